Background: an optimization exercise with open tools, aiming at small area, a short achievable clock period and few clock cycles per item. Do not read the settings as production practice.
The RTL was checked by simulation tests, not by an equivalence proof against the original design.
The runs stand in the order in which they began. Some may have run side by side, so a run need not build on the results above it, and the first need not be the original design.
The series may have gaps, and a smaller design here may also do less where the tests do not look.

==> design/flow/design.v <==
module pipelined_prime_sieve #(
	parameter int VALUE_BITS = 16,
	parameter int NUM_STAGES = 64
) (
	input  logic                  clk,
	input  logic                  arst_n,
	input  logic                  in_valid,
	output logic                  in_ready,
	input  logic [VALUE_BITS-1:0] in_candidate,
	output logic                  out_valid,
	input  logic                  out_ready,
	output logic [VALUE_BITS-1:0] out_prime_value,
	output logic                  out_table_full
);
	localparam int SMALLEST_PRIME = 2;
	localparam int IW = (NUM_STAGES > 1) ? $clog2(NUM_STAGES) : 1;
	localparam int CW = $clog2(NUM_STAGES + 1);
	localparam int BW = $clog2(VALUE_BITS + 1);
	typedef enum logic [2:0] {ST_IDLE, ST_FETCH, ST_LOAD, ST_DIV, ST_CHECK, ST_DONE} state_t;
	state_t                state_q;
	logic [VALUE_BITS-1:0] cand_q;
	logic [VALUE_BITS-1:0] shift_q;
	logic [VALUE_BITS-1:0] rem_q;
	logic [VALUE_BITS-1:0] div_q;
	logic [BW-1:0]         bit_q;
	logic [CW-1:0]         used_q;
	logic [CW-1:0]         idx_q;
	logic [VALUE_BITS-1:0] mem [0:NUM_STAGES-1];
	logic [VALUE_BITS-1:0] rd_q;
	logic                  out_valid_q;
	logic [VALUE_BITS-1:0] out_val_q;
	logic                  out_full_q;
	logic [VALUE_BITS:0]   rem_sh;
	logic [VALUE_BITS:0]   rem_sub;
	assign rem_sh  = {rem_q, shift_q[VALUE_BITS-1]};
	assign rem_sub = rem_sh - {1'b0, div_q};
	assign in_ready        = (state_q == ST_IDLE);
	assign out_valid       = out_valid_q;
	assign out_prime_value = out_val_q;
	assign out_table_full  = out_full_q;
	always_ff @(posedge clk) begin
		rd_q <= mem[idx_q[IW-1:0]];
		if (state_q == ST_DONE && !out_valid_q && used_q < CW'(NUM_STAGES))
			mem[used_q[IW-1:0]] <= cand_q;
	end
	always_ff @(posedge clk or negedge arst_n) begin
		if (!arst_n) begin
			state_q     <= ST_IDLE;
			used_q      <= '0;
			idx_q       <= '0;
			out_valid_q <= 1'b0;
		end else begin
			if (out_valid_q && out_ready)
				out_valid_q <= 1'b0;
			unique case (state_q)
				ST_IDLE: begin
					if (in_valid) begin
						cand_q <= in_candidate;
						idx_q  <= '0;
						if (in_candidate >= VALUE_BITS'(SMALLEST_PRIME))
							state_q <= ST_FETCH;
					end
				end
				ST_FETCH: begin
					if (idx_q >= used_q)
						state_q <= ST_DONE;
					else
						state_q <= ST_LOAD;
				end
				ST_LOAD: begin
					div_q   <= rd_q;
					shift_q <= cand_q;
					rem_q   <= '0;
					bit_q   <= '0;
					state_q <= ST_DIV;
				end
				ST_DIV: begin
					shift_q <= {shift_q[VALUE_BITS-2:0], 1'b0};
					if (!rem_sub[VALUE_BITS])
						rem_q <= rem_sub[VALUE_BITS-1:0];
					else
						rem_q <= rem_sh[VALUE_BITS-1:0];
					bit_q <= bit_q + 1'b1;
					if (bit_q == BW'(VALUE_BITS - 1))
						state_q <= ST_CHECK;
				end
				ST_CHECK: begin
					if (rem_q == '0)
						state_q <= ST_IDLE;
					else begin
						idx_q   <= idx_q + 1'b1;
						state_q <= ST_FETCH;
					end
				end
				ST_DONE: begin
					if (!out_valid_q) begin
						out_valid_q <= 1'b1;
						out_val_q   <= cand_q;
						out_full_q  <= (used_q >= CW'(NUM_STAGES));
						if (used_q < CW'(NUM_STAGES))
							used_q <= used_q + 1'b1;
						state_q <= ST_IDLE;
					end
				end
				default: state_q <= ST_IDLE;
			endcase
		end
	end
endmodule
==> design/flow/run.sh <==
#!/bin/bash
# synth_recipe.tcl (not shown) runs the flow's synth.tcl, then flattens the netlist and writes it again
# the make line also repeats each setting of config.mk as NAME=value (left out here)
make -C /OpenROAD-flow-scripts/flow DESIGN_CONFIG=/design/flow/config.mk WORK_HOME=/design/flow/orfs CLKGATE_MAP_FILE= SYNTH_SCRIPT=/design/flow/synth_recipe.tcl finish
==> design/flow/config.mk <==
export PLATFORM = sky130hd
export DESIGN_NAME = pipelined_prime_sieve
export DESIGN_NICKNAME = pipelined_prime_sieve
export VERILOG_FILES = /design/flow/design.v
export SDC_FILE = /design/flow/constraint.sdc
export NUM_CORES = 4
export LEC_CHECK = 0
export CAP_MARGIN = 20
export CORE_MARGIN = 2
export CORE_UTILIZATION = 45
export PLACE_DENSITY = 0.6
export SLEW_MARGIN = 20
==> design/flow/constraint.sdc <==
create_clock -name core_clock -period 4.0 [get_ports {clk}]
set_input_delay 0.8000 -clock core_clock [delete_from_list [all_inputs] [get_ports {clk}]]
set_output_delay 0.8000 -clock core_clock [all_outputs]
set_load 0.01 [all_outputs]
==> impl_metrics.env, run 1 <==
export IMPL_hp_start="rd_q[0]"
export IMPL_yosysWarnings=1
export IMPL_setup_violations=0
export IMPL_clock_latency_ns=0.71
export IMPL_pre_cts_ws_ns=0.5107
export IMPL_cts_path_max_buffers=3
export IMPL_wl_mm=104.5
export IMPL_maxCapViolCount=0
export IMPL_async_flop_share=0.01573
export IMPL_critical_path_buf_inv_count=3
export IMPL_fin_setup_tns_ns=0
export IMPL_worstPathRequired_ns=4.55
export IMPL_numPortBuffers=38
export IMPL_slew_headroom=0.3203
export IMPL_hold_buffers=0
export IMPL_fmax_ghz=0.2897
export IMPL_critical_path_max_stage_delay_ns=0.68
export IMPL_fp_dieArea_um2=101700
export IMPL_cts_tree="done"
export IMPL_antenna_found_initial=0
export IMPL_crit_chain="buf_12 -> buf_12 -> buf_4 -> mux4_2 -> mux4_2 -> a22oi_1 -> nand2_1"
export IMPL_syn_nets=2155
export IMPL_path_class="reg -> reg"
export IMPL_cp_arrival_ns=4.01
export IMPL_slew_violations=0
export IMPL_drc=0
export IMPL_dpl_hpwl_mm=60.49
export IMPL_gr_total_overflow=0
export IMPL_ant_nets=0
export IMPL_routed_via_density=5.857
export IMPL_fp_row_count=115
export IMPL_finalHoldWorstSlack_ns=0.4185
export IMPL_grt_pass1_wl_mm=153.6
export IMPL_synth_top_area_share=0.7467
export IMPL_chipWidth_um=319.0
export IMPL_synth_edff_count=1110
export IMPL_initial_core_util=0.4535
export IMPL_synth_flop_cell="edfxtp_1"
export IMPL_fin_crit_ns=3.452
export IMPL_yosysTopAreaCell="edfxtp_1"
export IMPL_crit_path_top_delay_cell="a22oi_1"
export IMPL_final_layout_size_suffix_gt1_frac=0.2635
export IMPL_grt_max_degree=67
export IMPL_root_buffer="clkbuf_16"
export IMPL_start_kind="register"
export IMPL_worst_setup_path_end_kind="register"
export IMPL_ys_types=51
export IMPL_cp_max_fo=26
export IMPL_numCtsBuffers=114
export IMPL_gp_congestion=0.8005
export IMPL_seq_area_frac_synth=0.7640
export IMPL_cts_sinks=1144
export IMPL_hold_violations=0
export IMPL_status="finished clean"
export IMPL_rsz0062_at_grt="false"
export IMPL_final_period_utilization=0.8630
export IMPL_worstReg2RegStart="idx_q[0]"
export IMPL_drt_iter0_markers=2555
export IMPL_synth_area_top_cells="edfxtp_1 75%, mux4_2 16%, nor2_1 1.1%"
export IMPL_wl_per_cell_um=28.37
export IMPL_finClkSkew_ns=0.03544
export IMPL_dr_pass1_iters=8
export IMPL_synthCells=2106
export IMPL_ios=39
export IMPL_setup_ws_ns=0.5479
export IMPL_track_usage=0.2084
export IMPL_grt_pass1_vias=21870
export IMPL_hold_path_class="reg -> reg"
export IMPL_via_count=21570
export IMPL_final_util=0.5198
export IMPL_crit_family="multiplexers"
export IMPL_area_delta_synth_final_pct=14.61
export IMPL_htree_num_levels=3
export IMPL_tightest_slew_ns=1.017
export IMPL_fp_dieH_um=319.0
export IMPL_ys_ff_latch=1144
export IMPL_synth_avg_cell_area_um2=21.19
export IMPL_syn_area_um2=44640
export IMPL_coreArea_um2=98420
export IMPL_worstSetupStartpoint="idx_q[0]"
export IMPL_clk_pin_slew_ns=0.06
export IMPL_nets=2344
export IMPL_cts_resized_gates=0
export IMPL_post_cts_buffers=0
[per-stage QoR]
| stage | instances | cell area (um2) |
|---|---|---|
| 2_1_floorplan | 2106 | 44640 |
| 3_3_place_gp | 3461 | 47320 |
| 3_5_place_dp | 3462 | 47330 |
| 4_1_cts | 3678 | 51100 |
| 5_1_grt | 3682 | 51160 |
| 6_report | 3683 | 51160 |
[worst register-to-register path: stages (launching register included)]
cell and delay, ns:
dfrtp_4 0.55, buf_12 0.27, buf_12 0.27, buf_4 0.32, mux4_2 0.60, mux4_2 0.48, a22oi_1 0.68, nand2_1 0.12
[placed cells by master, fill, tap and decap left out, drive strengths merged, types with 12 or more instances in the layout]
master            n
a21oi            35
and2             17
buf             139
clkbuf          159
clkdlybuf4s50    38
clkinv           40
dfrtp            18
dfxtp            16
edfxtp         1110
ha               28
inv              42
mux4            309
nand2            98
nand3            22
nor2            126
o21ai            22
or3              13
xnor2            12
[per-layer routing]
layer / routed length (um) / share of wire / up-vias / global-route usage
li1: - / - / 9122 / -
met2: 49200 / 0.47 / 730 / 0.3198
met5: 0 / 0 / - / 0
met4: 2242 / 0.021 / 0 / 0.05702
met1: 46050 / 0.44 / 11580 / 0.3125
met3: 6999 / 0.067 / 138 / 0.03397
[registers in the layout, summed over array words and instances (netlist names), 7 cells and up]
register   count
rem_q         16
shift_q       16
cand_q        16
rd_q          16
out_val_q     16
div_q         16
idx_q          7
used_q         7
mem         1024
[worst paths after layout]
path | cells past startpoint | endpoint | slack [ns]
worst max-delay path | 7 | rd_q[14] | 0.55
worst min-delay path | 0 | div_q[0] | 0.42
worst max register to register | 7 | rd_q[14] | 0.55
worst min register to register | 0 | div_q[0] | 0.42
max in group asynchronous | 2 | idx_q[1] | 3.27
min in group asynchronous | 2 | out_valid_q | 0.47
[kinds of logic after synthesis]
| group | Yosys count | share of synthesized area |
|---|---|---|
| buffers and inverters | 144 | 0.01500 |
| flip-flops | 1144 | 0.7640 |
| adder cells (fa/ha/maj) | 29 | 0.008297 |
| AND/OR/NAND/NOR | 322 | 0.03179 |
| multiplexers | 309 | 0.1559 |
| XOR/XNOR | 19 | 0.003728 |
| AO/OA/AOI/OAI | 139 | 0.02128 |
[final cells by class]
| type | count | area [um2] |
|---|---|---|
| clock inverters | 57 | 536.8 |
| multi-input cells | 818 | 9910 |
| diodes | 1 | 2.502 |
| fillers | 7663 | 47260 |
| repair buffers | 178 | 1614 |
| clock buffers | 159 | 3226 |
| well taps | 1287 | 1610 |
| inverters | 39 | 148.9 |
| flip-flops and latches | 1144 | 34110 |
[Yosys cell counts, drive strengths merged, types with 16 or more instances]
master	instances
inv	38
nor2	126
mux4	309
nand3	22
edfxtp	1110
a21oi	35
buf	54
ha	28
o21ai	22
dfxtp	16
clkbuf	51
and2	17
nand2	98
dfrtp	18
Testbench counts, summed over its fixed seeds: cycles 1,222,854, items 6,467.
Power of run 1 is not shown: the default activity estimate is doubtful for this run.
==> run 2, diff against run 1 <==
==> design/flow/design.v (replaced) <==
module pipelined_prime_sieve #(
	parameter int VALUE_BITS = 16,
	parameter int NUM_STAGES = 64
) (
	input  logic                  clk,
	input  logic                  arst_n,
	input  logic                  in_valid,
	output logic                  in_ready,
	input  logic [VALUE_BITS-1:0] in_candidate,
	output logic                  out_valid,
	input  logic                  out_ready,
	output logic [VALUE_BITS-1:0] out_prime_value,
	output logic                  out_table_full
);
	localparam int W   = VALUE_BITS;
	localparam int P   = 8;                     
	localparam int G   = NUM_STAGES / P - 1;    
	localparam int R   = 3;                     
	localparam int CW  = $clog2(NUM_STAGES + 1);
	localparam int GW  = $clog2(G);
	localparam int NW  = 3;                     
	localparam int LW  = $clog2(P);
	localparam int SW  = $clog2(W);
	localparam int BW  = $clog2(W + 1);
	localparam int KW  = BW + 2;
	localparam int TB  = (G + 1) / 2;           
	function automatic logic [SW-1:0] ctz(input logic [W-1:0] c);
		ctz = '0;
		for (int i = W - 1; i >= 0; i--)
			if (c[i]) ctz = SW'(i);
	endfunction
	function automatic logic [BW-1:0] bitlen(input logic [W-1:0] c);
		bitlen = '0;
		for (int i = 0; i < W; i++)
			if (c[i]) bitlen = BW'(i + 1);
	endfunction
	function automatic logic [KW-1:0] sizekey(input logic [W-1:0] c);
		logic [BW-1:0] bl;
		logic [W+1:0]  x;
		bl = bitlen(c);
		x  = {c, 2'b00} >> (bl - 1'b1);
		sizekey = {bl, x[1:0]};
	endfunction
	function automatic logic [NW-1:0] iters(input logic [KW-1:0] kc, input logic [KW-1:0] kd);
		logic [BW+1:0] k;
		k = (BW+2)'(kc[KW-1:2]) + (BW+2)'(W) + (BW+2)'(kc[1:0] >= kd[1:0]) - (BW+2)'(kd[KW-1:2]);
		iters = NW'((1 << NW) - 1);
		for (int n = (1 << NW) - 2; n >= 1; n--)
			if (k <= (BW+2)'(n * R + W))
				iters = NW'(n);
	endfunction
	function automatic logic [W-1:0] enc(input logic [W-1:0] c);
		logic [SW-1:0] s;
		logic [W-1:0]  dp;
		s  = ctz(c);
		dp = c >> s;
		if (c[0])
			enc = c;
		else
			enc = ({W{1'b1}} << (W + 1 - s)) | (dp & {{(W-1){1'b1}}, 1'b0});
	endfunction
	logic          ib_v, ib_drop;
	logic [W-1:0]  ib_c;
	logic [KW-1:0] ib_key;
	logic          ib_p2;
	logic          p2v;
	logic [W-1:0]  p2m;
	logic [W-1:1]  head_dp [P];
	logic [SW-1:0] head_s [P];
	logic [P*W-1:0] ring [G];
	logic [KW-1:0] gbl [G];
	logic [KW-1:0] gbl_h;
	logic [GW-1:0] rot;
	logic          tapb;        
	logic          tapb_q;      
	logic [GW-1:0] gsel_q;      
	logic [NW-1:0] nitr;        
	logic [CW-1:0] used;
	logic          h_v, h_pass, h_done;
	logic [W-1:0]  h_c;
	logic [KW-1:0] h_key;
	logic [KW-1:0] h_gb;
	logic [W-1:0]  h_enc;
	logic          h_p2;
	logic          l_v, l_done, l_full;
	logic [W-1:0]  l_c;
	logic [KW-1:0] l_key;
	logic [KW-1:0] l_gb;
	logic          l_p2;
	logic [W-1:0]  l_enc;
	logic [G-1:0]  visited;
	logic          wrote;
	logic [NW-1:0] nit;
	logic [NW-1:0] it;
	logic          itv;
	logic          own_l;
	logic          ck_v;
	logic          ck_l;
	logic          selh;
	logic [W-1:0]  ls [P];
	logic [W-1:0]  lc [P];
	logic [P-1:0]  lb;
	logic [W-1:1]  dq [P];
	logic [W-1:1]  dfirst [P];
	logic          itd;         
	logic [W-1:0]  cs;
	logic [P-1:0]  mokn;
	logic [P-1:0]  mok;
	logic [P-1:0]  vmask;
	logic          out_v;
	logic [W-1:0]  out_val;
	logic          out_full;
	assign out_valid       = out_v;
	assign out_prime_value = out_val;
	assign out_table_full  = out_full;
	logic          full, lapneed;
	logic [G-1:0]  ne;
	logic          take, start_r, start_b, last_iter;
	logic          hit, hit_h, hit_l, miss_h, surv_h, surv_l, done_l, kill;
	logic          move;
	logic          out_free, emit_l, emit_h;
	logic [NW-1:0] nit_src;
	logic [P-1:0]  lane_hit;
	logic [P-1:0]  vmask_src;
	logic [GW:0]   tg;
	logic [LW-1:0] tl;
	logic          wr_en;
	logic          cm_v, cm_ring, cm_p2;
	logic [KW-1:0] cm_gb;
	logic [W-1:0]  cm_c;
	assign full    = (used >= CW'(NUM_STAGES));
	assign lapneed = (used >= CW'(P));
	always_comb
		for (int g = 0; g < G; g++)
			ne[g] = (CW'(P * (g + 1)) < used);
	assign take    = !itv && selh && !h_v && ib_v && !ib_drop;
	logic [GW-1:0] gsel;
	assign gsel    = tapb ? ((rot >= GW'(G - TB)) ? rot - GW'(G - TB) : rot + GW'(TB)) : rot;
	assign start_r = !itv && !take && l_v && !l_done && ne[gsel] && !visited[gsel];
	assign start_b = take || start_r;
	assign nit_src   = take ? ((used == '0) ? NW'(1) : iters(ib_key, gbl_h)) : nitr;
	assign last_iter = itv ? (it == nit - 1'b1) : (nit_src == NW'(1));
	assign hit    = ck_v && |lane_hit;
	assign hit_h  = hit && !ck_l;
	assign hit_l  = hit && ck_l;
	assign miss_h = ck_v && !ck_l && !hit;
	assign surv_h = miss_h && !lapneed;
	assign done_l = l_v && !l_done && !(itv && own_l) && !start_r
	                && ~|(ne & ~visited) && (full || wrote);
	assign surv_l = done_l && !hit_l;
	assign kill   = hit_l && start_r;
	assign move = lapneed && !l_v && h_v && !h_done
	              && (h_pass || (itv && !own_l && last_iter));
	assign out_free = !out_v || out_ready;
	assign emit_l   = out_free && ((l_v && l_done) || surv_l);
	assign emit_h   = out_free && ((h_v && h_done) || surv_h);
	assign in_ready = !ib_v || ib_drop || take;
	assign tg    = (GW + 1)'(used / CW'(P)) - 1'b1;
	assign tl    = LW'(used % CW'(P));
	assign wr_en = l_v && lapneed && !full && (tg == {1'b0, rot});
	always_comb begin
		for (int l = 0; l < P; l++) begin
			if (selh)
				vmask_src[l] = (CW'(l) < used);
			else
				vmask_src[l] = (CW'(P) + CW'(gsel) * CW'(P) + CW'(l) < used);
		end
	end
	logic          h_v_next, l_v_next;
	logic          ib_v_next, ib_drop_next;
	logic [W-1:0]  ib_c_next, l_c_next;
	logic          accept;
	assign accept       = in_valid && in_ready;
	assign ib_v_next    = accept || (ib_v && !ib_drop && !take);
	assign ib_drop_next = accept ? ((in_candidate < W'(2)) || (p2v && ~|(in_candidate & p2m))) : ib_drop;
	assign ib_c_next    = accept ? in_candidate : ib_c;
	assign h_v_next     = take || (h_v && !hit_h && !move && !emit_h);
	logic          h_v_pred, selh_next;
	assign h_v_pred     = take || (h_v && !move);
	assign selh_next    = !h_v_pred && ib_v_next && !ib_drop_next;
	assign l_v_next     = move || (l_v && !hit_l && !emit_l);
	assign l_c_next     = move ? h_c : l_c;
	logic [GW-1:0] ga2, gb2;
	logic [G-1:0]  need;
	logic          tapb_next, tapb_n2;
	logic [GW-1:0] gsel_next, gsel_n2;
	assign ga2 = (rot >= GW'(G - 2)) ? rot + GW'(2) - GW'(G) : rot + GW'(2);
	assign gb2 = (rot >= GW'(G - 2 - TB)) ? rot + GW'(TB + 2) - GW'(G) : rot + GW'(TB + 2);
	assign need    = ne & ~(move ? '0 : visited);
	assign tapb_n2 = !need[ga2] && need[gb2];
	assign gsel_n2 = tapb_n2 ? gb2 : ga2;
	assign tapb_next = tapb_q;
	assign gsel_next = gsel_q;
	logic [W-1:1] hw_dp;
	assign hw_dp = W'((ib_c >> ctz(ib_c)) >> 1);
	logic itv_next;
	always_comb begin
		itv_next = itv;
		if (start_b)
			itv_next = !last_iter && !kill;
		else if (itv)
			itv_next = !last_iter;
	end
	for (genvar l = 0; l < P; l++) begin : g_lane
		logic [W-1:0] x;
		logic [W:0]   pre;
		logic [W-1:0] dpd, mask, mask_h, dp;
		logic [W-1:1] dsrc;
		logic [W-1:0] s, c;
		logic         b;
		logic [W+1:0] ka, xa, ya, sa, ca;
		assign x = tapb_next ? ring[TB + 1][l*W +: W] : ring[1][l*W +: W];
		always_comb begin
			pre[W] = 1'b1;
			for (int i = W - 1; i >= 1; i--)
				pre[i] = pre[i + 1] & x[i];
			pre[0] = 1'b0;
			dpd[0] = 1'b1;
			for (int i = 1; i < W; i++)
				dpd[i] = x[i] & (x[0] | ~pre[i + 1]);
			for (int j = 0; j < W; j++)
				mask[j] = ~x[0] & pre[W - j];
			for (int j = 0; j < W; j++)
				mask_h[j] = (SW'(j) < head_s[l]);
		end
		logic [W-1:1] head_dp_next;
		assign head_dp_next = (take && !lapneed && used[LW-1:0] == LW'(l)) ? hw_dp : head_dp[l];
		assign dsrc = dfirst[l];
		assign dp   = {itd ? dq[l] : dfirst[l], 1'b1};
		logic [W-1:0] dqp, dfp;
		assign dqp = {dq[l], 1'b1};
		assign dfp = {dfirst[l], 1'b1};
		always_comb begin
			logic [W-1:0] dd, u, v;
			logic e;
			logic [W-1:0] sa0, ca0, sb0, cb0;
			logic         ba0, bb0;
			e   = ls[l][1] ^ lc[l][1] ^ (ls[l][0] | lc[l][0]);
			dd  = lb[l] ? dqp : '0;
			u   = ls[l] ^ lc[l] ^ dd;
			v   = (ls[l] & lc[l]) | (ls[l] & dd) | (lc[l] & dd);
			sa0 = u >> 1;
			ca0 = v;
			ba0 = lb[l] ? (e ^ dqp[1]) : e;
			e   = cs[1] ^ cs[0];
			dd  = cs[0] ? dfp : '0;
			u   = cs ^ dd;
			v   = cs & dd;
			sb0 = u >> 1;
			cb0 = v;
			bb0 = cs[0] ? (e ^ dfp[1]) : e;
			s = itd ? sa0 : sb0;
			c = itd ? ca0 : cb0;
			b = itd ? ba0 : bb0;
			for (int k = 1; k < R; k++) begin
				e  = s[1] ^ c[1] ^ (s[0] | c[0]);
				dd = b ? dp : '0;
				u  = s ^ c ^ dd;
				v  = (s & c) | (s & dd) | (c & dd);
				s  = u >> 1;
				c  = v;
				b  = b ? (e ^ dp[1]) : e;
			end
		end
		always_ff @(posedge clk) begin
			ls[l]   <= s;
			lc[l]   <= c;
			lb[l]   <= b;
			dfirst[l] <= selh_next ? head_dp_next : dpd[W-1:1];
			mokn[l] <= ~|(l_c_next & mask);
			if (!itd) begin
				dq[l]    <= dsrc;
				mok[l]   <= selh ? ~|(cs & mask_h) : mokn[l];
				vmask[l] <= vmask_src[l];
			end
		end
		assign sa = {2'b0, ls[l]};
		assign ca = {2'b0, lc[l]};
		assign ka = ~{2'b0, dq[l], 1'b1};
		assign xa = sa ^ ca ^ ka;
		assign ya = ((sa & ca) | (sa & ka) | (ca & ka)) << 1;
		assign lane_hit[l] = vmask[l] & mok[l] & ((dq[l] == '0) | (&(xa ^ ya)));
	end
	always_ff @(posedge clk) begin
		for (int g = 0; g < G - 1; g++)
			ring[g] <= ring[g + 1];
		for (int l = 0; l < P; l++)
			ring[G - 1][l*W +: W] <= (wr_en && tl == LW'(l)) ? l_enc : ring[0][l*W +: W];
		if (cm_v && cm_ring)
			gbl[tg[GW-1:0]] <= cm_gb;
		if (cm_v && !cm_ring)
			gbl_h <= cm_gb;
		if (take && !lapneed) begin
			head_dp[used[LW-1:0]] <= hw_dp;
			head_s[used[LW-1:0]]  <= ctz(ib_c);
		end
	end
	always_ff @(posedge clk) begin
		selh <= selh_next;
		itd  <= itv_next;
		tapb   <= tapb_next;
		tapb_q <= tapb_n2;
		gsel_q <= gsel_n2;
		nitr   <= iters(move ? h_key : l_key,
		                (cm_v && cm_ring && tg[GW-1:0] == gsel_next) ? cm_gb : gbl[gsel_next]);
		cs   <= (!h_v_pred && ib_v_next && !ib_drop_next) ? ib_c_next : l_c_next;
		if (accept) begin
			ib_c   <= in_candidate;
			ib_p2  <= (in_candidate & (in_candidate - 1'b1)) == '0;
			ib_key <= sizekey(in_candidate);
		end
		if (take) begin
			h_c   <= ib_c;
			h_key <= ib_key;
			h_gb  <= ib_p2 ? {BW'(W), 2'b11} : {ib_key[KW-1:2] - BW'(ctz(ib_c)), ib_key[1:0]};
			h_enc <= enc(ib_c);
			h_p2  <= ib_p2;
		end
		if (move) begin
			l_c   <= h_c;
			l_key <= h_key;
			l_gb  <= h_gb;
			l_p2  <= h_p2;
			l_enc <= h_enc;
		end
		if (!l_done)
			l_full <= full;
		cm_ring <= l_v;
		cm_gb   <= l_v ? ((tl == '0 || l_gb < gbl[tg[GW-1:0]]) ? l_gb : gbl[tg[GW-1:0]])
		               : ((used == '0 || h_gb < gbl_h) ? h_gb : gbl_h);
		cm_p2   <= l_v ? l_p2 : h_p2;
		cm_c    <= l_v ? l_c : h_c;
		if (out_free) begin
			out_val  <= l_v ? l_c : h_c;
			out_full <= l_v && (l_done ? l_full : full);
		end
	end
	always_ff @(posedge clk or negedge arst_n) begin
		if (!arst_n) begin
			ib_v    <= 1'b0;
			ib_drop <= 1'b0;
			p2v     <= 1'b0;
			rot     <= '0;
			used    <= '0;
			h_v     <= 1'b0;
			h_pass  <= 1'b0;
			h_done  <= 1'b0;
			l_v     <= 1'b0;
			l_done  <= 1'b0;
			itv     <= 1'b0;
			ck_v    <= 1'b0;
			cm_v    <= 1'b0;
			out_v   <= 1'b0;
		end else begin
			ib_v    <= ib_v_next;
			ib_drop <= ib_drop_next;
			rot <= (rot == GW'(G - 1)) ? '0 : rot + 1'b1;
			itv <= itv_next;
			if (start_b) begin
				it    <= NW'(1);
				nit   <= nit_src;
				own_l <= !take;
			end else if (itv) begin
				it    <= it + 1'b1;
			end
			ck_v <= last_iter && (start_b || itv) && !kill;
			ck_l <= (start_b ? !take : own_l) || move;
			h_v <= h_v_next;
			if (take) begin
				h_pass <= 1'b0;
				h_done <= 1'b0;
			end else begin
				if (miss_h && lapneed)
					h_pass <= 1'b1;
				if (surv_h && !emit_h)
					h_done <= 1'b1;
			end
			l_v <= l_v_next;
			if (move) begin
				l_done  <= 1'b0;
				visited <= '0;
				wrote   <= 1'b0;
			end else begin
				if (surv_l && !emit_l)
					l_done <= 1'b1;
				if (start_r)
					visited[gsel] <= 1'b1;
				if (l_v && wr_en)
					wrote <= 1'b1;
			end
			cm_v <= (surv_l || surv_h) && !full;
			if (cm_v) begin
				used <= used + 1'b1;
				if (cm_p2) begin
					p2v <= 1'b1;
					p2m <= cm_c - 1'b1;
				end
			end
			if (out_free)
				out_v <= emit_l || emit_h;
		end
	end
endmodule
==> impl_metrics.env, run 2 <==
export IMPL_status="finished clean"
export IMPL_synthCells=6464
export IMPL_largest_registers="ring: 896 flops, lc: 128 flops"
export IMPL_nets=7440
export IMPL_crit_family="adder cells"
export IMPL_drc=0
export IMPL_final_layout_size_suffix_gt1_frac=0.1696
export IMPL_worstPathRequired_ns=4.70
export IMPL_clock_latency_ns=0.86
export IMPL_synth_edff_count=352
export IMPL_hold_path_class="in -> async"
export IMPL_ff2ff_setup_slack_ns=0.25
export IMPL_final_period_utilization=0.9368
export IMPL_slew_headroom=0.1829
export IMPL_slew_violations=0
export IMPL_fin_crit_ns=3.747
export IMPL_numCtsBuffers=189
export IMPL_root_buffer="clkbuf_16"
export IMPL_fp_dieArea_um2=178300
export IMPL_synth_most_common_cell="dfxtp_1"
export IMPL_fp_dieH_um=422.2
export IMPL_grt_max_degree=103
export IMPL_crit_path_top_delay_cell="edfxtp_1"
export IMPL_gr_total_overflow=0
export IMPL_yosysWarnings=6
export IMPL_clk_pin_slew_ns=0.06
export IMPL_synth_top_area_share=0.3792
export IMPL_fin_setup_tns_ns=0
export IMPL_async_flop_share=0.01180
export IMPL_htree_num_levels=4
export IMPL_pre_cts_ws_ns=0.1313
export IMPL_ios=39
export IMPL_numPortBuffers=38
export IMPL_final_cell_mix="1486 x dfxtp_1, 485 x mux2_2, 450 x fa_1"
export IMPL_syn_nets=7204
export IMPL_track_usage=0.2466
export IMPL_grt_pass1_vias=50020
export IMPL_maxCapViolCount=0
export IMPL_tightest_slew_ns=1.226
export IMPL_worstReg2RegStart="nit[0]"
export IMPL_area_delta_synth_final_pct=14.25
export IMPL_cp_max_fo=4
export IMPL_cts_sinks=1865
export IMPL_largest_reg_flops=896
export IMPL_crit_chain="inv_1 -> ha_4 -> xor2_1 -> nand4_1 -> o21a_4 -> nor2_8 -> nand2_1 -> nand2_1 -> inv_1 -> ha_1 -> nand2b_1 -> a21o_1 -> ha_4 -> fa_2 -> buf_4 -> xor2_2 -> buf_4 -> o21a_1 -> nor2_1 -> a22oi_1"
export IMPL_worst_setup_path_end_kind="register"
export IMPL_drt_iter0_markers=4425
export IMPL_cts_path_max_buffers=3
export IMPL_routed_via_density=5.378
export IMPL_nFillCells=15150
export IMPL_r2r_end="nitr[0]"
export IMPL_fmax_ghz=0.2669
export IMPL_hold_violations=0
export IMPL_fp_row_count=153
export IMPL_dpl_hpwl_mm=159.7
export IMPL_ys_ff_latch=1865
export IMPL_synth_avg_cell_area_um2=12.18
export IMPL_critical_path_max_stage_delay_ns=0.38
export IMPL_gp_congestion=0.9265
export IMPL_critical_path_buf_inv_count=4
export IMPL_via_count=49430
export IMPL_wl_per_cell_um=24.00
export IMPL_rsz0062_at_grt="false"
export IMPL_dr_pass1_iters=6
export IMPL_cts_tree="done"
export IMPL_wl_mm=220.6
export IMPL_coreArea_um2=173800
export IMPL_finClkSkew_ns=0.06549
export IMPL_antenna_found_initial=7
export IMPL_syn_area_um2=78720
export IMPL_path_class="reg -> reg"
export IMPL_synth_flop_cell="dfxtp_1"
export IMPL_worst_r2r_cell_count=20
export IMPL_initial_core_util=0.4529
export IMPL_grt_pass1_wl_mm=329.6
export IMPL_setup_ws_ns=0.2529
export IMPL_start_kind="register"
export IMPL_yosysTopAreaCell="dfxtp_1"
export IMPL_synth_common_cells="1491 x dfxtp_1, 485 x mux2_2, 451 x fa_1"
export IMPL_ant_nets=0
export IMPL_chipWidth_um=422.2
export IMPL_cp_arrival_ns=4.45
export IMPL_ys_types=110
export IMPL_mostFrequentLayoutCell="dfxtp_1"
export IMPL_setup_violations=0
export IMPL_final_util=0.5174
export IMPL_synth_area_top_cells="dfxtp_1 38%, edfxtp_1 13%, fa_1 11%"
export IMPL_seq_area_frac_synth=0.5205
run 2: kinds of logic after synthesis:
group,after synthesis,synth area share
flops,1865,0.5205
simple gates,1420,0.09235
compound gates,809,0.06597
fa+ha+maj,732,0.1590
mux,726,0.1029
buf+inv,687,0.03427
xor+xnor,225,0.02503
run 2: metrics by stage:
step,instance area [um2],hold WS [ns],std cells
2_1_floorplan,78760,0.3096,6464
3_3_place_gp,83050,0.3095,8832
3_5_place_dp,83050,0.3121,8832
4_1_cts,89780,0.03922,9187
5_1_grt,89920,0.07761,9189
6_report,89930,0.1342,9191
run 2: what timing repair did:
item                       4_1_cts  5_1_grt
hold buffers                     0        0
resized for setup                0       27
setup endpoints to repair        0        3
setup buffers                    0        2
run 2: worst max-delay path by stage:
| stage | slack, ns | to | depth (start not counted) | start |
|---|---|---|---|---|
| floorplan | 0.004 | nitr[0] | 20 | used[3] |
| global placement | 0.09 | nitr[2] | 22 | nit[0] |
| detailed placement | 0.13 | nitr[0] | 21 | nit[0] |
| CTS | 0.11 | nitr[0] | 21 | nit[0] |
| global route | 0.0004 | nitr[0] | 20 | nit[0] |
| finish | 0.25 | nitr[0] | 20 | nit[0] |
run 2: cell type report:
class | count | area [um2] | area share
inverter | 455 | 1712 | 0.01903
multi-input combinational | 3912 | 35260 | 0.3921
clock buffer | 252 | 5374 | 0.05976
sequential | 1865 | 40980 | 0.4557
antenna | 2 | 5.005 | 0.00005565
clock inverter | 103 | 1349 | 0.01500
tap | 2325 | 2909 | 0.03235
timing repair buffer | 277 | 2332 | 0.02593
run 2: per-layer routing:
metal	routed length, um	track usage	up-vias
li1	-	-	22610
met1	103700	0.3644	24820
met2	93920	0.3649	1607
met3	15260	0.04384	391
met4	7732	0.08131	2
met5	13	0	-
Testbench counts for the RTL of run 2, summed over its fixed seeds: cycles 22,337, items 6,467.
Power of run 2 is not shown: the default activity estimate is doubtful for this run.
==> run 3, diff against run 2 <==
--- a/design/flow/config.mk
+++ b/design/flow/config.mk
@@ -9,4 +9,5 @@
 export CORE_MARGIN = 2
 export CORE_UTILIZATION = 45
 export PLACE_DENSITY = 0.6
+export SETUP_SLACK_MARGIN = 0.3
 export SLEW_MARGIN = 20
==> impl_metrics.env, run 3 <==
export IMPL_synth_avg_cell_area_um2=12.18
export IMPL_antenna_found_initial=16
export IMPL_hold_path_class="reg -> reg"
export IMPL_synth_xor_area_frac=0.02503
export IMPL_fmax_ghz=0.2660
export IMPL_finalHoldWorstSlack_ns=0.3032
export IMPL_clock_latency_ns=0.84
export IMPL_track_usage=0.2457
export IMPL_status="finished clean"
export IMPL_synth_area_top_cells="dfxtp_1 38%, edfxtp_1 13%, fa_1 11%"
export IMPL_fp_dieH_um=422.2
export IMPL_routed_via_density=5.392
export IMPL_cp_depth=21
export IMPL_grt_pass1_vias=49930
export IMPL_r2r_end="nitr[0]"
export IMPL_synth_most_common_cell="dfxtp_1"
export IMPL_crit_family="compound AO/OA/AOI/OAI gates"
export IMPL_final_layout_size_suffix_gt1_frac=0.1710
export IMPL_grt_pass1_wl_mm=328.9
export IMPL_largest_reg_flops=896
export IMPL_htree_num_levels=4
export IMPL_hold_violations=0
export IMPL_drt_iter0_markers=4734
export IMPL_cp_max_fo=4
export IMPL_finClkSkew_ns=0.03490
export IMPL_ys_ff_latch=1865
export IMPL_fp_dieArea_um2=178300
export IMPL_wl_per_cell_um=23.95
export IMPL_area_delta_synth_final_pct=13.99
export IMPL_syn_area_um2=78720
export IMPL_pre_cts_ws_ns=0.1245
export IMPL_seq_area_frac_synth=0.5205
export IMPL_rsz0062_at_grt="true"
export IMPL_initial_core_util=0.4529
export IMPL_worst_setup_path_end_kind="register"
export IMPL_fp_row_count=153
export IMPL_ios=39
export IMPL_setup_ws_ns=0.2407
export IMPL_coreArea_um2=173800
export IMPL_cp_arrival_ns=4.44
export IMPL_synth_common_cells="1491 x dfxtp_1, 485 x mux2_2, 451 x fa_1"
export IMPL_root_buffer="clkbuf_16"
export IMPL_synth_mux_area_frac=0.1029
export IMPL_ant_nets=0
export IMPL_min_delay_worst_endpoint="ring[3][107]"
export IMPL_grt_max_degree=103
export IMPL_hp_start="ring[4][107]"
export IMPL_synth_simple_area_share=0.09235
export IMPL_worstReg2RegStart="nit[0]"
export IMPL_gp_congestion=0.9367
export IMPL_numCtsBuffers=188
export IMPL_numPortBuffers=38
export IMPL_mostFrequentLayoutCell="dfxtp_1"
export IMPL_yosysTopAreaCell="dfxtp_1"
export IMPL_gr_total_overflow=0
export IMPL_chipWidth_um=422.2
export IMPL_synth_compound_area_frac=0.06597
export IMPL_largest_registers="ring: 896 flops, lc: 128 flops"
export IMPL_fin_setup_tns_ns=0
export IMPL_synth_flop_cell="dfxtp_1"
export IMPL_ff2ff_setup_slack_ns=0.24
export IMPL_async_flop_share=0.01180
export IMPL_path_class="reg -> reg"
export IMPL_slew_violations=0
export IMPL_cts_tree="done"
export IMPL_synth_top_area_share=0.3792
export IMPL_synthAdderAreaFrac=0.1590
export IMPL_start_kind="register"
export IMPL_ys_types=110
export IMPL_slew_headroom=0.2273
export IMPL_cts_sinks=1865
export IMPL_clk_pin_slew_ns=0.06
export IMPL_cts_path_max_buffers=3
export IMPL_worst_r2r_cell_count=21
export IMPL_drc=0
export IMPL_tightest_slew_ns=1.159
export IMPL_maxCapViolCount=0
export IMPL_final_cell_mix="1485 x dfxtp_1, 485 x mux2_2, 450 x fa_1"
export IMPL_hold_depth=0
export IMPL_synth_comb_area_leader="adder cells"
export IMPL_wl_mm=219.9
export IMPL_critical_path_buf_inv_count=3
export IMPL_synthCells=6464
export IMPL_yosysWarnings=6
export IMPL_via_count=49520
export IMPL_final_period_utilization=0.9398
export IMPL_dr_pass1_iters=6
export IMPL_dpl_hpwl_mm=158.7
export IMPL_syn_nets=7204
export IMPL_stdcell_area_um2=89730
export IMPL_nets=7436
export IMPL_setup_violations=0
export IMPL_postPlaceCellArea_um2=82990
export IMPL_crit_path_top_delay_cell="edfxtp_1"
export IMPL_crit_chain="inv_2 -> ha_4 -> xor2_2 -> nand4_1 -> o21a_4 -> nor2_8 -> inv_4 -> nand2_2 -> nand2_2 -> inv_2 -> ha_4 -> nand2b_4 -> a21o_1 -> ha_2 -> fa_2 -> a21oi_2 -> nor2_2 -> nor2_2 -> a21boi_2 -> a2111oi_2 -> a22oi_1"
export IMPL_fin_crit_ns=3.759
export IMPL_nFillCells=15220
export IMPL_synth_edff_count=352
export IMPL_critical_path_max_stage_delay_ns=0.40
export IMPL_worstPathRequired_ns=4.69
==> run 3: changes by cell type in the layout (fill, tap and decap cells not counted), sizes merged <==
cell,delta
clkbuf,+2
clkinvlp,-1
buf,-5
clkdlybuf4s50,+1
diode,-1
inv,+1
clkinv,-4
==> run 3: per-layer routing <==
layer / routed length, um / global-route usage / vias up
li1: - / - / 22600
met1: 102000 / 0.3588 / 24890
met5: 58 / 0 / -
met4: 6465 / 0.07476 / 8
met3: 14950 / 0.03981 / 404
met2: 96440 / 0.3740 / 1611
==> run 3: per-stage QoR <==
step                instances    util
CTS                      9177  0.5153
floorplan                6464       -
detailed placement       8818  0.4774
finish                   9184  0.5162
global route             9183  0.5162
global placement         8817  0.4773
==> run 3: cell type report <==
type	count	area (um2)	share of cell area
sequential	1865	40990	0.4568
multi-input combinational	3912	35300	0.3934
antenna	1	2.502	0.00002789
clock inverter	99	1217	0.01357
timing repair buffer	274	2307	0.02571
inverter	455	1718	0.01915
clock buffer	253	5293	0.05898
tap	2325	2909	0.03242
==> run 3: timing repair <==
item                       in CTS  in global routing
setup buffers                   7                  5
pin swaps                       6                 17
gates resized for setup         6                 22
setup endpoints to repair       5                 12
hold buffers                    0                  0
==> run 3: worst max-delay path by stage <==
| stage | start | to | slack, ns |
|---|---|---|---|
| after global placement | nit[0] | nitr[0] | 0.09 |
| after global routing | nit[0] | nitr[0] | -0.03 |
| after detailed placement | nit[0] | nitr[0] | 0.12 |
| final | nit[0] | nitr[0] | 0.24 |
| after CTS | nit[0] | nitr[0] | 0.29 |
| after floorplan | nit[0] | nitr[0] | 0.07 |
==> run 3: cells by family after synthesis <==
kind of cell             Yosys count
AO/OA/AOI/OAI                    809
XOR/XNOR                         225
adder cells (fa/ha/maj)          732
buffers and inverters            687
flip-flops                      1865
multiplexers                     726
AND/OR/NAND/NOR                 1420
Power of run 3 is not shown: the default activity estimate is doubtful for this run.
==> run 4, diff against run 3 <==
--- a/design/flow/design.v
+++ b/design/flow/design.v
@@ -62,6 +62,7 @@
 	logic          ib_v, ib_drop;
 	logic [W-1:0]  ib_c;
 	logic [KW-1:0] ib_key;
+	logic [SW-1:0] ib_s;
 	logic          ib_p2;
 	logic          p2v;
 	logic [W-1:0]  p2m;
@@ -73,6 +74,7 @@
 	logic [GW-1:0] rot;
 	logic          tapb;        
 	logic          tapb_q;      
+	logic [P-1:0]  vm_r;        
 	logic [GW-1:0] gsel_q;      
 	logic [NW-1:0] nitr;        
 	logic [CW-1:0] used;
@@ -139,7 +141,10 @@
 	assign start_r = !itv && !take && l_v && !l_done && ne[gsel] && !visited[gsel];
 	assign start_b = take || start_r;
 	assign nit_src   = take ? ((used == '0) ? NW'(1) : iters(ib_key, gbl_h)) : nitr;
-	assign last_iter = itv ? (it == nit - 1'b1) : (nit_src == NW'(1));
+	logic lastq;       
+	logic first_last;  
+	assign first_last = take ? ((used == '0) || iters(ib_key, gbl_h) == NW'(1)) : (nitr == NW'(1));
+	assign last_iter  = itv ? lastq : first_last;
 	assign hit    = ck_v && |lane_hit;
 	assign hit_h  = hit && !ck_l;
 	assign hit_l  = hit && ck_l;
@@ -163,7 +168,7 @@
 			if (selh)
 				vmask_src[l] = (CW'(l) < used);
 			else
-				vmask_src[l] = (CW'(P) + CW'(gsel) * CW'(P) + CW'(l) < used);
+				vmask_src[l] = vm_r[l];
 		end
 	end
 	logic          h_v_next, l_v_next;
@@ -190,9 +195,17 @@
 	assign tapb_n2 = !need[ga2] && need[gb2];
 	assign gsel_n2 = tapb_n2 ? gb2 : ga2;
 	assign tapb_next = tapb_q;
+	logic [KW-1:0] gk_next;
+	assign gk_next = (cm_v && cm_ring && tg[GW-1:0] == gsel_q) ? cm_gb : gbl[gsel_q];
+	logic [CW-1:0] used_next;
+	logic [P-1:0]  vm_r_next;
+	assign used_next = used + CW'(cm_v);
+	always_comb
+		for (int l = 0; l < P; l++)
+			vm_r_next[l] = (CW'(P) + CW'(gsel_q) * CW'(P) + CW'(l) < used_next);
 	assign gsel_next = gsel_q;
 	logic [W-1:1] hw_dp;
-	assign hw_dp = W'((ib_c >> ctz(ib_c)) >> 1);
+	assign hw_dp = W'((ib_c >> ib_s) >> 1);
 	logic itv_next;
 	always_comb begin
 		itv_next = itv;
@@ -292,7 +305,7 @@
 			gbl_h <= cm_gb;
 		if (take && !lapneed) begin
 			head_dp[used[LW-1:0]] <= hw_dp;
-			head_s[used[LW-1:0]]  <= ctz(ib_c);
+			head_s[used[LW-1:0]]  <= ib_s;
 		end
 	end
 	always_ff @(posedge clk) begin
@@ -301,19 +314,21 @@
 		tapb   <= tapb_next;
 		tapb_q <= tapb_n2;
 		gsel_q <= gsel_n2;
-		nitr   <= iters(move ? h_key : l_key,
-		                (cm_v && cm_ring && tg[GW-1:0] == gsel_next) ? cm_gb : gbl[gsel_next]);
+		nitr   <= move ? iters(h_key, gk_next) : iters(l_key, gk_next);
+		vm_r   <= vm_r_next;
 		cs   <= (!h_v_pred && ib_v_next && !ib_drop_next) ? ib_c_next : l_c_next;
 		if (accept) begin
 			ib_c   <= in_candidate;
 			ib_p2  <= (in_candidate & (in_candidate - 1'b1)) == '0;
 			ib_key <= sizekey(in_candidate);
+			ib_s   <= ctz(in_candidate);
 		end
 		if (take) begin
 			h_c   <= ib_c;
 			h_key <= ib_key;
-			h_gb  <= ib_p2 ? {BW'(W), 2'b11} : {ib_key[KW-1:2] - BW'(ctz(ib_c)), ib_key[1:0]};
-			h_enc <= enc(ib_c);
+			h_gb  <= ib_p2 ? {BW'(W), 2'b11} : {ib_key[KW-1:2] - BW'(ib_s), ib_key[1:0]};
+			h_enc <= ib_c[0] ? ib_c
+			         : ({W{1'b1}} << (W + 1 - ib_s)) | (W'(ib_c >> ib_s) & {{(W-1){1'b1}}, 1'b0});
 			h_p2  <= ib_p2;
 		end
 		if (move) begin
@@ -348,6 +363,7 @@
 			l_v     <= 1'b0;
 			l_done  <= 1'b0;
 			itv     <= 1'b0;
+			lastq   <= 1'b0;
 			ck_v    <= 1'b0;
 			cm_v    <= 1'b0;
 			out_v   <= 1'b0;
@@ -364,6 +380,7 @@
 				it    <= it + 1'b1;
 			end
 			ck_v <= last_iter && (start_b || itv) && !kill;
+			lastq <= start_b ? (nit_src == NW'(2)) : (it + NW'(2) == nit);
 			ck_l <= (start_b ? !take : own_l) || move;
 			h_v <= h_v_next;
 			if (take) begin
--- a/design/flow/config.mk
+++ b/design/flow/config.mk
@@ -9,5 +9,4 @@
 export CORE_MARGIN = 2
 export CORE_UTILIZATION = 45
 export PLACE_DENSITY = 0.6
-export SETUP_SLACK_MARGIN = 0.3
 export SLEW_MARGIN = 20
==> impl_metrics.env, run 4 <==
export IMPL_gr_total_overflow=0
export IMPL_clock_latency_ns=0.84
export IMPL_worstPathRequired_ns=4.70
export IMPL_track_usage=0.2522
export IMPL_fp_row_count=154
export IMPL_cp_max_fo=5
export IMPL_chipWidth_um=425.5
export IMPL_synth_most_common_cell="dfxtp_1"
export IMPL_seq_area_frac_synth=0.5171
export IMPL_wl_per_cell_um=24.15
export IMPL_fmax_ghz=0.2487
export IMPL_so_violations="setup timing"
export IMPL_finClkSkew_ns=0.06266
export IMPL_coreArea_um2=176300
export IMPL_cp_arrival_ns=4.72
export IMPL_synth_compound_area_frac=0.06678
export IMPL_final_period_utilization=1.005
export IMPL_crit_path_top_delay_cell="or3b_4"
export IMPL_wl_mm=228.0
export IMPL_largest_reg_flops=896
export IMPL_hold_depth=0
export IMPL_dpl_hpwl_mm=167.7
export IMPL_ios=39
export IMPL_grt_max_degree=128
export IMPL_synthAdderAreaFrac=0.1583
export IMPL_antenna_found_initial=11
export IMPL_synth_edff_count=363
export IMPL_initial_core_util=0.4535
export IMPL_ys_types=108
export IMPL_htree_num_levels=4
export IMPL_cts_tree="done"
export IMPL_yosysWarnings=6
export IMPL_finalNonFillerCells=9441
export IMPL_nets=7688
export IMPL_tightest_slew_ns=1.062
export IMPL_cp_common_cell="ha_4"
export IMPL_numPortBuffers=38
export IMPL_fp_dieArea_um2=181100
export IMPL_syn_nets=7419
export IMPL_start_kind="register"
export IMPL_worstReg2RegStart="used[3]"
export IMPL_gp_congestion=0.9802
export IMPL_synth_top_area_share=0.3736
export IMPL_area_delta_synth_final_pct=14.55
export IMPL_dp_cells=9077
export IMPL_clk_pin_slew_ns=0.06
export IMPL_critical_path_buf_inv_count=2
export IMPL_root_buffer="clkbuf_16"
export IMPL_cts_sinks=1878
export IMPL_final_util=0.5194
export IMPL_fp_dieH_um=425.5
export IMPL_largest_registers="ring: 896 flops, lc: 128 flops"
export IMPL_setup_violations=1
export IMPL_grt_pass1_vias=50840
export IMPL_async_flop_share=0.01225
export IMPL_synth_xor_area_frac=0.02517
export IMPL_critical_path_max_stage_delay_ns=0.40
export IMPL_worst_r2r_cell_count=19
export IMPL_drc=0
export IMPL_fin_setup_tns_ns=-0.02065
export IMPL_ys_ff_latch=1878
export IMPL_hold_violations=0
export IMPL_ff2ff_setup_slack_ns=-0.02
export IMPL_synth_flop_cell="dfxtp_1"
export IMPL_setup_ws_ns=-0.02065
export IMPL_crit_family="adder cells"
export IMPL_synth_avg_cell_area_um2=11.99
export IMPL_path_class="reg -> reg"
export IMPL_maxCapViolCount=0
export IMPL_ant_nets=0
export IMPL_fin_crit_ns=4.021
export IMPL_r2r_end="nitr[0]"
export IMPL_synth_area_top_cells="dfxtp_1 37%, edfxtp_1 14%, fa_1 11%"
export IMPL_numCtsBuffers=188
export IMPL_min_delay_worst_endpoint="ring[2][92]"
export IMPL_drt_iter0_markers=4934
export IMPL_slew_violations=0
export IMPL_syn_area_um2=79950
export IMPL_mostFrequentLayoutCell="dfxtp_1"
export IMPL_cp_depth=19
export IMPL_synth_mux_area_frac=0.1033
export IMPL_final_cell_mix="1482 x dfxtp_1, 548 x nor2_1, 474 x mux2_2"
export IMPL_grt_pass1_wl_mm=337.4
export IMPL_hold_path_class="reg -> reg"
export IMPL_finalHoldWorstSlack_ns=0.3054
export IMPL_slew_headroom=0.2921
export IMPL_cts_path_max_buffers=3
export IMPL_yosysTopAreaCell="dfxtp_1"
export IMPL_status="complete, but fails checks"
export IMPL_dr_pass1_iters=6
export IMPL_synth_simple_area_share=0.09298
export IMPL_hp_start="ring[3][92]"
export IMPL_crit_chain="clkinvlp_4 -> ha_4 -> xor2_4 -> xnor2_1 -> nand4_1 -> buf_6 -> a21oi_4 -> ha_4 -> nand2b_4 -> a21o_1 -> ha_4 -> fa_2 -> a21oi_2 -> nor2_1 -> nor2_1 -> xnor2_1 -> or3b_4 -> a221oi_2 -> o31ai_1"
export IMPL_synthCells=6667
export IMPL_routed_via_density=5.362
export IMPL_synth_common_cells="1492 x dfxtp_1, 553 x nor2_1, 474 x inv_1, 474 x mux2_2, 452 x fa_1"
export IMPL_worst_setup_path_end_kind="register"
export IMPL_final_layout_size_suffix_gt1_frac=0.1706
export IMPL_via_count=50620
export IMPL_rsz0062_at_grt="true"
export IMPL_synth_comb_area_leader="adder cells"
## run 4: cell count changes after synthesis, sizes merged, moves of 12 or more
cell / before / now
a211oi: 39 / 52
a21oi: 205 / 302
buf: 84 / 62
clkbuf: 148 / 195
inv: 453 / 481
mux2: 489 / 475
mux2i: 221 / 247
nand2: 251 / 192
nand3b: 31 / 19
nor2: 422 / 554
nor3: 72 / 54
o21ai: 235 / 214
o31ai: 45 / 10
or3: 13 / 37
## run 4: routing by layer
metal	routed length, um	up-vias	track usage
li1	-	23310	-
met3	16020	368	0.04375
met2	98120	1713	0.3777
met5	25	-	0
met1	105600	25230	0.3680
met4	8183	4	0.08599
## run 4: logic make-up after synthesis
group,Yosys count
flip-flops,1878
AND/OR/NAND/NOR,1481
AO/OA/AOI/OAI,859
adder cells (fa/ha/maj),742
buffers and inverters,740
multiplexers,739
XOR/XNOR,228
## run 4: area by class of cell
type	count	area, um2
fill	15170	84730
sequential	1878	41360
multi-input combinational	4049	35970
clock buffer	260	5444
tap	2340	2928
timing repair buffer	336	2860
inverter	483	1817
clock inverter	91	1187
antenna	4	10.01
## run 4: worst max path at each step
stage | slack [ns] | to | startpoint
floorplan | -0.37 | nitr[0] | used[3]
global placement | -0.15 | nitr[0] | used[3]
detailed placement | -0.11 | nitr[0] | used[3]
CTS | -0.02 | nitr[0] | used[3]
global route | -0.24 | nitr[0] | used[3]
finish | -0.02 | nitr[0] | used[3]
## run 4: metrics by stage
step	worst slack (ns)	cell area [um2]
after CTS	-0.01987	91390
final	-0.02065	91580
after detailed placement	-0.1088	84670
after global placement	-0.1466	84670
after floorplan	-0.3705	80040
after global routing	-0.2381	91570
## run 4: repair_timing
item / CTS / global route
hold buffers: 1 / 0
gates resized for setup: 8 / 26
endpoints found under the setup margin: 1 / 3
hold endpoints to repair: 8 / 0
pin swaps: 9 / 9
setup buffers: 5 / 4
cloned: 0 / 0
Testbench counts for the RTL of run 4, summed over its fixed seeds: cycles 22,337, items 6,467.
Power of run 4 is not shown: the default activity estimate is doubtful for this run.
==> run 5, diff against run 4 <==
--- a/design/flow/design.v
+++ b/design/flow/design.v
@@ -49,16 +49,6 @@
 			if (k <= (BW+2)'(n * R + W))
 				iters = NW'(n);
 	endfunction
-	function automatic logic [W-1:0] enc(input logic [W-1:0] c);
-		logic [SW-1:0] s;
-		logic [W-1:0]  dp;
-		s  = ctz(c);
-		dp = c >> s;
-		if (c[0])
-			enc = c;
-		else
-			enc = ({W{1'b1}} << (W + 1 - s)) | (dp & {{(W-1){1'b1}}, 1'b0});
-	endfunction
 	logic          ib_v, ib_drop;
 	logic [W-1:0]  ib_c;
 	logic [KW-1:0] ib_key;
@@ -124,12 +114,12 @@
 	logic [NW-1:0] nit_src;
 	logic [P-1:0]  lane_hit;
 	logic [P-1:0]  vmask_src;
-	logic [GW:0]   tg;
+	logic [GW:0]   tg, tgq;
+	logic [LW-1:0] tlq;
 	logic [LW-1:0] tl;
 	logic          wr_en;
 	logic          cm_v, cm_ring, cm_p2;
 	logic [KW-1:0] cm_gb;
-	logic [W-1:0]  cm_c;
 	assign full    = (used >= CW'(NUM_STAGES));
 	assign lapneed = (used >= CW'(P));
 	always_comb
@@ -143,7 +133,10 @@
 	assign nit_src   = take ? ((used == '0) ? NW'(1) : iters(ib_key, gbl_h)) : nitr;
 	logic lastq;       
 	logic first_last;  
-	assign first_last = take ? ((used == '0) || iters(ib_key, gbl_h) == NW'(1)) : (nitr == NW'(1));
+	assign first_last = take ? ((used == '0)
+	                            || ((BW+2)'(ib_key[KW-1:2]) + (BW+2)'(ib_key[1:0] >= gbl_h[1:0])
+	                                <= (BW+2)'(gbl_h[KW-1:2]) + (BW+2)'(R)))
+	                         : (nitr == NW'(1));
 	assign last_iter  = itv ? lastq : first_last;
 	assign hit    = ck_v && |lane_hit;
 	assign hit_h  = hit && !ck_l;
@@ -160,8 +153,8 @@
 	assign emit_l   = out_free && ((l_v && l_done) || surv_l);
 	assign emit_h   = out_free && ((h_v && h_done) || surv_h);
 	assign in_ready = !ib_v || ib_drop || take;
-	assign tg    = (GW + 1)'(used / CW'(P)) - 1'b1;
-	assign tl    = LW'(used % CW'(P));
+	assign tg    = tgq;
+	assign tl    = tlq;
 	assign wr_en = l_v && lapneed && !full && (tg == {1'b0, rot});
 	always_comb begin
 		for (int l = 0; l < P; l++) begin
@@ -236,13 +229,11 @@
 			for (int j = 0; j < W; j++)
 				mask_h[j] = (SW'(j) < head_s[l]);
 		end
-		logic [W-1:1] head_dp_next;
-		assign head_dp_next = (take && !lapneed && used[LW-1:0] == LW'(l)) ? hw_dp : head_dp[l];
-		assign dsrc = dfirst[l];
-		assign dp   = {itd ? dq[l] : dfirst[l], 1'b1};
+		assign dsrc = selh ? head_dp[l] : dfirst[l];
+		assign dp   = {itd ? dq[l] : dsrc, 1'b1};
 		logic [W-1:0] dqp, dfp;
 		assign dqp = {dq[l], 1'b1};
-		assign dfp = {dfirst[l], 1'b1};
+		assign dfp = {dsrc, 1'b1};
 		always_comb begin
 			logic [W-1:0] dd, u, v;
 			logic e;
@@ -279,7 +270,7 @@
 			ls[l]   <= s;
 			lc[l]   <= c;
 			lb[l]   <= b;
-			dfirst[l] <= selh_next ? head_dp_next : dpd[W-1:1];
+			dfirst[l] <= dpd[W-1:1];
 			mokn[l] <= ~|(l_c_next & mask);
 			if (!itd) begin
 				dq[l]    <= dsrc;
@@ -316,6 +307,8 @@
 		gsel_q <= gsel_n2;
 		nitr   <= move ? iters(h_key, gk_next) : iters(l_key, gk_next);
 		vm_r   <= vm_r_next;
+		tgq    <= (GW + 1)'(used_next / CW'(P)) - 1'b1;
+		tlq    <= LW'(used_next % CW'(P));
 		cs   <= (!h_v_pred && ib_v_next && !ib_drop_next) ? ib_c_next : l_c_next;
 		if (accept) begin
 			ib_c   <= in_candidate;
@@ -344,7 +337,6 @@
 		cm_gb   <= l_v ? ((tl == '0 || l_gb < gbl[tg[GW-1:0]]) ? l_gb : gbl[tg[GW-1:0]])
 		               : ((used == '0 || h_gb < gbl_h) ? h_gb : gbl_h);
 		cm_p2   <= l_v ? l_p2 : h_p2;
-		cm_c    <= l_v ? l_c : h_c;
 		if (out_free) begin
 			out_val  <= l_v ? l_c : h_c;
 			out_full <= l_v && (l_done ? l_full : full);
@@ -410,7 +402,7 @@
 				used <= used + 1'b1;
 				if (cm_p2) begin
 					p2v <= 1'b1;
-					p2m <= cm_c - 1'b1;
+					p2m <= (cm_ring ? l_c : h_c) - 1'b1;
 				end
 			end
 			if (out_free)
==> impl_metrics.env, run 5 <==
export IMPL_synth_avg_cell_area_um2=11.78
export IMPL_status="finished clean"
export IMPL_cts_tree="done"
export IMPL_largest_registers="ring: 896 flops, lc: 128 flops"
export IMPL_synthAdderAreaFrac=0.1585
export IMPL_cts_sinks=1869
export IMPL_finalNonFillerCells=9593
export IMPL_coreArea_um2=178000
export IMPL_synth_xor_area_frac=0.02594
export IMPL_clk_pin_slew_ns=0.06
export IMPL_slew_violations=0
export IMPL_chipWidth_um=426.6
export IMPL_dp_cells=9231
export IMPL_grt_max_degree=55
export IMPL_tightest_slew_ns=1.158
export IMPL_nets=7822
export IMPL_antenna_found_initial=21
export IMPL_syn_nets=7577
export IMPL_ios=39
export IMPL_ant_nets=0
export IMPL_seq_area_frac_synth=0.5122
export IMPL_largest_reg_flops=896
export IMPL_yosysTopAreaCell="dfxtp_1"
export IMPL_wl_per_cell_um=22.86
export IMPL_fp_dieArea_um2=182000
export IMPL_dpl_hpwl_mm=158.9
export IMPL_cts_path_max_buffers=3
export IMPL_final_layout_size_suffix_gt1_frac=0.1408
export IMPL_grt_pass1_wl_mm=328.8
export IMPL_final_cell_mix="1469 x dfxtp_1, 608 x inv_1, 451 x fa_1"
export IMPL_critical_path_max_stage_delay_ns=0.51
export IMPL_hold_path_class="reg -> reg"
export IMPL_setup_ws_ns=0.2286
export IMPL_syn_area_um2=80370
export IMPL_synth_common_cells="1483 x dfxtp_1, 610 x inv_1, 452 x fa_1"
export IMPL_postPlaceCellArea_um2=85040
export IMPL_numPortBuffers=38
export IMPL_yosysWarnings=6
export IMPL_hold_buffers=0
export IMPL_root_buffer="clkbuf_16"
export IMPL_crit_path_top_delay_cell="mux4_2"
export IMPL_critical_path_buf_inv_count=5
export IMPL_async_flop_share=0.01231
export IMPL_setup_violations=0
export IMPL_synthCells=6824
export IMPL_synth_mux_area_frac=0.09617
export IMPL_stdcell_area_um2=91700
export IMPL_pre_cts_ws_ns=0.02323
export IMPL_gr_total_overflow=0
export IMPL_initial_core_util=0.4514
export IMPL_path_class="reg -> reg"
export IMPL_synth_simple_area_share=0.09727
export IMPL_crit_family="simple AND/OR/NAND/NOR gates"
export IMPL_synth_edff_count=363
export IMPL_wl_mm=219.3
export IMPL_numCtsBuffers=189
export IMPL_gp_congestion=0.8817
export IMPL_synth_area_top_cells="dfxtp_1 37%, edfxtp_1 14%, fa_1 11%"
export IMPL_synth_top_area_share=0.3694
export IMPL_grt_pass1_vias=50860
export IMPL_ys_types=100
export IMPL_track_usage=0.2424
export IMPL_synth_flop_cell="dfxtp_1"
export IMPL_mostFrequentLayoutCell="dfxtp_1"
export IMPL_final_period_utilization=0.9429
export IMPL_fin_crit_ns=3.771
export IMPL_ys_ff_latch=1869
export IMPL_finClkSkew_ns=0.08161
export IMPL_worst_setup_path_end_kind="register"
export IMPL_hold_violations=0
export IMPL_drc=0
export IMPL_synth_compound_area_frac=0.06861
export IMPL_fp_dieH_um=426.6
export IMPL_htree_num_levels=4
export IMPL_start_kind="register"
export IMPL_slew_headroom=0.2277
export IMPL_worstPathRequired_ns=4.70
export IMPL_via_count=50830
export IMPL_maxCapViolCount=0
export IMPL_fp_row_count=155
export IMPL_drt_iter0_markers=4690
export IMPL_routed_via_density=5.298
export IMPL_crit_chain="buf_8 -> buf_4 -> mux4_2 -> mux2i_1 -> o21ai_0 -> ha_1 -> inv_1 -> ha_1 -> inv_2 -> nor3b_1 -> a31oi_1 -> o21ai_0 -> or4_4 -> buf_4 -> nor4_1 -> nor4_1"
export IMPL_cp_arrival_ns=4.47
export IMPL_area_delta_synth_final_pct=14.11
export IMPL_dr_pass1_iters=6
export IMPL_cp_max_fo=8
export IMPL_synth_most_common_cell="dfxtp_1"
export IMPL_clock_latency_ns=0.85
export IMPL_fmax_ghz=0.2652
export IMPL_synth_comb_area_leader="adder cells"
==> run 5: cell types whose count changed after synthesis, moves of 26 or more <==
cell	delta
inv_1	+136
nand2_1	+175
buf_1	+45
mux2_2	-156
nor2_1	-157
mux2_1	+33
o21ai_0	-32
mux2i_1	+109
clkbuf_1	-44
nor2b_1	+96
or3_1	-26
==> run 5: layout make-up <==
class,instances,area [um2]
Timing Repair Buffer,294,2592
Fill cell,15540,86330
Clock buffer,252,5270
Antenna cell,1,2.502
Clock inverter,107,1294
Inverter,616,2313
Sequential cell,1869,41190
Tap cell,2355,2947
Multi-Input combinational cell,4099,36090
==> run 5: layer usage <==
layer / share of wire / GRT usage / up-vias
li1: - / - / 23550
met5: 0.00012 / 0 / -
met1: 0.47 / 0.3577 / 25430
met4: 0.028 / 0.07007 / 4
met3: 0.065 / 0.03860 / 316
met2: 0.44 / 0.3667 / 1531
==> run 5: final timing paths <==
path	end	from	slack, ns	cells after the start
worst min-delay path	ring[2][48]	ring[3][48]	0.31	0
worst max-delay path	nitr[0]	gsel_q[0]	0.23	16
worst min register to register	ring[2][48]	ring[3][48]	0.31	0
min in group asynchronous	used[1]	arst_n	0.39	2
max in group asynchronous	l_v	arst_n	3.31	2
worst max register to register	nitr[0]	gsel_q[0]	0.23	16
==> run 5: metrics by stage <==
stage / setup TNS, ns / util / hold WS, ns
6_report: 0 / 0.5151 / 0.3119
5_1_grt: -0.01222 / 0.5151 / 0.3253
4_1_cts: 0 / 0.5145 / 0.3100
3_5_place_dp: 0 / 0.4777 / 0.3121
3_3_place_gp: 0 / 0.4776 / 0.3096
2_1_floorplan: -0.1272 / - / 0.3096
==> run 5: kinds of logic (layout without fill, tap and decap cells) <==
kind of cell | after synthesis | after routing
adder cells (fa/ha/maj) | 750 | 750
AO/OA/AOI/OAI | 853 | 853
XOR/XNOR | 238 | 238
other | 0 | 1
AND/OR/NAND/NOR | 1546 | 1546
buffers and inverters | 856 | 1269
flip-flops | 1869 | 1869
multiplexers | 712 | 712
==> run 5: repair_timing <==
action / in CTS / in global routing
resized for setup: 1 / 27
setup endpoints to repair: 1 / 3
gates cloned: 0 / 0
setup buffers: 0 / 2
pin swaps: 0 / 4
Testbench counts for the RTL of run 5, summed over its fixed seeds: cycles 22,337, items 6,467.
Power of run 5 is not shown: the default activity estimate is doubtful for this run.
==> run 6, diff against run 5 <==
--- a/design/flow/config.mk
+++ b/design/flow/config.mk
@@ -9,4 +9,5 @@
 export CORE_MARGIN = 2
 export CORE_UTILIZATION = 45
 export PLACE_DENSITY = 0.6
+export SETUP_SLACK_MARGIN = 0.2
 export SLEW_MARGIN = 20
==> impl_metrics.env, run 6 <==
export IMPL_status="finished clean"
export IMPL_antenna_found_initial=13
export IMPL_track_usage=0.2428
export IMPL_final_layout_size_suffix_gt1_frac=0.1370
export IMPL_coreArea_um2=178000
export IMPL_fmax_ghz=0.2666
export IMPL_async_flop_share=0.01231
export IMPL_clock_latency_ns=0.85
export IMPL_rsz0062_at_grt="true"
export IMPL_crit_chain="xor2_1 -> nor4_2 -> buf_4 -> nand2_1 -> o21ai_1 -> ha_1 -> nand2b_1 -> a21o_1 -> ha_1 -> a21o_1 -> a21oi_1 -> buf_4 -> xnor2_1 -> nor3_1 -> o21ai_0 -> a2111oi_2 -> nor4_1"
export IMPL_synth_common_cells="1483 x dfxtp_1, 610 x inv_1, 452 x fa_1"
export IMPL_nets=7803
export IMPL_clk_pin_slew_ns=0.06
export IMPL_worstPathRequired_ns=4.72
export IMPL_final_util=0.5151
export IMPL_ys_types=100
export IMPL_start_kind="register"
export IMPL_grt_max_degree=96
export IMPL_via_count=50680
export IMPL_gp_congestion=0.8797
export IMPL_synth_edff_count=363
export IMPL_fp_dieArea_um2=182000
export IMPL_synth_top_area_share=0.3694
export IMPL_dr_pass1_iters=6
export IMPL_cp_arrival_ns=4.47
export IMPL_slew_violations=0
export IMPL_yosysTopAreaCell="dfxtp_1"
export IMPL_nFillCells=15590
export IMPL_worst_r2r_cell_count=17
export IMPL_fp_row_count=155
export IMPL_synth_avg_cell_area_um2=11.78
export IMPL_synth_flop_cell="dfxtp_1"
export IMPL_setup_violations=0
export IMPL_yosysWarnings=6
export IMPL_syn_area_um2=80370
export IMPL_hold_depth=0
export IMPL_finClkSkew_ns=0.04067
export IMPL_dpl_hpwl_mm=158.6
export IMPL_ios=39
export IMPL_initial_core_util=0.4514
export IMPL_hold_violations=0
export IMPL_hold_path_class="reg -> reg"
export IMPL_maxCapViolCount=0
export IMPL_fin_crit_ns=3.751
export IMPL_cts_tree="done"
export IMPL_numCtsBuffers=189
export IMPL_hp_start="ring[3][35]"
export IMPL_fp_dieH_um=426.6
export IMPL_synthCells=6824
export IMPL_tightest_slew_ns=1.124
export IMPL_synth_area_top_cells="dfxtp_1 37%, edfxtp_1 14%, fa_1 11%"
export IMPL_crit_path_top_delay_cell="a2111oi_2"
export IMPL_routed_via_density=5.294
export IMPL_chipWidth_um=426.6
export IMPL_largest_reg_flops=896
export IMPL_r2r_end="nitr[0]"
export IMPL_slew_headroom=0.2506
export IMPL_drt_iter0_markers=4578
export IMPL_synth_most_common_cell="dfxtp_1"
export IMPL_area_delta_synth_final_pct=14.11
export IMPL_worstReg2RegStart="gsel_q[0]"
export IMPL_hold_buffers=0
export IMPL_wl_per_cell_um=22.95
export IMPL_ff2ff_setup_slack_ns=0.25
export IMPL_cts_path_max_buffers=3
export IMPL_ys_ff_latch=1869
export IMPL_largest_registers="ring: 896 flops, lc: 128 flops"
export IMPL_numPortBuffers=38
export IMPL_grt_pass1_wl_mm=328.9
export IMPL_final_period_utilization=0.9378
export IMPL_wl_mm=219.7
export IMPL_min_delay_worst_endpoint="ring[2][35]"
export IMPL_path_class="reg -> reg"
export IMPL_cp_max_fo=6
export IMPL_critical_path_max_stage_delay_ns=0.43
export IMPL_drc=0
export IMPL_root_buffer="clkbuf_16"
export IMPL_htree_num_levels=4
export IMPL_syn_nets=7577
export IMPL_grt_pass1_vias=51070
export IMPL_final_cell_mix="1468 x dfxtp_1, 609 x inv_1, 451 x fa_1"
export IMPL_seq_area_frac_synth=0.5122
export IMPL_worst_setup_path_end_kind="register"
export IMPL_gr_total_overflow=0
export IMPL_mostFrequentLayoutCell="dfxtp_1"
export IMPL_ant_nets=0
export IMPL_cts_sinks=1869
run 6: kinds of logic (layout without fill, tap and decap cells):
kind of cell / count (synthesis) / in the layout / share of synthesized area
flip-flops: 1869 / 1869 / 0.5122
AND/OR/NAND/NOR: 1546 / 1546 / 0.09727
buffers and inverters: 856 / 1245 / 0.04134
AO/OA/AOI/OAI: 853 / 853 / 0.06861
adder cells (fa/ha/maj): 750 / 750 / 0.1585
multiplexers: 712 / 712 / 0.09617
XOR/XNOR: 238 / 238 / 0.02594
other: 0 / 5 / 0
run 6: cell type report:
class / instances / area [um2] / share of cell area
sequential: 1869 / 41200 / 0.4492
multi-input combinational: 4099 / 36110 / 0.3937
clock buffer: 281 / 5635 / 0.06145
tap: 2355 / 2947 / 0.03213
timing repair buffer: 275 / 2496 / 0.02722
inverter: 616 / 2313 / 0.02523
clock inverter: 73 / 996.0 / 0.01086
antenna: 5 / 12.51 / 0.0001364
run 6: what timing repair did:
item / in CTS / in global routing
setup buffers: 3 / 1
setup endpoints to repair: 3 / 34
resized for setup: 12 / 17
pin swaps: 2 / 3
hold endpoints to repair: 0 / 0
run 6: per-layer routing:
layer,up-vias,global-route usage,wire [um]
met1,25420,0.3579,103600
met2,1463,0.3702,96470
met5,-,0,0
li1,23520,-,-
met3,272,0.03925,14490
met4,0,0.06438,5127
run 6: worst max path at each step:
stage | start | to
final | gsel_q[0] | nitr[0]
after global routing | gsel_q[0] | nitr[0]
after CTS | gsel_q[0] | nitr[0]
after detailed placement | gsel_q[0] | nitr[0]
after global placement | gsel_q[0] | nitr[0]
after floorplan | tgq[0] | nitr[0]
run 6: metrics by stage:
step / setup WS, ns / hold slack, ns / instance area (um2) / instances / TNS [ns]
2_1_floorplan: 0.007454 / 0.3096 / 80460 / 6824 / 0
3_5_place_dp: -0.05579 / 0.3121 / 84910 / 9210 / -0.05579
6_report: 0.2488 / 0.3041 / 91700 / 9573 / 0
5_1_grt: 0.04031 / 0.3180 / 91690 / 9568 / 0
3_3_place_gp: -0.01879 / 0.3096 / 84910 / 9210 / -0.01879
4_1_cts: 0.2018 / 0.3008 / 91620 / 9567 / 0
run 6: worst max-delay path: cells and delay by family, from the launching register on:
kind | cells | cell delay [ns]
AO/OA/AOI/OAI | 6 | 1.34
XOR/XNOR | 2 | 0.35
adder cells (fa/ha/maj) | 2 | 0.46
buffers and inverters | 2 | 0.36
flip-flops | 1 | 0.37
AND/OR/NAND/NOR | 5 | 0.77
Power of run 6 is not shown: the default activity estimate is doubtful for this run.
==> run 7, diff against run 6 <==
--- a/design/flow/design.v
+++ b/design/flow/design.v
@@ -24,6 +24,7 @@
 	localparam int BW  = $clog2(W + 1);
 	localparam int KW  = BW + 2;
 	localparam int TB  = (G + 1) / 2;           
+	localparam int TC  = 2;                     
 	function automatic logic [SW-1:0] ctz(input logic [W-1:0] c);
 		ctz = '0;
 		for (int i = W - 1; i >= 0; i--)
@@ -49,10 +50,19 @@
 			if (k <= (BW+2)'(n * R + W))
 				iters = NW'(n);
 	endfunction
+	function automatic logic [W-1:0] enc(input logic [W-1:0] c);
+		logic [SW-1:0] s;
+		logic [W-1:0]  dp;
+		s  = ctz(c);
+		dp = c >> s;
+		if (c[0])
+			enc = c;
+		else
+			enc = ({W{1'b1}} << (W + 1 - s)) | (dp & {{(W-1){1'b1}}, 1'b0});
+	endfunction
 	logic          ib_v, ib_drop;
 	logic [W-1:0]  ib_c;
 	logic [KW-1:0] ib_key;
-	logic [SW-1:0] ib_s;
 	logic          ib_p2;
 	logic          p2v;
 	logic [W-1:0]  p2m;
@@ -62,9 +72,8 @@
 	logic [KW-1:0] gbl [G];
 	logic [KW-1:0] gbl_h;
 	logic [GW-1:0] rot;
-	logic          tapb;        
-	logic          tapb_q;      
-	logic [P-1:0]  vm_r;        
+	logic [1:0]    tapb;        
+	logic [1:0]    tapb_q;      
 	logic [GW-1:0] gsel_q;      
 	logic [NW-1:0] nitr;        
 	logic [CW-1:0] used;
@@ -114,12 +123,12 @@
 	logic [NW-1:0] nit_src;
 	logic [P-1:0]  lane_hit;
 	logic [P-1:0]  vmask_src;
-	logic [GW:0]   tg, tgq;
-	logic [LW-1:0] tlq;
+	logic [GW:0]   tg;
 	logic [LW-1:0] tl;
 	logic          wr_en;
 	logic          cm_v, cm_ring, cm_p2;
 	logic [KW-1:0] cm_gb;
+	logic [W-1:0]  cm_c;
 	assign full    = (used >= CW'(NUM_STAGES));
 	assign lapneed = (used >= CW'(P));
 	always_comb
@@ -127,17 +136,18 @@
 			ne[g] = (CW'(P * (g + 1)) < used);
 	assign take    = !itv && selh && !h_v && ib_v && !ib_drop;
 	logic [GW-1:0] gsel;
-	assign gsel    = tapb ? ((rot >= GW'(G - TB)) ? rot - GW'(G - TB) : rot + GW'(TB)) : rot;
+	function automatic logic [GW-1:0] gadd(input logic [GW-1:0] r, input int o);
+		logic [GW+1:0] x;
+		x = (GW+2)'(r) + (GW+2)'(o % G);
+		if (x >= (GW+2)'(G))
+			x = x - (GW+2)'(G);
+		gadd = GW'(x);
+	endfunction
+	assign gsel    = (tapb == 2'd1) ? gadd(rot, TB) : (tapb == 2'd2) ? gadd(rot, TC) : rot;
 	assign start_r = !itv && !take && l_v && !l_done && ne[gsel] && !visited[gsel];
 	assign start_b = take || start_r;
 	assign nit_src   = take ? ((used == '0) ? NW'(1) : iters(ib_key, gbl_h)) : nitr;
-	logic lastq;       
-	logic first_last;  
-	assign first_last = take ? ((used == '0)
-	                            || ((BW+2)'(ib_key[KW-1:2]) + (BW+2)'(ib_key[1:0] >= gbl_h[1:0])
-	                                <= (BW+2)'(gbl_h[KW-1:2]) + (BW+2)'(R)))
-	                         : (nitr == NW'(1));
-	assign last_iter  = itv ? lastq : first_last;
+	assign last_iter = itv ? (it == nit - 1'b1) : (nit_src == NW'(1));
 	assign hit    = ck_v && |lane_hit;
 	assign hit_h  = hit && !ck_l;
 	assign hit_l  = hit && ck_l;
@@ -153,15 +163,15 @@
 	assign emit_l   = out_free && ((l_v && l_done) || surv_l);
 	assign emit_h   = out_free && ((h_v && h_done) || surv_h);
 	assign in_ready = !ib_v || ib_drop || take;
-	assign tg    = tgq;
-	assign tl    = tlq;
+	assign tg    = (GW + 1)'(used / CW'(P)) - 1'b1;
+	assign tl    = LW'(used % CW'(P));
 	assign wr_en = l_v && lapneed && !full && (tg == {1'b0, rot});
 	always_comb begin
 		for (int l = 0; l < P; l++) begin
 			if (selh)
 				vmask_src[l] = (CW'(l) < used);
 			else
-				vmask_src[l] = vm_r[l];
+				vmask_src[l] = (CW'(P) + CW'(gsel) * CW'(P) + CW'(l) < used);
 		end
 	end
 	logic          h_v_next, l_v_next;
@@ -180,25 +190,19 @@
 	assign l_c_next     = move ? h_c : l_c;
 	logic [GW-1:0] ga2, gb2;
 	logic [G-1:0]  need;
-	logic          tapb_next, tapb_n2;
+	logic [1:0]    tapb_next, tapb_n2;
+	logic [GW-1:0] gc2;
+	assign gc2 = gadd(rot, TC + 2);
 	logic [GW-1:0] gsel_next, gsel_n2;
 	assign ga2 = (rot >= GW'(G - 2)) ? rot + GW'(2) - GW'(G) : rot + GW'(2);
 	assign gb2 = (rot >= GW'(G - 2 - TB)) ? rot + GW'(TB + 2) - GW'(G) : rot + GW'(TB + 2);
 	assign need    = ne & ~(move ? '0 : visited);
-	assign tapb_n2 = !need[ga2] && need[gb2];
-	assign gsel_n2 = tapb_n2 ? gb2 : ga2;
+	assign tapb_n2 = need[ga2] ? 2'd0 : need[gb2] ? 2'd1 : need[gc2] ? 2'd2 : 2'd0;
+	assign gsel_n2 = (tapb_n2 == 2'd1) ? gb2 : (tapb_n2 == 2'd2) ? gc2 : ga2;
 	assign tapb_next = tapb_q;
-	logic [KW-1:0] gk_next;
-	assign gk_next = (cm_v && cm_ring && tg[GW-1:0] == gsel_q) ? cm_gb : gbl[gsel_q];
-	logic [CW-1:0] used_next;
-	logic [P-1:0]  vm_r_next;
-	assign used_next = used + CW'(cm_v);
-	always_comb
-		for (int l = 0; l < P; l++)
-			vm_r_next[l] = (CW'(P) + CW'(gsel_q) * CW'(P) + CW'(l) < used_next);
 	assign gsel_next = gsel_q;
 	logic [W-1:1] hw_dp;
-	assign hw_dp = W'((ib_c >> ib_s) >> 1);
+	assign hw_dp = W'((ib_c >> ctz(ib_c)) >> 1);
 	logic itv_next;
 	always_comb begin
 		itv_next = itv;
@@ -215,7 +219,7 @@
 		logic [W-1:0] s, c;
 		logic         b;
 		logic [W+1:0] ka, xa, ya, sa, ca;
-		assign x = tapb_next ? ring[TB + 1][l*W +: W] : ring[1][l*W +: W];
+		assign x = (tapb_next == 2'd1) ? ring[TB + 1][l*W +: W] : (tapb_next == 2'd2) ? ring[TC + 1][l*W +: W] : ring[1][l*W +: W];
 		always_comb begin
 			pre[W] = 1'b1;
 			for (int i = W - 1; i >= 1; i--)
@@ -229,11 +233,13 @@
 			for (int j = 0; j < W; j++)
 				mask_h[j] = (SW'(j) < head_s[l]);
 		end
-		assign dsrc = selh ? head_dp[l] : dfirst[l];
-		assign dp   = {itd ? dq[l] : dsrc, 1'b1};
+		logic [W-1:1] head_dp_next;
+		assign head_dp_next = (take && !lapneed && used[LW-1:0] == LW'(l)) ? hw_dp : head_dp[l];
+		assign dsrc = dfirst[l];
+		assign dp   = {itd ? dq[l] : dfirst[l], 1'b1};
 		logic [W-1:0] dqp, dfp;
 		assign dqp = {dq[l], 1'b1};
-		assign dfp = {dsrc, 1'b1};
+		assign dfp = {dfirst[l], 1'b1};
 		always_comb begin
 			logic [W-1:0] dd, u, v;
 			logic e;
@@ -270,7 +276,7 @@
 			ls[l]   <= s;
 			lc[l]   <= c;
 			lb[l]   <= b;
-			dfirst[l] <= dpd[W-1:1];
+			dfirst[l] <= selh_next ? head_dp_next : dpd[W-1:1];
 			mokn[l] <= ~|(l_c_next & mask);
 			if (!itd) begin
 				dq[l]    <= dsrc;
@@ -296,7 +302,7 @@
 			gbl_h <= cm_gb;
 		if (take && !lapneed) begin
 			head_dp[used[LW-1:0]] <= hw_dp;
-			head_s[used[LW-1:0]]  <= ib_s;
+			head_s[used[LW-1:0]]  <= ctz(ib_c);
 		end
 	end
 	always_ff @(posedge clk) begin
@@ -305,23 +311,19 @@
 		tapb   <= tapb_next;
 		tapb_q <= tapb_n2;
 		gsel_q <= gsel_n2;
-		nitr   <= move ? iters(h_key, gk_next) : iters(l_key, gk_next);
-		vm_r   <= vm_r_next;
-		tgq    <= (GW + 1)'(used_next / CW'(P)) - 1'b1;
-		tlq    <= LW'(used_next % CW'(P));
+		nitr   <= iters(move ? h_key : l_key,
+		                (cm_v && cm_ring && tg[GW-1:0] == gsel_next) ? cm_gb : gbl[gsel_next]);
 		cs   <= (!h_v_pred && ib_v_next && !ib_drop_next) ? ib_c_next : l_c_next;
 		if (accept) begin
 			ib_c   <= in_candidate;
 			ib_p2  <= (in_candidate & (in_candidate - 1'b1)) == '0;
 			ib_key <= sizekey(in_candidate);
-			ib_s   <= ctz(in_candidate);
 		end
 		if (take) begin
 			h_c   <= ib_c;
 			h_key <= ib_key;
-			h_gb  <= ib_p2 ? {BW'(W), 2'b11} : {ib_key[KW-1:2] - BW'(ib_s), ib_key[1:0]};
-			h_enc <= ib_c[0] ? ib_c
-			         : ({W{1'b1}} << (W + 1 - ib_s)) | (W'(ib_c >> ib_s) & {{(W-1){1'b1}}, 1'b0});
+			h_gb  <= ib_p2 ? {BW'(W), 2'b11} : {ib_key[KW-1:2] - BW'(ctz(ib_c)), ib_key[1:0]};
+			h_enc <= enc(ib_c);
 			h_p2  <= ib_p2;
 		end
 		if (move) begin
@@ -337,6 +339,7 @@
 		cm_gb   <= l_v ? ((tl == '0 || l_gb < gbl[tg[GW-1:0]]) ? l_gb : gbl[tg[GW-1:0]])
 		               : ((used == '0 || h_gb < gbl_h) ? h_gb : gbl_h);
 		cm_p2   <= l_v ? l_p2 : h_p2;
+		cm_c    <= l_v ? l_c : h_c;
 		if (out_free) begin
 			out_val  <= l_v ? l_c : h_c;
 			out_full <= l_v && (l_done ? l_full : full);
@@ -355,7 +358,6 @@
 			l_v     <= 1'b0;
 			l_done  <= 1'b0;
 			itv     <= 1'b0;
-			lastq   <= 1'b0;
 			ck_v    <= 1'b0;
 			cm_v    <= 1'b0;
 			out_v   <= 1'b0;
@@ -372,7 +374,6 @@
 				it    <= it + 1'b1;
 			end
 			ck_v <= last_iter && (start_b || itv) && !kill;
-			lastq <= start_b ? (nit_src == NW'(2)) : (it + NW'(2) == nit);
 			ck_l <= (start_b ? !take : own_l) || move;
 			h_v <= h_v_next;
 			if (take) begin
@@ -402,7 +403,7 @@
 				used <= used + 1'b1;
 				if (cm_p2) begin
 					p2v <= 1'b1;
-					p2m <= (cm_ring ? l_c : h_c) - 1'b1;
+					p2m <= cm_c - 1'b1;
 				end
 			end
 			if (out_free)
--- a/design/flow/config.mk
+++ b/design/flow/config.mk
@@ -9,5 +9,4 @@
 export CORE_MARGIN = 2
 export CORE_UTILIZATION = 45
 export PLACE_DENSITY = 0.6
-export SETUP_SLACK_MARGIN = 0.2
 export SLEW_MARGIN = 20
==> impl_metrics.env, run 7 <==
export IMPL_fp_dieArea_um2=180900
export IMPL_finalNonFillerCells=9514
export IMPL_cts_sinks=1867
export IMPL_via_count=51340
export IMPL_drc=0
export IMPL_synthCells=6703
export IMPL_seq_area_um2=41030
export IMPL_crit_chain="ha_4 -> or4b_4 -> a211oi_4 -> or2_4 -> nor2_4 -> inv_2 -> buf_6 -> nand2_1 -> nand2_2 -> ha_1 -> a21o_1 -> ha_2 -> fa_2 -> a21oi_2 -> nor2_2 -> nor2_2 -> buf_6 -> xor2_4 -> nor2_1 -> nand2_1 -> nand2_1"
export IMPL_finClkSkew_ns=0.04710
export IMPL_drt_iter0_markers=4216
export IMPL_synth_most_common_cell="dfxtp_1"
export IMPL_cp_max_fo=5
export IMPL_fp_row_count=154
export IMPL_slew_headroom=0.2551
export IMPL_htree_num_levels=4
export IMPL_crit_family="simple AND/OR/NAND/NOR gates"
export IMPL_hold_buffers=0
export IMPL_worstPathRequired_ns=4.71
export IMPL_worst_setup_path_end_kind="register"
export IMPL_critical_path_max_stage_delay_ns=0.48
export IMPL_crit_path_top_delay_cell="dfrtp_2"
export IMPL_dp_cells=9152
export IMPL_rsz0062_at_grt="true"
export IMPL_numPortBuffers=38
export IMPL_async_flop_share=0.01178
export IMPL_gr_total_overflow=0
export IMPL_synth_flop_cell="dfxtp_1"
export IMPL_multi_input_area_um2=36270
export IMPL_largest_registers="ring: 896 flops, lc: 128 flops"
export IMPL_ios=39
export IMPL_synth_avg_cell_area_um2=11.92
export IMPL_chipWidth_um=425.4
export IMPL_dr_pass1_iters=6
export IMPL_yosysWarnings=6
export IMPL_ys_types=107
export IMPL_tightest_slew_ns=1.106
export IMPL_fp_dieH_um=425.4
export IMPL_cp_common_cell="nand2_1"
export IMPL_track_usage=0.2457
export IMPL_nFillCells=15200
export IMPL_final_cell_mix="1485 x dfxtp_1, 508 x nor2_1, 453 x inv_1"
export IMPL_mostFrequentLayoutCell="dfxtp_1"
export IMPL_start_kind="register"
export IMPL_status="finished clean"
export IMPL_final_layout_size_suffix_gt1_frac=0.1726
export IMPL_wl_mm=222.7
export IMPL_ant_nets=0
export IMPL_hold_violations=0
export IMPL_stdcell_area_um2=91890
export IMPL_grt_pass1_vias=51630
export IMPL_syn_area_um2=79900
export IMPL_numCtsBuffers=191
export IMPL_fmax_ghz=0.2593
export IMPL_wl_per_cell_um=23.41
export IMPL_gp_congestion=0.9195
export IMPL_critical_path_buf_inv_count=3
export IMPL_setup_violations=0
export IMPL_yosysTopAreaCell="dfxtp_1"
export IMPL_postPlaceCellArea_um2=85020
export IMPL_fin_crit_ns=3.857
export IMPL_cts_path_max_buffers=3
export IMPL_pre_cts_ws_ns=-0.04137
export IMPL_fin_setup_tns_ns=0
export IMPL_synth_top_area_share=0.3741
export IMPL_hold_path_class="reg -> reg"
export IMPL_cts_tree="done"
export IMPL_maxCapViolCount=0
export IMPL_clock_latency_ns=0.85
export IMPL_syn_nets=7443
export IMPL_clk_pin_slew_ns=0.06
export IMPL_dpl_hpwl_mm=162.7
export IMPL_initial_core_util=0.4532
export IMPL_grt_max_degree=70
export IMPL_slew_violations=0
export IMPL_synth_edff_count=352
export IMPL_ys_ff_latch=1867
export IMPL_routed_via_density=5.396
export IMPL_synth_area_top_cells="dfxtp_1 37%, edfxtp_1 13%, fa_1 11%"
export IMPL_coreArea_um2=176300
export IMPL_cp_arrival_ns=4.57
export IMPL_largest_reg_flops=896
export IMPL_antenna_found_initial=5
export IMPL_area_delta_synth_final_pct=15.00
export IMPL_synth_common_cells="1493 x dfxtp_1, 511 x nor2_1, 459 x inv_1"
export IMPL_path_class="reg -> reg"
export IMPL_final_period_utilization=0.9643
export IMPL_setup_ws_ns=0.1428
export IMPL_seq_area_frac_synth=0.5132
export IMPL_root_buffer="clkbuf_16"
export IMPL_nets=7749
export IMPL_grt_pass1_wl_mm=334.7
run 7: cell types whose count changed after synthesis, moves of 54 or more:
cell	delta
mux2_2	+129
o31ai_1	+54
nor2_1	+115
nor2b_1	-80
inv_1	-151
mux2i_1	-71
o21ai_0	+65
nor3_1	+58
nand2_1	-131
run 7: metal layers:
| layer | wire length, um | track usage |
|---|---|---|
| met3 | 12980 | 0.03423 |
| met5 | 13 | 0 |
| met4 | 7041 | 0.07878 |
| met1 | 104000 | 0.3586 |
| met2 | 98650 | 0.3763 |
run 7: cell type report:
class | instances | area share
clock buffers | 260 | 0.05951
inverters | 464 | 0.01916
multi-input cells | 4110 | 0.3948
diodes | 2 | 0.00005447
well taps | 2340 | 0.03186
repair buffers | 375 | 0.03466
clock inverters | 96 | 0.01344
flip-flops and latches | 1867 | 0.4466
run 7: cell families after synthesis:
group,synth area share
DFF,0.5132
and+or+nand+nor,0.09516
AOI/OAI and AO/OA,0.07205
muxes,0.1018
adders and majority gates,0.1566
buffers and inverters,0.03573
xor gates and xnor gates,0.02541
run 7: metrics by stage:
stage	hold WS [ns]	utilization
finish	0.3100	0.5212
global route	0.3055	0.5211
CTS	0.3029	0.5203
detailed placement	0.3121	0.4822
global placement	0.3096	0.4822
floorplan	0.3096	-
run 7: final timing paths:
path | startpoint | endpoint | slack (ns) | cells after the start
max reg2reg | used[3] | nitr[2] | 0.14 | 21
min reg2reg | ring[4][120] | ring[3][120] | 0.31 | 0
min in group asynchronous | arst_n | rot[1] | 0.35 | 1
max | used[3] | nitr[2] | 0.14 | 21
min | ring[4][120] | ring[3][120] | 0.31 | 0
max in group asynchronous | arst_n | p2v | 2.86 | 2
run 7: repair_timing:
| item | CTS | global route |
|---|---|---|
| setup buffers | 0 | 4 |
| resized for setup | 4 | 28 |
| gates cloned | 0 | 0 |
| setup endpoints to repair | 3 | 9 |
| pin swaps | 1 | 13 |
| hold endpoints to repair | 0 | 0 |
Testbench counts for the RTL of run 7, summed over its fixed seeds: cycles 21,346, items 6,467.
Power of run 7 is not shown: the default activity estimate is doubtful for this run.
==> run 8, diff against run 7 <==
==> design/flow/design.v: back to that of run 2 <==
--- a/design/flow/config.mk
+++ b/design/flow/config.mk
@@ -7,6 +7,6 @@
 export LEC_CHECK = 0
 export CAP_MARGIN = 20
 export CORE_MARGIN = 2
-export CORE_UTILIZATION = 45
-export PLACE_DENSITY = 0.6
+export CORE_UTILIZATION = 50
+export PLACE_DENSITY = 0.7
 export SLEW_MARGIN = 20
==> impl_metrics.env, run 8 <==
export IMPL_wl_per_cell_um=23.96
export IMPL_pre_cts_ws_ns=-0.02354
export IMPL_chipWidth_um=400.8
export IMPL_largest_registers="ring: 896 flops, lc: 128 flops"
export IMPL_start_kind="register"
export IMPL_cts_path_max_buffers=3
export IMPL_synth_edff_count=352
export IMPL_hold_depth=0
export IMPL_path_class="reg -> reg"
export IMPL_dpl_hpwl_mm=152.1
export IMPL_antenna_found_initial=4
export IMPL_clk_pin_slew_ns=0.06
export IMPL_final_period_utilization=0.9585
export IMPL_grt_max_degree=103
export IMPL_root_buffer="clkbuf_16"
export IMPL_finClkSkew_ns=0.04760
export IMPL_tightest_slew_ns=1.255
export IMPL_worst_r2r_cell_count=20
export IMPL_area_delta_synth_final_pct=12.81
export IMPL_slew_violations=0
export IMPL_fin_crit_ns=3.834
export IMPL_cp_max_fo=6
export IMPL_final_util=0.5685
export IMPL_coreArea_um2=156200
export IMPL_yosysWarnings=6
export IMPL_largest_reg_flops=896
export IMPL_synthCells=6464
export IMPL_synth_most_common_cell="dfxtp_1"
export IMPL_ant_nets=0
export IMPL_track_usage=0.2639
export IMPL_drt_iter0_markers=4966
export IMPL_maxCapViolCount=0
export IMPL_cts_sinks=1865
export IMPL_drc=0
export IMPL_final_cell_mix="1488 x dfxtp_1, 485 x mux2_2, 450 x fa_1"
export IMPL_async_flop_share=0.01180
export IMPL_hold_path_class="reg -> reg"
export IMPL_gr_total_overflow=0
export IMPL_worst_setup_path_end_kind="register"
export IMPL_synth_flop_cell="dfxtp_1"
export IMPL_synth_common_cells="1491 x dfxtp_1, 485 x mux2_2, 451 x fa_1"
export IMPL_fp_row_count=145
export IMPL_fmax_ghz=0.2608
export IMPL_yosysTopAreaCell="dfxtp_1"
export IMPL_routed_via_density=5.619
export IMPL_seq_area_frac_synth=0.5205
export IMPL_final_layout_size_suffix_gt1_frac=0.1636
export IMPL_syn_nets=7204
export IMPL_finalNonFillerCells=8880
export IMPL_syn_area_um2=78720
export IMPL_numCtsBuffers=182
export IMPL_clock_latency_ns=0.81
export IMPL_numPortBuffers=38
export IMPL_fp_dieArea_um2=160600
export IMPL_mostFrequentLayoutCell="dfxtp_1"
export IMPL_cp_arrival_ns=4.51
export IMPL_dr_pass1_iters=6
export IMPL_hold_violations=0
export IMPL_wl_mm=212.8
export IMPL_grt_pass1_wl_mm=320.2
export IMPL_grt_pass1_vias=50290
export IMPL_synth_top_area_share=0.3792
export IMPL_nets=7404
export IMPL_ys_types=110
export IMPL_slew_headroom=0.1600
export IMPL_ios=39
export IMPL_htree_num_levels=4
export IMPL_synth_avg_cell_area_um2=12.18
export IMPL_initial_core_util=0.5039
export IMPL_cts_tree="done"
export IMPL_status="finished clean"
export IMPL_synth_area_top_cells="dfxtp_1 38%, edfxtp_1 13%, fa_1 11%"
export IMPL_gp_congestion=0.9184
export IMPL_fp_dieH_um=400.8
export IMPL_setup_violations=0
export IMPL_setup_ws_ns=0.1662
export IMPL_via_count=49900
export IMPL_worstPathRequired_ns=4.68
export IMPL_dp_cells=8537
export IMPL_ys_ff_latch=1865
-- run 8: cell count changes in the layout (fill, tap and decap cells not counted), sizes merged, moves of 22 or more --
| cell | previous run | this run |
|---|---|---|
| a211oi | 62 | 39 |
| a21oi | 248 | 205 |
| buf | 337 | 210 |
| mux2 | 447 | 489 |
| mux2i | 278 | 221 |
| nand3 | 53 | 87 |
| nor2 | 512 | 422 |
| nor3 | 113 | 72 |
| o22ai | 39 | 17 |
| xnor2 | 130 | 177 |
| xor2 | 97 | 48 |
-- run 8: area by class of cell --
cell class | instances | area (um2)
Inverter | 455 | 1712
Antenna cell | 2 | 5.005
Clock buffer | 256 | 5316
Tap cell | 2058 | 2575
Multi-Input combinational cell | 3912 | 35200
Sequential cell | 1865 | 40980
Fill cell | 12520 | 67410
Timing Repair Buffer | 248 | 2120
Clock inverter | 84 | 889.6
-- run 8: repair_timing --
| item | CTS | global route |
|---|---|---|
| setup buffers | 0 | 1 |
| gates resized for setup | 1 | 14 |
| endpoints found under the setup margin | 1 | 3 |
| pin swaps | 0 | 5 |
| hold buffers | 0 | 0 |
-- run 8: critical path: stages (launching register included) --
cell       delay, ns
edfxtp_1        0.36
inv_2           0.06
ha_4            0.28
xor2_2          0.17
nand4_1         0.13
o21a_2          0.28
nor2_8          0.11
inv_2           0.05
buf_4           0.15
nand2_1         0.06
nand2_1         0.08
ha_1            0.28
a21o_1          0.17
ha_2            0.19
fa_2            0.42
a21oi_1         0.14
nor2_1          0.08
nor2_2          0.17
a21boi_2        0.09
a2111oi_2       0.32
a22oi_1         0.12
-- run 8: path summary, 6_finish.rpt --
kind,from,end,slack (ns)
worst max-delay path,nit[0],nitr[0],0.17
worst min-delay path,ring[3][53],ring[2][53],0.30
worst max register to register,nit[0],nitr[0],0.17
worst min register to register,ring[3][53],ring[2][53],0.30
max in group asynchronous,arst_n,used[0],3.20
min in group asynchronous,arst_n,used[3],0.60
-- run 8: cell families (layout without fill, tap and decap cells) --
family | count (synthesis) | count (layout) | share of synthesized area
XOR/XNOR | 225 | 225 | 0.02503
AO/OA/AOI/OAI | 809 | 809 | 0.06597
multiplexers | 726 | 726 | 0.1029
buffers and inverters | 687 | 1043 | 0.03427
adder cells (fa/ha/maj) | 732 | 732 | 0.1590
flip-flops | 1865 | 1865 | 0.5205
AND/OR/NAND/NOR | 1420 | 1420 | 0.09235
other | 0 | 2 | 0
-- run 8: through the flow --
step / TNS, ns / area (um2) / hold WS, ns
final: 0 / 88800 / 0.3015
after global routing: -0.03039 / 88790 / 0.3107
after CTS: 0 / 88720 / 0.3033
after detailed placement: -0.02354 / 82510 / 0.3121
after global placement: 0 / 82510 / 0.3098
after floorplan: 0 / 78760 / 0.3096
-- run 8: layer usage --
metal / part of all wire / vias to the layer above / global-route usage
li1: - / 22540 / -
met1: 0.44 / 24960 / 0.3818
met2: 0.45 / 1995 / 0.4061
met3: 0.080 / 402 / 0.03988
met4: 0.034 / 2 / 0.08818
met5: 0.000056 / - / 0
Testbench counts for the RTL of run 8, summed over its fixed seeds: cycles 22,337, items 6,467.
Power of run 8 is not shown: the default activity estimate is doubtful for this run.
==> run 9, diff against run 8 <==
--- a/design/flow/design.v
+++ b/design/flow/design.v
@@ -24,6 +24,7 @@
 	localparam int BW  = $clog2(W + 1);
 	localparam int KW  = BW + 2;
 	localparam int TB  = (G + 1) / 2;           
+	localparam int TC  = 2;                     
 	function automatic logic [SW-1:0] ctz(input logic [W-1:0] c);
 		ctz = '0;
 		for (int i = W - 1; i >= 0; i--)
@@ -71,8 +72,8 @@
 	logic [KW-1:0] gbl [G];
 	logic [KW-1:0] gbl_h;
 	logic [GW-1:0] rot;
-	logic          tapb;        
-	logic          tapb_q;      
+	logic [1:0]    tapb;        
+	logic [1:0]    tapb_q;      
 	logic [GW-1:0] gsel_q;      
 	logic [NW-1:0] nitr;        
 	logic [CW-1:0] used;
@@ -135,7 +136,14 @@
 			ne[g] = (CW'(P * (g + 1)) < used);
 	assign take    = !itv && selh && !h_v && ib_v && !ib_drop;
 	logic [GW-1:0] gsel;
-	assign gsel    = tapb ? ((rot >= GW'(G - TB)) ? rot - GW'(G - TB) : rot + GW'(TB)) : rot;
+	function automatic logic [GW-1:0] gadd(input logic [GW-1:0] r, input int o);
+		logic [GW+1:0] x;
+		x = (GW+2)'(r) + (GW+2)'(o % G);
+		if (x >= (GW+2)'(G))
+			x = x - (GW+2)'(G);
+		gadd = GW'(x);
+	endfunction
+	assign gsel    = (tapb == 2'd1) ? gadd(rot, TB) : (tapb == 2'd2) ? gadd(rot, TC) : rot;
 	assign start_r = !itv && !take && l_v && !l_done && ne[gsel] && !visited[gsel];
 	assign start_b = take || start_r;
 	assign nit_src   = take ? ((used == '0) ? NW'(1) : iters(ib_key, gbl_h)) : nitr;
@@ -182,13 +190,15 @@
 	assign l_c_next     = move ? h_c : l_c;
 	logic [GW-1:0] ga2, gb2;
 	logic [G-1:0]  need;
-	logic          tapb_next, tapb_n2;
+	logic [1:0]    tapb_next, tapb_n2;
+	logic [GW-1:0] gc2;
+	assign gc2 = gadd(rot, TC + 2);
 	logic [GW-1:0] gsel_next, gsel_n2;
 	assign ga2 = (rot >= GW'(G - 2)) ? rot + GW'(2) - GW'(G) : rot + GW'(2);
 	assign gb2 = (rot >= GW'(G - 2 - TB)) ? rot + GW'(TB + 2) - GW'(G) : rot + GW'(TB + 2);
 	assign need    = ne & ~(move ? '0 : visited);
-	assign tapb_n2 = !need[ga2] && need[gb2];
-	assign gsel_n2 = tapb_n2 ? gb2 : ga2;
+	assign tapb_n2 = need[ga2] ? 2'd0 : need[gb2] ? 2'd1 : need[gc2] ? 2'd2 : 2'd0;
+	assign gsel_n2 = (tapb_n2 == 2'd1) ? gb2 : (tapb_n2 == 2'd2) ? gc2 : ga2;
 	assign tapb_next = tapb_q;
 	assign gsel_next = gsel_q;
 	logic [W-1:1] hw_dp;
@@ -209,7 +219,7 @@
 		logic [W-1:0] s, c;
 		logic         b;
 		logic [W+1:0] ka, xa, ya, sa, ca;
-		assign x = tapb_next ? ring[TB + 1][l*W +: W] : ring[1][l*W +: W];
+		assign x = (tapb_next == 2'd1) ? ring[TB + 1][l*W +: W] : (tapb_next == 2'd2) ? ring[TC + 1][l*W +: W] : ring[1][l*W +: W];
 		always_comb begin
 			pre[W] = 1'b1;
 			for (int i = W - 1; i >= 1; i--)
@@ -268,8 +278,8 @@
 			lb[l]   <= b;
 			dfirst[l] <= selh_next ? head_dp_next : dpd[W-1:1];
 			mokn[l] <= ~|(l_c_next & mask);
+			dq[l]   <= dp[W-1:1];
 			if (!itd) begin
-				dq[l]    <= dsrc;
 				mok[l]   <= selh ? ~|(cs & mask_h) : mokn[l];
 				vmask[l] <= vmask_src[l];
 			end
--- a/design/flow/config.mk
+++ b/design/flow/config.mk
@@ -7,6 +7,6 @@
 export LEC_CHECK = 0
 export CAP_MARGIN = 20
 export CORE_MARGIN = 2
-export CORE_UTILIZATION = 50
-export PLACE_DENSITY = 0.7
+export CORE_UTILIZATION = 45
+export PLACE_DENSITY = 0.6
 export SLEW_MARGIN = 20
==> impl_metrics.env, run 9 <==
export IMPL_htree_num_levels=4
export IMPL_numPortBuffers=38
export IMPL_start_kind="register"
export IMPL_ios=39
export IMPL_min_delay_worst_endpoint="ring[1][7]"
export IMPL_finalNonFillerCells=9562
export IMPL_routed_via_density=5.442
export IMPL_worst_setup_path_end_kind="register"
export IMPL_synth_flop_cell="dfxtp_1"
export IMPL_maxCapViolCount=0
export IMPL_fmax_ghz=0.2556
export IMPL_synth_edff_count=352
export IMPL_pre_cts_ws_ns=-0.3552
export IMPL_nets=7796
export IMPL_fp_row_count=154
export IMPL_grtUsageMet1=0.3762
export IMPL_hold_depth=0
export IMPL_fp_dieArea_um2=181600
export IMPL_worst_r2r_cell_count=20
export IMPL_cts_path_max_buffers=3
export IMPL_yosysWarnings=6
export IMPL_tightest_slew_ns=1.230
export IMPL_ys_types=92
export IMPL_dpl_hpwl_mm=168.1
export IMPL_final_cell_mix="1486 x dfxtp_1, 495 x nor2_1, 466 x inv_1"
export IMPL_postPlaceCellArea_um2=85290
export IMPL_r2r_end="nitr[0]"
export IMPL_coreArea_um2=176700
export IMPL_gp_congestion=0.9609
export IMPL_dp_cells=9198
export IMPL_track_usage=0.2526
export IMPL_grt_use_met3=0.04672
export IMPL_final_layout_size_suffix_gt1_frac=0.1708
export IMPL_fp_dieH_um=426.2
export IMPL_wl_per_cell_um=23.93
export IMPL_synth_avg_cell_area_um2=11.90
export IMPL_ant_nets=0
export IMPL_setup_ws_ns=0.08819
export IMPL_drt_iter0_markers=4570
export IMPL_hold_path_class="reg -> reg"
export IMPL_status="finished clean"
export IMPL_wl_mm=228.8
export IMPL_yosysTopAreaCell="dfxtp_1"
export IMPL_met2_usage=0.3711
export IMPL_area_delta_synth_final_pct=14.97
export IMPL_setup_violations=0
export IMPL_syn_area_um2=80210
export IMPL_syn_nets=7481
export IMPL_ff2ff_setup_slack_ns=0.09
export IMPL_grt_pass1_vias=51980
export IMPL_synth_most_common_cell="dfxtp_1"
export IMPL_cts_tree="done"
export IMPL_clk_pin_slew_ns=0.07
export IMPL_hp_start="ring[2][7]"
export IMPL_grt_max_degree=99
export IMPL_largest_registers="ring: 896 flops, lc: 128 flops"
export IMPL_ys_ff_latch=1867
export IMPL_drc=0
export IMPL_mostFrequentLayoutCell="dfxtp_1"
export IMPL_largest_reg_flops=896
export IMPL_worstPathRequired_ns=4.69
export IMPL_chipWidth_um=426.2
export IMPL_gr_total_overflow=0
export IMPL_slew_headroom=0.1714
export IMPL_seq_area_frac_synth=0.5113
export IMPL_numCtsBuffers=189
export IMPL_slew_violations=0
export IMPL_fin_crit_ns=3.912
export IMPL_async_flop_share=0.01178
export IMPL_nFillCells=15220
export IMPL_stdcell_area_um2=92220
export IMPL_via_count=52040
export IMPL_synth_common_cells="1493 x dfxtp_1, 497 x nor2_1, 472 x inv_1"
export IMPL_cts_sinks=1867
export IMPL_root_buffer="clkbuf_16"
export IMPL_synthCells=6741
export IMPL_antenna_found_initial=8
export IMPL_cp_arrival_ns=4.60
export IMPL_synth_area_top_cells="dfxtp_1 37%, edfxtp_1 13%, fa_1 11%"
export IMPL_path_class="reg -> reg"
export IMPL_clock_latency_ns=0.84
export IMPL_synth_top_area_share=0.3726
export IMPL_finClkSkew_ns=0.03298
export IMPL_worstReg2RegStart="used[4]"
export IMPL_final_period_utilization=0.9780
export IMPL_hold_violations=0
export IMPL_cp_max_fo=14
export IMPL_dr_pass1_iters=6
export IMPL_grt_pass1_wl_mm=340.9
export IMPL_rsz0062_at_grt="true"
export IMPL_grt_most_used_layer="met1"
export IMPL_initial_core_util=0.4539
-- run 9: worst max path at each step --
stage | to | from | slack (ns) | cells after the start
after global placement | nitr[0] | nit[0] | -0.34 | 19
after CTS | nitr[0] | nit[0] | 0.0005 | 20
after detailed placement | nitr[0] | nit[0] | -0.36 | 19
after global routing | nitr[0] | used[4] | -0.08 | 21
final | nitr[0] | used[4] | 0.09 | 20
after floorplan | nitr[0] | used[4] | -0.24 | 22
-- run 9: cells by family after synthesis --
group	after synthesis	share of synthesized area
DFF	1867	0.5113
buffers and inverters	740	0.03569
xor gates and xnor gates	220	0.02421
and+or+nand+nor	1485	0.09266
AOI/OAI and AO/OA	926	0.07482
adders and majority gates	731	0.1560
muxes	772	0.1053
-- run 9: repair_timing --
item	4_1_cts	5_1_grt
resized for setup	15	27
setup buffers	4	3
pin swaps	15	7
setup endpoints to repair	3	19
hold buffers	0	0
-- run 9: critical path: stages, from the launching register on --
cell	delay, ns
dfrtp_2	0.42
inv_4	0.07
buf_4	0.15
ha_1	0.24
xnor2_4	0.15
xor2_1	0.17
nand4_1	0.11
buf_4	0.22
a21oi_1	0.27
ha_4	0.25
nand2b_4	0.12
a21o_1	0.17
ha_2	0.18
fa_2	0.36
a21oi_2	0.16
nor2_2	0.06
nor2_2	0.16
buf_4	0.14
a21boi_4	0.05
a2111oi_4	0.18
a22oi_1	0.12
-- run 9: area by class of cell --
class	instances	area, um2	area share
clock inverters	93	1252	0.01358
flip-flops and latches	1867	41030	0.4449
clock buffers	261	5393	0.05848
multi-input cells	4134	36660	0.3975
diodes	3	7.507	0.00008141
well taps	2340	2928	0.03175
inverters	481	1819	0.01973
repair buffers	383	3132	0.03396
-- run 9: per-stage QoR --
| step | utilization | hold WS (ns) | TNS [ns] |
|---|---|---|---|
| after floorplan | - | 0.3096 | -0.3290 |
| after CTS | 0.5210 | 0.3082 | 0 |
| after detailed placement | 0.4827 | 0.3121 | -0.7303 |
| final | 0.5219 | 0.3072 | 0 |
| after global routing | 0.5219 | 0.3169 | -0.07502 |
| after global placement | 0.4827 | 0.3095 | -0.8387 |
-- run 9: metal layers --
metal,routed length (um),vias to the layer above
met5,24,-
met4,7117,4
met3,16760,347
met2,97040,1782
met1,107900,26060
li1,-,23850
Testbench counts for the RTL of run 9, summed over its fixed seeds: cycles 21,346, items 6,467.
Power of run 9 is not shown: the default activity estimate is doubtful for this run.
==> run 10, diff against run 9 <==
--- a/design/flow/config.mk
+++ b/design/flow/config.mk
@@ -9,4 +9,5 @@
 export CORE_MARGIN = 2
 export CORE_UTILIZATION = 45
 export PLACE_DENSITY = 0.6
+export SETUP_SLACK_MARGIN = 0.3
 export SLEW_MARGIN = 20
==> impl_metrics.env, run 10 <==
export IMPL_yosysTopAreaCell="dfxtp_1"
export IMPL_gp_congestion=0.9206
export IMPL_track_usage=0.2508
export IMPL_synth_top_area_share=0.3726
export IMPL_setup_ws_ns=0.06222
export IMPL_async_flop_share=0.01178
export IMPL_synthCells=6741
export IMPL_syn_nets=7481
export IMPL_dr_pass1_iters=6
export IMPL_ys_ff_latch=1867
export IMPL_dpl_hpwl_mm=166.6
export IMPL_critical_path_buf_inv_count=6
export IMPL_hold_buffers=0
export IMPL_synth_edff_count=352
export IMPL_htree_num_levels=4
export IMPL_synth_area_top_cells="dfxtp_1 37%, edfxtp_1 13%, fa_1 11%"
export IMPL_ant_nets=0
export IMPL_grt_max_degree=81
export IMPL_nets=7794
export IMPL_final_layout_size_suffix_gt1_frac=0.1763
export IMPL_routed_via_density=5.435
export IMPL_grt_pass1_wl_mm=339.4
export IMPL_hold_path_class="reg -> reg"
export IMPL_initial_core_util=0.4539
export IMPL_postPlaceCellArea_um2=85090
export IMPL_cp_max_fo=4
export IMPL_syn_area_um2=80210
export IMPL_maxCapViolCount=0
export IMPL_numPortBuffers=38
export IMPL_worstReg2RegStart="nit[0]"
export IMPL_nFillCells=15070
export IMPL_fp_row_count=154
export IMPL_chipWidth_um=426.2
export IMPL_hold_depth=0
export IMPL_r2r_end="nitr[0]"
export IMPL_fp_dieArea_um2=181600
export IMPL_largest_registers="ring: 896 flops, lc: 128 flops"
export IMPL_antenna_found_initial=11
export IMPL_synth_most_common_cell="dfxtp_1"
export IMPL_finalHoldWorstSlack_ns=0.3050
export IMPL_grt_pass1_vias=51610
export IMPL_setup_violations=0
export IMPL_stdcell_area_um2=92910
export IMPL_area_delta_synth_final_pct=15.84
export IMPL_fp_dieH_um=426.2
export IMPL_status="finished clean"
export IMPL_gr_total_overflow=0
export IMPL_multi_input_area_um2=36890
export IMPL_crit_chain="inv_2 -> ha_4 -> xnor2_2 -> o41a_1 -> nor3_4 -> inv_2 -> buf_6 -> buf_6 -> mux2i_4 -> ha_4 -> inv_2 -> ha_4 -> fa_2 -> a21oi_2 -> nor2_2 -> nor2_2 -> buf_6 -> xor2_4 -> nor2_1 -> a22oi_1"
export IMPL_ios=39
export IMPL_seq_area_um2=41030
export IMPL_slew_headroom=0.1989
export IMPL_seq_area_frac_synth=0.5113
export IMPL_finClkSkew_ns=0.04639
export IMPL_min_delay_worst_endpoint="ring[1][91]"
export IMPL_clk_pin_slew_ns=0.06
export IMPL_hp_start="ring[2][91]"
export IMPL_final_period_utilization=0.9844
export IMPL_cp_arrival_ns=4.69
export IMPL_numCtsBuffers=191
export IMPL_crit_family="adder cells"
export IMPL_slew_violations=0
export IMPL_tightest_slew_ns=1.200
export IMPL_dp_cells=9159
export IMPL_synth_flop_cell="dfxtp_1"
export IMPL_wl_mm=230.0
export IMPL_synth_common_cells="1493 x dfxtp_1, 497 x nor2_1, 472 x inv_1"
export IMPL_mostFrequentLayoutCell="dfxtp_1"
export IMPL_worst_setup_path_end_kind="register"
export IMPL_final_cell_mix="1486 x dfxtp_1, 495 x nor2_1, 457 x inv_1"
export IMPL_cts_path_max_buffers=3
export IMPL_cts_tree="done"
export IMPL_pre_cts_ws_ns=-0.2200
export IMPL_clock_latency_ns=0.85
export IMPL_finalNonFillerCells=9565
export IMPL_synth_avg_cell_area_um2=11.90
export IMPL_ff2ff_setup_slack_ns=0.06
export IMPL_via_count=51980
export IMPL_yosysWarnings=6
export IMPL_rsz0062_at_grt="true"
export IMPL_hold_violations=0
export IMPL_fmax_ghz=0.2540
export IMPL_ys_types=92
export IMPL_drc=0
export IMPL_path_class="reg -> reg"
export IMPL_largest_reg_flops=896
export IMPL_critical_path_max_stage_delay_ns=0.43
export IMPL_drt_iter0_markers=4915
export IMPL_worst_r2r_cell_count=20
export IMPL_coreArea_um2=176700
export IMPL_worstPathRequired_ns=4.75
export IMPL_root_buffer="clkbuf_16"
export IMPL_cts_sinks=1867
export IMPL_wl_per_cell_um=24.05
export IMPL_fin_crit_ns=3.938
export IMPL_start_kind="register"
export IMPL_crit_path_top_delay_cell="o41a_1"
## run 10: cell counts after synthesis
No cell type changed its count.
## run 10: cell type report
class | count | area share
flip-flops and latches | 1867 | 0.4416
diodes | 8 | 0.0002155
repair inverters | 2 | 0.0001077
clock buffers | 264 | 0.05924
multi-input cells | 4135 | 0.3970
inverters | 481 | 0.01963
well taps | 2340 | 0.03151
clock inverters | 92 | 0.01454
repair buffers | 376 | 0.03612
## run 10: logic make-up (layout without fill, tap and decap cells)
| logic type | count (synthesis) | after routing | synth area share |
|---|---|---|---|
| other | 0 | 8 | 0 |
| XOR/XNOR | 220 | 220 | 0.02421 |
| flip-flops | 1867 | 1867 | 0.5113 |
| buffers and inverters | 740 | 1215 | 0.03569 |
| AND/OR/NAND/NOR | 1485 | 1485 | 0.09266 |
| adder cells (fa/ha/maj) | 731 | 731 | 0.1560 |
| AO/OA/AOI/OAI | 926 | 926 | 0.07482 |
| multiplexers | 772 | 773 | 0.1053 |
## run 10: how the worst max path moves through the flow
stage / from / to / cells after the start
finish: nit[0] / nitr[0] / 20
detailed placement: nit[0] / nitr[0] / 19
CTS: nit[0] / nitr[0] / 21
global route: nit[0] / nitr[0] / 20
floorplan: used[4] / nitr[0] / 22
global placement: nit[0] / nitr[0] / 19
## run 10: stage by stage
stage | TNS, ns | utilization
final | 0 | 0.5258
after global routing | -0.2740 | 0.5257
after CTS | 0 | 0.5213
after detailed placement | -0.4779 | 0.4816
after global placement | -0.3907 | 0.4816
after floorplan | -0.3290 | -
## run 10: timing repair
action	4_1_cts	5_1_grt
setup buffers	10	23
cloned	0	9
pin swaps	22	33
endpoints found under the setup margin	20	162
gates resized for setup	23	93
## run 10: per-layer routing
metal  track usage  wire length (um)  vias to the layer above
li1              -                 -                    23860
met1        0.3756            108900                    26030
met2        0.3715             98640                     1666
met3       0.03786             14430                      415
met4       0.08015              7988                        4
met5             0                27                        -
Power of run 10 is not shown: the default activity estimate is doubtful for this run.
==> run 11, diff against run 10 <==
--- a/design/flow/design.v
+++ b/design/flow/design.v
@@ -278,8 +278,8 @@
 			lb[l]   <= b;
 			dfirst[l] <= selh_next ? head_dp_next : dpd[W-1:1];
 			mokn[l] <= ~|(l_c_next & mask);
-			dq[l]   <= dp[W-1:1];
 			if (!itd) begin
+				dq[l]    <= dsrc;
 				mok[l]   <= selh ? ~|(cs & mask_h) : mokn[l];
 				vmask[l] <= vmask_src[l];
 			end
==> impl_metrics.env, run 11 <==
export IMPL_status="finished clean"
export IMPL_seq_area_frac_synth=0.5132
export IMPL_synth_flop_cell="dfxtp_1"
export IMPL_fmax_ghz=0.2571
export IMPL_clk_pin_slew_ns=0.06
export IMPL_final_layout_size_suffix_gt1_frac=0.1717
export IMPL_slew_violations=0
export IMPL_synth_most_common_cell="dfxtp_1"
export IMPL_ys_ff_latch=1867
export IMPL_cts_sinks=1867
export IMPL_synth_common_cells="1493 x dfxtp_1, 511 x nor2_1, 459 x inv_1"
export IMPL_slew_headroom=0.09953
export IMPL_wl_mm=221.5
export IMPL_cp_max_fo=4
export IMPL_syn_area_um2=79900
export IMPL_yosysTopAreaCell="dfxtp_1"
export IMPL_cts_tree="done"
export IMPL_worstPathRequired_ns=4.69
export IMPL_synth_top_area_share=0.3741
export IMPL_dr_pass1_iters=8
export IMPL_fp_dieArea_um2=180900
export IMPL_gp_congestion=0.9581
export IMPL_critical_path_max_stage_delay_ns=0.48
export IMPL_pre_cts_ws_ns=-0.08662
export IMPL_ant_nets=0
export IMPL_nFillCells=15380
export IMPL_fin_crit_ns=3.889
export IMPL_largest_registers="ring: 896 flops, lc: 128 flops"
export IMPL_syn_nets=7443
export IMPL_initial_core_util=0.4532
export IMPL_fp_row_count=154
export IMPL_via_count=51060
export IMPL_synth_area_top_cells="dfxtp_1 37%, edfxtp_1 13%, fa_1 11%"
export IMPL_maxCapViolCount=0
export IMPL_hold_buffers=0
export IMPL_numPortBuffers=38
export IMPL_grt_pass1_vias=51610
export IMPL_hold_violations=0
export IMPL_async_flop_share=0.01178
export IMPL_clock_latency_ns=0.86
export IMPL_start_kind="register"
export IMPL_antenna_found_initial=5
export IMPL_setup_ws_ns=0.1109
export IMPL_wl_per_cell_um=23.32
export IMPL_synth_edff_count=352
export IMPL_grt_pass1_wl_mm=331.8
export IMPL_path_class="reg -> reg"
export IMPL_grt_max_degree=73
export IMPL_final_cell_mix="1484 x dfxtp_1, 507 x nor2_1, 452 x inv_1"
export IMPL_dp_cells=9125
export IMPL_finClkSkew_ns=0.06244
export IMPL_synth_avg_cell_area_um2=11.92
export IMPL_htree_num_levels=4
export IMPL_drc=0
export IMPL_dpl_hpwl_mm=161.7
export IMPL_ios=39
export IMPL_hold_path_class="reg -> reg"
export IMPL_gr_total_overflow=0
export IMPL_cts_path_max_buffers=3
export IMPL_cp_arrival_ns=4.58
export IMPL_finalNonFillerCells=9499
export IMPL_worst_setup_path_end_kind="register"
export IMPL_mostFrequentLayoutCell="dfxtp_1"
export IMPL_chipWidth_um=425.4
export IMPL_yosysWarnings=6
export IMPL_drt_iter0_markers=4090
export IMPL_final_period_utilization=0.9723
export IMPL_rsz0062_at_grt="true"
export IMPL_ys_types=107
export IMPL_nets=7732
export IMPL_setup_violations=0
export IMPL_track_usage=0.2439
export IMPL_area_delta_synth_final_pct=15.06
export IMPL_routed_via_density=5.375
export IMPL_tightest_slew_ns=1.337
export IMPL_synthCells=6703
export IMPL_root_buffer="clkbuf_16"
export IMPL_coreArea_um2=176300
export IMPL_crit_path_top_delay_cell="or4b_4"
export IMPL_fp_dieH_um=425.4
export IMPL_crit_chain="ha_4 -> or4b_4 -> a211oi_4 -> or2_4 -> nor2_4 -> inv_2 -> nand2_2 -> nand2_2 -> inv_2 -> ha_4 -> nand2b_4 -> a21o_1 -> ha_2 -> fa_2 -> a21oi_2 -> nor2_2 -> nor2_2 -> buf_6 -> xor2_4 -> nor2_1 -> nand2_1 -> nand2_1"
export IMPL_largest_reg_flops=896
export IMPL_numCtsBuffers=190
[run 11: changes by cell type in the layout (fill, tap and decap cells not counted), moves of 21 or more]
cell,delta
nor3_1,+58
xor2_1,+49
mux2i_1,-43
xnor2_1,-41
a21oi_1,+31
nand3_1,-28
nor4_1,-21
o21ai_0,-21
[run 11: area by class of cell]
cell class              instances  area (um2)  share of cell area
inverters                     464        1765             0.01920
flip-flops and latches       1867       41030              0.4463
diodes                          2       5.005          0.00005444
clock inverters                79        1111             0.01209
well taps                    2340        2928             0.03185
clock buffers                 278        5604             0.06096
repair buffers                359        3083             0.03353
multi-input cells            4110       36410              0.3960
[run 11: what timing repair did]
item	4_1_cts	5_1_grt
pin swaps	12	18
endpoints found under the setup margin	7	39
setup buffers	3	11
gates resized for setup	14	49
[run 11: worst paths after layout]
check	start	endpoint	slack (ns)	cells after the start
setup reg to reg	used[3]	nitr[2]	0.11	22
max in group asynchronous	arst_n	ib_v	3.03	2
setup / recovery	used[3]	nitr[2]	0.11	22
hold / removal	ring[2][24]	ring[1][24]	0.30	0
min in group asynchronous	arst_n	rot[2]	0.63	2
hold reg to reg	ring[2][24]	ring[1][24]	0.30	0
[run 11: kinds of logic after synthesis]
| logic type | count (synthesis) | synth area share |
|---|---|---|
| and+or+nand+nor | 1503 | 0.09516 |
| adders and majority gates | 731 | 0.1566 |
| DFF | 1867 | 0.5132 |
| xor gates and xnor gates | 228 | 0.02541 |
| AOI/OAI and AO/OA | 909 | 0.07205 |
| buffers and inverters | 726 | 0.03573 |
| muxes | 739 | 0.1018 |
[run 11: metal layers]
layer,GRT usage,vias up,part of all wire
li1,-,23560,-
met2,0.3777,1468,0.44
met4,0.07287,2,0.030
met1,0.3525,25640,0.47
met3,0.03662,391,0.058
met5,0,-,0.000059
[run 11: critical path, delay by kind of cell (launching register included)]
kind / cells / cell delay [ns]
XOR/XNOR: 1 / 0.17
flip-flops: 1 / 0.47
adder cells (fa/ha/maj): 4 / 0.98
buffers and inverters: 3 / 0.25
AO/OA/AOI/OAI: 3 / 0.59
AND/OR/NAND/NOR: 11 / 1.30
[run 11: stage by stage]
step           setup TNS [ns]  hold WS, ns  utilization  cell area, um2
6_report                    0       0.2965       0.5215           91940
5_1_grt               -0.2006       0.3024       0.5214           91930
4_1_cts                     0       0.2905       0.5197           91620
3_5_place_dp         -0.08662       0.3121       0.4812           84830
3_3_place_gp          -0.1660       0.3098       0.4811           84830
2_1_floorplan        -0.09919       0.3096            -           80070
Testbench counts for the RTL of run 11, summed over its fixed seeds: cycles 21,346, items 6,467.
Power of run 11 is not shown: the default activity estimate is doubtful for this run.
==> run 12, diff against run 11 <==
--- a/design/flow/config.mk
+++ b/design/flow/config.mk
@@ -5,6 +5,7 @@
 export SDC_FILE = /design/flow/constraint.sdc
 export NUM_CORES = 4
 export LEC_CHECK = 0
+export ABC_AREA = 1
 export CAP_MARGIN = 20
 export CORE_MARGIN = 2
 export CORE_UTILIZATION = 45
==> impl_metrics.env, run 12 <==
export IMPL_clock_latency_ns=0.85
export IMPL_worst_setup_path_end_kind="register"
export IMPL_slew_violations=0
export IMPL_initial_core_util=0.4531
export IMPL_multi_input_area_um2=33890
export IMPL_setup_violations=0
export IMPL_worst_r2r_cell_count=25
export IMPL_largest_registers="ring: 896 flops, lc: 128 flops"
export IMPL_grt_pass1_vias=57280
export IMPL_r2r_end="nitr[0]"
export IMPL_final_cell_mix="2028 x nand2_1, 1487 x dfxtp_1, 1014 x inv_1"
export IMPL_numCtsBuffers=190
export IMPL_finalNonFillerCells=11100
export IMPL_coreArea_um2=176100
export IMPL_dp_cells=10730
export IMPL_drc=0
export IMPL_hold_violations=0
export IMPL_yosysTopAreaCell="dfxtp_1"
export IMPL_numPortBuffers=38
export IMPL_root_buffer="clkbuf_16"
export IMPL_cp_arrival_ns=4.40
export IMPL_maxCapViolCount=0
export IMPL_antenna_found_initial=10
export IMPL_grt_pass1_wl_mm=355.4
export IMPL_syn_area_um2=79790
export IMPL_gr_total_overflow=0
export IMPL_slew_headroom=0.2516
export IMPL_final_period_utilization=0.9139
export IMPL_htree_num_levels=4
export IMPL_final_util=0.5162
export IMPL_seq_area_frac_synth=0.5140
export IMPL_wl_per_cell_um=21.17
export IMPL_hold_path_class="reg -> reg"
export IMPL_nets=9332
export IMPL_synth_top_area_share=0.3746
export IMPL_synth_flop_cell="dfxtp_1"
export IMPL_ys_ff_latch=1867
export IMPL_track_usage=0.2600
export IMPL_area_delta_synth_final_pct=13.93
export IMPL_final_layout_size_suffix_gt1_frac=0.08568
export IMPL_ys_types=72
export IMPL_worstSetupStartpoint="nit[0]"
export IMPL_gp_congestion=0.9519
export IMPL_start_kind="register"
export IMPL_path_class="reg -> reg"
export IMPL_wl_mm=235.0
export IMPL_ff2ff_setup_slack_ns=0.34
export IMPL_cts_tree="done"
export IMPL_finClkSkew_ns=0.08319
export IMPL_fp_dieH_um=425.1
export IMPL_synth_area_top_cells="dfxtp_1 37%, edfxtp_1 13%, fa_1 11%"
export IMPL_ios=39
export IMPL_fp_row_count=154
export IMPL_fmax_ghz=0.2736
export IMPL_routed_via_density=5.207
export IMPL_grt_max_degree=86
export IMPL_cts_sinks=1867
export IMPL_worstReg2RegStart="nit[0]"
export IMPL_fin_setup_tns_ns=0
export IMPL_ant_nets=0
export IMPL_chipWidth_um=425.1
export IMPL_cp_max_fo=5
export IMPL_yosysWarnings=6
export IMPL_via_count=57780
export IMPL_dr_pass1_iters=6
export IMPL_drt_iter0_markers=5036
export IMPL_async_flop_share=0.01178
export IMPL_seq_area_um2=41020
export IMPL_synthCells=8383
export IMPL_synth_common_cells="2036 x nand2_1, 1493 x dfxtp_1, 1023 x inv_1"
export IMPL_cts_path_max_buffers=3
export IMPL_fin_crit_ns=3.655
export IMPL_synth_avg_cell_area_um2=9.518
export IMPL_crit_end="nitr[0]"
export IMPL_largest_reg_flops=896
export IMPL_worstPathRequired_ns=4.75
export IMPL_tightest_slew_ns=1.123
export IMPL_status="finished clean"
export IMPL_syn_nets=9123
export IMPL_dpl_hpwl_mm=171.4
export IMPL_fp_dieArea_um2=180700
export IMPL_rsz0062_at_grt="true"
export IMPL_finalHoldWorstSlack_ns=0.2790
export IMPL_synth_most_common_cell="nand2_1"
export IMPL_mostFrequentLayoutCell="nand2_1"
export IMPL_synth_edff_count=352
export IMPL_nFillCells=15970
export IMPL_clk_pin_slew_ns=0.06
==> run 12: how the worst min path moves through the flow <==
stage	slack, ns	depth (start not counted)	start	to
after CTS	0.27	0	ring[6][119]	ring[5][119]
after global placement	0.31	0	ring[2][60]	ring[1][60]
after floorplan	0.31	0	ring[2][0]	ring[1][0]
after global routing	0.29	0	ring[2][95]	ring[1][95]
final	0.28	0	ring[2][24]	ring[1][24]
after detailed placement	0.31	0	ring[6][59]	ring[5][59]
==> run 12: cell families (layout without fill, tap and decap cells) <==
logic type	after synthesis	after routing	share of synthesized area
compound gates	1193	1193	0.09139
other cells	0	4	0
fa+ha+maj	727	727	0.1563
simple gates	3154	3154	0.1607
xor+xnor	116	116	0.01273
buf+inv	1324	1694	0.06469
flops	1867	1867	0.5140
mux	2	2	0.0002509
==> run 12: cell type report <==
| cell class | count | share of cell area |
|---|---|---|
| timing repair buffer | 285 | 0.02676 |
| tap | 2340 | 0.03221 |
| multi-input combinational | 5192 | 0.3728 |
| clock buffer | 255 | 0.05847 |
| antenna | 4 | 0.0001101 |
| sequential | 1867 | 0.4513 |
| inverter | 1056 | 0.04399 |
| clock inverter | 98 | 0.01444 |
==> run 12: worst max-delay path: stages (launching register included) <==
cell and delay (ns):
edfxtp_1 0.40, inv_2 0.09, ha_4 0.20, xnor2_2 0.13, nor3_2 0.20, nand3_1 0.11, nand2_2 0.14, nand2_8 0.08
o21ai_2 0.13, inv_1 0.05, ha_1 0.28, o21ai_1 0.13, nand2_1 0.10, ha_4 0.18, fa_2 0.38, nand3_2 0.07
nand2_2 0.06, xor2_1 0.18, inv_2 0.08, buf_6 0.13, nor2_4 0.11, a21oi_2 0.08, inv_1 0.06, nand2_1 0.05
nand2_1 0.05, nand2_1 0.05
==> run 12: through the flow <==
| stage | setup WS (ns) | instance area [um2] |
|---|---|---|
| 6_report | 0.3446 | 90910 |
| 5_1_grt | 0.1383 | 90900 |
| 4_1_cts | 0.3002 | 90660 |
| 3_5_place_dp | 0.09458 | 83980 |
| 3_3_place_gp | 0.07785 | 83980 |
| 2_1_floorplan | 0.03438 | 79930 |
==> run 12: metal layers <==
layer	part of all wire	vias to the layer above	track usage
met3	0.065	414	0.03566
met5	0.000098	-	0
li1	-	27300	-
met1	0.45	28070	0.3714
met4	0.036	4	0.08966
met2	0.45	1991	0.4054
==> run 12: what timing repair did <==
action,in CTS,in global routing
hold buffers,0,0
setup buffers,3,6
resized for setup,18,40
pin swaps,17,14
endpoints found under the setup margin,3,26
Power of run 12 is not shown: the default activity estimate is doubtful for this run.
==> run 13, diff against run 12 <==
--- a/design/flow/config.mk
+++ b/design/flow/config.mk
@@ -10,5 +10,5 @@
 export CORE_MARGIN = 2
 export CORE_UTILIZATION = 45
 export PLACE_DENSITY = 0.6
-export SETUP_SLACK_MARGIN = 0.3
+export SETUP_SLACK_MARGIN = 0.5
 export SLEW_MARGIN = 20
==> impl_metrics.env, run 13 <==
export IMPL_synthCells=8383
export IMPL_cts_path_max_buffers=3
export IMPL_dpl_hpwl_mm=171.3
export IMPL_ys_types=72
export IMPL_syn_nets=9123
export IMPL_slew_violations=0
export IMPL_fp_dieH_um=425.1
export IMPL_drc=0
export IMPL_grt_pass1_vias=56600
export IMPL_async_flop_share=0.01178
export IMPL_synth_top_area_share=0.3746
export IMPL_numPortBuffers=38
export IMPL_synth_avg_cell_area_um2=9.518
export IMPL_mostFrequentLayoutCell="nand2_1"
export IMPL_setup_violations=0
export IMPL_via_count=57720
export IMPL_critical_path_max_stage_delay_ns=0.42
export IMPL_ant_nets=0
export IMPL_crit_chain="inv_2 -> ha_4 -> xnor2_2 -> nor3_2 -> nand3_1 -> nand2_2 -> nand2_8 -> o21ai_2 -> inv_1 -> ha_1 -> o21ai_1 -> nand2_1 -> ha_4 -> fa_2 -> nand3_2 -> nand2_2 -> xor2_1 -> inv_1 -> nor3_2 -> o21ai_1 -> a22o_1 -> nand2_1 -> nand2_1 -> nand2_1"
export IMPL_critical_path_buf_inv_count=3
export IMPL_wl_mm=236.2
export IMPL_numCtsBuffers=191
export IMPL_cp_max_fo=6
export IMPL_cts_sinks=1867
export IMPL_synth_common_cells="2036 x nand2_1, 1493 x dfxtp_1, 1023 x inv_1"
export IMPL_rsz0062_at_grt="true"
export IMPL_crit_family="simple AND/OR/NAND/NOR gates"
export IMPL_synth_area_top_cells="dfxtp_1 37%, edfxtp_1 13%, fa_1 11%"
export IMPL_synth_edff_count=352
export IMPL_gp_congestion=0.9617
export IMPL_maxCapViolCount=0
export IMPL_cp_common_cell="nand2_1"
export IMPL_crit_path_top_delay_cell="edfxtp_1"
export IMPL_hold_violations=0
export IMPL_coreArea_um2=176100
export IMPL_fp_dieArea_um2=180700
export IMPL_seq_area_frac_synth=0.5140
export IMPL_nets=9352
export IMPL_gr_total_overflow=0
export IMPL_grt_max_degree=92
export IMPL_dp_cells=10730
export IMPL_finClkSkew_ns=0.05163
export IMPL_syn_area_um2=79790
export IMPL_largest_registers="ring: 896 flops, lc: 128 flops"
export IMPL_htree_num_levels=4
export IMPL_chipWidth_um=425.1
export IMPL_hold_path_class="reg -> reg"
export IMPL_fmax_ghz=0.2705
export IMPL_grt_use_met3=0.03569
export IMPL_final_layout_size_suffix_gt1_frac=0.09027
export IMPL_final_period_utilization=0.9242
export IMPL_drt_iter0_markers=5053
export IMPL_worstPathRequired_ns=4.80
export IMPL_yosysWarnings=6
export IMPL_fp_row_count=154
export IMPL_path_class="reg -> reg"
export IMPL_fin_setup_tns_ns=0
export IMPL_area_delta_synth_final_pct=14.24
export IMPL_grtUsageMet1=0.3691
export IMPL_synth_most_common_cell="nand2_1"
export IMPL_dr_pass1_iters=6
export IMPL_wl_per_cell_um=21.24
export IMPL_largest_reg_flops=896
export IMPL_tightest_slew_ns=0.9681
export IMPL_start_kind="register"
export IMPL_met2_usage=0.4016
export IMPL_finalNonFillerCells=11120
export IMPL_hold_buffers=0
export IMPL_final_cell_mix="2027 x nand2_1, 1488 x dfxtp_1, 1010 x inv_1"
export IMPL_initial_core_util=0.4531
export IMPL_antenna_found_initial=9
export IMPL_yosysTopAreaCell="dfxtp_1"
export IMPL_grt_pass1_wl_mm=353.8
export IMPL_status="finished clean"
export IMPL_fin_crit_ns=3.697
export IMPL_ys_ff_latch=1867
export IMPL_cp_arrival_ns=4.50
export IMPL_worst_setup_path_end_kind="register"
export IMPL_grt_most_used_layer="met2"
export IMPL_clock_latency_ns=0.86
export IMPL_root_buffer="clkbuf_16"
export IMPL_routed_via_density=5.191
export IMPL_cts_tree="done"
export IMPL_clk_pin_slew_ns=0.06
export IMPL_track_usage=0.2596
export IMPL_ios=39
export IMPL_synth_flop_cell="dfxtp_1"
export IMPL_slew_headroom=0.3539
run 13: cell counts after synthesis:
No cell type changed its count.
run 13: through the flow:
stage                 util  cell area, um2  setup WS, ns  hold WS (ns)
detailed placement  0.4768           83970        0.1813        0.3121
global placement    0.4768           83970        0.1110        0.3095
finish              0.5176           91150        0.3032        0.2896
floorplan                -           79950       0.03438        0.3096
global route        0.5175           91140       0.05675        0.3006
CTS                 0.5150           90690        0.3486        0.2825
run 13: path summary, 6_finish.rpt:
path	from	to	slack [ns]	depth (start not counted)
min in group asynchronous	arst_n	p2v	0.56	2
hold / removal	ring[6][23]	ring[5][23]	0.29	0
max in group asynchronous	arst_n	used[3]	3.14	2
hold reg to reg	ring[6][23]	ring[5][23]	0.29	0
setup / recovery	nit[0]	nitr[0]	0.30	24
setup reg to reg	nit[0]	nitr[0]	0.30	24
run 13: logic make-up (layout without fill, tap and decap cells):
group / count (synthesis) / in the layout / synth area share
AND/OR/NAND/NOR: 3154 / 3154 / 0.1607
flip-flops: 1867 / 1867 / 0.5140
buffers and inverters: 1324 / 1715 / 0.06469
AO/OA/AOI/OAI: 1193 / 1193 / 0.09139
adder cells (fa/ha/maj): 727 / 727 / 0.1563
XOR/XNOR: 116 / 116 / 0.01273
multiplexers: 2 / 2 / 0.0002509
other: 0 / 6 / 0
run 13: repair_timing:
| action | CTS | global route |
|---|---|---|
| resized for setup | 31 | 58 |
| cloned | 0 | 2 |
| setup buffers | 6 | 19 |
| pin swaps | 19 | 26 |
| setup endpoints to repair | 204 | 227 |
run 13: area by class of cell:
type,count,area [um2]
diodes,6,15.01
repair buffers,304,2645
multi-input cells,5192,33960
clock inverters,91,1122
flip-flops and latches,1867,41020
well taps,2340,2928
clock buffers,264,5441
inverters,1056,4021
fillers,16000,84960
run 13: worst register-to-register path, delay by kind of cell (launching register included):
family / cells / cell delay [ns]
buf+inv: 3 / 0.24
simple gates: 11 / 1.17
fa+ha+maj: 4 / 1.02
xor+xnor: 2 / 0.28
flops: 1 / 0.42
compound gates: 4 / 0.54
run 13: routing by layer:
metal	vias to the layer above	routed length [um]
met5	-	0
met4	0	9274
met3	422	14420
met2	1850	104800
met1	28100	107700
li1	27350	-
Power of run 13 is not shown: the default activity estimate is doubtful for this run.
==> run 14, diff against run 13 <==
==> design/flow/design.v: back to that of run 2 <==
--- a/design/flow/config.mk
+++ b/design/flow/config.mk
@@ -10,5 +10,5 @@
 export CORE_MARGIN = 2
 export CORE_UTILIZATION = 45
 export PLACE_DENSITY = 0.6
-export SETUP_SLACK_MARGIN = 0.5
+export SETUP_SLACK_MARGIN = 0.3
 export SLEW_MARGIN = 20
==> impl_metrics.env, run 14 <==
export IMPL_synth_common_cells="2253 x nand2_1, 1491 x dfxtp_1, 1092 x inv_1"
export IMPL_via_count=56880
export IMPL_critical_path_max_stage_delay_ns=0.40
export IMPL_largest_registers="ring: 896 flops, lc: 128 flops"
export IMPL_fp_dieH_um=424.4
export IMPL_nFillCells=15960
export IMPL_synth_most_common_cell="nand2_1"
export IMPL_critical_path_buf_inv_count=4
export IMPL_crit_chain="inv_2 -> ha_4 -> xnor2_2 -> a211oi_2 -> nand2_1 -> o21ai_2 -> nand2_4 -> inv_4 -> buf_4 -> nand2_1 -> nand2_2 -> ha_4 -> ha_4 -> a21oi_2 -> nand2_2 -> a21o_1 -> a21oi_2 -> xnor2_2 -> nor2_2 -> inv_2 -> nor2_4 -> o21ai_1 -> o21a_1"
export IMPL_gr_total_overflow=0
export IMPL_seq_area_frac_synth=0.5152
export IMPL_cts_sinks=1865
export IMPL_mostFrequentLayoutCell="nand2_1"
export IMPL_finalHoldWorstSlack_ns=0.2815
export IMPL_worst_r2r_cell_count=23
export IMPL_yosysWarnings=6
export IMPL_synth_area_top_cells="dfxtp_1 38%, edfxtp_1 13%, fa_1 11%"
export IMPL_hold_violations=0
export IMPL_hold_path_class="reg -> reg"
export IMPL_synth_edff_count=352
export IMPL_wl_per_cell_um=20.13
export IMPL_slew_violations=0
export IMPL_hold_buffers=0
export IMPL_syn_nets=9161
export IMPL_wl_mm=224.5
export IMPL_crit_family="compound AO/OA/AOI/OAI gates"
export IMPL_fp_row_count=154
export IMPL_ys_ff_latch=1865
export IMPL_routed_via_density=5.102
export IMPL_drt_iter0_markers=5235
export IMPL_fin_crit_ns=3.642
export IMPL_clk_pin_slew_ns=0.07
export IMPL_pre_cts_ws_ns=0.2643
export IMPL_synth_top_area_share=0.3753
export IMPL_synth_flop_cell="dfxtp_1"
export IMPL_root_buffer="clkbuf_16"
export IMPL_clock_latency_ns=0.86
export IMPL_dpl_hpwl_mm=164.6
export IMPL_cp_max_fo=6
export IMPL_coreArea_um2=175900
export IMPL_track_usage=0.2470
export IMPL_dr_pass1_iters=6
export IMPL_worstPathRequired_ns=4.71
export IMPL_slew_headroom=0.2528
export IMPL_cts_path_max_buffers=3
export IMPL_antenna_found_initial=8
export IMPL_cp_common_cell="ha_4"
export IMPL_path_class="reg -> reg"
export IMPL_async_flop_share=0.01180
export IMPL_final_layout_size_suffix_gt1_frac=0.08781
export IMPL_worst_setup_path_end_kind="register"
export IMPL_drc=0
export IMPL_final_cell_mix="2244 x nand2_1, 1485 x dfxtp_1, 1079 x inv_1"
export IMPL_setup_ws_ns=0.3585
export IMPL_ys_types=70
export IMPL_cp_depth=23
export IMPL_maxCapViolCount=0
export IMPL_initial_core_util=0.4521
export IMPL_final_util=0.5156
export IMPL_grt_max_degree=102
export IMPL_tightest_slew_ns=1.109
export IMPL_synthCells=8421
export IMPL_ios=39
export IMPL_crit_path_top_delay_cell="edfxtp_1"
export IMPL_grt_pass1_vias=55270
export IMPL_gp_congestion=0.9482
export IMPL_area_delta_synth_final_pct=14.05
export IMPL_ant_nets=0
export IMPL_grt_pass1_wl_mm=337.9
export IMPL_chipWidth_um=424.4
export IMPL_cp_arrival_ns=4.35
export IMPL_setup_violations=0
export IMPL_fp_dieArea_um2=180100
export IMPL_start_kind="register"
export IMPL_htree_num_levels=4
export IMPL_rsz0062_at_grt="true"
export IMPL_status="finished clean"
export IMPL_nets=9383
export IMPL_finClkSkew_ns=0.06459
export IMPL_numCtsBuffers=190
export IMPL_hold_depth=0
export IMPL_synth_avg_cell_area_um2=9.444
export IMPL_cts_tree="done"
export IMPL_fmax_ghz=0.2746
export IMPL_final_period_utilization=0.9104
export IMPL_fin_setup_tns_ns=0
export IMPL_yosysTopAreaCell="dfxtp_1"
export IMPL_numPortBuffers=38
export IMPL_largest_reg_flops=896
export IMPL_syn_area_um2=79530
run 14: cell types whose count changed after synthesis, moves of 14 or more:
cell and change:
a22o_1 -32, o221ai_1 -21, or2_2 +38, mux2i_1 +45, a21oi_1 -33, o22ai_1 -26, nand3_1 -78, nor2_1 -51
inv_1 +69, nand2_1 +217, o21ai_0 -50, nor3_1 +14
run 14: final timing paths:
check	startpoint	end	slack [ns]
setup / recovery	nit[0]	nitr[1]	0.36
hold / removal	ring[6][89]	ring[5][89]	0.28
setup reg to reg	nit[0]	nitr[1]	0.36
hold reg to reg	ring[6][89]	ring[5][89]	0.28
max in group asynchronous	arst_n	itv	2.89
min in group asynchronous	arst_n	used[0]	0.39
run 14: through the flow:
stage | area (um2) | instances
2_1_floorplan | 79640 | 8421
3_5_place_dp | 83770 | 10780
3_3_place_gp | 83760 | 10780
5_1_grt | 90690 | 11140
6_report | 90700 | 11150
4_1_cts | 90360 | 11130
run 14: timing repair:
action | CTS | global route
endpoints found under the setup margin | 2 | 130
pin swaps | 2 | 25
setup buffers | 2 | 10
gates resized for setup | 3 | 60
run 14: layout make-up:
| cell class | count | area (um2) | area share |
|---|---|---|---|
| antenna | 5 | 12.51 | 0.0001380 |
| sequential | 1865 | 40980 | 0.4519 |
| clock inverter | 83 | 1131 | 0.01247 |
| tap | 2340 | 2928 | 0.03228 |
| multi-input combinational | 5184 | 33540 | 0.3698 |
| inverter | 1116 | 4219 | 0.04652 |
| clock buffer | 269 | 5433 | 0.05990 |
| timing repair buffer | 286 | 2452 | 0.02704 |
run 14: metal layers:
| metal | GRT usage | vias to the layer above | routed length (um) |
|---|---|---|---|
| li1 | - | 27050 | - |
| met1 | 0.3514 | 27640 | 102500 |
| met2 | 0.3887 | 1825 | 100900 |
| met3 | 0.03677 | 354 | 14350 |
| met4 | 0.07669 | 2 | 6644 |
| met5 | 0 | - | 12 |
run 14: cell families after synthesis:
logic type / count (synthesis) / share of synthesized area
fa+ha+maj: 726 / 0.1566
simple gates: 3285 / 0.1665
xor+xnor: 106 / 0.01177
buf+inv: 1372 / 0.06680
mux: 47 / 0.005916
compound gates: 1020 / 0.07727
flops: 1865 / 0.5152
Testbench counts for the RTL of run 14, summed over its fixed seeds: cycles 22,337, items 6,467.
Power of run 14 is not shown: the default activity estimate is doubtful for this run.

-- re-timing with driven ports --
How much do the figures lean on ideal ports? The routed layouts below were timed once more, with nothing changed but the port constraints.
Step 1 assumes that a clkbuf_16 drives the clock port and a buf_2 every other input.
Step 2 moves the port delays by t, midway between the first and last clock arrival at a register: inputs arrive t later, outputs are due t later. That takes back most of the time a late clock gives input paths.
a / b / c = no drivers / after step 1 / after step 2; a / b = the first two.
run	t (ns)	slack for setup (ns)	hold slack, ns	worst slew at a driven data input, ns	cell pins on the clock port's net
run 1	0.766	0.548 / 0.548 / 0.548	0.418 / 0.418 / 0.418	0.06	1
run 2	0.918	0.253 / 0.253 / 0.119	0.134 / 0.064 / 0.284	0.04	1
run 3	0.913	0.241 / 0.241 / 0.209	0.303 / 0.303 / 0.303	0.04	1
run 4	0.908	-0.021 / -0.021 / -0.146	0.305 / 0.305 / 0.305	0.11	1
run 5	0.905	0.229 / 0.229 / -0.014	0.312 / 0.312 / 0.312	0.04	1
run 6	0.909	0.249 / 0.249 / 0.066	0.304 / 0.304 / 0.304	0.04	1
run 7	0.896	0.143 / 0.143 / 0.084	0.310 / 0.296 / 0.310	0.04	1
run 8	0.883	0.166 / 0.166 / 0.166	0.302 / 0.302 / 0.302	0.04	1
run 9	0.901	0.088 / 0.088 / 0.088	0.307 / 0.307 / 0.307	0.05	1
run 10	0.918	0.062 / 0.062 / 0.062	0.305 / 0.305 / 0.305	0.04	1
run 11	0.922	0.111 / 0.111 / 0.111	0.296 / 0.296 / 0.296	0.03	1
run 12	0.894	0.345 / 0.345 / 0.246	0.279 / 0.279 / 0.279	0.11	1
run 13	0.913	0.303 / 0.303 / 0.269	0.290 / 0.290 / 0.290	0.16	1
run 14	0.911	0.358 / 0.358 / 0.264	0.282 / 0.282 / 0.282	0.06	1
Met with ideal ports but missed after step 2: setup timing in run 5. The setup slack of run 5, which loses most, moves by 0.000 ns with the drivers and by -0.243 ns with both steps.
